This is an optimization exercise on Yosys and OpenROAD, whose aim is a short achievable clock period and few clock cycles, not a production implementation.
RTL that was checked went through simulation tests only; none was proved equivalent to the original.
Runs are listed by start time; runs that overlapped did not see each other's results, and the first one shown may already differ from the original design.
Not every run is shown, and edits may drop behaviour that the tests do not exercise.
No functional check of the RTL was part of runs 1 to 7, 9, 12 and 13.
Power figures rest on the tool's default switching activity, not on a simulated workload.

===== design.v =====
package hart_pkg;
  typedef union packed {
    struct packed {
      logic [6:0] funct7;
      logic [4:0] rs2;
      logic [4:0] rs1;
      logic [2:0] funct3;
      logic [4:0] rd;
      logic [6:0] opcode;
    } r;
    struct packed {
      logic [11:0] imm;
      logic [4:0]  rs1;
      logic [2:0]  funct3;
      logic [4:0]  rd;
      logic [6:0]  opcode;
    } i;
    struct packed {
      logic [6:0] imm_hi;  
      logic [4:0] rs2;
      logic [4:0] rs1;
      logic [2:0] funct3;
      logic [4:0] imm_lo;  
      logic [6:0] opcode;
    } s;
    struct packed {
      logic       imm12;
      logic [5:0] imm10_5;
      logic [4:0] rs2;
      logic [4:0] rs1;
      logic [2:0] funct3;  
      logic [3:0] imm4_1;
      logic       imm11;
      logic [6:0] opcode;
    } b;
    struct packed {
      logic [19:0] imm;  
      logic [4:0]  rd;
      logic [6:0]  opcode;
    } u;
    struct packed {
      logic       imm20;
      logic [9:0] imm10_1;
      logic       imm11;
      logic [7:0] imm19_12;
      logic [4:0] rd;
      logic [6:0] opcode;
    } j;
  } inst_u;
  typedef enum logic [3:0] {
    ALU_ADD, ALU_SUB, ALU_SLL, ALU_SLT, ALU_SLTU, ALU_XOR,
    ALU_SRL, ALU_SRA, ALU_OR, ALU_AND,
    ALU_PASS_B  
  } alu_op_e;
  typedef enum logic [1:0] {
    WB_ALU,
    WB_MEM,
    WB_PC4  
  } wb_sel_e;
endpackage
`timescale 1ns/1ps
module hart (
  input  logic                   i_clk,
  input  logic                   i_rst,
  output logic [32-1:0]       o_imem_raddr,
  input  logic [32-1:0]       i_imem_rdata,
  output logic [32-1:0]       o_dmem_addr,
  output logic                   o_dmem_ren,
  output logic                   o_dmem_wen,
  output logic [32-1:0]       o_dmem_wdata,
  input  logic [32-1:0]       i_dmem_rdata,
  output logic                   o_retire_valid,
  output logic [32-1:0]       o_retire_inst,
  output logic                   o_retire_halt,
  output logic [32-1:0]       o_retire_pc,
  output logic [32-1:0]       o_retire_next_pc,
  output logic [5-1:0] o_retire_rd_waddr,
  output logic [32-1:0]       o_retire_rd_wdata,
  output logic [32-1:0]       o_retire_dmem_addr,
  output logic                   o_retire_dmem_ren,
  output logic                   o_retire_dmem_wen,
  output logic [32-1:0]       o_retire_dmem_rdata,
  output logic [32-1:0]       o_retire_dmem_wdata
);
  logic [32-1:0]       pc;
  logic [32-1:0]       rf [1:(1 << 5) - 1];  
  logic                   ex_valid, ex_wr, ex_load, ex_store, ex_branch, ex_pred;
  logic                   ex_fa, ex_fb, ex_fs;
  logic                   ex_sub, ex_sel_add, ex_sel_sll, ex_sel_slt, ex_sel_sltu;
  logic                   ex_sel_xor, ex_sel_sr, ex_sra, ex_sel_or, ex_sel_and;
  logic [2:0]             ex_f3;
  logic [5-1:0] ex_rd;
  logic [32-1:0]       ex_pc, ex_inst, ex_opa, ex_opb, ex_sdata, ex_npc, ex_alt;
  logic                   mem_valid, mem_wr, mem_load, mem_store;
  logic [5-1:0] mem_rd;
  logic [32-1:0]       mem_pc, mem_inst, mem_res, mem_sdata, mem_npc;
  logic                   wb_valid, wb_halt, wb_ren, wb_wen;
  logic [5-1:0] wb_rd;
  logic [32-1:0]       wb_pc, wb_inst, wb_npc, wb_wdata, wb_addr, wb_rdata, wb_sdata;
  logic [32-1:0]       mem_val;
  assign mem_val = mem_load ? i_dmem_rdata : mem_res;
  logic [32-1:0]       inst;
  logic [6:0]             opc;
  logic [2:0]             f3;
  logic [5-1:0] rd, rs1, rs2;
  logic                   is_op, is_opimm, is_lui, is_auipc, is_load, is_store, is_branch, is_jal;
  logic                   writes, pred;
  logic [32-1:0]       imm_i, imm_s, imm_b, imm_u, imm_j, off, target, pc4;
  logic [32-1:0]       rf1, rf2, rs1_val, rs2_val, opa, opb;
  logic                   alt_bit, sh_right;
  assign o_imem_raddr = pc;  
  assign inst = i_imem_rdata;
  assign opc  = inst[6:0];
  assign f3   = inst[14:12];
  assign rd   = inst[11:7];
  assign rs1  = inst[19:15];
  assign rs2  = inst[24:20];
  assign is_op     = opc == 7'b0110011;
  assign is_opimm  = opc == 7'b0010011;
  assign is_lui    = opc == 7'b0110111;
  assign is_auipc  = opc == 7'b0010111;
  assign is_load   = opc == 7'b0000011;
  assign is_store  = opc == 7'b0100011;
  assign is_branch = opc == 7'b1100011;
  assign is_jal    = opc == 7'b1101111;
  assign writes = (is_op || is_opimm || is_lui || is_auipc || is_load || is_jal) && rd != '0;
  assign imm_i = {{20{inst[31]}}, inst[31:20]};
  assign imm_s = {{20{inst[31]}}, inst[31:25], inst[11:7]};
  assign imm_b = {{19{inst[31]}}, inst[31], inst[7], inst[30:25], inst[11:8], 1'b0};
  assign imm_u = {inst[31:12], 12'b0};
  assign imm_j = {{11{inst[31]}}, inst[31], inst[19:12], inst[20], inst[30:21], 1'b0};
  assign pred   = is_jal || (is_branch && inst[31] && !(f3[2:1] == 2'b01));
  assign off    = is_jal ? imm_j : imm_b;
  assign target = pc + off;
  assign pc4    = pc + 32'(4);
  assign rf1 = (rs1 == '0) ? '0 : rf[rs1];
  assign rf2 = (rs2 == '0) ? '0 : rf[rs2];
  assign rs1_val = (mem_wr && mem_rd == rs1) ? mem_val : rf1;
  assign rs2_val = (mem_wr && mem_rd == rs2) ? mem_val : rf2;
  always_comb begin
    if (is_auipc || is_jal) opa = pc;
    else if (is_lui)        opa = '0;
    else                    opa = rs1_val;
    if (is_op || is_branch)      opb = rs2_val;
    else if (is_jal)             opb = 32'(4);
    else if (is_lui || is_auipc) opb = imm_u;
    else if (is_store)           opb = imm_s;
    else                         opb = imm_i;
  end
  assign alt_bit  = inst[30];
  assign sh_right = f3 == 3'b101;
  logic kill, ex_mispredict;
  assign kill = i_rst || ex_mispredict;
  always_ff @(posedge i_clk) begin
    if (kill) begin
      ex_valid  <= 1'b0;
      ex_wr     <= 1'b0;
      ex_load   <= 1'b0;
      ex_store  <= 1'b0;
      ex_branch <= 1'b0;
    end else begin
      ex_valid  <= 1'b1;
      ex_wr     <= writes;
      ex_load   <= is_load;
      ex_store  <= is_store;
      ex_branch <= is_branch;
    end
  end
  always_ff @(posedge i_clk) begin
    ex_pc    <= pc;
    ex_inst  <= inst;
    ex_rd    <= rd;
    ex_f3    <= f3;
    ex_pred  <= pred;
    ex_opa   <= opa;
    ex_opb   <= opb;
    ex_sdata <= rs2_val;
    ex_npc   <= pred ? target : pc4;
    ex_alt   <= pred ? pc4 : target;
    ex_fa    <= ex_wr && ex_rd == rs1 && !(is_auipc || is_jal || is_lui);
    ex_fb    <= ex_wr && ex_rd == rs2 && (is_op || is_branch);
    ex_fs    <= ex_wr && ex_rd == rs2;
    ex_sub      <= (is_op && f3 == 3'b000 && alt_bit) || is_branch ||
                   ((is_op || is_opimm) && f3[2:1] == 2'b01);
    ex_sel_add  <= !(is_op || is_opimm) || f3 == 3'b000;
    ex_sel_sll  <= (is_op || is_opimm) && f3 == 3'b001;
    ex_sel_slt  <= (is_op || is_opimm) && f3 == 3'b010;
    ex_sel_sltu <= (is_op || is_opimm) && f3 == 3'b011;
    ex_sel_xor  <= (is_op || is_opimm) && f3 == 3'b100;
    ex_sel_sr   <= (is_op || is_opimm) && sh_right;
    ex_sra      <= alt_bit;
    ex_sel_or   <= (is_op || is_opimm) && f3 == 3'b110;
    ex_sel_and  <= (is_op || is_opimm) && f3 == 3'b111;
  end
  logic [32-1:0] a, b, s, bx, sum, shl, shr, res;
  logic             carry, eq, lt, ltu, cond;
  assign a = ex_fa ? mem_val : ex_opa;
  assign b = ex_fb ? mem_val : ex_opb;
  assign s = ex_fs ? mem_val : ex_sdata;
  assign bx           = ex_sub ? ~b : b;
  assign {carry, sum} = {1'b0, a} + {1'b0, bx} + {{32{1'b0}}, ex_sub};
  assign eq           = a == b;
  assign ltu          = !carry;
  assign lt           = (a[31] ^ b[31]) ? a[31] : sum[31];
  assign shl = a << b[4:0];
  assign shr = $unsigned($signed({ex_sra && a[31], a}) >>> b[4:0]);
  assign res = ({32{ex_sel_add}}  & sum)
             | ({32{ex_sel_sll}}  & shl)
             | ({32{ex_sel_slt}}  & 32'(lt))
             | ({32{ex_sel_sltu}} & 32'(ltu))
             | ({32{ex_sel_xor}}  & (a ^ b))
             | ({32{ex_sel_sr}}   & shr)
             | ({32{ex_sel_or}}   & (a | b))
             | ({32{ex_sel_and}}  & (a & b));
  always_comb begin
    case (ex_f3)
      3'b000:  cond = eq;
      3'b001:  cond = !eq;
      3'b100:  cond = lt;
      3'b101:  cond = !lt;
      3'b110:  cond = ltu;
      3'b111:  cond = !ltu;
      default: cond = 1'b0;
    endcase
  end
  assign ex_mispredict = ex_branch && (cond != ex_pred);
  always_ff @(posedge i_clk) begin
    if (i_rst)              pc <= 32'h0000_0000;
    else if (ex_mispredict) pc <= ex_alt;
    else if (pred)          pc <= target;
    else                    pc <= pc4;
  end
  always_ff @(posedge i_clk) begin
    if (i_rst) begin
      mem_valid <= 1'b0;
      mem_wr    <= 1'b0;
      mem_load  <= 1'b0;
      mem_store <= 1'b0;
    end else begin
      mem_valid <= ex_valid;
      mem_wr    <= ex_wr;
      mem_load  <= ex_load;
      mem_store <= ex_store;
    end
  end
  always_ff @(posedge i_clk) begin
    mem_pc    <= ex_pc;
    mem_inst  <= ex_inst;
    mem_rd    <= ex_rd;
    mem_res   <= res;
    mem_sdata <= s;
    mem_npc   <= ex_mispredict ? ex_alt : ex_npc;
  end
  assign o_dmem_addr  = mem_res;
  assign o_dmem_ren   = mem_load;
  assign o_dmem_wen   = mem_store;
  assign o_dmem_wdata = mem_sdata;
  always_ff @(posedge i_clk) begin
    if (mem_wr) rf[mem_rd] <= mem_val;
  end
  always_ff @(posedge i_clk) begin
    if (i_rst) begin
      wb_valid <= 1'b0;
      wb_halt  <= 1'b0;
      wb_ren   <= 1'b0;
      wb_wen   <= 1'b0;
    end else begin
      wb_valid <= mem_valid;
      wb_halt  <= mem_valid && mem_inst == 32'h0010_0073;
      wb_ren   <= mem_load;
      wb_wen   <= mem_store;
    end
  end
  always_ff @(posedge i_clk) begin
    wb_pc    <= mem_pc;
    wb_inst  <= mem_inst;
    wb_npc   <= mem_npc;
    wb_rd    <= mem_wr ? mem_rd : '0;
    wb_wdata <= mem_val;
    wb_addr  <= mem_res;
    wb_rdata <= i_dmem_rdata;
    wb_sdata <= mem_sdata;
  end
  assign o_retire_valid      = wb_valid;
  assign o_retire_inst       = wb_inst;
  assign o_retire_halt       = wb_halt;
  assign o_retire_pc         = wb_pc;
  assign o_retire_next_pc    = wb_npc;
  assign o_retire_rd_waddr   = wb_rd;
  assign o_retire_rd_wdata   = wb_wdata;
  assign o_retire_dmem_addr  = wb_addr;
  assign o_retire_dmem_ren   = wb_ren;
  assign o_retire_dmem_wen   = wb_wen;
  assign o_retire_dmem_rdata = wb_rdata;
  assign o_retire_dmem_wdata = wb_sdata;
endmodule

===== run.sh =====
#!/bin/bash
# synth_recipe.tcl (not shown) runs the flow's synth.tcl, then flattens the netlist and writes it again
# the make line also repeats each setting of config.mk as NAME=value (left out here)
make -C /OpenROAD-flow-scripts/flow DESIGN_CONFIG=/design/flow/config.mk WORK_HOME=/design/flow/orfs CLKGATE_MAP_FILE= SYNTH_SCRIPT=/design/flow/synth_recipe.tcl finish

===== config.mk =====
export PLATFORM = sky130hd
export DESIGN_NAME = hart
export DESIGN_NICKNAME = hart
export VERILOG_FILES = /design/flow/design.v
export SDC_FILE = /design/flow/constraint.sdc
export NUM_CORES = 4
export LEC_CHECK = 0
export ABC_CLOCK_PERIOD_IN_PS = 3000
export CAP_MARGIN = 20
export CORE_MARGIN = 2
export CORE_UTILIZATION = 40
export PLACE_DENSITY = 0.6
export SETUP_SLACK_MARGIN = 4.5
export SLEW_MARGIN = 20

===== constraint.sdc =====
create_clock -name core_clock -period 8.0 [get_ports {i_clk}]
set_input_delay 1.6000 -clock core_clock [delete_from_list [all_inputs] [get_ports {i_clk}]]
set_output_delay 1.6000 -clock core_clock [all_outputs]
set_load 0.01 [all_outputs]

==> results of run 1 <==
[power groups by stage]
stage | logic [mW] | registers (mW) | clock network, mW
after global placement | 3.82 | 10.6 | 0
final | 4.73 | 10.4 | 8.15
after detailed placement | 3.85 | 10.6 | 0
after global routing | 4.97 | 10.4 | 8.61
after floorplan | 1.94 | 10.5 | 0
after CTS | 4.47 | 10.4 | 8.28
[per-layer routing]
layer | vias up | wire length, um | GRT usage | share of wire
met3 | 558 | 21630 | 0.04509 | 0.081
met4 | 6 | 14590 | 0.1339 | 0.054
li1 | 21250 | - | - | -
met5 | - | 40 | 0 | 0.00015
met1 | 26180 | 102700 | 0.3631 | 0.38
met2 | 2605 | 129300 | 0.4568 | 0.48
[kinds of logic (layout without fill, tap and decap cells)]
group           after synthesis  in the layout
flops                      1661           1661
compound gates              891            892
xor+xnor                    130            130
simple gates                791            792
mux                         926            926
buf+inv                     534           1377
fa+ha+maj                   129            129
other cells                   0              6
[cells in the mapped netlist (15+ instances only)]
library cell	number	area (um^2)
edfxtp_1	992	29790
dfxtp_1	669	13390
mux4_2	554	12480
nor2_1	357	1340
mux2i_1	327	3273
a21oi_1	268	1341
clkbuf_1	241	904.6
nand2_1	182	683.2
inv_1	180	675.7
o21ai_0	138	690.7
ha_1	127	1589
xnor2_1	85	744.5
o22ai_1	76	475.5
buf_1	75	281.5
a21o_1	63	473.0
nand3_1	48	240.2
xor2_1	45	394.1
nor3_1	42	210.2
o211ai_1	40	300.3
a22o_1	34	297.8
a211oi_1	33	247.7
mux2_2	33	371.6
a31oi_1	30	187.7
buf_2	28	140.1
a222oi_1	26	260.3
nor4_1	26	162.7
nand4_1	23	143.9
a31o_2	18	157.7
and3_1	17	106.4
nor2b_1	15	93.84
o311a_1	15	150.1
[through the flow]
stage	setup slack [ns]	total power [mW]	hold WS, ns	utilization	instances
floorplan	2.547	12.49	0.3096	-	5062
global route	3.023	24.02	0.3276	0.5126	8374
finish	3.084	23.30	0.3218	0.5126	8377
global placement	1.401	14.42	0.3098	0.4450	7696
detailed placement	1.318	14.44	0.3121	0.4450	7696
CTS	3.292	23.18	0.3229	0.5021	8297
[how the worst max path moves through the flow]
stage / start / endpoint / slack (ns)
5_1_grt: i_dmem_rdata[0] / mem_npc[9] / 3.02
2_1_floorplan: i_dmem_rdata[0] / mem_npc[10] / 2.55
3_5_place_dp: i_dmem_rdata[19] / mem_npc[20] / 1.32
6_report: i_dmem_rdata[0] / mem_npc[4] / 3.08
4_1_cts: i_dmem_rdata[30] / mem_npc[2] / 3.29
3_3_place_gp: i_dmem_rdata[3] / mem_npc[11] / 1.40
[cell type report]
class | count | area, um^2
Clock buffer | 223 | 4651
Sequential cell | 1661 | 43350
Inverter | 184 | 721.9
Tap cell | 2464 | 3083
Timing Repair inverter | 1 | 7.507
Timing Repair Buffer | 869 | 8782
Clock inverter | 100 | 1077
Antenna cell | 6 | 15.01
Multi-Input combinational cell | 2869 | 32170
Fill cell | 15230 | 89230
[what timing repair did]
action,4_1_cts,5_1_grt
pin swaps,158,109
resized for setup,696,237
setup buffers,260,61
endpoints found under the setup margin,311,198
cloned,18,8
==> impl_metrics.csv, run 1 <==
group,metric,value,unit
route,drt-wirelength-per-cell,32.02,um
yosys,synth_edf_count,992,
setup_path,critical-path-top-delay-family,"compound AO/OA/AOI/OAI gates",
layout,regMostFlops,"rf",
pwr,power.switching,6.637,mW
layout,drive_gt1_frac,0.3286,
placement,port-buffer-count,396,
cts,h-tree-depth,4,
layout,postLayoutCellArea,93860,um^2
cts,clk_pin_slew_worst_paths,0.07,ns
yosys,synth_seq_cells,1661,
pwr,p_comb_frac,0.203,
floorplanning,die_h,433.4,um
setup_path,cp_max_fo,5,
worst_hold_path,min_delay_path_depth,0,
setup_path,worstPathCellList,"buf_6 -> mux2i_4 -> a21o_2 -> inv_2 -> o211ai_1 -> buf_4 -> fa_2 -> nor2b_4 -> o31a_1 -> o41a_1 -> a211oi_4 -> o21bai_4 -> and3_4 -> o2111a_2 -> nor3_4 -> buf_6 -> buf_8 -> buf_12 -> buf_16 -> mux2_4",
setup_path,cpPeakStageDelay,0.47,ns
sta,rsz0062_at_grt,"true",
sta,fin_tns_setup,0,ns
pwr,ir_drop,0.0002248,V
route,vias_per_cell,6.041,
setup_path,end_kind,"flop",
layout,layout_commonest_cell,"edfxtp_1",
floorplanning,die-area,187800,um^2
global_route,grt_util_all_layers,0.2793,
layout,largest_register_ffs,992,
floorplanning,die_w,433.4,um
layout,syn_to_final_growth,27.26,%
sta,min_period,4.916,ns
setup_path,cp_slowest_cell,"o41a_1",
setup_path,critPathBufInv,7,
yosys,synth-compound-area-share,0.07971,
cts,cts_tree,"built",
status,status,"complete, no violations",
setup_path,cp.required,8.70,ns
pwr,switching_share,0.2848,
route,wirelength,268300,um
setup_path,reg2regPathDepth,19,
yosys,synth_simple_gate_area_share,0.04852,
cts,cts_buffers,173,
yosys,ys_warn_count,1,
pwr,p_clk_frac,0.350,
setup_path,r2r_end,"mem_npc[4]",
sta,fin_crit_sh,0.6145,
global_route,grt-ovfl-total,0,
setup_path,ff2ff_setup_slack,3.21,ns
layout,layout_common_cells,"edfxtp_1 (992), dfxtp_1 (605), mux4_2 (554)",
setup_path,crit_type,"input pin to flop",
global_route,grt_max_degree,94,
yosys,synth_area,73750,um^2
yosys,synthXorXnorAreaFrac,0.01544,
sta,setup_viol,0,
floorplanning,core,183100,um^2
flow_run,max_cap_viol_count,0,
sta,fmax,0.2034,GHz
floorplanning,pin_count,397,
route,detail_route.iter0.violations,6035,
setup_path,cp_common_cell,"buf_6",
setup_path,worst-path-stages,20,
placement,place_hpwl,162700,um
global_route,antenna_found_initial,13,
yosys,synth_flop_cell,"edfxtp_1",
sta,skew,0.04119,ns
cts,worst_skew_pair.late_latency,0.82,ns
yosys,synth_comb_area_leader,"multiplexers",
setup_path,critical_path_arrival,5.62,ns
cts,postCtsHoldBufs,0,
layout,finalNetCount,5954,
sta,max-slew-margin-rel,0.2335,
global_route,grt_pass1_wl,372700,um
route,firstDrtPassIters,6,
pwr,leakage,33.71,nW
route,drc_errors,0,
placement,globalplace.congestion,0.9764,
route,vias,50610,
route,ant_nets,0,
sta,finalMaxSlewViolations,0,
yosys,syn-num-nets,5257,
cts,cts_buffer_depth,3,
sta,max_slew.worst_pin.slew,1.143,ns
yosys,synthesis.instances,5062,
global_route,grt_pass1_vias,49570,
worst_hold_path,holdPathEnd,"wb_pc[12]",
yosys,yosysSeqAreaShare,0.5855,
floorplanning,start_util,0.4028,
worst_hold_path,hp-start,"mem_pc[12]",
yosys,async_reset_ff_frac,0,
cts,cts_num_sinks,1661,
sta,hold_viol_final,0,
setup_path,r2r_start,"ex_fb",
pwr,internal_power,16.66,mW
placement,placed_area,81470,um^2
cts,cts_root_buf,"clkbuf_16",
yosys,synth_adder_area_share,0.02209,
worst_hold_path,hold_path.class,"flop to flop",
setup_path,startpoint_type,"input pin",
pwr,p_seq_frac,0.447,
floorplanning,rows,157,
pwr,powerDensity,248.3,nW/um^2
yosys,yosys.cell_types.count,87,
yosys,syn-mean-instance-area,14.57,um^2
yosys,post_synth_mux_area_share,0.2206,
==> run 2, diff against run 1 <==
--- a/design.v
+++ b/design.v
@@ -84,5 +84,8 @@
 );
+  localparam int BHT_W = 5;  
   logic [32-1:0]       pc;
   logic [32-1:0]       rf [1:(1 << 5) - 1];  
+  logic [1:0]             bht [0:(1 << BHT_W) - 1];
   logic                   ex_valid, ex_wr, ex_load, ex_store, ex_branch, ex_pred;
+  logic                   ex_back, ex_k_eq, ex_k_ne, ex_k_lt, ex_k_ge, ex_k_ltu, ex_k_geu;
   logic                   ex_fa, ex_fb, ex_fs;
@@ -90,8 +93,9 @@
   logic                   ex_sel_xor, ex_sel_sr, ex_sra, ex_sel_or, ex_sel_and;
-  logic [2:0]             ex_f3;
   logic [5-1:0] ex_rd;
   logic [32-1:0]       ex_pc, ex_inst, ex_opa, ex_opb, ex_sdata, ex_npc, ex_alt;
-  logic                   mem_valid, mem_wr, mem_load, mem_store;
+  logic                   mem_valid, mem_wr, mem_load, mem_store, mem_mp;
+  logic                   mem_upd, mem_taken;
+  logic [BHT_W-1:0]       mem_bidx;
   logic [5-1:0] mem_rd;
-  logic [32-1:0]       mem_pc, mem_inst, mem_res, mem_sdata, mem_npc;
+  logic [32-1:0]       mem_pc, mem_inst, mem_res, mem_sdata, mem_npc, mem_alt;
   logic                   wb_valid, wb_halt, wb_ren, wb_wen;
@@ -131,5 +135,19 @@
   assign imm_j = {{11{inst[31]}}, inst[31], inst[19:12], inst[20], inst[30:21], 1'b0};
-  assign pred   = is_jal || (is_branch && inst[31] && !(f3[2:1] == 2'b01));
+  logic       disagree;
+  assign disagree = bht[pc[BHT_W+1:2]][1];
+  assign pred     = is_jal || (is_branch && (inst[31] ^ disagree) && !(f3[2:1] == 2'b01));
   assign off    = is_jal ? imm_j : imm_b;
-  assign target = pc + off;
+  logic [21:0]  tlo;
+  logic [10:0]  pc_hi_inc, pc_hi_dec, thi;
+  assign tlo       = {1'b0, pc[20:0]} + {1'b0, off[20:0]};
+  assign pc_hi_inc = pc[31:21] + 11'd1;
+  assign pc_hi_dec = pc[31:21] - 11'd1;
+  always_comb begin
+    case ({off[20], tlo[21]})
+      2'b01:   thi = pc_hi_inc;
+      2'b10:   thi = pc_hi_dec;
+      default: thi = pc[31:21];
+    endcase
+  end
+  assign target = {thi, tlo[20:0]};
   assign pc4    = pc + 32'(4);
@@ -151,3 +169,4 @@
   assign sh_right = f3 == 3'b101;
-  logic kill, ex_mispredict;
+  logic kill, ex_mispredict, brt;
+  assign brt = is_branch && imm_b != 32'(4);
   assign kill = i_rst || ex_mispredict;
@@ -160,2 +179,8 @@
       ex_branch <= 1'b0;
+      ex_k_eq   <= 1'b0;
+      ex_k_ne   <= 1'b0;
+      ex_k_lt   <= 1'b0;
+      ex_k_ge   <= 1'b0;
+      ex_k_ltu  <= 1'b0;
+      ex_k_geu  <= 1'b0;
     end else begin
@@ -166,2 +191,8 @@
       ex_branch <= is_branch;
+      ex_k_eq   <= brt && ((f3 == 3'b000 && !pred) || (f3 == 3'b001 && pred));
+      ex_k_ne   <= brt && ((f3 == 3'b000 && pred) || (f3 == 3'b001 && !pred));
+      ex_k_lt   <= brt && ((f3 == 3'b100 && !pred) || (f3 == 3'b101 && pred));
+      ex_k_ge   <= brt && ((f3 == 3'b100 && pred) || (f3 == 3'b101 && !pred));
+      ex_k_ltu  <= brt && ((f3 == 3'b110 && !pred) || (f3 == 3'b111 && pred));
+      ex_k_geu  <= brt && ((f3 == 3'b110 && pred) || (f3 == 3'b111 && !pred));
     end
@@ -172,4 +203,4 @@
     ex_rd    <= rd;
-    ex_f3    <= f3;
     ex_pred  <= pred;
+    ex_back  <= inst[31];
     ex_opa   <= opa;
@@ -182,4 +213,3 @@
     ex_fs    <= ex_wr && ex_rd == rs2;
-    ex_sub      <= (is_op && f3 == 3'b000 && alt_bit) || is_branch ||
-                   ((is_op || is_opimm) && f3[2:1] == 2'b01);
+    ex_sub      <= is_op && f3 == 3'b000 && alt_bit;
     ex_sel_add  <= !(is_op || is_opimm) || f3 == 3'b000;
@@ -194,4 +224,4 @@
   end
-  logic [32-1:0] a, b, s, bx, sum, shl, shr, res;
-  logic             carry, eq, lt, ltu, cond;
+  logic [32-1:0] a, b, s, sum, shl, shr, res;
+  logic             eq, lt, ltu, cond;
   assign a = ex_fa ? mem_val : ex_opa;
@@ -199,7 +229,6 @@
   assign s = ex_fs ? mem_val : ex_sdata;
-  assign bx           = ex_sub ? ~b : b;
-  assign {carry, sum} = {1'b0, a} + {1'b0, bx} + {{32{1'b0}}, ex_sub};
+  assign sum          = ex_sub ? a - b : a + b;
   assign eq           = a == b;
-  assign ltu          = !carry;
-  assign lt           = (a[31] ^ b[31]) ? a[31] : sum[31];
+  assign ltu          = a < b;
+  assign lt           = ltu ^ a[31] ^ b[31];
   assign shl = a << b[4:0];
@@ -214,14 +243,16 @@
              | ({32{ex_sel_and}}  & (a & b));
-  always_comb begin
-    case (ex_f3)
-      3'b000:  cond = eq;
-      3'b001:  cond = !eq;
-      3'b100:  cond = lt;
-      3'b101:  cond = !lt;
-      3'b110:  cond = ltu;
-      3'b111:  cond = !ltu;
-      default: cond = 1'b0;
-    endcase
+  assign ex_mispredict = (ex_k_eq && eq) || (ex_k_ne && !eq) || (ex_k_lt && lt) ||
+                         (ex_k_ge && !lt) || (ex_k_ltu && ltu) || (ex_k_geu && !ltu);
+  assign cond = ex_pred ^ ex_mispredict;
+  always_ff @(posedge i_clk) begin
+    if (i_rst) begin
+      for (int i = 0; i < (1 << BHT_W); i++) bht[i] <= 2'd1;
+    end else if (mem_upd) begin
+      if (!mem_taken) begin
+        if (bht[mem_bidx] != 2'd0) bht[mem_bidx] <= bht[mem_bidx] - 2'd1;
+      end else begin
+        if (bht[mem_bidx] != 2'd3) bht[mem_bidx] <= bht[mem_bidx] + 2'd1;
+      end
+    end
   end
-  assign ex_mispredict = ex_branch && (cond != ex_pred);
   always_ff @(posedge i_clk) begin
@@ -238,2 +269,4 @@
       mem_store <= 1'b0;
+      mem_upd   <= 1'b0;
+      mem_mp    <= 1'b0;
     end else begin
@@ -243,2 +276,4 @@
       mem_store <= ex_store;
+      mem_upd   <= ex_k_eq || ex_k_ne || ex_k_lt || ex_k_ge || ex_k_ltu || ex_k_geu;
+      mem_mp    <= ex_mispredict;
     end
@@ -251,3 +286,6 @@
     mem_sdata <= s;
-    mem_npc   <= ex_mispredict ? ex_alt : ex_npc;
+    mem_npc   <= ex_npc;
+    mem_alt   <= ex_alt;
+    mem_taken <= cond ^ ex_back;  
+    mem_bidx  <= ex_pc[BHT_W+1:2];
   end
@@ -276,3 +314,3 @@
     wb_inst  <= mem_inst;
-    wb_npc   <= mem_npc;
+    wb_npc   <= mem_mp ? mem_alt : mem_npc;
     wb_rd    <= mem_wr ? mem_rd : '0;
==> impl_metrics.csv, run 2 <==
group,metric,value,unit
layout,postLayoutCellArea,102500,um^2
cts,worst_skew_pair.late_latency,0.86,ns
layout,multi_input_area,35150,um^2
yosys,ys_warn_count,1,
route,firstDrtPassIters,6,
setup_path,startpoint_type,"input pin",
sta,hold_ws,0.3206,ns
global_route,grt-ovfl-total,0,
pwr,ir_drop,0.0002032,V
global_route,antenna_found_initial,13,
layout,drive_gt1_frac,0.3459,
route,drt-wirelength-per-cell,32.35,um
floorplanning,die_w,448.3,um
sta,rsz0062_at_grt,"true",
cts,clk_pin_slew_worst_paths,0.08,ns
yosys,synth_seq_cells,1763,
cts,cts_buffers,181,
yosys,syn-num-nets,5730,
cts,cts_num_sinks,1763,
route,vias,55790,
floorplanning,die-area,200900,um^2
floorplanning,die_h,448.3,um
layout,layout.area.seq,46000,um^2
sta,fin_tns_setup,0,ns
route,drc_errors,0,
sta,max-slew-margin-rel,0.1859,
yosys,syn-mean-instance-area,14.27,um^2
layout,layout_common_cells,"edfxtp_1 (1056), dfxtp_1 (643), mux4_2 (573)",
yosys,synth_common_cells,"edfxtp_1 (1056), dfxtp_1 (707), mux4_2 (573), nor2_1 (383), mux2i_1 (345)",
sta,hold_viol_final,0,
yosys,synth_top_area_cell,"edfxtp_1",
yosys,synth_top_area_frac,0.4017,
placement,place_hpwl,177600,um
yosys,synth_area,78950,um^2
global_route,grt_max_degree,78,
yosys,synthesis.instances,5532,
cts,h-tree-depth,4,
floorplanning,rows,163,
layout,fillCellCount,16110,
layout,syn_to_final_growth,29.83,%
yosys,synthTopCellsByArea,"edfxtp_1 (40%), dfxtp_1 (18%), mux4_2 (16%)",
cts,cts_root_buf,"clkbuf_16",
layout,largest_register_ffs,992,
global_route,grt_pass1_vias,55050,
yosys,synth_flop_cell,"edfxtp_1",
layout,finalNetCount,6542,
yosys,yosys.cell_types.count,92,
sta,fmax,0.1688,GHz
setup_path,cp_max_fo,4,
yosys,synth_edf_count,1056,
sta,max_slew.worst_pin.slew,1.220,ns
route,vias_per_cell,6.101,
sta,fin_crit_sh,0.7404,
sta,skew,0.05307,ns
yosys,yosysSeqAreaShare,0.5809,
setup_path,end_kind,"flop",
floorplanning,core,196800,um^2
global_route,grt_pass1_wl,411500,um
sta,min_period,5.923,ns
cts,cts_buffer_depth,3,
layout,regMostFlops,"rf",
cts,postCtsHoldBufs,0,
pwr,leakage,36.80,nW
pwr,powerDensity,246.0,nW/um^2
status,status,"complete, no violations",
layout,layout_commonest_cell,"edfxtp_1",
yosys,yosys.cell_count.top_type,"edfxtp_1",
floorplanning,pin_count,397,
flow_run,max_cap_viol_count,0,
setup_path,crit_type,"input pin to flop",
layout,reg_top3,"rf: 992 flops, bht: 64 flops",
global_route,grt_util_all_layers,0.2879,
cts,cts_tree,"built",
floorplanning,start_util,0.4012,
placement,port-buffer-count,396,
placement,globalplace.congestion,0.9544,
route,wirelength,295700,um
worst_hold_path,hold_path.class,"flop to flop",
sta,finalMaxSlewViolations,0,
sta,setup_viol,0,
yosys,async_reset_ff_frac,0,
setup_path,cp.required,8.76,ns
placement,placed_area,86710,um^2
route,detail_route.iter0.violations,6596,
setup_path,critical_path_arrival,6.68,ns
route,ant_nets,0,
-- run 2: area by class of cell --
class | count | area share
multi-input cells | 3219 | 0.3429
well taps | 2640 | 0.03223
clock buffers | 241 | 0.04907
inverters | 155 | 0.006213
diodes | 4 | 0.00009766
clock inverters | 97 | 0.01100
repair buffers | 1024 | 0.1097
flip-flops and latches | 1763 | 0.4488
-- run 2: through the flow --
| stage | util | worst slack [ns] | power [mW] | std cells |
|---|---|---|---|---|
| 2_1_floorplan | - | 1.485 | 13.30 | 5532 |
| 3_3_place_gp | 0.4405 | 0.2614 | 15.38 | 8333 |
| 3_5_place_dp | 0.4406 | 0.3022 | 15.42 | 8333 |
| 4_1_cts | 0.5111 | 2.125 | 25.03 | 9051 |
| 5_1_grt | 0.5208 | 1.949 | 25.96 | 9140 |
| 6_report | 0.5208 | 2.077 | 25.21 | 9143 |
-- run 2: power by group --
part | switching, mW | total, mW | internal [mW]
logic | 3.21 | 5.44 | 2.23
registers | 0.301 | 11.0 | 10.7
clock network | 3.76 | 8.76 | 4.99
total | 7.28 | 25.2 | 17.9
-- run 2: worst paths after layout --
path,start,slack (ns),end,depth (start not counted)
worst max-delay path,i_imem_rdata[3],2.08,pc[31],28
worst min-delay path,ex_pc[11],0.32,mem_pc[11],0
worst max register to register,pc[1],3.15,pc[31],23
worst min register to register,ex_pc[11],0.32,mem_pc[11],0
-- run 2: layer usage --
metal,track usage,routed length [um]
met4,0.1462,16650
met3,0.05352,25930
met1,0.3725,112700
met2,0.4641,140500
met5,0,33
-- run 2: logic make-up (layout without fill, tap and decap cells) --
| kind of cell | Yosys count | count (layout) | synth area share |
|---|---|---|---|
| flip-flops | 1763 | 1763 | 0.5809 |
| AO/OA/AOI/OAI | 1022 | 1024 | 0.08568 |
| multiplexers | 983 | 983 | 0.2165 |
| AND/OR/NAND/NOR | 971 | 972 | 0.05533 |
| buffers and inverters | 553 | 1517 | 0.02827 |
| adder cells (fa/ha/maj) | 132 | 132 | 0.02130 |
| XOR/XNOR | 108 | 108 | 0.01198 |
| other | 0 | 4 | 0 |
-- run 2: critical path: stages --
cell and delay, ns:
buf_6 0.07, nand4_1 0.19, or2_4 0.35, nand2_2 0.07, nand2_2 0.07, ha_4 0.16
inv_2 0.05, fa_2 0.23, nor2b_4 0.05, o31a_1 0.34, o311ai_4 0.35, a21oi_2 0.10
a2111o_1 0.38, a21o_1 0.18, a21o_1 0.19, a21oi_4 0.16, ha_4 0.19, buf_4 0.12
ha_4 0.21, a211oi_4 0.29, o21bai_4 0.12, a2111oi_4 0.35, o31ai_2 0.10, xnor2_1 0.14
nor2_1 0.06, xnor2_1 0.20, mux2i_1 0.12, a31o_1 0.23
-- run 2: timing repair --
| item | CTS | global route |
|---|---|---|
| setup buffers | 339 | 78 |
| gates resized for setup | 1036 | 247 |
| setup endpoints to repair | 413 | 281 |
| pin swaps | 246 | 165 |
| gates cloned | 41 | 10 |
==> run 3, diff against run 2 <==
--- a/config.mk
+++ b/config.mk
@@ -12,3 +12,3 @@
 export PLACE_DENSITY = 0.6
-export SETUP_SLACK_MARGIN = 4.5
+export SETUP_SLACK_MARGIN = 5
 export SLEW_MARGIN = 20
==> impl_metrics.csv, run 3 <==
group,metric,value,unit
status,status,"complete, no violations",
setup_path,critical_path_arrival,6.93,ns
sta,max-slew-margin-rel,0.2462,
yosys,synth_seq_cells,1763,
layout,layout_commonest_cell,"edfxtp_1",
route,ant_nets,0,
layout,fillCellCount,15730,
setup_path,cp_max_fo,5,
global_route,grt_pass1_wl,435500,um
setup_path,cp.required,8.75,ns
global_route,grt_max_degree,73,
layout,reg_top3,"rf: 992 flops, bht: 64 flops",
yosys,synth_common_cells,"edfxtp_1 (1056), dfxtp_1 (707), mux4_2 (573), nor2_1 (383), mux2i_1 (345)",
route,firstDrtPassIters,6,
cts,cts_buffer_depth,3,
sta,skew,0.02981,ns
route,vias,58340,
flow_run,max_cap_viol_count,0,
placement,placed_cells,8337,
placement,globalplace.congestion,0.9674,
cts,cts_buffers,182,
layout,regMostFlops,"rf",
placement,place_hpwl,178200,um
floorplanning,die_h,448.3,um
pwr,leakage,38.99,nW
cts,postCtsHoldBufs,0,
setup_path,startpoint_type,"input pin",
yosys,async_reset_ff_frac,0,
cts,cts_tree,"built",
cts,h-tree-depth,4,
layout,layout_common_cells,"edfxtp_1 (1056), dfxtp_1 (587), mux4_2 (573)",
sta,rsz0062_at_grt,"true",
cts,cts_num_sinks,1763,
yosys,yosys.cell_count.top_type,"edfxtp_1",
yosys,synth_top_area_frac,0.4017,
yosys,synth_area,78950,um^2
sta,setup_viol,0,
global_route,grt_util_all_layers,0.3087,
sta,hold_viol_final,0,
pwr,ir_drop,0.0001870,V
floorplanning,pin_count,397,
layout,instances_no_fill,9390,
yosys,synth_flop_cell,"edfxtp_1",
setup_path,end_kind,"flop",
sta,min_period,6.180,ns
route,wirelength,322000,um
yosys,yosys.cell_types.count,92,
floorplanning,rows,163,
route,detail_route.iter0.violations,6694,
pwr,powerDensity,240.2,nW/um^2
cts,cts_root_buf,"clkbuf_16",
floorplanning,die-area,200900,um^2
placement,port-buffer-count,396,
yosys,synth_edf_count,1056,
floorplanning,core,196800,um^2
sta,fin_crit_sh,0.7726,
route,drc_errors,0,
yosys,synthesis.instances,5532,
sta,fmax,0.1618,GHz
yosys,yosysSeqAreaShare,0.5809,
sta,finalMaxSlewViolations,0,
worst_hold_path,hold_path.class,"flop to flop",
route,drt-wirelength-per-cell,34.29,um
yosys,syn-mean-instance-area,14.27,um^2
yosys,synthTopCellsByArea,"edfxtp_1 (40%), dfxtp_1 (18%), mux4_2 (16%)",
yosys,syn-num-nets,5730,
sta,hold_ws,0.3171,ns
floorplanning,die_w,448.3,um
global_route,grt_pass1_vias,55850,
sta,max_slew.worst_pin.slew,1.099,ns
sta,fin_tns_setup,0,ns
global_route,grt-ovfl-total,0,
floorplanning,start_util,0.4012,
layout,syn_to_final_growth,34.96,%
yosys,ys_warn_count,1,
route,vias_per_cell,6.213,
global_route,antenna_found_initial,17,
pwr,p_total,25.59,mW
layout,drive_gt1_frac,0.4424,
cts,worst_skew_pair.late_latency,0.86,ns
layout,largest_register_ffs,992,
setup_path,crit_type,"input pin to flop",
layout,finalNetCount,6783,
cts,clk_pin_slew_worst_paths,0.06,ns
yosys,synth_top_area_cell,"edfxtp_1",
run 3: final timing paths:
kind / slack [ns] / cells after the start / from / to
min reg2reg: 0.32 / 0 / ex_npc[28] / mem_npc[28]
max: 1.82 / 28 / i_imem_rdata[4] / pc[30]
max reg2reg: 3.00 / 23 / pc[8] / pc[31]
min: 0.32 / 0 / ex_npc[28] / mem_npc[28]
run 3: final cells by class:
cell class	count	area, um^2	share of cell area
multi-input cells	3220	36080	0.3386
clock inverters	95	1107	0.01039
repair inverters	1	5.005	0.00004697
diodes	11	27.53	0.0002583
inverters	155	676.9	0.006353
well taps	2640	3303	0.03100
flip-flops and latches	1763	46170	0.4333
clock buffers	243	4996	0.04689
repair buffers	1262	14190	0.1332
run 3: cells by family (layout without fill, tap and decap cells):
family,count (synthesis),after routing,share of synthesized area
AOI/OAI and AO/OA,1022,1023,0.08568
other,0,11,0
muxes,983,983,0.2165
buffers and inverters,553,1756,0.02827
DFF,1763,1763,0.5809
and+or+nand+nor,971,974,0.05533
xor gates and xnor gates,108,108,0.01198
adders and majority gates,132,132,0.02130
run 3: through the flow:
step / instance area, um^2 / worst slack, ns / utilization
finish: 106600 / 1.820 / 0.5414
global route: 106500 / 1.593 / 0.5413
CTS: 102800 / 1.929 / 0.5222
detailed placement: 86820 / 0.3138 / 0.4412
global placement: 86820 / 0.3088 / 0.4412
floorplan: 80530 / 1.485 / -
run 3: worst max-delay path: stages:
cell and delay (ns):
buf_8 0.11, nand3b_1 0.27, or2_4 0.33, nand2_2 0.08, nand2_2 0.07, ha_4 0.17
inv_2 0.05, fa_2 0.23, nor2b_4 0.05, o31a_1 0.31, o311ai_2 0.34, a21oi_1 0.13
a2111o_1 0.36, a21o_1 0.18, a21o_1 0.20, a21oi_4 0.20, ha_4 0.19, buf_6 0.10
ha_4 0.19, a211o_1 0.32, a211oi_2 0.28, o21bai_1 0.14, a31oi_1 0.21, o21bai_1 0.11
xor2_1 0.14, mux2i_1 0.19, mux2i_1 0.13, a31o_1 0.23
run 3: power by group:
| group | total (mW) | switching, mW | internal (mW) |
|---|---|---|---|
| Combinational | 5.86 | 3.47 | 2.39 |
| Clock | 8.69 | 3.76 | 4.92 |
| Sequential | 11.0 | 0.292 | 10.8 |
| Total | 25.6 | 7.52 | 18.1 |
run 3: metal layers:
layer / routed length, um / part of all wire / vias up / GRT usage
met5: 75 / 0.00023 / - / 0
met4: 23010 / 0.071 / 12 / 0.1764
met2: 150800 / 0.47 / 3661 / 0.4957
li1: - / - / 23780 / -
met1: 118300 / 0.37 / 29980 / 0.3914
met3: 29780 / 0.092 / 907 / 0.05993
run 3: what timing repair did:
| item | CTS | global route |
|---|---|---|
| resized for setup | 2691 | 370 |
| pin swaps | 252 | 252 |
| setup endpoints to repair | 951 | 788 |
| setup buffers | 415 | 168 |
| gates cloned | 89 | 32 |
==> run 4, diff against run 3 <==
--- a/design.v
+++ b/design.v
@@ -90,3 +90,3 @@
   logic                   ex_back, ex_k_eq, ex_k_ne, ex_k_lt, ex_k_ge, ex_k_ltu, ex_k_geu;
-  logic                   ex_fa, ex_fb, ex_fs;
+  logic                   ex_fa_alu, ex_fa_ld, ex_fb_alu, ex_fb_ld, ex_fs;
   logic                   ex_sub, ex_sel_add, ex_sel_sll, ex_sel_slt, ex_sel_sltu;
@@ -111,3 +111,3 @@
   logic                   writes, pred;
-  logic [32-1:0]       imm_i, imm_s, imm_b, imm_u, imm_j, off, target, pc4;
+  logic [32-1:0]       imm_i, imm_s, imm_b, imm_u, imm_j, target, pc4;
   logic [32-1:0]       rf1, rf2, rs1_val, rs2_val, opa, opb;
@@ -138,16 +138,6 @@
   assign pred     = is_jal || (is_branch && (inst[31] ^ disagree) && !(f3[2:1] == 2'b01));
-  assign off    = is_jal ? imm_j : imm_b;
-  logic [21:0]  tlo;
-  logic [10:0]  pc_hi_inc, pc_hi_dec, thi;
-  assign tlo       = {1'b0, pc[20:0]} + {1'b0, off[20:0]};
-  assign pc_hi_inc = pc[31:21] + 11'd1;
-  assign pc_hi_dec = pc[31:21] - 11'd1;
-  always_comb begin
-    case ({off[20], tlo[21]})
-      2'b01:   thi = pc_hi_inc;
-      2'b10:   thi = pc_hi_dec;
-      default: thi = pc[31:21];
-    endcase
-  end
-  assign target = {thi, tlo[20:0]};
+  logic [32-1:0] btarget, jtarget;
+  assign btarget = pc + imm_b;
+  assign jtarget = pc + imm_j;
+  assign target  = is_jal ? jtarget : btarget;
   assign pc4    = pc + 32'(4);
@@ -169,7 +159,11 @@
   assign sh_right = f3 == 3'b101;
-  logic kill, ex_mispredict, brt;
+  logic ex_mispredict, brt, ex_live_wr, fa, fb, stall, bubble;
+  assign ex_live_wr = ex_wr && !mem_mp;
+  assign fa = ex_live_wr && ex_rd == rs1 && !(is_auipc || is_jal || is_lui);
+  assign fb = ex_live_wr && ex_rd == rs2 && (is_op || is_branch);
+  assign stall  = is_branch && ex_live_wr && ex_load && (ex_rd == rs1 || ex_rd == rs2);
+  assign bubble = i_rst || stall;
   assign brt = is_branch && imm_b != 32'(4);
-  assign kill = i_rst || ex_mispredict;
   always_ff @(posedge i_clk) begin
-    if (kill) begin
+    if (bubble) begin
       ex_valid  <= 1'b0;
@@ -210,5 +204,7 @@
     ex_alt   <= pred ? pc4 : target;
-    ex_fa    <= ex_wr && ex_rd == rs1 && !(is_auipc || is_jal || is_lui);
-    ex_fb    <= ex_wr && ex_rd == rs2 && (is_op || is_branch);
-    ex_fs    <= ex_wr && ex_rd == rs2;
+    ex_fa_alu <= fa && !ex_load;
+    ex_fa_ld  <= fa && ex_load;
+    ex_fb_alu <= fb && !ex_load;
+    ex_fb_ld  <= fb && ex_load;
+    ex_fs     <= ex_live_wr && ex_rd == rs2;
     ex_sub      <= is_op && f3 == 3'b000 && alt_bit;
@@ -226,9 +222,15 @@
   logic             eq, lt, ltu, cond;
-  assign a = ex_fa ? mem_val : ex_opa;
-  assign b = ex_fb ? mem_val : ex_opb;
+  assign a = ex_fa_alu ? mem_res : ex_fa_ld ? i_dmem_rdata : ex_opa;
+  assign b = ex_fb_alu ? mem_res : ex_fb_ld ? i_dmem_rdata : ex_opb;
   assign s = ex_fs ? mem_val : ex_sdata;
   assign sum          = ex_sub ? a - b : a + b;
-  assign eq           = a == b;
-  assign ltu          = a < b;
-  assign lt           = ltu ^ a[31] ^ b[31];
+  logic [32-1:0] ca, cb;
+  assign ca  = ex_fa_alu ? mem_res : ex_opa;
+  assign cb  = ex_fb_alu ? mem_res : ex_opb;
+  assign eq  = ca == cb;
+  assign ltu = ca < cb;
+  assign lt  = ltu ^ ca[31] ^ cb[31];
+  logic slt_u, slt_s;
+  assign slt_u = a < b;
+  assign slt_s = slt_u ^ a[31] ^ b[31];
   assign shl = a << b[4:0];
@@ -237,4 +239,4 @@
              | ({32{ex_sel_sll}}  & shl)
-             | ({32{ex_sel_slt}}  & 32'(lt))
-             | ({32{ex_sel_sltu}} & 32'(ltu))
+             | ({32{ex_sel_slt}}  & 32'(slt_s))
+             | ({32{ex_sel_sltu}} & 32'(slt_u))
              | ({32{ex_sel_xor}}  & (a ^ b))
@@ -243,4 +245,5 @@
              | ({32{ex_sel_and}}  & (a & b));
-  assign ex_mispredict = (ex_k_eq && eq) || (ex_k_ne && !eq) || (ex_k_lt && lt) ||
-                         (ex_k_ge && !lt) || (ex_k_ltu && ltu) || (ex_k_geu && !ltu);
+  assign ex_mispredict = !mem_mp &&
+                         ((ex_k_eq && eq) || (ex_k_ne && !eq) || (ex_k_lt && lt) ||
+                          (ex_k_ge && !lt) || (ex_k_ltu && ltu) || (ex_k_geu && !ltu));
   assign cond = ex_pred ^ ex_mispredict;
@@ -260,2 +263,3 @@
     else if (ex_mispredict) pc <= ex_alt;
+    else if (stall)         pc <= pc;
     else if (pred)          pc <= target;
@@ -272,7 +276,7 @@
     end else begin
-      mem_valid <= ex_valid;
-      mem_wr    <= ex_wr;
-      mem_load  <= ex_load;
-      mem_store <= ex_store;
-      mem_upd   <= ex_k_eq || ex_k_ne || ex_k_lt || ex_k_ge || ex_k_ltu || ex_k_geu;
+      mem_valid <= ex_valid && !mem_mp;
+      mem_wr    <= ex_wr && !mem_mp;
+      mem_load  <= ex_load && !mem_mp;
+      mem_store <= ex_store && !mem_mp;
+      mem_upd   <= !mem_mp && (ex_k_eq || ex_k_ne || ex_k_lt || ex_k_ge || ex_k_ltu || ex_k_geu);
       mem_mp    <= ex_mispredict;
==> impl_metrics.csv, run 4 <==
group,metric,value,unit
status,status,"complete, no violations",
layout,drive_gt1_frac,0.4395,
yosys,synthesis.instances,5768,
yosys,synth_adder_area_share,0.02543,
cts,cts_tree,"built",
pwr,switching_share,0.2939,
layout,postLayoutCellArea,107900,um^2
global_route,grt_util_all_layers,0.2914,
cts,worst_skew_pair.late_latency,0.90,ns
setup_path,cp_max_fo,4,
sta,fmax,0.2454,GHz
floorplanning,start_util,0.4015,
yosys,synth_top_area_frac,0.3911,
worst_hold_path,min_delay_path_depth,0,
route,vias,59220,
yosys,yosysSeqAreaShare,0.5674,
pwr,leakage,39.11,nW
layout,layout_commonest_cell,"edfxtp_1",
cts,cts_root_buf,"clkbuf_16",
global_route,antenna_found_initial,8,
layout,finalNetCount,6989,
global_route,grt_max_degree,68,
layout,layout_common_cells,"edfxtp_1 (1056), dfxtp_1 (592), mux4_2 (578)",
global_route,grt_pass1_wl,428400,um
yosys,ys_warn_count,1,
cts,cts_buffers,184,
route,drt-wirelength-per-cell,33.22,um
layout,regMostFlops,"rf",
cts,h-tree-depth,4,
yosys,synth_comb_area_leader,"multiplexers",
worst_hold_path,hp-start,"ex_npc[12]",
yosys,synthTopCellsByArea,"edfxtp_1 (39%), dfxtp_1 (18%), mux4_2 (16%)",
pwr,power.switching,7.451,mW
yosys,synth_simple_gate_area_share,0.05576,
yosys,syn-num-nets,5997,
pwr,p_clk_frac,0.349,
setup_path,critical_path_arrival,4.84,ns
layout,largest_register_ffs,992,
yosys,synth_area,81070,um^2
yosys,synth_flop_cell,"edfxtp_1",
setup_path,reg2regPathDepth,14,
route,drc_errors,0,
global_route,grt-ovfl-total,0,
setup_path,cp.required,8.76,ns
placement,place_hpwl,178700,um
placement,port-buffer-count,396,
setup_path,r2r_end,"mem_res[0]",
route,firstDrtPassIters,7,
layout,reg_top3,"rf: 992 flops, bht: 64 flops",
sta,fin_crit_sh,0.5094,
route,ant_nets,0,
setup_path,crit_type,"input pin to flop",
floorplanning,die-area,206300,um^2
yosys,synthXorXnorAreaFrac,0.01178,
worst_hold_path,hold_path.class,"flop to flop",
yosys,syn-mean-instance-area,14.06,um^2
route,detail_route.iter0.violations,7334,
layout,fillCellCount,16250,
yosys,synth_edf_count,1056,
cts,cts_num_sinks,1770,
sta,hold_viol_final,0,
sta,setup_viol,0,
layout,syn_to_final_growth,33.12,%
floorplanning,core,201900,um^2
setup_path,r2r_start,"ex_fb_ld",
setup_path,ff2ff_setup_slack,4.09,ns
route,vias_per_cell,6.176,
setup_path,startpoint_type,"input pin",
floorplanning,die_w,454.2,um
cts,cts_buffer_depth,3,
floorplanning,rows,165,
yosys,synth_top_area_cell,"edfxtp_1",
pwr,internal_power,17.91,mW
yosys,synth_seq_cells,1770,
sta,fin_tns_setup,0,ns
floorplanning,die_h,454.2,um
yosys,yosys.cell_count.top_type,"edfxtp_1",
floorplanning,pin_count,397,
sta,rsz0062_at_grt,"true",
worst_hold_path,holdPathEnd,"mem_npc[12]",
pwr,p_seq_frac,0.441,
pwr,powerDensity,235.0,nW/um^2
sta,skew,0.06498,ns
pwr,p_comb_frac,0.211,
yosys,post_synth_mux_area_share,0.2266,
sta,min_period,4.075,ns
sta,finalMaxSlewViolations,0,
placement,placed_area,88530,um^2
sta,max_slew.worst_pin.slew,1.190,ns
cts,postCtsHoldBufs,0,
yosys,synth-compound-area-share,0.08278,
setup_path,end_kind,"flop",
flow_run,max_cap_viol_count,0,
placement,globalplace.congestion,0.9451,
pwr,ir_drop,0.0002006,V
sta,max-slew-margin-rel,0.2056,
cts,clk_pin_slew_worst_paths,0.06,ns
yosys,synth_common_cells,"edfxtp_1 (1056), dfxtp_1 (714), mux4_2 (578), mux2i_1 (468), nor2_1 (354)",
yosys,yosys.cell_types.count,99,
yosys,async_reset_ff_frac,0,
route,wirelength,318600,um
global_route,grt_pass1_vias,57140,
==> run 4: metal layers <==
layer  share of wire  GRT usage  vias to the layer above
met5        0.000082          0                        -
li1                -          -                    24430
met4           0.067     0.1577                        4
met3           0.089    0.05561                      882
met1            0.37     0.3631                    30470
met2            0.48     0.4798                     3439
==> run 4: per-stage QoR <==
| stage | total power [mW] | utilization | hold slack (ns) | std cells | worst slack [ns] |
|---|---|---|---|---|---|
| 2_1_floorplan | 13.39 | - | 0.3096 | 5768 | 3.150 |
| 3_3_place_gp | 15.34 | 0.4385 | 0.3099 | 8563 | 2.043 |
| 3_5_place_dp | 15.38 | 0.4385 | 0.3121 | 8563 | 2.027 |
| 4_1_cts | 24.88 | 0.5084 | 0.3170 | 9305 | 3.968 |
| 5_1_grt | 26.07 | 0.5345 | 0.3151 | 9584 | 3.787 |
| 6_report | 25.36 | 0.5345 | 0.3143 | 9589 | 3.925 |
==> run 4: how the worst max path moves through the flow <==
stage / endpoint / slack [ns] / start / cells after the start
final: pc[29] / 3.92 / i_imem_rdata[4] / 19
after detailed placement: pc[19] / 2.03 / i_imem_rdata[2] / 15
after global placement: pc[19] / 2.04 / i_imem_rdata[2] / 15
after floorplan: mem_res[26] / 3.15 / i_dmem_rdata[0] / 19
after CTS: pc[19] / 3.97 / i_imem_rdata[4] / 15
after global routing: pc[30] / 3.79 / i_imem_rdata[4] / 19
==> run 4: critical path: stages <==
cell,delay [ns]
buf_12,0.10
nand3b_1,0.24
buf_4,0.20
buf_6,0.10
or2_4,0.25
nand2_4,0.08
nand2_4,0.06
buf_6,0.11
fa_2,0.38
a21oi_2,0.18
o22a_2,0.22
o2bb2ai_4,0.14
o211ai_1,0.09
buf_4,0.18
nand2_4,0.09
o211ai_1,0.10
xnor2_1,0.24
mux2i_1,0.13
a221o_1,0.33
==> run 4: kinds of logic after synthesis <==
kind of cell    after synthesis
compound gates             1031
xor+xnor                    109
fa+ha+maj                   163
buf+inv                     597
flops                      1770
mux                        1104
simple gates                994
==> run 4: cell type report <==
cell class	count	area [um^2]	share of cell area
Antenna cell	7	17.52	0.0001623
Clock buffer	246	5104	0.04729
Clock inverter	90	1171	0.01085
Inverter	203	850.8	0.007883
Multi-Input combinational cell	3408	38190	0.3538
Sequential cell	1770	46360	0.4296
Tap cell	2672	3343	0.03098
Timing Repair Buffer	1188	12850	0.1190
Timing Repair inverter	5	40.04	0.0003710
==> run 4: power groups by stage <==
stage	combinational (mW)	sequential, mW	clock (mW)
4_1_cts	4.79	11.2	8.92
5_1_grt	5.59	11.2	9.27
3_3_place_gp	3.97	11.4	0
2_1_floorplan	2.16	11.2	0
3_5_place_dp	4.01	11.4	0
6_report	5.34	11.2	8.84
==> run 4: what timing repair did <==
action	CTS	global route
setup buffers	336	240
pin swaps	185	271
endpoints found under the setup margin	1186	549
resized for setup	2668	593
gates cloned	70	37
==> run 5, diff against run 4 <==
--- a/design.v
+++ b/design.v
@@ -84,18 +84,18 @@
 );
-  localparam int BHT_W = 5;  
+  localparam int BHT_W = 5;   
+  localparam int NBTB  = 8;   
+  localparam int TAG_W = 12;  
   logic [32-1:0]       pc;
   logic [32-1:0]       rf [1:(1 << 5) - 1];  
-  logic [1:0]             bht [0:(1 << BHT_W) - 1];
-  logic                   ex_valid, ex_wr, ex_load, ex_store, ex_branch, ex_pred;
-  logic                   ex_back, ex_k_eq, ex_k_ne, ex_k_lt, ex_k_ge, ex_k_ltu, ex_k_geu;
-  logic                   ex_fa_alu, ex_fa_ld, ex_fb_alu, ex_fb_ld, ex_fs;
+  logic                   ex_valid, ex_wr, ex_load, ex_store, ex_branch, ex_jal, ex_back;
+  logic                   ex_fa, ex_fb, ex_fs;
   logic                   ex_sub, ex_sel_add, ex_sel_sll, ex_sel_slt, ex_sel_sltu;
   logic                   ex_sel_xor, ex_sel_sr, ex_sra, ex_sel_or, ex_sel_and;
+  logic                   ex_c_eq, ex_c_ne, ex_c_lt, ex_c_ge, ex_c_ltu, ex_c_geu;
   logic [5-1:0] ex_rd;
-  logic [32-1:0]       ex_pc, ex_inst, ex_opa, ex_opb, ex_sdata, ex_npc, ex_alt;
-  logic                   mem_valid, mem_wr, mem_load, mem_store, mem_mp;
-  logic                   mem_upd, mem_taken;
-  logic [BHT_W-1:0]       mem_bidx;
+  logic [32-1:0]       ex_pc, ex_inst, ex_opa, ex_opb, ex_sdata, ex_target, ex_pc4;
+  logic                   mem_valid, mem_wr, mem_load, mem_store, mem_redir;
+  logic                   mem_br, mem_jal, mem_back, mem_taken;
   logic [5-1:0] mem_rd;
-  logic [32-1:0]       mem_pc, mem_inst, mem_res, mem_sdata, mem_npc, mem_alt;
+  logic [32-1:0]       mem_pc, mem_inst, mem_res, mem_sdata, mem_target, mem_pc4;
   logic                   wb_valid, wb_halt, wb_ren, wb_wen;
@@ -105,2 +105,34 @@
   assign mem_val = mem_load ? i_dmem_rdata : mem_res;
+  logic ex_live, ex_live_wr;
+  assign ex_live    = ex_valid && !mem_redir;
+  assign ex_live_wr = ex_wr && !mem_redir;
+  logic [NBTB-1:0]  btb_v, btb_jal, btb_back;
+  logic [TAG_W-1:0] btb_tag [0:NBTB-1];
+  logic [32-1:0] btb_tgt [0:NBTB-1];
+  logic [$clog2(NBTB)-1:0] btb_ptr;
+  logic [1:0]       bht [0:(1 << BHT_W) - 1];
+  logic [1:0]       lp_v, lp_tv;
+  logic [TAG_W-1:0] lp_tag  [0:1];
+  logic [3:0]       lp_trip [0:1];
+  logic [3:0]       lp_cur  [0:1];
+  logic             lp_ptr;
+  logic [NBTB-1:0]  f_hit, f_take;
+  logic             disagree, lp_exit, f_taken;
+  logic [32-1:0] f_tgt, pc4;
+  assign disagree = bht[pc[BHT_W+1:2]][1];
+  assign lp_exit  = (lp_v[0] && lp_tv[0] && lp_tag[0] == pc[TAG_W+1:2] && lp_cur[0] == lp_trip[0]) ||
+                    (lp_v[1] && lp_tv[1] && lp_tag[1] == pc[TAG_W+1:2] && lp_cur[1] == lp_trip[1]);
+  always_comb begin
+    f_tgt = '0;
+    for (int i = 0; i < NBTB; i++) begin
+      f_hit[i]  = btb_v[i] && btb_tag[i] == pc[TAG_W+1:2];
+      f_take[i] = f_hit[i] && (btb_jal[i] || (btb_back[i] ? !(disagree || lp_exit) : disagree));
+      f_tgt     = f_tgt | ({32{f_hit[i]}} & btb_tgt[i]);
+    end
+  end
+  assign f_taken = |f_take;
+  assign pc4[2:0] = {~pc[2], pc[1:0]};
+  for (genvar i = 3; i < 32; i++) begin : g_pc4
+    assign pc4[i] = pc[i] ^ (&pc[i-1:2]);
+  end
   logic [32-1:0]       inst;
@@ -110,6 +142,6 @@
   logic                   is_op, is_opimm, is_lui, is_auipc, is_load, is_store, is_branch, is_jal;
-  logic                   writes, pred;
-  logic [32-1:0]       imm_i, imm_s, imm_b, imm_u, imm_j, target, pc4;
+  logic                   writes, use1, use2;
+  logic [32-1:0]       imm_i, imm_s, imm_b, imm_u, imm_j, btarget, jtarget;
   logic [32-1:0]       rf1, rf2, rs1_val, rs2_val, opa, opb;
-  logic                   alt_bit, sh_right;
+  logic                   alt_bit, stall, bubble;
   assign o_imem_raddr = pc;  
@@ -130,2 +162,4 @@
   assign writes = (is_op || is_opimm || is_lui || is_auipc || is_load || is_jal) && rd != '0;
+  assign use1   = is_op || is_opimm || is_load || is_store || is_branch;
+  assign use2   = is_op || is_branch;
   assign imm_i = {{20{inst[31]}}, inst[31:20]};
@@ -135,10 +169,4 @@
   assign imm_j = {{11{inst[31]}}, inst[31], inst[19:12], inst[20], inst[30:21], 1'b0};
-  logic       disagree;
-  assign disagree = bht[pc[BHT_W+1:2]][1];
-  assign pred     = is_jal || (is_branch && (inst[31] ^ disagree) && !(f3[2:1] == 2'b01));
-  logic [32-1:0] btarget, jtarget;
   assign btarget = pc + imm_b;
   assign jtarget = pc + imm_j;
-  assign target  = is_jal ? jtarget : btarget;
-  assign pc4    = pc + 32'(4);
   assign rf1 = (rs1 == '0) ? '0 : rf[rs1];
@@ -157,11 +185,5 @@
   end
-  assign alt_bit  = inst[30];
-  assign sh_right = f3 == 3'b101;
-  logic ex_mispredict, brt, ex_live_wr, fa, fb, stall, bubble;
-  assign ex_live_wr = ex_wr && !mem_mp;
-  assign fa = ex_live_wr && ex_rd == rs1 && !(is_auipc || is_jal || is_lui);
-  assign fb = ex_live_wr && ex_rd == rs2 && (is_op || is_branch);
-  assign stall  = is_branch && ex_live_wr && ex_load && (ex_rd == rs1 || ex_rd == rs2);
+  assign stall  = ex_live_wr && ex_load && ((use1 && ex_rd == rs1) || (use2 && ex_rd == rs2));
   assign bubble = i_rst || stall;
-  assign brt = is_branch && imm_b != 32'(4);
+  assign alt_bit = inst[30];
   always_ff @(posedge i_clk) begin
@@ -173,8 +195,3 @@
       ex_branch <= 1'b0;
-      ex_k_eq   <= 1'b0;
-      ex_k_ne   <= 1'b0;
-      ex_k_lt   <= 1'b0;
-      ex_k_ge   <= 1'b0;
-      ex_k_ltu  <= 1'b0;
-      ex_k_geu  <= 1'b0;
+      ex_jal    <= 1'b0;
     end else begin
@@ -185,8 +202,3 @@
       ex_branch <= is_branch;
-      ex_k_eq   <= brt && ((f3 == 3'b000 && !pred) || (f3 == 3'b001 && pred));
-      ex_k_ne   <= brt && ((f3 == 3'b000 && pred) || (f3 == 3'b001 && !pred));
-      ex_k_lt   <= brt && ((f3 == 3'b100 && !pred) || (f3 == 3'b101 && pred));
-      ex_k_ge   <= brt && ((f3 == 3'b100 && pred) || (f3 == 3'b101 && !pred));
-      ex_k_ltu  <= brt && ((f3 == 3'b110 && !pred) || (f3 == 3'b111 && pred));
-      ex_k_geu  <= brt && ((f3 == 3'b110 && pred) || (f3 == 3'b111 && !pred));
+      ex_jal    <= is_jal;
     end
@@ -194,17 +206,20 @@
   always_ff @(posedge i_clk) begin
-    ex_pc    <= pc;
-    ex_inst  <= inst;
-    ex_rd    <= rd;
-    ex_pred  <= pred;
-    ex_back  <= inst[31];
-    ex_opa   <= opa;
-    ex_opb   <= opb;
-    ex_sdata <= rs2_val;
-    ex_npc   <= pred ? target : pc4;
-    ex_alt   <= pred ? pc4 : target;
-    ex_fa_alu <= fa && !ex_load;
-    ex_fa_ld  <= fa && ex_load;
-    ex_fb_alu <= fb && !ex_load;
-    ex_fb_ld  <= fb && ex_load;
+    ex_pc     <= pc;
+    ex_inst   <= inst;
+    ex_rd     <= rd;
+    ex_back   <= inst[31];
+    ex_opa    <= opa;
+    ex_opb    <= opb;
+    ex_sdata  <= rs2_val;
+    ex_target <= ({32{is_jal}} & jtarget) | ({32{!is_jal}} & btarget);
+    ex_pc4    <= pc4;
+    ex_fa     <= ex_live_wr && ex_rd == rs1 && use1;
+    ex_fb     <= ex_live_wr && ex_rd == rs2 && use2;
     ex_fs     <= ex_live_wr && ex_rd == rs2;
+    ex_c_eq   <= f3 == 3'b000;
+    ex_c_ne   <= f3 == 3'b001;
+    ex_c_lt   <= f3 == 3'b100;
+    ex_c_ge   <= f3 == 3'b101;
+    ex_c_ltu  <= f3 == 3'b110;
+    ex_c_geu  <= f3 == 3'b111;
     ex_sub      <= is_op && f3 == 3'b000 && alt_bit;
@@ -215,3 +230,3 @@
     ex_sel_xor  <= (is_op || is_opimm) && f3 == 3'b100;
-    ex_sel_sr   <= (is_op || is_opimm) && sh_right;
+    ex_sel_sr   <= (is_op || is_opimm) && f3 == 3'b101;
     ex_sra      <= alt_bit;
@@ -220,48 +235,35 @@
   end
-  logic [32-1:0] a, b, s, sum, shl, shr, res;
-  logic             eq, lt, ltu, cond;
-  assign a = ex_fa_alu ? mem_res : ex_fa_ld ? i_dmem_rdata : ex_opa;
-  assign b = ex_fb_alu ? mem_res : ex_fb_ld ? i_dmem_rdata : ex_opb;
+  logic [32-1:0] a, b, s, sum, dif, shl, shr, res;
+  logic             eq, lt, ltu, cond, need_t, eq_t, eq_4, redirect;
+  assign a = ex_fa ? mem_res : ex_opa;
+  assign b = ex_fb ? mem_res : ex_opb;
   assign s = ex_fs ? mem_val : ex_sdata;
-  assign sum          = ex_sub ? a - b : a + b;
-  logic [32-1:0] ca, cb;
-  assign ca  = ex_fa_alu ? mem_res : ex_opa;
-  assign cb  = ex_fb_alu ? mem_res : ex_opb;
-  assign eq  = ca == cb;
-  assign ltu = ca < cb;
-  assign lt  = ltu ^ ca[31] ^ cb[31];
-  logic slt_u, slt_s;
-  assign slt_u = a < b;
-  assign slt_s = slt_u ^ a[31] ^ b[31];
+  assign sum = a + b;
+  assign dif = a - b;
+  assign eq  = a == b;
+  assign ltu = a < b;
+  assign lt  = ltu ^ a[31] ^ b[31];
   assign shl = a << b[4:0];
   assign shr = $unsigned($signed({ex_sra && a[31], a}) >>> b[4:0]);
-  assign res = ({32{ex_sel_add}}  & sum)
-             | ({32{ex_sel_sll}}  & shl)
-             | ({32{ex_sel_slt}}  & 32'(slt_s))
-             | ({32{ex_sel_sltu}} & 32'(slt_u))
-             | ({32{ex_sel_xor}}  & (a ^ b))
-             | ({32{ex_sel_sr}}   & shr)
-             | ({32{ex_sel_or}}   & (a | b))
-             | ({32{ex_sel_and}}  & (a & b));
-  assign ex_mispredict = !mem_mp &&
-                         ((ex_k_eq && eq) || (ex_k_ne && !eq) || (ex_k_lt && lt) ||
-                          (ex_k_ge && !lt) || (ex_k_ltu && ltu) || (ex_k_geu && !ltu));
-  assign cond = ex_pred ^ ex_mispredict;
-  always_ff @(posedge i_clk) begin
-    if (i_rst) begin
-      for (int i = 0; i < (1 << BHT_W); i++) bht[i] <= 2'd1;
-    end else if (mem_upd) begin
-      if (!mem_taken) begin
-        if (bht[mem_bidx] != 2'd0) bht[mem_bidx] <= bht[mem_bidx] - 2'd1;
-      end else begin
-        if (bht[mem_bidx] != 2'd3) bht[mem_bidx] <= bht[mem_bidx] + 2'd1;
-      end
-    end
-  end
+  assign res = ({32{ex_sel_add && !ex_sub}} & sum)
+             | ({32{ex_sub}}                & dif)
+             | ({32{ex_sel_sll}}            & shl)
+             | ({32{ex_sel_slt}}            & 32'(lt))
+             | ({32{ex_sel_sltu}}           & 32'(ltu))
+             | ({32{ex_sel_xor}}            & (a ^ b))
+             | ({32{ex_sel_sr}}             & shr)
+             | ({32{ex_sel_or}}             & (a | b))
+             | ({32{ex_sel_and}}            & (a & b));
+  assign cond = (ex_c_eq && eq) || (ex_c_ne && !eq) || (ex_c_lt && lt) ||
+                (ex_c_ge && !lt) || (ex_c_ltu && ltu) || (ex_c_geu && !ltu);
+  assign need_t   = ex_jal || (ex_branch && cond);
+  assign eq_t     = pc == ex_target;
+  assign eq_4     = pc == ex_pc4;
+  assign redirect = ex_live && (need_t ? !eq_t : !eq_4);
   always_ff @(posedge i_clk) begin
-    if (i_rst)              pc <= 32'h0000_0000;
-    else if (ex_mispredict) pc <= ex_alt;
-    else if (stall)         pc <= pc;
-    else if (pred)          pc <= target;
-    else                    pc <= pc4;
+    if (i_rst)         pc <= 32'h0000_0000;
+    else if (redirect) pc <= need_t ? ex_target : ex_pc4;
+    else if (stall)    pc <= pc;
+    else if (f_taken)  pc <= f_tgt;
+    else               pc <= pc4;
   end
@@ -273,11 +275,14 @@
       mem_store <= 1'b0;
-      mem_upd   <= 1'b0;
-      mem_mp    <= 1'b0;
+      mem_br    <= 1'b0;
+      mem_jal   <= 1'b0;
+      mem_redir <= 1'b0;
     end else begin
-      mem_valid <= ex_valid && !mem_mp;
-      mem_wr    <= ex_wr && !mem_mp;
-      mem_load  <= ex_load && !mem_mp;
-      mem_store <= ex_store && !mem_mp;
-      mem_upd   <= !mem_mp && (ex_k_eq || ex_k_ne || ex_k_lt || ex_k_ge || ex_k_ltu || ex_k_geu);
-      mem_mp    <= ex_mispredict;
+      mem_valid <= ex_live;
+      mem_wr    <= ex_live_wr;
+      mem_load  <= ex_load && !mem_redir;
+      mem_store <= ex_store && !mem_redir;
+      mem_br    <= ex_branch && !mem_redir &&
+                   (ex_c_eq || ex_c_ne || ex_c_lt || ex_c_ge || ex_c_ltu || ex_c_geu);
+      mem_jal   <= ex_jal && !mem_redir;
+      mem_redir <= redirect;
     end
@@ -285,11 +290,11 @@
   always_ff @(posedge i_clk) begin
-    mem_pc    <= ex_pc;
-    mem_inst  <= ex_inst;
-    mem_rd    <= ex_rd;
-    mem_res   <= res;
-    mem_sdata <= s;
-    mem_npc   <= ex_npc;
-    mem_alt   <= ex_alt;
-    mem_taken <= cond ^ ex_back;  
-    mem_bidx  <= ex_pc[BHT_W+1:2];
+    mem_pc     <= ex_pc;
+    mem_inst   <= ex_inst;
+    mem_rd     <= ex_rd;
+    mem_res    <= res;
+    mem_sdata  <= s;
+    mem_target <= ex_target;
+    mem_pc4    <= ex_pc4;
+    mem_taken  <= need_t;
+    mem_back   <= ex_back;
   end
@@ -302,2 +307,60 @@
   end
+  logic [NBTB-1:0] u_hit;
+  logic [1:0]      l_hit;
+  logic [BHT_W-1:0] bidx;
+  always_comb begin
+    for (int i = 0; i < NBTB; i++) u_hit[i] = btb_v[i] && btb_tag[i] == mem_pc[TAG_W+1:2];
+    for (int i = 0; i < 2; i++)    l_hit[i] = lp_v[i] && lp_tag[i] == mem_pc[TAG_W+1:2];
+  end
+  assign bidx = mem_pc[BHT_W+1:2];
+  always_ff @(posedge i_clk) begin
+    if (i_rst) begin
+      btb_v   <= '0;
+      btb_ptr <= '0;
+    end else if ((mem_br || mem_jal) && mem_taken && u_hit == '0) begin
+      btb_v[btb_ptr]    <= 1'b1;
+      btb_jal[btb_ptr]  <= mem_jal;
+      btb_back[btb_ptr] <= mem_back;
+      btb_tag[btb_ptr]  <= mem_pc[TAG_W+1:2];
+      btb_tgt[btb_ptr]  <= mem_target;
+      btb_ptr           <= btb_ptr + 1'b1;
+    end
+  end
+  always_ff @(posedge i_clk) begin
+    if (i_rst) begin
+      for (int i = 0; i < (1 << BHT_W); i++) bht[i] <= 2'd1;
+    end else if (mem_br) begin
+      if (mem_taken == mem_back) begin
+        if (bht[bidx] != 2'd0) bht[bidx] <= bht[bidx] - 2'd1;
+      end else begin
+        if (bht[bidx] != 2'd3) bht[bidx] <= bht[bidx] + 2'd1;
+      end
+    end
+  end
+  always_ff @(posedge i_clk) begin
+    if (i_rst) begin
+      lp_v   <= 2'b00;
+      lp_ptr <= 1'b0;
+    end else if (mem_br && mem_back) begin
+      if (l_hit == 2'b00) begin
+        lp_v[lp_ptr]   <= 1'b1;
+        lp_tv[lp_ptr]  <= 1'b0;
+        lp_tag[lp_ptr] <= mem_pc[TAG_W+1:2];
+        lp_cur[lp_ptr] <= mem_taken ? 4'd1 : 4'd0;
+        lp_ptr         <= !lp_ptr;
+      end else begin
+        for (int i = 0; i < 2; i++) begin
+          if (l_hit[i]) begin
+            if (mem_taken) begin
+              if (lp_cur[i] != 4'd15) lp_cur[i] <= lp_cur[i] + 4'd1;
+            end else begin
+              lp_tv[i]   <= 1'b1;
+              lp_trip[i] <= lp_cur[i];
+              lp_cur[i]  <= 4'd0;
+            end
+          end
+        end
+      end
+    end
+  end
   always_ff @(posedge i_clk) begin
@@ -318,3 +381,3 @@
     wb_inst  <= mem_inst;
-    wb_npc   <= mem_mp ? mem_alt : mem_npc;
+    wb_npc   <= mem_taken ? mem_target : mem_pc4;
     wb_rd    <= mem_wr ? mem_rd : '0;
==> impl_metrics.csv, run 5 <==
group,metric,value,unit
status,status,"complete, no violations",
setup_path,cpPeakStageDelay,0.42,ns
setup_path,critical-path-top-delay-family,"compound AO/OA/AOI/OAI gates",
cts,cts_root_buf,"clkbuf_16",
floorplanning,die-area,247900,um^2
setup_path,crit_type,"flop to flop",
global_route,grt_pass1_wl,524500,um
route,firstDrtPassIters,8,
cts,worst_skew_pair.late_latency,0.94,ns
route,vias,69920,
floorplanning,pin_count,397,
sta,max-slew-margin-rel,0.1839,
setup_path,cp.required,8.75,ns
setup_path,cp_slowest_cell,"dfxtp_4",
yosys,post_synth_mux_area_share,0.1764,
sta,skew,0.08928,ns
floorplanning,rows,181,
yosys,synth_adder_area_share,0.02018,
sta,fmax,0.2174,GHz
route,detail_route.iter0.violations,8657,
layout,instances_no_fill,11240,
yosys,synth_top_area_cell,"edfxtp_1",
layout,syn_to_final_growth,30.98,%
global_route,grt-ovfl-total,0,
sta,hold_viol_final,0,
sta,fin_crit_sh,0.5751,
route,met1_length,140300,um
placement,place_hpwl,218900,um
cts,cts_buffers,228,
worst_hold_path,hold_path.class,"flop to flop",
layout,largest_register_ffs,992,
cts,cts_tree,"built",
route,wirelength,384700,um
pwr,ir_drop,0.0002648,V
global_route,grt_pass1_vias,67670,
cts,cts_num_sinks,2194,
yosys,ys_warn_count,2,
yosys,yosys.cell_count.top_type,"edfxtp_1",
yosys,yosys.cell_types.count,86,
yosys,syn-mean-instance-area,14.33,um^2
pwr,switching_share,0.2882,
pwr,power.switching,8.854,mW
yosys,syn-num-nets,7029,
layout,finalNetCount,8034,
cts,clk_pin_slew_worst_paths,0.07,ns
cts,cts_buffer_depth,3,
layout,fillCellCount,19670,
layout,reg_top3,"rf: 992 flops, btb_tgt: 256 flops, btb_tag: 96 flops",
yosys,synth_area,97580,um^2
setup_path,critPathBufInv,5,
sta,finalMaxSlewViolations,0,
pwr,p_seq_frac,0.452,
yosys,synthesis.instances,6808,
sta,rsz0062_at_grt,"true",
yosys,synth-compound-area-share,0.07784,
pwr,powerDensity,240.4,nW/um^2
layout,regMostFlops,"rf",
setup_path,critical_path_arrival,5.35,ns
layout,layout_common_cells,"edfxtp_1 (1466), mux4_2 (599), dfxtp_1 (544)",
layout,layout_commonest_cell,"edfxtp_1",
global_route,antenna_found_initial,22,
sta,max_slew.worst_pin.slew,1.224,ns
yosys,async_reset_ff_frac,0,
yosys,synth_edf_count,1466,
sta,fin_tns_setup,0,ns
setup_path,end_kind,"flop",
route,dr_wl_met2,181800,um
route,wl_met3,32120,um
yosys,yosysSeqAreaShare,0.6005,
yosys,synthXorXnorAreaFrac,0.03725,
yosys,synth_seq_cells,2194,
pwr,p_comb_frac,0.192,
yosys,synthTopCellsByArea,"edfxtp_1 (45%), dfxtp_1 (15%), mux4_2 (14%)",
route,ant_nets,0,
sta,setup_viol,0,
yosys,synth_comb_area_leader,"multiplexers",
yosys,synth_common_cells,"edfxtp_1 (1466), dfxtp_1 (728), mux4_2 (599), nor2_1 (434), clkbuf_1 (326)",
setup_path,startpoint_type,"flop",
yosys,synth_flop_cell,"edfxtp_1",
pwr,leakage,45.21,nW
placement,globalplace.congestion,0.9754,
cts,h-tree-depth,4,
yosys,synth_top_area_frac,0.4511,
yosys,synth_simple_gate_area_share,0.06268,
cts,postCtsHoldBufs,0,
pwr,internal_power,21.87,mW
floorplanning,die_w,497.9,um
route,vias_per_cell,6.222,
floorplanning,core,243000,um^2
floorplanning,die_h,497.9,um
setup_path,cp_max_fo,7,
route,drt-wirelength-per-cell,34.23,um
layout,drive_gt1_frac,0.3864,
route,drc_errors,0,
flow_run,max_cap_viol_count,0,
placement,placed_cells,10140,
route,dr.max_layer_used,"met5",
setup_path,worstPathCellList,"buf_12 -> mux2i_4 -> inv_4 -> buf_6 -> buf_12 -> ha_4 -> fa_2 -> a211oi_4 -> o21ai_4 -> a2111oi_4 -> buf_4 -> o41ai_4 -> nand2b_1 -> a21oi_2 -> and3_1 -> nand2b_4 -> o31a_1 -> a221o_1 -> a221o_1",
global_route,grt_max_degree,65,
placement,port-buffer-count,396,
worst_hold_path,min_delay_path_depth,0,
setup_path,reg2regPathDepth,19,
pwr,p_clk_frac,0.357,
floorplanning,start_util,0.4016,
sta,min_period,4.601,ns
setup_path,worst-path-stages,19,
global_route,grt_util_all_layers,0.2964,
[run 5: cell types whose count changed after synthesis, moves of 80 or more]
| cell | delta |
|---|---|
| nor2_1 | +80 |
| clkbuf_1 | +110 |
| xor2_1 | +180 |
| edfxtp_1 | +410 |
| mux2i_1 | -166 |
| xnor2_1 | +126 |
[run 5: worst paths after layout]
kind,startpoint,to,slack [ns]
hold / removal,ex_inst[12],mem_inst[12],0.27
hold reg to reg,ex_inst[12],mem_inst[12],0.27
setup / recovery,ex_fb,mem_res[28],3.40
setup reg to reg,ex_fb,mem_res[28],3.40
[run 5: power by group through the flow]
stage / Sequential (mW) / Combinational, mW / Clock (mW)
after floorplan: 13.8 / 2.35 / 0
after global placement: 14.1 / 4.34 / 0
after detailed placement: 14.1 / 4.37 / 0
after CTS: 13.8 / 5.34 / 11.1
after global routing: 13.9 / 6.11 / 11.5
final: 13.9 / 5.89 / 11.0
[run 5: cell families (layout without fill, tap and decap cells)]
group	after synthesis	after routing
DFF	2194	2194
buffers and inverters	639	1835
xor gates and xnor gates	415	415
and+or+nand+nor	1294	1301
muxes	963	970
adders and majority gates	155	155
AOI/OAI and AO/OA	1148	1150
other	0	15
[run 5: repair_timing]
item,4_1_cts,5_1_grt
setup buffers,332,196
gates cloned,85,34
endpoints found under the setup margin,1291,1447
gates resized for setup,2782,542
pin swaps,144,209
[run 5: cell type report]
class / count / area, um^2 / share of cell area
Multi-Input combinational cell: 3991 / 42160 / 0.3298
Timing Repair inverter: 8 / 71.32 / 0.0005580
Clock buffer: 330 / 6502 / 0.05088
Tap cell: 3202 / 4006 / 0.03135
Antenna cell: 15 / 37.54 / 0.0002937
Inverter: 179 / 744.5 / 0.005825
Clock inverter: 107 / 1249 / 0.009770
Sequential cell: 2194 / 59070 / 0.4622
Timing Repair Buffer: 1211 / 13970 / 0.1093
[run 5: routing by layer]
| layer | global-route usage | vias up |
|---|---|---|
| met3 | 0.06104 | 1131 |
| met2 | 0.4729 | 4025 |
| met5 | 0 | - |
| met1 | 0.3649 | 36150 |
| met4 | 0.1976 | 6 |
| li1 | - | 28610 |
[run 5: per-stage QoR]
step / instance area [um^2] / power (mW) / hold WS [ns] / utilization / setup slack, ns
5_1_grt: 127800 / 31.50 / 0.2766 / 0.5259 / 3.332
4_1_cts: 123200 / 30.24 / 0.2701 / 0.5072 / 3.383
2_1_floorplan: 99700 / 16.14 / 0.3095 / - / 3.551
6_report: 127800 / 30.72 / 0.2684 / 0.5260 / 3.399
3_5_place_dp: 106400 / 18.43 / 0.3120 / 0.4379 / 1.466
3_3_place_gp: 106400 / 18.39 / 0.3097 / 0.4378 / 1.596
==> run 6, diff against run 5 <==
--- a/design.v
+++ b/design.v
@@ -196,2 +196,8 @@
       ex_jal    <= 1'b0;
+      ex_c_eq   <= 1'b0;
+      ex_c_ne   <= 1'b0;
+      ex_c_lt   <= 1'b0;
+      ex_c_ge   <= 1'b0;
+      ex_c_ltu  <= 1'b0;
+      ex_c_geu  <= 1'b0;
     end else begin
@@ -203,2 +209,8 @@
       ex_jal    <= is_jal;
+      ex_c_eq   <= is_branch && f3 == 3'b000;
+      ex_c_ne   <= is_branch && f3 == 3'b001;
+      ex_c_lt   <= is_branch && f3 == 3'b100;
+      ex_c_ge   <= is_branch && f3 == 3'b101;
+      ex_c_ltu  <= is_branch && f3 == 3'b110;
+      ex_c_geu  <= is_branch && f3 == 3'b111;
     end
@@ -218,8 +230,2 @@
     ex_fs     <= ex_live_wr && ex_rd == rs2;
-    ex_c_eq   <= f3 == 3'b000;
-    ex_c_ne   <= f3 == 3'b001;
-    ex_c_lt   <= f3 == 3'b100;
-    ex_c_ge   <= f3 == 3'b101;
-    ex_c_ltu  <= f3 == 3'b110;
-    ex_c_geu  <= f3 == 3'b111;
     ex_sub      <= is_op && f3 == 3'b000 && alt_bit;
@@ -236,3 +242,4 @@
   logic [32-1:0] a, b, s, sum, dif, shl, shr, res;
-  logic             eq, lt, ltu, cond, need_t, eq_t, eq_4, redirect;
+  logic             eq, lt, ltu, cond, need_t, eq_t, eq_4, redirect, r_t, r_4;
+  logic [32-1:0] fetch_next, pc_t, pc_4;
   assign a = ex_fa ? mem_res : ex_opa;
@@ -258,12 +265,18 @@
                 (ex_c_ge && !lt) || (ex_c_ltu && ltu) || (ex_c_geu && !ltu);
-  assign need_t   = ex_jal || (ex_branch && cond);
+  assign need_t   = ex_jal || cond;
   assign eq_t     = pc == ex_target;
   assign eq_4     = pc == ex_pc4;
-  assign redirect = ex_live && (need_t ? !eq_t : !eq_4);
+  assign r_t      = ex_live && !eq_t;
+  assign r_4      = ex_live && !eq_4;
+  assign redirect = need_t ? r_t : r_4;
+  always_comb begin
+    if (i_rst)        fetch_next = 32'h0000_0000;
+    else if (stall)   fetch_next = pc;
+    else if (f_taken) fetch_next = f_tgt;
+    else              fetch_next = pc4;
+    pc_t = (r_t && !i_rst) ? ex_target : fetch_next;
+    pc_4 = (r_4 && !i_rst) ? ex_pc4 : fetch_next;
+  end
   always_ff @(posedge i_clk) begin
-    if (i_rst)         pc <= 32'h0000_0000;
-    else if (redirect) pc <= need_t ? ex_target : ex_pc4;
-    else if (stall)    pc <= pc;
-    else if (f_taken)  pc <= f_tgt;
-    else               pc <= pc4;
+    pc <= need_t ? pc_t : pc_4;
   end
==> impl_metrics.csv, run 6 <==
group,metric,value,unit
floorplanning,pin_count,397,
cts,cts_tree,"built",
layout,regMostFlops,"rf",
layout,fillCellCount,19890,
layout,finalNetCount,8238,
floorplanning,rows,181,
cts,cts_buffers,225,
setup_path,r2r_start,"ex_fb",
route,wirelength,391400,um
yosys,synth_top_area_frac,0.4484,
yosys,async_reset_ff_frac,0,
cts,clk_pin_slew_worst_paths,0.06,ns
setup_path,ff2ff_setup_slack,3.62,ns
pwr,ir_drop,0.0002409,V
layout,layout_common_cells,"edfxtp_1 (1466), mux4_2 (599), dfxtp_1 (576)",
placement,port-buffer-count,396,
yosys,synth_edf_count,1466,
floorplanning,die_w,499.4,um
yosys,yosys.cell_count.top_type,"edfxtp_1",
global_route,grt_pass1_vias,69400,
cts,cts_root_buf,"clkbuf_16",
setup_path,end_kind,"flop",
placement,placed_area,107000,um^2
placement,globalplace.congestion,0.9589,
global_route,grt_util_all_layers,0.3026,
sta,min_period,4.385,ns
yosys,syn-mean-instance-area,14.09,um^2
status,status,"complete, no violations",
yosys,yosysSeqAreaShare,0.5958,
setup_path,critPathLaunch,"ex_fb",
sta,fmax,0.2281,GHz
yosys,ys_warn_count,2,
layout,instances_no_fill,11430,
yosys,syn-num-nets,7200,
setup_path,r2r_end,"pc[12]",
sta,fin_crit_sh,0.5481,
cts,cts_buffer_depth,3,
placement,placed_cells,10300,
setup_path,cp.required,8.76,ns
sta,max_slew.worst_pin.slew,1.144,ns
layout,final_util,0.5267,
worst_hold_path,hold_path.class,"flop to flop",
sta,rsz0062_at_grt,"true",
global_route,grt-ovfl-total,0,
worst_hold_path,holdPathEnd,"wb_pc[29]",
floorplanning,die_h,499.4,um
layout,drive_gt1_frac,0.3904,
flow_run,max_cap_viol_count,0,
worst_hold_path,min_delay_path_depth,0,
layout,reg_top3,"rf: 992 flops, btb_tgt: 256 flops, btb_tag: 96 flops",
sta,finalMaxSlewViolations,0,
route,vias,71480,
cts,h-tree-depth,4,
route,drc_errors,0,
setup_path,crit_type,"flop to flop",
worst_hold_path,hp-start,"mem_pc[29]",
layout,postLayoutCellArea,128300,um^2
layout,multi_input_area,42690,um^2
layout,largest_register_ffs,992,
route,firstDrtPassIters,6,
global_route,grt_max_degree,65,
sta,skew,0.09376,ns
route,ant_nets,0,
setup_path,critical_path_arrival,5.15,ns
pwr,powerDensity,238.1,nW/um^2
yosys,synth_top_area_cell,"edfxtp_1",
route,vias_per_cell,6.256,
yosys,synth_area,98190,um^2
route,detail_route.iter0.violations,9371,
sta,setup_viol,0,
route,drt-wirelength-per-cell,34.26,um
setup_path,reg2regPathDepth,19,
floorplanning,die-area,249400,um^2
placement,place_hpwl,226100,um
sta,hold_ws,0.2701,ns
global_route,antenna_found_initial,15,
layout,syn_to_final_growth,30.71,%
yosys,synth_seq_cells,2189,
global_route,grt_pass1_wl,536800,um
yosys,synth_common_cells,"edfxtp_1 (1466), dfxtp_1 (723), mux4_2 (599), nor2_1 (453), nand2_1 (385)",
setup_path,cp_max_fo,11,
sta,hold_viol_final,0,
yosys,synthTopCellsByArea,"edfxtp_1 (45%), dfxtp_1 (15%), mux4_2 (14%)",
yosys,yosys.cell_types.count,86,
yosys,synth_flop_cell,"edfxtp_1",
sta,fin_ws,3.615,ns
sta,max-slew-margin-rel,0.2356,
cts,cts_num_sinks,2189,
floorplanning,start_util,0.4029,
floorplanning,core,243700,um^2
setup_path,startpoint_type,"flop",
layout,layout.area.seq,58880,um^2
sta,fin_tns_setup,0,ns
cts,worst_skew_pair.late_latency,0.91,ns
layout,layout_commonest_cell,"edfxtp_1",
yosys,synthesis.instances,6971,
pwr,p_total,30.56,mW
placement,pre_cts_ws,1.895,ns
cts,postCtsHoldBufs,0,
pwr,leakage,45.42,nW
[run 6: critical path, cell delays in order (launching register included)]
cell,delay [ns]
dfxtp_4,0.40
buf_12,0.16
mux2i_4,0.29
inv_4,0.08
ha_4,0.17
fa_2,0.38
o21bai_4,0.16
a21oi_4,0.09
o211ai_1,0.30
a221o_2,0.30
a2111oi_4,0.09
o41a_1,0.39
o21a_1,0.23
o211ai_1,0.24
buf_6,0.18
buf_4,0.14
mux2i_4,0.25
buf_12,0.17
o211a_1,0.16
nor3_1,0.05
[run 6: where the power goes]
group          internal [mW]  leakage [nW]  switching [mW]  total, mW
clock                   6.44          3.88            4.71       11.1
combinational           2.33          22.3            3.44       5.77
sequential              13.1          19.2           0.520       13.6
[run 6: logic make-up (layout without fill, tap and decap cells)]
kind of cell	count (synthesis)	count (layout)	share of synthesized area
AOI/OAI and AO/OA	1261	1262	0.08437
adders and majority gates	163	163	0.02108
buffers and inverters	640	1874	0.02494
xor gates and xnor gates	413	413	0.03684
muxes	926	926	0.1715
and+or+nand+nor	1379	1386	0.06553
other	0	11	0
DFF	2189	2189	0.5958
[run 6: cell type report]
cell class | instances | share of cell area
well taps | 3202 | 0.03122
flip-flops and latches | 2189 | 0.4587
diodes | 11 | 0.0002145
clock buffers | 310 | 0.04974
repair buffers | 1266 | 0.1094
clock inverters | 121 | 0.01211
repair inverters | 7 | 0.0003705
inverters | 170 | 0.005547
multi-input cells | 4150 | 0.3326
[run 6: routing by layer]
layer  vias up  GRT usage  wire length [um]
met5         -          0                44
met4         6     0.1970             30730
met3      1051    0.05616             37430
met2      4516     0.4768            180100
met1     36680     0.3836            143100
li1      29220          -                 -
[run 6: how the worst max path moves through the flow]
| stage | to | slack, ns | cells past startpoint |
|---|---|---|---|
| 2_1_floorplan | pc[18] | 3.46 | 19 |
| 3_3_place_gp | pc[3] | 1.91 | 14 |
| 3_5_place_dp | pc[3] | 1.90 | 14 |
| 4_1_cts | pc[3] | 3.76 | 19 |
| 5_1_grt | pc[23] | 3.56 | 18 |
| 6_report | pc[12] | 3.62 | 19 |
[run 6: repair_timing]
action,CTS,global route
setup buffers,428,151
endpoints found under the hold margin,0,0
pin swaps,257,211
gates resized for setup,2868,426
cloned,86,15
endpoints found under the setup margin,1317,601
==> run 7, diff against run 6 <==
--- a/design.v
+++ b/design.v
@@ -89,13 +89,14 @@
   logic [32-1:0]       rf [1:(1 << 5) - 1];  
-  logic                   ex_valid, ex_wr, ex_load, ex_store, ex_branch, ex_jal, ex_back;
-  logic                   ex_fa, ex_fb, ex_fs;
-  logic                   ex_sub, ex_sel_add, ex_sel_sll, ex_sel_slt, ex_sel_sltu;
+  logic                   ex_valid, ex_wr, ex_load, ex_store, ex_jal, ex_back, ex_is_sum;
+  logic                   ex_fa_s, ex_fa_o, ex_fb_s, ex_fb_o, ex_fs, ex_bz_s;
+  logic                   ex_sel_sub, ex_sel_sll, ex_sel_slt, ex_sel_sltu;
   logic                   ex_sel_xor, ex_sel_sr, ex_sra, ex_sel_or, ex_sel_and;
   logic                   ex_c_eq, ex_c_ne, ex_c_lt, ex_c_ge, ex_c_ltu, ex_c_geu;
+  logic                   ex_k_z, ex_k_nz, ex_k_n, ex_k_nn, ex_k_pos, ex_k_np, ex_k_1;
   logic [5-1:0] ex_rd;
   logic [32-1:0]       ex_pc, ex_inst, ex_opa, ex_opb, ex_sdata, ex_target, ex_pc4;
-  logic                   mem_valid, mem_wr, mem_load, mem_store, mem_redir;
+  logic                   mem_valid, mem_wr, mem_load, mem_store, mem_redir, mem_is_sum;
   logic                   mem_br, mem_jal, mem_back, mem_taken;
   logic [5-1:0] mem_rd;
-  logic [32-1:0]       mem_pc, mem_inst, mem_res, mem_sdata, mem_target, mem_pc4;
+  logic [32-1:0]       mem_pc, mem_inst, mem_sum, mem_oth, mem_sdata, mem_target, mem_pc4;
   logic                   wb_valid, wb_halt, wb_ren, wb_wen;
@@ -103,3 +104,4 @@
   logic [32-1:0]       wb_pc, wb_inst, wb_npc, wb_wdata, wb_addr, wb_rdata, wb_sdata;
-  logic [32-1:0]       mem_val;
+  logic [32-1:0]       mem_res, mem_val;
+  assign mem_res = mem_is_sum ? mem_sum : mem_oth;
   assign mem_val = mem_load ? i_dmem_rdata : mem_res;
@@ -133,2 +135,4 @@
   assign f_taken = |f_take;
+  logic [31:13] pcb_inc, pcb_dec;
+  logic [31:21] pcj_inc, pcj_dec;
   assign pc4[2:0] = {~pc[2], pc[1:0]};
@@ -137,2 +141,14 @@
   end
+  assign pcb_inc[13] = ~pc[13];
+  assign pcb_dec[13] = ~pc[13];
+  for (genvar i = 14; i < 32; i++) begin : g_pcb
+    assign pcb_inc[i] = pc[i] ^ (&pc[i-1:13]);
+    assign pcb_dec[i] = pc[i] ^ ~(|pc[i-1:13]);
+  end
+  assign pcj_inc[21] = ~pc[21];
+  assign pcj_dec[21] = ~pc[21];
+  for (genvar i = 22; i < 32; i++) begin : g_pcj
+    assign pcj_inc[i] = pc[i] ^ (&pc[i-1:21]);
+    assign pcj_dec[i] = pc[i] ^ ~(|pc[i-1:21]);
+  end
   logic [32-1:0]       inst;
@@ -142,5 +158,9 @@
   logic                   is_op, is_opimm, is_lui, is_auipc, is_load, is_store, is_branch, is_jal;
-  logic                   writes, use1, use2;
+  logic                   is_alu, writes, use1, use2, hit1, hit2, br_z, ld_stall, br_stall;
   logic [32-1:0]       imm_i, imm_s, imm_b, imm_u, imm_j, btarget, jtarget;
   logic [32-1:0]       rf1, rf2, rs1_val, rs2_val, opa, opb;
+  logic [13:0]            blo;
+  logic [21:0]            jlo;
+  logic [31:13]           bhi;
+  logic [31:21]           jhi;
   logic                   alt_bit, stall, bubble;
@@ -161,5 +181,6 @@
   assign is_jal    = opc == 7'b1101111;
-  assign writes = (is_op || is_opimm || is_lui || is_auipc || is_load || is_jal) && rd != '0;
-  assign use1   = is_op || is_opimm || is_load || is_store || is_branch;
-  assign use2   = is_op || is_branch;
+  assign is_alu    = is_op || is_opimm;
+  assign writes = (is_alu || is_lui || is_auipc || is_load || is_jal) && rd != '0;
+  assign use1   = is_alu || is_load || is_store;
+  assign use2   = is_op;
   assign imm_i = {{20{inst[31]}}, inst[31:20]};
@@ -169,4 +190,12 @@
   assign imm_j = {{11{inst[31]}}, inst[31], inst[19:12], inst[20], inst[30:21], 1'b0};
-  assign btarget = pc + imm_b;
-  assign jtarget = pc + imm_j;
+  assign blo = {1'b0, pc[12:0]} + {1'b0, imm_b[12:0]};
+  assign jlo = {1'b0, pc[20:0]} + {1'b0, imm_j[20:0]};
+  assign bhi = ({19{ imm_b[12] && !blo[13]}} & pcb_dec)
+             | ({19{!imm_b[12] &&  blo[13]}} & pcb_inc)
+             | ({19{imm_b[12] == blo[13]}}   & pc[31:13]);
+  assign jhi = ({11{ imm_j[20] && !jlo[21]}} & pcj_dec)
+             | ({11{!imm_j[20] &&  jlo[21]}} & pcj_inc)
+             | ({11{imm_j[20] == jlo[21]}}   & pc[31:21]);
+  assign btarget = {bhi, blo[12:0]};
+  assign jtarget = {jhi, jlo[20:0]};
   assign rf1 = (rs1 == '0) ? '0 : rf[rs1];
@@ -185,4 +214,9 @@
   end
-  assign stall  = ex_live_wr && ex_load && ((use1 && ex_rd == rs1) || (use2 && ex_rd == rs2));
-  assign bubble = i_rst || stall;
+  assign hit1 = ex_live_wr && ex_rd == rs1;
+  assign hit2 = ex_live_wr && ex_rd == rs2;
+  assign br_z = is_branch && !ex_load && ((hit1 && rs2 == '0) || (hit2 && rs1 == '0));
+  assign ld_stall = ex_load && ((use1 && hit1) || (use2 && hit2) || (is_branch && (hit1 || hit2)));
+  assign br_stall = is_branch && (hit1 || hit2) && !br_z;
+  assign stall    = ld_stall || br_stall;
+  assign bubble   = i_rst || stall;
   assign alt_bit = inst[30];
@@ -194,3 +228,2 @@
       ex_store  <= 1'b0;
-      ex_branch <= 1'b0;
       ex_jal    <= 1'b0;
@@ -202,2 +235,9 @@
       ex_c_geu  <= 1'b0;
+      ex_k_z    <= 1'b0;
+      ex_k_nz   <= 1'b0;
+      ex_k_n    <= 1'b0;
+      ex_k_nn   <= 1'b0;
+      ex_k_pos  <= 1'b0;
+      ex_k_np   <= 1'b0;
+      ex_k_1    <= 1'b0;
     end else begin
@@ -207,10 +247,16 @@
       ex_store  <= is_store;
-      ex_branch <= is_branch;
       ex_jal    <= is_jal;
-      ex_c_eq   <= is_branch && f3 == 3'b000;
-      ex_c_ne   <= is_branch && f3 == 3'b001;
-      ex_c_lt   <= is_branch && f3 == 3'b100;
-      ex_c_ge   <= is_branch && f3 == 3'b101;
-      ex_c_ltu  <= is_branch && f3 == 3'b110;
-      ex_c_geu  <= is_branch && f3 == 3'b111;
+      ex_c_eq   <= is_branch && !br_z && f3 == 3'b000;
+      ex_c_ne   <= is_branch && !br_z && f3 == 3'b001;
+      ex_c_lt   <= is_branch && !br_z && f3 == 3'b100;
+      ex_c_ge   <= is_branch && !br_z && f3 == 3'b101;
+      ex_c_ltu  <= is_branch && !br_z && f3 == 3'b110;
+      ex_c_geu  <= is_branch && !br_z && f3 == 3'b111;
+      ex_k_z    <= br_z && (f3 == 3'b000 || (rs1 == '0 && f3 == 3'b111));
+      ex_k_nz   <= br_z && (f3 == 3'b001 || (rs1 == '0 && f3 == 3'b110));
+      ex_k_n    <= br_z && rs2 == '0 && f3 == 3'b100;
+      ex_k_nn   <= br_z && rs2 == '0 && f3 == 3'b101;
+      ex_k_pos  <= br_z && rs1 == '0 && f3 == 3'b100;
+      ex_k_np   <= br_z && rs1 == '0 && f3 == 3'b101;
+      ex_k_1    <= br_z && rs2 == '0 && f3 == 3'b111;
     end
@@ -227,21 +273,27 @@
     ex_pc4    <= pc4;
-    ex_fa     <= ex_live_wr && ex_rd == rs1 && use1;
-    ex_fb     <= ex_live_wr && ex_rd == rs2 && use2;
-    ex_fs     <= ex_live_wr && ex_rd == rs2;
-    ex_sub      <= is_op && f3 == 3'b000 && alt_bit;
-    ex_sel_add  <= !(is_op || is_opimm) || f3 == 3'b000;
-    ex_sel_sll  <= (is_op || is_opimm) && f3 == 3'b001;
-    ex_sel_slt  <= (is_op || is_opimm) && f3 == 3'b010;
-    ex_sel_sltu <= (is_op || is_opimm) && f3 == 3'b011;
-    ex_sel_xor  <= (is_op || is_opimm) && f3 == 3'b100;
-    ex_sel_sr   <= (is_op || is_opimm) && f3 == 3'b101;
+    ex_fa_s   <= use1 && hit1 && ex_is_sum;
+    ex_fa_o   <= use1 && hit1 && !ex_is_sum;
+    ex_fb_s   <= use2 && hit2 && ex_is_sum;
+    ex_fb_o   <= use2 && hit2 && !ex_is_sum;
+    ex_fs     <= hit2;
+    ex_bz_s   <= ex_is_sum;
+    ex_is_sum   <= !is_alu || (f3 == 3'b000 && !(is_op && alt_bit));
+    ex_sel_sub  <= is_op && f3 == 3'b000 && alt_bit;
+    ex_sel_sll  <= is_alu && f3 == 3'b001;
+    ex_sel_slt  <= is_alu && f3 == 3'b010;
+    ex_sel_sltu <= is_alu && f3 == 3'b011;
+    ex_sel_xor  <= is_alu && f3 == 3'b100;
+    ex_sel_sr   <= is_alu && f3 == 3'b101;
     ex_sra      <= alt_bit;
-    ex_sel_or   <= (is_op || is_opimm) && f3 == 3'b110;
-    ex_sel_and  <= (is_op || is_opimm) && f3 == 3'b111;
+    ex_sel_or   <= is_alu && f3 == 3'b110;
+    ex_sel_and  <= is_alu && f3 == 3'b111;
   end
-  logic [32-1:0] a, b, s, sum, dif, shl, shr, res;
-  logic             eq, lt, ltu, cond, need_t, eq_t, eq_4, redirect, r_t, r_4;
+  logic [32-1:0] a, b, s, v, sum, dif, shl, shr, oth;
+  logic             eq, lt, ltu, slt_u, slt_s, z, n, cond, need_t;
+  logic             eq_t, eq_4, redirect, r_t, r_4;
   logic [32-1:0] fetch_next, pc_t, pc_4;
-  assign a = ex_fa ? mem_res : ex_opa;
-  assign b = ex_fb ? mem_res : ex_opb;
+  assign a = ({32{ex_fa_s}} & mem_sum) | ({32{ex_fa_o}} & mem_oth) |
+             ({32{!(ex_fa_s || ex_fa_o)}} & ex_opa);
+  assign b = ({32{ex_fb_s}} & mem_sum) | ({32{ex_fb_o}} & mem_oth) |
+             ({32{!(ex_fb_s || ex_fb_o)}} & ex_opb);
   assign s = ex_fs ? mem_val : ex_sdata;
@@ -249,18 +301,24 @@
   assign dif = a - b;
-  assign eq  = a == b;
-  assign ltu = a < b;
-  assign lt  = ltu ^ a[31] ^ b[31];
-  assign shl = a << b[4:0];
-  assign shr = $unsigned($signed({ex_sra && a[31], a}) >>> b[4:0]);
-  assign res = ({32{ex_sel_add && !ex_sub}} & sum)
-             | ({32{ex_sub}}                & dif)
-             | ({32{ex_sel_sll}}            & shl)
-             | ({32{ex_sel_slt}}            & 32'(lt))
-             | ({32{ex_sel_sltu}}           & 32'(ltu))
-             | ({32{ex_sel_xor}}            & (a ^ b))
-             | ({32{ex_sel_sr}}             & shr)
-             | ({32{ex_sel_or}}             & (a | b))
-             | ({32{ex_sel_and}}            & (a & b));
+  assign slt_u = a < b;
+  assign slt_s = slt_u ^ a[31] ^ b[31];
+  assign shl   = a << b[4:0];
+  assign shr   = $unsigned($signed({ex_sra && a[31], a}) >>> b[4:0]);
+  assign oth = ({32{ex_sel_sub}}  & dif)
+             | ({32{ex_sel_sll}}  & shl)
+             | ({32{ex_sel_slt}}  & 32'(slt_s))
+             | ({32{ex_sel_sltu}} & 32'(slt_u))
+             | ({32{ex_sel_xor}}  & (a ^ b))
+             | ({32{ex_sel_sr}}   & shr)
+             | ({32{ex_sel_or}}   & (a | b))
+             | ({32{ex_sel_and}}  & (a & b));
+  assign eq  = ex_opa == ex_opb;
+  assign ltu = ex_opa < ex_opb;
+  assign lt  = ltu ^ ex_opa[31] ^ ex_opb[31];
+  assign v = ex_bz_s ? mem_sum : mem_oth;
+  assign z = v == '0;
+  assign n = v[31];
   assign cond = (ex_c_eq && eq) || (ex_c_ne && !eq) || (ex_c_lt && lt) ||
-                (ex_c_ge && !lt) || (ex_c_ltu && ltu) || (ex_c_geu && !ltu);
+                (ex_c_ge && !lt) || (ex_c_ltu && ltu) || (ex_c_geu && !ltu) ||
+                (ex_k_z && z) || (ex_k_nz && !z) || (ex_k_n && n) || (ex_k_nn && !n) ||
+                (ex_k_pos && !n && !z) || (ex_k_np && (n || z)) || ex_k_1;
   assign need_t   = ex_jal || cond;
@@ -296,4 +354,5 @@
       mem_store <= ex_store && !mem_redir;
-      mem_br    <= ex_branch && !mem_redir &&
-                   (ex_c_eq || ex_c_ne || ex_c_lt || ex_c_ge || ex_c_ltu || ex_c_geu);
+      mem_br    <= !mem_redir && (ex_c_eq || ex_c_ne || ex_c_lt || ex_c_ge || ex_c_ltu ||
+                                  ex_c_geu || ex_k_z || ex_k_nz || ex_k_n || ex_k_nn ||
+                                  ex_k_pos || ex_k_np || ex_k_1);
       mem_jal   <= ex_jal && !mem_redir;
@@ -306,3 +365,5 @@
     mem_rd     <= ex_rd;
-    mem_res    <= res;
+    mem_is_sum <= ex_is_sum;
+    mem_sum    <= sum;
+    mem_oth    <= oth;
     mem_sdata  <= s;
@@ -313,3 +374,3 @@
   end
-  assign o_dmem_addr  = mem_res;
+  assign o_dmem_addr  = mem_sum;
   assign o_dmem_ren   = mem_load;
@@ -320,4 +381,4 @@
   end
-  logic [NBTB-1:0] u_hit;
-  logic [1:0]      l_hit;
+  logic [NBTB-1:0]  u_hit;
+  logic [1:0]       l_hit;
   logic [BHT_W-1:0] bidx;
@@ -397,3 +458,3 @@
     wb_wdata <= mem_val;
-    wb_addr  <= mem_res;
+    wb_addr  <= mem_sum;
     wb_rdata <= i_dmem_rdata;
==> impl_metrics.csv, run 7 <==
group,metric,value,unit
floorplanning,rows,184,
placement,port-buffer-count,396,
sta,max_slew.worst_pin.slew,1.158,ns
setup_path,cp.required,8.77,ns
placement,place_hpwl,227600,um
cts,cts_root_buf,"clkbuf_16",
floorplanning,die_h,507.9,um
cts,h-tree-depth,4,
route,ant_nets,0,
cts,worst_skew_pair.late_latency,0.95,ns
flow_run,max_cap_viol_count,0,
route,detail_route.iter0.violations,10820,
layout,instances_no_fill,12160,
yosys,syn-num-nets,7763,
route,vias,76460,
cts,clk_pin_slew_worst_paths,0.07,ns
sta,fmax,0.2508,GHz
setup_path,critPathLaunch,"ex_fa_s",
yosys,synth_edf_count,1466,
sta,skew,0.1072,ns
yosys,synth_top_area_cell,"edfxtp_1",
floorplanning,start_util,0.4032,
setup_path,r2r_end,"mem_sum[30]",
setup_path,reg2regPathDepth,17,
sta,fin_ws,4.013,ns
setup_path,cp_max_fo,8,
yosys,yosys.cell_types.count,97,
sta,max-slew-margin-rel,0.2280,
yosys,ys_warn_count,2,
setup_path,crit_type,"flop to flop",
cts,cts_num_sinks,2230,
floorplanning,die_w,507.9,um
cts,cts_buffers,229,
setup_path,ff2ff_setup_slack,4.01,ns
floorplanning,die-area,257900,um^2
layout,largest_register_ffs,992,
sta,hold_viol_final,0,
layout,finalNetCount,8847,
route,wirelength,412700,um
cts,cts_tree,"built",
yosys,synthesis.instances,7505,
pwr,leakage,49.30,nW
layout,layout_commonest_cell,"edfxtp_1",
route,drt-wirelength-per-cell,33.94,um
layout,reg_top3,"rf: 992 flops, btb_tgt: 256 flops, btb_tag: 96 flops",
global_route,grt_pass1_wl,556100,um
setup_path,startpoint_type,"flop",
setup_path,end_kind,"flop",
layout,regMostFlops,"rf",
route,drc_errors,0,
placement,globalplace.congestion,0.9461,
placement,pre_cts_ws,2.085,ns
yosys,synth_flop_cell,"edfxtp_1",
sta,finalMaxSlewViolations,0,
floorplanning,pin_count,397,
yosys,synth_seq_cells,2230,
yosys,synth_top_area_frac,0.4335,
placement,placed_cells,10930,
setup_path,critPathCapture,"mem_sum[30]",
status,status,"complete, no violations",
sta,setup_viol,0,
sta,rsz0062_at_grt,"true",
global_route,grt-ovfl-total,0,
setup_path,critical_path_arrival,4.76,ns
cts,cts_buffer_depth,3,
global_route,grt_pass1_vias,73000,
yosys,async_reset_ff_frac,0,
route,vias_per_cell,6.289,
floorplanning,core,251900,um^2
yosys,synth_area,101600,um^2
route,firstDrtPassIters,8,
global_route,grt_max_degree,54,
yosys,syn-mean-instance-area,13.53,um^2
sta,min_period,3.987,ns
yosys,synthTopCellsByArea,"edfxtp_1 (43%), dfxtp_1 (15%), mux4_2 (11%)",
yosys,synth_common_cells,"edfxtp_1 (1466), dfxtp_1 (764), mux4_2 (502), nor2_1 (448), clkbuf_1 (392)",
worst_hold_path,hold_path.class,"flop to flop",
layout,layout_common_cells,"edfxtp_1 (1466), dfxtp_1 (539), buf_4 (515)",
setup_path,r2r_start,"ex_fa_s",
layout,syn_to_final_growth,31.97,%
yosys,yosysSeqAreaShare,0.5841,
pwr,powerDensity,239.3,nW/um^2
global_route,antenna_found_initial,29,
sta,fin_tns_setup,0,ns
global_route,grt_util_all_layers,0.3030,
layout,drive_gt1_frac,0.3854,
sta,fin_crit_sh,0.4983,
yosys,yosys.cell_count.top_type,"edfxtp_1",
pwr,ir_drop,0.0001868,V
==> run 7: cell types whose count changed in the layout (fill, tap and decap cells not counted), sizes merged, moves of 29 or more <==
cell | before | now
inv | 165 | 257
mux2 | 59 | 116
a22o | 77 | 106
a21o | 45 | 101
mux2i | 268 | 354
ha | 159 | 188
buf | 1186 | 1240
a221oi | 55 | 86
a22oi | 74 | 156
dfxtp | 723 | 764
o21ai | 254 | 307
xnor2 | 227 | 256
mux4 | 599 | 502
==> run 7: where the power goes <==
group / internal [mW] / total [mW] / switching, mW
Combinational: 2.72 / 6.70 / 3.97
Sequential: 13.5 / 14.1 / 0.599
Clock: 6.40 / 11.2 / 4.83
==> run 7: repair_timing <==
action	in CTS	in global routing
cloned	96	30
setup endpoints to repair	1144	778
hold buffers	0	0
resized for setup	2789	658
pin swaps	237	252
setup buffers	422	229
==> run 7: critical path, stage by stage (launching register included) <==
cell and delay, ns:
dfxtp_4 0.35, buf_12 0.14, a22oi_2 0.30, nand2_8 0.11, buf_6 0.14, ha_4 0.17, fa_2 0.37, nor2b_4 0.14
o211ai_1 0.23, buf_4 0.20, a31oi_4 0.10, nand3b_1 0.31, a221oi_4 0.37, o311a_1 0.23, a211oi_2 0.10, a41o_1 0.24
o211ai_1 0.22, xnor2_1 0.13
==> run 7: how the worst min path moves through the flow <==
stage,start,to,slack (ns),depth (start not counted)
after detailed placement,mem_pc[18],wb_pc[18],0.31,0
after CTS,ex_inst[3],mem_inst[3],0.32,0
after global placement,ex_pc[4],mem_pc[4],0.31,0
final,ex_pc[9],mem_pc[9],0.32,0
after global routing,mem_pc[18],wb_pc[18],0.33,0
after floorplan,ex_pc[2],mem_pc[2],0.31,0
==> run 7: per-stage QoR <==
step	area (um^2)	util	power (mW)	hold slack (ns)
floorplan	103700	-	16.80	0.3089
global placement	110400	0.4385	19.23	0.3102
detailed placement	110500	0.4386	19.30	0.3121
CTS	128700	0.5110	31.51	0.3201
global route	134000	0.5321	32.88	0.3269
finish	134000	0.5321	32.07	0.3204
==> run 7: final cells by class <==
cell class / instances / area [um^2]
Fill cell: 20270 / 117800
Sequential cell: 2230 / 59830
Multi-Input combinational cell: 4515 / 44880
Timing Repair Buffer: 1358 / 15950
Clock buffer: 315 / 6636
Tap cell: 3348 / 4189
Clock inverter: 123 / 1369
Inverter: 251 / 1082
Timing Repair inverter: 4 / 45.04
Antenna cell: 15 / 37.54
==> run 7: metal layers <==
metal  vias to the layer above  routed length (um)  global-route usage
met2                      5220              189300              0.4730
met1                     38690              149300              0.3821
li1                      31140                   -                   -
met4                        12               32040              0.1941
met3                      1400               41980             0.06584
met5                         -                  79                   0
==> run 7: logic make-up (layout without fill, tap and decap cells) <==
logic type,count (synthesis),in the layout,share of synthesized area
compound gates,1445,1445,0.09609
xor+xnor,446,446,0.03846
fa+ha+maj,192,192,0.02395
buf+inv,770,2051,0.02963
flops,2230,2230,0.5841
mux,969,972,0.1587
other cells,0,15,0
simple gates,1453,1460,0.06904
==> run 8, diff against run 7 <==
==> design.v (replaced) <==
package hart_pkg;
  typedef union packed {
    struct packed {
      logic [6:0] funct7;
      logic [4:0] rs2;
      logic [4:0] rs1;
      logic [2:0] funct3;
      logic [4:0] rd;
      logic [6:0] opcode;
    } r;
    struct packed {
      logic [11:0] imm;
      logic [4:0]  rs1;
      logic [2:0]  funct3;
      logic [4:0]  rd;
      logic [6:0]  opcode;
    } i;
    struct packed {
      logic [6:0] imm_hi;  
      logic [4:0] rs2;
      logic [4:0] rs1;
      logic [2:0] funct3;
      logic [4:0] imm_lo;  
      logic [6:0] opcode;
    } s;
    struct packed {
      logic       imm12;
      logic [5:0] imm10_5;
      logic [4:0] rs2;
      logic [4:0] rs1;
      logic [2:0] funct3;  
      logic [3:0] imm4_1;
      logic       imm11;
      logic [6:0] opcode;
    } b;
    struct packed {
      logic [19:0] imm;  
      logic [4:0]  rd;
      logic [6:0]  opcode;
    } u;
    struct packed {
      logic       imm20;
      logic [9:0] imm10_1;
      logic       imm11;
      logic [7:0] imm19_12;
      logic [4:0] rd;
      logic [6:0] opcode;
    } j;
  } inst_u;
  typedef enum logic [3:0] {
    ALU_ADD, ALU_SUB, ALU_SLL, ALU_SLT, ALU_SLTU, ALU_XOR,
    ALU_SRL, ALU_SRA, ALU_OR, ALU_AND,
    ALU_PASS_B  
  } alu_op_e;
  typedef enum logic [1:0] {
    WB_ALU,
    WB_MEM,
    WB_PC4  
  } wb_sel_e;
endpackage
`timescale 1ns/1ps
module hart (
  input  logic                   i_clk,
  input  logic                   i_rst,
  output logic [32-1:0]       o_imem_raddr,
  input  logic [32-1:0]       i_imem_rdata,
  output logic [32-1:0]       o_dmem_addr,
  output logic                   o_dmem_ren,
  output logic                   o_dmem_wen,
  output logic [32-1:0]       o_dmem_wdata,
  input  logic [32-1:0]       i_dmem_rdata,
  output logic                   o_retire_valid,
  output logic [32-1:0]       o_retire_inst,
  output logic                   o_retire_halt,
  output logic [32-1:0]       o_retire_pc,
  output logic [32-1:0]       o_retire_next_pc,
  output logic [5-1:0] o_retire_rd_waddr,
  output logic [32-1:0]       o_retire_rd_wdata,
  output logic [32-1:0]       o_retire_dmem_addr,
  output logic                   o_retire_dmem_ren,
  output logic                   o_retire_dmem_wen,
  output logic [32-1:0]       o_retire_dmem_rdata,
  output logic [32-1:0]       o_retire_dmem_wdata
);
  localparam int BHT_W = 5;  
  logic [32-1:0]       pc;
  logic [32-1:0]       rf [1:(1 << 5) - 1];  
  logic [1:0]             bht [0:(1 << BHT_W) - 1];
  logic                   ex_valid, ex_wr, ex_load, ex_store, ex_branch, ex_pred;
  logic                   ex_back, ex_k_eq, ex_k_ne, ex_k_lt, ex_k_ge, ex_k_ltu, ex_k_geu;
  logic                   ex_fa_alu, ex_fa_ld, ex_fb_alu, ex_fb_ld, ex_fs;
  logic                   ex_sub, ex_sel_add, ex_sel_sll, ex_sel_slt, ex_sel_sltu;
  logic                   ex_sel_xor, ex_sel_sr, ex_sra, ex_sel_or, ex_sel_and;
  logic [5-1:0] ex_rd;
  logic [32-1:0]       ex_pc, ex_inst, ex_opa, ex_opb, ex_sdata, ex_npc, ex_alt;
  logic                   mem_valid, mem_wr, mem_load, mem_store, mem_mp;
  logic                   mem_upd, mem_taken, mem_back;
  logic [BHT_W-1:0]       mem_bidx;
  logic [5-1:0] mem_rd;
  logic [32-1:0]       mem_pc, mem_inst, mem_res, mem_sdata, mem_npc, mem_alt;
  logic                   wb_valid, wb_halt, wb_ren, wb_wen;
  logic [5-1:0] wb_rd;
  logic [32-1:0]       wb_pc, wb_inst, wb_npc, wb_wdata, wb_addr, wb_rdata, wb_sdata;
  logic [32-1:0]       mem_val;
  assign mem_val = mem_load ? i_dmem_rdata : mem_res;
  logic [32-1:0]       inst;
  logic [6:0]             opc;
  logic [2:0]             f3;
  logic [5-1:0] rd, rs1, rs2;
  logic                   is_op, is_opimm, is_lui, is_auipc, is_load, is_store, is_branch, is_jal;
  logic                   writes, pred;
  logic [32-1:0]       imm_i, imm_s, imm_b, imm_u, imm_j, target, pc4;
  logic [32-1:0]       rf1, rf2, rs1_val, rs2_val, opa, opb;
  logic                   alt_bit, sh_right;
  assign o_imem_raddr = pc;  
  assign inst = i_imem_rdata;
  assign opc  = inst[6:0];
  assign f3   = inst[14:12];
  assign rd   = inst[11:7];
  assign rs1  = inst[19:15];
  assign rs2  = inst[24:20];
  assign is_op     = opc == 7'b0110011;
  assign is_opimm  = opc == 7'b0010011;
  assign is_lui    = opc == 7'b0110111;
  assign is_auipc  = opc == 7'b0010111;
  assign is_load   = opc == 7'b0000011;
  assign is_store  = opc == 7'b0100011;
  assign is_branch = opc == 7'b1100011;
  assign is_jal    = opc == 7'b1101111;
  assign writes = (is_op || is_opimm || is_lui || is_auipc || is_load || is_jal) && rd != '0;
  assign imm_i = {{20{inst[31]}}, inst[31:20]};
  assign imm_s = {{20{inst[31]}}, inst[31:25], inst[11:7]};
  assign imm_b = {{19{inst[31]}}, inst[31], inst[7], inst[30:25], inst[11:8], 1'b0};
  assign imm_u = {inst[31:12], 12'b0};
  assign imm_j = {{11{inst[31]}}, inst[31], inst[19:12], inst[20], inst[30:21], 1'b0};
  logic       disagree;
  assign disagree = bht[pc[BHT_W+1:2]][1];
  localparam int LP_TW = 12;  
  logic [1:0]       lp_v, lp_tv;
  logic [LP_TW-1:0] lp_tag  [0:1];
  logic [3:0]       lp_trip [0:1];
  logic [3:0]       lp_cur  [0:1];
  logic             lp_ptr, lp_exit;
  assign lp_exit = (lp_v[0] && lp_tv[0] && lp_tag[0] == pc[LP_TW+1:2] && lp_cur[0] == lp_trip[0]) ||
                   (lp_v[1] && lp_tv[1] && lp_tag[1] == pc[LP_TW+1:2] && lp_cur[1] == lp_trip[1]);
  assign pred = is_jal || (is_branch && !(f3[2:1] == 2'b01) &&
                           (inst[31] ? !(disagree || lp_exit) : disagree));
  logic [32-1:0] btarget, jtarget;
  assign btarget = pc + imm_b;
  assign jtarget = pc + imm_j;
  assign target  = is_jal ? jtarget : btarget;
  assign pc4    = pc + 32'(4);
  assign rf1 = (rs1 == '0) ? '0 : rf[rs1];
  assign rf2 = (rs2 == '0) ? '0 : rf[rs2];
  assign rs1_val = (mem_wr && mem_rd == rs1) ? mem_val : rf1;
  assign rs2_val = (mem_wr && mem_rd == rs2) ? mem_val : rf2;
  always_comb begin
    if (is_auipc || is_jal) opa = pc;
    else if (is_lui)        opa = '0;
    else                    opa = rs1_val;
    if (is_op || is_branch)      opb = rs2_val;
    else if (is_jal)             opb = 32'(4);
    else if (is_lui || is_auipc) opb = imm_u;
    else if (is_store)           opb = imm_s;
    else                         opb = imm_i;
  end
  assign alt_bit  = inst[30];
  assign sh_right = f3 == 3'b101;
  logic ex_mispredict, brt, ex_live_wr, fa, fb, stall, bubble;
  assign ex_live_wr = ex_wr && !mem_mp;
  assign fa = ex_live_wr && ex_rd == rs1 && !(is_auipc || is_jal || is_lui);
  assign fb = ex_live_wr && ex_rd == rs2 && (is_op || is_branch);
  assign stall  = is_branch && ex_live_wr && ex_load && (ex_rd == rs1 || ex_rd == rs2);
  assign bubble = i_rst || stall;
  assign brt = is_branch && imm_b != 32'(4);
  always_ff @(posedge i_clk) begin
    if (bubble) begin
      ex_valid  <= 1'b0;
      ex_wr     <= 1'b0;
      ex_load   <= 1'b0;
      ex_store  <= 1'b0;
      ex_branch <= 1'b0;
      ex_k_eq   <= 1'b0;
      ex_k_ne   <= 1'b0;
      ex_k_lt   <= 1'b0;
      ex_k_ge   <= 1'b0;
      ex_k_ltu  <= 1'b0;
      ex_k_geu  <= 1'b0;
    end else begin
      ex_valid  <= 1'b1;
      ex_wr     <= writes;
      ex_load   <= is_load;
      ex_store  <= is_store;
      ex_branch <= is_branch;
      ex_k_eq   <= brt && ((f3 == 3'b000 && !pred) || (f3 == 3'b001 && pred));
      ex_k_ne   <= brt && ((f3 == 3'b000 && pred) || (f3 == 3'b001 && !pred));
      ex_k_lt   <= brt && ((f3 == 3'b100 && !pred) || (f3 == 3'b101 && pred));
      ex_k_ge   <= brt && ((f3 == 3'b100 && pred) || (f3 == 3'b101 && !pred));
      ex_k_ltu  <= brt && ((f3 == 3'b110 && !pred) || (f3 == 3'b111 && pred));
      ex_k_geu  <= brt && ((f3 == 3'b110 && pred) || (f3 == 3'b111 && !pred));
    end
  end
  always_ff @(posedge i_clk) begin
    ex_pc    <= pc;
    ex_inst  <= inst;
    ex_rd    <= rd;
    ex_pred  <= pred;
    ex_back  <= inst[31];
    ex_opa   <= opa;
    ex_opb   <= opb;
    ex_sdata <= rs2_val;
    ex_npc   <= pred ? target : pc4;
    ex_alt   <= pred ? pc4 : target;
    ex_fa_alu <= fa && !ex_load;
    ex_fa_ld  <= fa && ex_load;
    ex_fb_alu <= fb && !ex_load;
    ex_fb_ld  <= fb && ex_load;
    ex_fs     <= ex_live_wr && ex_rd == rs2;
    ex_sub      <= is_op && f3 == 3'b000 && alt_bit;
    ex_sel_add  <= !(is_op || is_opimm) || f3 == 3'b000;
    ex_sel_sll  <= (is_op || is_opimm) && f3 == 3'b001;
    ex_sel_slt  <= (is_op || is_opimm) && f3 == 3'b010;
    ex_sel_sltu <= (is_op || is_opimm) && f3 == 3'b011;
    ex_sel_xor  <= (is_op || is_opimm) && f3 == 3'b100;
    ex_sel_sr   <= (is_op || is_opimm) && sh_right;
    ex_sra      <= alt_bit;
    ex_sel_or   <= (is_op || is_opimm) && f3 == 3'b110;
    ex_sel_and  <= (is_op || is_opimm) && f3 == 3'b111;
  end
  logic [32-1:0] a, b, s, sum, shl, shr, res;
  logic             eq, lt, ltu, cond;
  assign a = ex_fa_alu ? mem_res : ex_fa_ld ? i_dmem_rdata : ex_opa;
  assign b = ex_fb_alu ? mem_res : ex_fb_ld ? i_dmem_rdata : ex_opb;
  assign s = ex_fs ? mem_val : ex_sdata;
  assign sum          = ex_sub ? a - b : a + b;
  logic [32-1:0] ca, cb;
  assign ca  = ex_fa_alu ? mem_res : ex_opa;
  assign cb  = ex_fb_alu ? mem_res : ex_opb;
  assign eq  = ca == cb;
  assign ltu = ca < cb;
  assign lt  = ltu ^ ca[31] ^ cb[31];
  logic slt_u, slt_s;
  assign slt_u = a < b;
  assign slt_s = slt_u ^ a[31] ^ b[31];
  assign shl = a << b[4:0];
  assign shr = $unsigned($signed({ex_sra && a[31], a}) >>> b[4:0]);
  assign res = ({32{ex_sel_add}}  & sum)
             | ({32{ex_sel_sll}}  & shl)
             | ({32{ex_sel_slt}}  & 32'(slt_s))
             | ({32{ex_sel_sltu}} & 32'(slt_u))
             | ({32{ex_sel_xor}}  & (a ^ b))
             | ({32{ex_sel_sr}}   & shr)
             | ({32{ex_sel_or}}   & (a | b))
             | ({32{ex_sel_and}}  & (a & b));
  assign ex_mispredict = !mem_mp &&
                         ((ex_k_eq && eq) || (ex_k_ne && !eq) || (ex_k_lt && lt) ||
                          (ex_k_ge && !lt) || (ex_k_ltu && ltu) || (ex_k_geu && !ltu));
  assign cond = ex_pred ^ ex_mispredict;
  logic [1:0] lp_hit;
  logic       mem_tk;
  assign mem_tk    = mem_taken ^ mem_back;
  assign lp_hit[0] = lp_v[0] && lp_tag[0] == mem_pc[LP_TW+1:2];
  assign lp_hit[1] = lp_v[1] && lp_tag[1] == mem_pc[LP_TW+1:2];
  always_ff @(posedge i_clk) begin
    if (i_rst) begin
      lp_v   <= 2'b00;
      lp_ptr <= 1'b0;
    end else if (mem_upd && mem_back) begin
      if (lp_hit == 2'b00) begin
        lp_v[lp_ptr]    <= 1'b1;
        lp_tv[lp_ptr]   <= 1'b0;
        lp_tag[lp_ptr]  <= mem_pc[LP_TW+1:2];
        lp_cur[lp_ptr]  <= mem_tk ? 4'd1 : 4'd0;
        lp_ptr          <= !lp_ptr;
      end else begin
        for (int i = 0; i < 2; i++) begin
          if (lp_hit[i]) begin
            if (mem_tk) begin
              if (lp_cur[i] != 4'd15) lp_cur[i] <= lp_cur[i] + 4'd1;
            end else begin
              lp_tv[i]   <= 1'b1;
              lp_trip[i] <= lp_cur[i];
              lp_cur[i]  <= 4'd0;
            end
          end
        end
      end
    end
  end
  always_ff @(posedge i_clk) begin
    if (i_rst) begin
      for (int i = 0; i < (1 << BHT_W); i++) bht[i] <= 2'd1;
    end else if (mem_upd) begin
      if (!mem_taken) begin
        if (bht[mem_bidx] != 2'd0) bht[mem_bidx] <= bht[mem_bidx] - 2'd1;
      end else begin
        if (bht[mem_bidx] != 2'd3) bht[mem_bidx] <= bht[mem_bidx] + 2'd1;
      end
    end
  end
  always_ff @(posedge i_clk) begin
    if (i_rst)              pc <= 32'h0000_0000;
    else if (ex_mispredict) pc <= ex_alt;
    else if (stall)         pc <= pc;
    else if (pred)          pc <= target;
    else                    pc <= pc4;
  end
  always_ff @(posedge i_clk) begin
    if (i_rst) begin
      mem_valid <= 1'b0;
      mem_wr    <= 1'b0;
      mem_load  <= 1'b0;
      mem_store <= 1'b0;
      mem_upd   <= 1'b0;
      mem_mp    <= 1'b0;
    end else begin
      mem_valid <= ex_valid && !mem_mp;
      mem_wr    <= ex_wr && !mem_mp;
      mem_load  <= ex_load && !mem_mp;
      mem_store <= ex_store && !mem_mp;
      mem_upd   <= !mem_mp && (ex_k_eq || ex_k_ne || ex_k_lt || ex_k_ge || ex_k_ltu || ex_k_geu);
      mem_mp    <= ex_mispredict;
    end
  end
  always_ff @(posedge i_clk) begin
    mem_pc    <= ex_pc;
    mem_inst  <= ex_inst;
    mem_rd    <= ex_rd;
    mem_res   <= res;
    mem_sdata <= s;
    mem_npc   <= ex_npc;
    mem_alt   <= ex_alt;
    mem_taken <= cond ^ ex_back;  
    mem_back  <= ex_back;
    mem_bidx  <= ex_pc[BHT_W+1:2];
  end
  assign o_dmem_addr  = mem_res;
  assign o_dmem_ren   = mem_load;
  assign o_dmem_wen   = mem_store;
  assign o_dmem_wdata = mem_sdata;
  always_ff @(posedge i_clk) begin
    if (mem_wr) rf[mem_rd] <= mem_val;
  end
  always_ff @(posedge i_clk) begin
    if (i_rst) begin
      wb_valid <= 1'b0;
      wb_halt  <= 1'b0;
      wb_ren   <= 1'b0;
      wb_wen   <= 1'b0;
    end else begin
      wb_valid <= mem_valid;
      wb_halt  <= mem_valid && mem_inst == 32'h0010_0073;
      wb_ren   <= mem_load;
      wb_wen   <= mem_store;
    end
  end
  always_ff @(posedge i_clk) begin
    wb_pc    <= mem_pc;
    wb_inst  <= mem_inst;
    wb_npc   <= mem_mp ? mem_alt : mem_npc;
    wb_rd    <= mem_wr ? mem_rd : '0;
    wb_wdata <= mem_val;
    wb_addr  <= mem_res;
    wb_rdata <= i_dmem_rdata;
    wb_sdata <= mem_sdata;
  end
  assign o_retire_valid      = wb_valid;
  assign o_retire_inst       = wb_inst;
  assign o_retire_halt       = wb_halt;
  assign o_retire_pc         = wb_pc;
  assign o_retire_next_pc    = wb_npc;
  assign o_retire_rd_waddr   = wb_rd;
  assign o_retire_rd_wdata   = wb_wdata;
  assign o_retire_dmem_addr  = wb_addr;
  assign o_retire_dmem_ren   = wb_ren;
  assign o_retire_dmem_wen   = wb_wen;
  assign o_retire_dmem_rdata = wb_rdata;
  assign o_retire_dmem_wdata = wb_sdata;
endmodule
==> impl_metrics.csv, run 8 <==
group,metric,value,unit
setup_path,critical_path_arrival,4.99,ns
layout,regMostFlops,"rf",
flow_run,max_cap_viol_count,0,
floorplanning,rows,167,
yosys,async_reset_ff_frac,0,
sta,skew,0.06972,ns
setup_path,cp_max_fo,5,
yosys,synth_common_cells,"edfxtp_1 (1098), dfxtp_1 (717), mux4_2 (585), mux2i_1 (435), nor2_1 (371)",
cts,cts_root_buf,"clkbuf_16",
sta,finalMaxSlewViolations,0,
layout,layout_common_cells,"edfxtp_1 (1098), mux4_2 (585), dfxtp_1 (576)",
floorplanning,die_h,459.2,um
cts,clk_pin_slew_worst_paths,0.06,ns
cts,worst_skew_pair.late_latency,0.88,ns
pwr,leakage,39.68,nW
setup_path,crit_type,"input pin to flop",
layout,fillCellCount,16750,
floorplanning,die-area,210900,um^2
sta,fmax,0.2350,GHz
yosys,synth_flop_cell,"edfxtp_1",
placement,port-buffer-count,396,
route,firstDrtPassIters,9,
route,drc_errors,0,
cts,cts_buffers,188,
setup_path,ff2ff_setup_slack,3.95,ns
route,drt-wirelength-per-cell,33.07,um
cts,cts_tree,"built",
layout,syn_to_final_growth,31.67,%
cts,h-tree-depth,4,
layout,reg_top3,"rf: 992 flops, bht: 64 flops",
status,status,"complete, no violations",
yosys,synth_top_area_cell,"edfxtp_1",
floorplanning,die_w,459.2,um
yosys,ys_warn_count,2,
global_route,antenna_found_initial,13,
layout,layout_commonest_cell,"edfxtp_1",
yosys,synth_area,82890,um^2
sta,fin_tns_setup,0,ns
sta,hold_viol_final,0,
route,vias_per_cell,6.185,
global_route,grt-ovfl-total,0,
layout,finalNetCount,7107,
floorplanning,pin_count,397,
global_route,grt_max_degree,72,
setup_path,reg2regPathDepth,19,
yosys,synth_top_area_frac,0.3978,
setup_path,cp.required,8.73,ns
yosys,synthTopCellsByArea,"edfxtp_1 (40%), dfxtp_1 (17%), mux4_2 (16%)",
layout,largest_register_ffs,992,
setup_path,cpPeakStageDelay,0.35,ns
layout,drive_gt1_frac,0.4177,
yosys,syn-num-nets,6151,
route,wirelength,322200,um
yosys,synth_seq_cells,1815,
global_route,grt_pass1_vias,57850,
route,detail_route.iter0.violations,8237,
placement,globalplace.congestion,0.9508,
sta,max-slew-margin-rel,0.1788,
cts,cts_buffer_depth,3,
placement,place_hpwl,184100,um
sta,rsz0062_at_grt,"true",
yosys,synth_edf_count,1098,
pwr,powerDensity,236.9,nW/um^2
worst_hold_path,min_delay_path_depth,0,
global_route,grt_pass1_wl,441400,um
setup_path,worstPathCellList,"buf_8 -> nand4_1 -> nor2_4 -> buf_12 -> mux2_4 -> ha_4 -> fa_2 -> a21oi_2 -> o211a_1 -> o21ai_2 -> a21o_1 -> a31o_4 -> a211o_1 -> a21oi_2 -> xnor2_2 -> a21o_1 -> a311o_1",
yosys,syn-mean-instance-area,14.00,um^2
setup_path,startpoint_type,"input pin",
sta,fin_crit_sh,0.5320,
sta,setup_viol,0,
setup_path,end_kind,"flop",
cts,cts_num_sinks,1815,
floorplanning,core,206400,um^2
layout,final_util,0.5286,
route,vias,60260,
worst_hold_path,hold_path.class,"flop to flop",
setup_path,cp_slowest_cell,"fa_2",
pwr,ir_drop,0.0002152,V
yosys,synthesis.instances,5920,
yosys,yosys.cell_types.count,92,
yosys,yosys.cell_count.top_type,"edfxtp_1",
floorplanning,start_util,0.4015,
sta,max_slew.worst_pin.slew,1.232,ns
global_route,grt_util_all_layers,0.2954,
route,ant_nets,0,
sta,min_period,4.256,ns
yosys,yosysSeqAreaShare,0.5710,
## run 8: logic make-up after synthesis
family,synth area share
DFF,0.5710
muxes,0.2196
and+or+nand+nor,0.05732
AOI/OAI and AO/OA,0.07850
buffers and inverters,0.03024
xor gates and xnor gates,0.01817
adders and majority gates,0.02518
## run 8: final cells by class
cell class	count	area [um^2]	share of cell area
diodes	8	20.02	0.0001834
clock buffers	258	5278	0.04836
clock inverters	87	1006	0.009217
inverters	234	967.2	0.008862
multi-input cells	3474	38010	0.3482
flip-flops and latches	1815	47720	0.4372
well taps	2704	3383	0.03100
repair buffers	1160	12720	0.1166
repair inverters	3	32.53	0.0002981
## run 8: path summary, 6_finish.rpt
path / startpoint / to
setup reg to reg: ex_fb_alu / mem_res[28]
setup / recovery: i_imem_rdata[1] / pc[29]
hold / removal: ex_npc[24] / mem_npc[24]
hold reg to reg: ex_npc[24] / mem_npc[24]
## run 8: worst max-delay path, delay by kind of cell
kind	cells	cell delay, ns
simple gates	2	0.35
fa+ha+maj	2	0.52
mux	1	0.32
buf+inv	2	0.22
xor+xnor	1	0.10
compound gates	9	1.87
## run 8: report_power, final
part / leakage, nW / internal, mW / switching [mW]
Clock: 3.07 / 5.16 / 3.85
Combinational: 20.7 / 2.18 / 3.26
Sequential: 15.9 / 11.0 / 0.380
## run 8: metal layers
metal  vias to the layer above  routed length [um]  GRT usage
met2                      3759              148600     0.4696
met5                         -                  20          0
met3                       860               31870    0.06136
met1                     30830              121600     0.3830
li1                      24810                   -          -
met4                         4               20090     0.1507
## run 8: stage by stage
stage / power, mW / hold slack (ns) / cells / worst slack, ns / area [um^2]
after floorplan: 13.64 / 0.3089 / 5920 / 3.115 / 84490
after global placement: 15.64 / 0.3097 / 8759 / 1.698 / 90690
after detailed placement: 15.69 / 0.3118 / 8759 / 1.670 / 90690
after CTS: 25.47 / 0.3104 / 9567 / 3.806 / 105500
after global routing: 26.58 / 0.3103 / 9737 / 3.655 / 109100
final: 25.86 / 0.3029 / 9743 / 3.744 / 109100
## run 8: repair_timing
item,4_1_cts,5_1_grt
resized for setup,2654,458
pin swaps,168,229
setup endpoints to repair,1103,503
hold buffers,0,0
gates cloned,72,19
setup buffers,391,149
Testbench counts for the RTL of run 8, summed over its fixed seeds: cycles 119,586.
==> run 9, diff against run 8 <==
==> design.v (replaced) <==
package hart_pkg;
  typedef union packed {
    struct packed {
      logic [6:0] funct7;
      logic [4:0] rs2;
      logic [4:0] rs1;
      logic [2:0] funct3;
      logic [4:0] rd;
      logic [6:0] opcode;
    } r;
    struct packed {
      logic [11:0] imm;
      logic [4:0]  rs1;
      logic [2:0]  funct3;
      logic [4:0]  rd;
      logic [6:0]  opcode;
    } i;
    struct packed {
      logic [6:0] imm_hi;  
      logic [4:0] rs2;
      logic [4:0] rs1;
      logic [2:0] funct3;
      logic [4:0] imm_lo;  
      logic [6:0] opcode;
    } s;
    struct packed {
      logic       imm12;
      logic [5:0] imm10_5;
      logic [4:0] rs2;
      logic [4:0] rs1;
      logic [2:0] funct3;  
      logic [3:0] imm4_1;
      logic       imm11;
      logic [6:0] opcode;
    } b;
    struct packed {
      logic [19:0] imm;  
      logic [4:0]  rd;
      logic [6:0]  opcode;
    } u;
    struct packed {
      logic       imm20;
      logic [9:0] imm10_1;
      logic       imm11;
      logic [7:0] imm19_12;
      logic [4:0] rd;
      logic [6:0] opcode;
    } j;
  } inst_u;
  typedef enum logic [3:0] {
    ALU_ADD, ALU_SUB, ALU_SLL, ALU_SLT, ALU_SLTU, ALU_XOR,
    ALU_SRL, ALU_SRA, ALU_OR, ALU_AND,
    ALU_PASS_B  
  } alu_op_e;
  typedef enum logic [1:0] {
    WB_ALU,
    WB_MEM,
    WB_PC4  
  } wb_sel_e;
endpackage
`timescale 1ns/1ps
module hart (
  input  logic                   i_clk,
  input  logic                   i_rst,
  output logic [32-1:0]       o_imem_raddr,
  input  logic [32-1:0]       i_imem_rdata,
  output logic [32-1:0]       o_dmem_addr,
  output logic                   o_dmem_ren,
  output logic                   o_dmem_wen,
  output logic [32-1:0]       o_dmem_wdata,
  input  logic [32-1:0]       i_dmem_rdata,
  output logic                   o_retire_valid,
  output logic [32-1:0]       o_retire_inst,
  output logic                   o_retire_halt,
  output logic [32-1:0]       o_retire_pc,
  output logic [32-1:0]       o_retire_next_pc,
  output logic [5-1:0] o_retire_rd_waddr,
  output logic [32-1:0]       o_retire_rd_wdata,
  output logic [32-1:0]       o_retire_dmem_addr,
  output logic                   o_retire_dmem_ren,
  output logic                   o_retire_dmem_wen,
  output logic [32-1:0]       o_retire_dmem_rdata,
  output logic [32-1:0]       o_retire_dmem_wdata
);
  localparam int NBTB  = 8;   
  localparam int TAG_W = 12;  
  logic [32-1:0]       pc;
  logic [32-1:0]       rf [1:(1 << 5) - 1];  
  logic                   ex_valid, ex_wr, ex_load, ex_store, ex_jal, ex_back, ex_is_sum;
  logic                   ex_fa_s, ex_fa_o, ex_fb_s, ex_fb_o, ex_fs, ex_bz_s;
  logic                   ex_ga_s, ex_ga_o, ex_gb_s, ex_gb_o;
  logic                   ex_sel_sub, ex_sel_sll, ex_sel_slt, ex_sel_sltu;
  logic                   ex_sel_xor, ex_sel_sr, ex_sra, ex_sel_or, ex_sel_and;
  logic                   ex_c_eq, ex_c_ne, ex_c_lt, ex_c_ge, ex_c_ltu, ex_c_geu;
  logic                   ex_k_z, ex_k_nz, ex_k_n, ex_k_nn, ex_k_pos, ex_k_np, ex_k_1;
  logic [5-1:0] ex_rd;
  logic [32-1:0]       ex_pc, ex_inst, ex_opa, ex_opb, ex_sdata, ex_btgt, ex_jtgt, ex_pc4;
  logic                   mem_valid, mem_wr, mem_load, mem_store, mem_redir, mem_is_sum;
  logic                   mem_br, mem_jal, mem_back, mem_taken;
  logic [5-1:0] mem_rd;
  logic [32-1:0]       mem_pc, mem_inst, mem_sum, mem_oth, mem_sdata, mem_target, mem_pc4;
  logic                   wb_valid, wb_halt, wb_ren, wb_wen;
  logic [5-1:0] wb_rd;
  logic [32-1:0]       wb_pc, wb_inst, wb_npc, wb_wdata, wb_addr, wb_rdata, wb_sdata;
  logic [32-1:0]       mem_res, mem_val;
  assign mem_res = mem_is_sum ? mem_sum : mem_oth;
  assign mem_val = mem_load ? i_dmem_rdata : mem_res;
  logic ex_live, ex_live_wr;
  assign ex_live    = ex_valid && !mem_redir;
  assign ex_live_wr = ex_wr && !mem_redir;
  logic [NBTB-1:0]  btb_v, btb_jal, btb_back;
  logic [TAG_W-1:0] btb_tag [0:NBTB-1];
  logic [32-1:0] btb_tgt [0:NBTB-1];
  logic [1:0]       btb_ctr [0:NBTB-1];
  logic [$clog2(NBTB)-1:0] btb_ptr;
  logic [1:0]       lp_v, lp_tv;
  logic [TAG_W-1:0] lp_tag  [0:1];
  logic [3:0]       lp_trip [0:1];
  logic [3:0]       lp_cur  [0:1];
  logic             lp_ptr;
  logic [NBTB-1:0]  f_hit, f_take;
  logic             lp_exit, f_taken;
  logic [32-1:0] f_tgt, pc4;
  assign lp_exit  = (lp_v[0] && lp_tv[0] && lp_tag[0] == pc[TAG_W+1:2] && lp_cur[0] == lp_trip[0]) ||
                    (lp_v[1] && lp_tv[1] && lp_tag[1] == pc[TAG_W+1:2] && lp_cur[1] == lp_trip[1]);
  always_comb begin
    f_tgt = '0;
    for (int i = 0; i < NBTB; i++) begin
      f_hit[i]  = btb_v[i] && btb_tag[i] == pc[TAG_W+1:2];
      f_take[i] = f_hit[i] && (btb_jal[i] || (btb_back[i] ? !(btb_ctr[i][1] || lp_exit)
                                                           : btb_ctr[i][1]));
      f_tgt     = f_tgt | ({32{f_hit[i]}} & btb_tgt[i]);
    end
  end
  assign f_taken = |f_take;
  logic [31:13] pcb_inc, pcb_dec;
  logic [31:21] pcj_inc, pcj_dec;
  assign pc4[2:0] = {~pc[2], pc[1:0]};
  for (genvar i = 3; i < 32; i++) begin : g_pc4
    assign pc4[i] = pc[i] ^ (&pc[i-1:2]);
  end
  assign pcb_inc[13] = ~pc[13];
  assign pcb_dec[13] = ~pc[13];
  for (genvar i = 14; i < 32; i++) begin : g_pcb
    assign pcb_inc[i] = pc[i] ^ (&pc[i-1:13]);
    assign pcb_dec[i] = pc[i] ^ ~(|pc[i-1:13]);
  end
  assign pcj_inc[21] = ~pc[21];
  assign pcj_dec[21] = ~pc[21];
  for (genvar i = 22; i < 32; i++) begin : g_pcj
    assign pcj_inc[i] = pc[i] ^ (&pc[i-1:21]);
    assign pcj_dec[i] = pc[i] ^ ~(|pc[i-1:21]);
  end
  logic [32-1:0]       inst;
  logic [6:0]             opc;
  logic [2:0]             f3;
  logic [5-1:0] rd, rs1, rs2;
  logic                   is_op, is_opimm, is_lui, is_auipc, is_load, is_store, is_branch, is_jal;
  logic                   is_alu, is_sum, writes, use1, use2, hit1, hit2, br_z, ld_stall, br_stall;
  logic [32-1:0]       imm_i, imm_s, imm_b, imm_u, imm_j, btarget, jtarget;
  logic [32-1:0]       rf1, rf2, rs1_val, rs2_val, opa, opb;
  logic [13:0]            blo;
  logic [21:0]            jlo;
  logic [31:13]           bhi;
  logic [31:21]           jhi;
  logic                   alt_bit, stall, bubble;
  assign o_imem_raddr = pc;  
  assign inst = i_imem_rdata;
  assign opc  = inst[6:0];
  assign f3   = inst[14:12];
  assign rd   = inst[11:7];
  assign rs1  = inst[19:15];
  assign rs2  = inst[24:20];
  assign is_op     = opc == 7'b0110011;
  assign is_opimm  = opc == 7'b0010011;
  assign is_lui    = opc == 7'b0110111;
  assign is_auipc  = opc == 7'b0010111;
  assign is_load   = opc == 7'b0000011;
  assign is_store  = opc == 7'b0100011;
  assign is_branch = opc == 7'b1100011;
  assign is_jal    = opc == 7'b1101111;
  assign is_alu    = is_op || is_opimm;
  assign writes = (is_alu || is_lui || is_auipc || is_load || is_jal) && rd != '0;
  assign use1   = is_alu || is_load || is_store;
  assign use2   = is_op;
  assign imm_i = {{20{inst[31]}}, inst[31:20]};
  assign imm_s = {{20{inst[31]}}, inst[31:25], inst[11:7]};
  assign imm_b = {{19{inst[31]}}, inst[31], inst[7], inst[30:25], inst[11:8], 1'b0};
  assign imm_u = {inst[31:12], 12'b0};
  assign imm_j = {{11{inst[31]}}, inst[31], inst[19:12], inst[20], inst[30:21], 1'b0};
  assign blo = {1'b0, pc[12:0]} + {1'b0, imm_b[12:0]};
  assign jlo = {1'b0, pc[20:0]} + {1'b0, imm_j[20:0]};
  assign bhi = ({19{ imm_b[12] && !blo[13]}} & pcb_dec)
             | ({19{!imm_b[12] &&  blo[13]}} & pcb_inc)
             | ({19{imm_b[12] == blo[13]}}   & pc[31:13]);
  assign jhi = ({11{ imm_j[20] && !jlo[21]}} & pcj_dec)
             | ({11{!imm_j[20] &&  jlo[21]}} & pcj_inc)
             | ({11{imm_j[20] == jlo[21]}}   & pc[31:21]);
  assign btarget = {bhi, blo[12:0]};
  assign jtarget = {jhi, jlo[20:0]};
  assign rf1 = (rs1 == '0) ? '0 : rf[rs1];
  assign rf2 = (rs2 == '0) ? '0 : rf[rs2];
  assign rs1_val = (mem_wr && mem_rd == rs1) ? mem_val : rf1;
  assign rs2_val = (mem_wr && mem_rd == rs2) ? mem_val : rf2;
  always_comb begin
    if (is_auipc || is_jal) opa = pc;
    else if (is_lui)        opa = '0;
    else                    opa = rs1_val;
    if (is_op || is_branch)      opb = rs2_val;
    else if (is_jal)             opb = 32'(4);
    else if (is_lui || is_auipc) opb = imm_u;
    else if (is_store)           opb = imm_s;
    else                         opb = imm_i;
  end
  assign hit1 = ex_live_wr && ex_rd == rs1;
  assign hit2 = ex_live_wr && ex_rd == rs2;
  assign br_z = is_branch && !ex_load && ((hit1 && rs2 == '0) || (hit2 && rs1 == '0));
  assign ld_stall = ex_load && ((use1 && hit1) || (use2 && hit2) || (is_branch && (hit1 || hit2)));
  assign br_stall = is_branch && (hit1 || hit2) && !br_z;
  assign stall    = ld_stall || br_stall;
  assign bubble   = i_rst || stall;
  assign alt_bit = inst[30];
  assign is_sum  = !is_alu || (f3 == 3'b000 && !(is_op && alt_bit));
  always_ff @(posedge i_clk) begin
    if (bubble) begin
      ex_valid  <= 1'b0;
      ex_wr     <= 1'b0;
      ex_load   <= 1'b0;
      ex_store  <= 1'b0;
      ex_jal    <= 1'b0;
      ex_c_eq   <= 1'b0;
      ex_c_ne   <= 1'b0;
      ex_c_lt   <= 1'b0;
      ex_c_ge   <= 1'b0;
      ex_c_ltu  <= 1'b0;
      ex_c_geu  <= 1'b0;
      ex_k_z    <= 1'b0;
      ex_k_nz   <= 1'b0;
      ex_k_n    <= 1'b0;
      ex_k_nn   <= 1'b0;
      ex_k_pos  <= 1'b0;
      ex_k_np   <= 1'b0;
      ex_k_1    <= 1'b0;
    end else begin
      ex_valid  <= 1'b1;
      ex_wr     <= writes;
      ex_load   <= is_load;
      ex_store  <= is_store;
      ex_jal    <= is_jal;
      ex_c_eq   <= is_branch && !br_z && f3 == 3'b000;
      ex_c_ne   <= is_branch && !br_z && f3 == 3'b001;
      ex_c_lt   <= is_branch && !br_z && f3 == 3'b100;
      ex_c_ge   <= is_branch && !br_z && f3 == 3'b101;
      ex_c_ltu  <= is_branch && !br_z && f3 == 3'b110;
      ex_c_geu  <= is_branch && !br_z && f3 == 3'b111;
      ex_k_z    <= br_z && (f3 == 3'b000 || (rs1 == '0 && f3 == 3'b111));
      ex_k_nz   <= br_z && (f3 == 3'b001 || (rs1 == '0 && f3 == 3'b110));
      ex_k_n    <= br_z && rs2 == '0 && f3 == 3'b100;
      ex_k_nn   <= br_z && rs2 == '0 && f3 == 3'b101;
      ex_k_pos  <= br_z && rs1 == '0 && f3 == 3'b100;
      ex_k_np   <= br_z && rs1 == '0 && f3 == 3'b101;
      ex_k_1    <= br_z && rs2 == '0 && f3 == 3'b111;
    end
  end
  always_ff @(posedge i_clk) begin
    ex_pc     <= pc;
    ex_inst   <= inst;
    ex_rd     <= rd;
    ex_back   <= inst[31];
    ex_opa    <= opa;
    ex_opb    <= opb;
    ex_sdata  <= rs2_val;
    ex_btgt   <= btarget;
    ex_jtgt   <= jtarget;
    ex_pc4    <= pc4;
    ex_fa_s   <= use1 && hit1 && ex_is_sum && is_sum;
    ex_fa_o   <= use1 && hit1 && !ex_is_sum && is_sum;
    ex_fb_s   <= use2 && hit2 && ex_is_sum && is_sum;
    ex_fb_o   <= use2 && hit2 && !ex_is_sum && is_sum;
    ex_ga_s   <= use1 && hit1 && ex_is_sum && !is_sum;
    ex_ga_o   <= use1 && hit1 && !ex_is_sum && !is_sum;
    ex_gb_s   <= use2 && hit2 && ex_is_sum && !is_sum;
    ex_gb_o   <= use2 && hit2 && !ex_is_sum && !is_sum;
    ex_fs     <= hit2;
    ex_bz_s   <= ex_is_sum;
    ex_is_sum   <= is_sum;
    ex_sel_sub  <= is_op && f3 == 3'b000 && alt_bit;
    ex_sel_sll  <= is_alu && f3 == 3'b001;
    ex_sel_slt  <= is_alu && f3 == 3'b010;
    ex_sel_sltu <= is_alu && f3 == 3'b011;
    ex_sel_xor  <= is_alu && f3 == 3'b100;
    ex_sel_sr   <= is_alu && f3 == 3'b101;
    ex_sra      <= alt_bit;
    ex_sel_or   <= is_alu && f3 == 3'b110;
    ex_sel_and  <= is_alu && f3 == 3'b111;
  end
  logic [32-1:0] a, b, ga, gb, s, v, sum, dif, shl, shr, oth;
  logic             eq, lt, ltu, slt_u, slt_s, z, n, cond, need_t;
  logic             eq_t, eq_4, redirect, r_t, r_4;
  logic [32-1:0] ex_target;
  logic [32-1:0] fetch_next, pc_t, pc_4;
  assign a = ({32{ex_fa_s}} & mem_sum) | ({32{ex_fa_o}} & mem_oth) |
             ({32{!(ex_fa_s || ex_fa_o)}} & ex_opa);
  assign b = ({32{ex_fb_s}} & mem_sum) | ({32{ex_fb_o}} & mem_oth) |
             ({32{!(ex_fb_s || ex_fb_o)}} & ex_opb);
  assign ga = ({32{ex_ga_s}} & mem_sum) | ({32{ex_ga_o}} & mem_oth) |
              ({32{!(ex_ga_s || ex_ga_o)}} & ex_opa);
  assign gb = ({32{ex_gb_s}} & mem_sum) | ({32{ex_gb_o}} & mem_oth) |
              ({32{!(ex_gb_s || ex_gb_o)}} & ex_opb);
  assign s = ex_fs ? mem_val : ex_sdata;
  assign sum = a + b;
  assign dif = ga - gb;
  assign slt_u = ga < gb;
  assign slt_s = slt_u ^ ga[31] ^ gb[31];
  assign shl   = ga << gb[4:0];
  assign shr   = $unsigned($signed({ex_sra && ga[31], ga}) >>> gb[4:0]);
  assign oth = ({32{ex_sel_sub}}  & dif)
             | ({32{ex_sel_sll}}  & shl)
             | ({32{ex_sel_slt}}  & 32'(slt_s))
             | ({32{ex_sel_sltu}} & 32'(slt_u))
             | ({32{ex_sel_xor}}  & (ga ^ gb))
             | ({32{ex_sel_sr}}   & shr)
             | ({32{ex_sel_or}}   & (ga | gb))
             | ({32{ex_sel_and}}  & (ga & gb));
  assign eq  = ex_opa == ex_opb;
  assign ltu = ex_opa < ex_opb;
  assign lt  = ltu ^ ex_opa[31] ^ ex_opb[31];
  assign v = ex_bz_s ? mem_sum : mem_oth;
  assign z = v == '0;
  assign n = v[31];
  assign cond = (ex_c_eq && eq) || (ex_c_ne && !eq) || (ex_c_lt && lt) ||
                (ex_c_ge && !lt) || (ex_c_ltu && ltu) || (ex_c_geu && !ltu) ||
                (ex_k_z && z) || (ex_k_nz && !z) || (ex_k_n && n) || (ex_k_nn && !n) ||
                (ex_k_pos && !n && !z) || (ex_k_np && (n || z)) || ex_k_1;
  assign need_t   = ex_jal || cond;
  assign ex_target = ex_jal ? ex_jtgt : ex_btgt;
  assign eq_t      = ex_jal ? pc == ex_jtgt : pc == ex_btgt;
  assign eq_4     = pc == ex_pc4;
  assign r_t      = ex_live && !eq_t;
  assign r_4      = ex_live && !eq_4;
  assign redirect = need_t ? r_t : r_4;
  always_comb begin
    if (i_rst)        fetch_next = 32'h0000_0000;
    else if (stall)   fetch_next = pc;
    else if (f_taken) fetch_next = f_tgt;
    else              fetch_next = pc4;
    pc_t = (r_t && !i_rst) ? ex_target : fetch_next;
    pc_4 = (r_4 && !i_rst) ? ex_pc4 : fetch_next;
  end
  always_ff @(posedge i_clk) begin
    pc <= need_t ? pc_t : pc_4;
  end
  always_ff @(posedge i_clk) begin
    if (i_rst) begin
      mem_valid <= 1'b0;
      mem_wr    <= 1'b0;
      mem_load  <= 1'b0;
      mem_store <= 1'b0;
      mem_br    <= 1'b0;
      mem_jal   <= 1'b0;
      mem_redir <= 1'b0;
    end else begin
      mem_valid <= ex_live;
      mem_wr    <= ex_live_wr;
      mem_load  <= ex_load && !mem_redir;
      mem_store <= ex_store && !mem_redir;
      mem_br    <= !mem_redir && (ex_c_eq || ex_c_ne || ex_c_lt || ex_c_ge || ex_c_ltu ||
                                  ex_c_geu || ex_k_z || ex_k_nz || ex_k_n || ex_k_nn ||
                                  ex_k_pos || ex_k_np || ex_k_1);
      mem_jal   <= ex_jal && !mem_redir;
      mem_redir <= redirect;
    end
  end
  always_ff @(posedge i_clk) begin
    mem_pc     <= ex_pc;
    mem_inst   <= ex_inst;
    mem_rd     <= ex_rd;
    mem_is_sum <= ex_is_sum;
    mem_sum    <= sum;
    mem_oth    <= oth;
    mem_sdata  <= s;
    mem_target <= ex_target;
    mem_pc4    <= ex_pc4;
    mem_taken  <= need_t;
    mem_back   <= ex_back;
  end
  assign o_dmem_addr  = mem_sum;
  assign o_dmem_ren   = mem_load;
  assign o_dmem_wen   = mem_store;
  assign o_dmem_wdata = mem_sdata;
  always_ff @(posedge i_clk) begin
    if (mem_wr) rf[mem_rd] <= mem_val;
  end
  logic [NBTB-1:0]  u_hit;
  logic [1:0]       l_hit;
  always_comb begin
    for (int i = 0; i < NBTB; i++) u_hit[i] = btb_v[i] && btb_tag[i] == mem_pc[TAG_W+1:2];
    for (int i = 0; i < 2; i++)    l_hit[i] = lp_v[i] && lp_tag[i] == mem_pc[TAG_W+1:2];
  end
  always_ff @(posedge i_clk) begin
    if (i_rst) begin
      btb_v   <= '0;
      btb_ptr <= '0;
    end else if ((mem_br || mem_jal) && mem_taken && u_hit == '0) begin
      btb_v[btb_ptr]    <= 1'b1;
      btb_jal[btb_ptr]  <= mem_jal;
      btb_back[btb_ptr] <= mem_back;
      btb_tag[btb_ptr]  <= mem_pc[TAG_W+1:2];
      btb_tgt[btb_ptr]  <= mem_target;
      btb_ctr[btb_ptr]  <= (mem_back || mem_jal) ? 2'd0 : 2'd2;
      btb_ptr           <= btb_ptr + 1'b1;
    end else if (mem_br) begin
      for (int i = 0; i < NBTB; i++) begin
        if (u_hit[i]) begin
          if (mem_taken == mem_back) begin
            if (btb_ctr[i] != 2'd0) btb_ctr[i] <= btb_ctr[i] - 2'd1;
          end else begin
            if (btb_ctr[i] != 2'd3) btb_ctr[i] <= btb_ctr[i] + 2'd1;
          end
        end
      end
    end
  end
  always_ff @(posedge i_clk) begin
    if (i_rst) begin
      lp_v   <= 2'b00;
      lp_ptr <= 1'b0;
    end else if (mem_br && mem_back) begin
      if (l_hit == 2'b00) begin
        lp_v[lp_ptr]   <= 1'b1;
        lp_tv[lp_ptr]  <= 1'b0;
        lp_tag[lp_ptr] <= mem_pc[TAG_W+1:2];
        lp_cur[lp_ptr] <= mem_taken ? 4'd1 : 4'd0;
        lp_ptr         <= !lp_ptr;
      end else begin
        for (int i = 0; i < 2; i++) begin
          if (l_hit[i]) begin
            if (mem_taken) begin
              if (lp_cur[i] != 4'd15) lp_cur[i] <= lp_cur[i] + 4'd1;
            end else begin
              lp_tv[i]   <= 1'b1;
              lp_trip[i] <= lp_cur[i];
              lp_cur[i]  <= 4'd0;
            end
          end
        end
      end
    end
  end
  always_ff @(posedge i_clk) begin
    if (i_rst) begin
      wb_valid <= 1'b0;
      wb_halt  <= 1'b0;
      wb_ren   <= 1'b0;
      wb_wen   <= 1'b0;
    end else begin
      wb_valid <= mem_valid;
      wb_halt  <= mem_valid && mem_inst == 32'h0010_0073;
      wb_ren   <= mem_load;
      wb_wen   <= mem_store;
    end
  end
  always_ff @(posedge i_clk) begin
    wb_pc    <= mem_pc;
    wb_inst  <= mem_inst;
    wb_npc   <= mem_taken ? mem_target : mem_pc4;
    wb_rd    <= mem_wr ? mem_rd : '0;
    wb_wdata <= mem_val;
    wb_addr  <= mem_sum;
    wb_rdata <= i_dmem_rdata;
    wb_sdata <= mem_sdata;
  end
  assign o_retire_valid      = wb_valid;
  assign o_retire_inst       = wb_inst;
  assign o_retire_halt       = wb_halt;
  assign o_retire_pc         = wb_pc;
  assign o_retire_next_pc    = wb_npc;
  assign o_retire_rd_waddr   = wb_rd;
  assign o_retire_rd_wdata   = wb_wdata;
  assign o_retire_dmem_addr  = wb_addr;
  assign o_retire_dmem_ren   = wb_ren;
  assign o_retire_dmem_wen   = wb_wen;
  assign o_retire_dmem_rdata = wb_rdata;
  assign o_retire_dmem_wdata = wb_sdata;
endmodule
==> impl_metrics.csv, run 9 <==
group,metric,value,unit
pwr,ir_drop,0.0002659,V
yosys,synth_common_cells,"edfxtp_1 (1418), dfxtp_1 (798), nand2_1 (491), mux4_2 (481), nor2_1 (397)",
cts,h-tree-depth,4,
yosys,synthesis.instances,7671,
setup_path,r2r_start,"ex_fa_s",
layout,finalNetCount,9109,
cts,cts_root_buf,"clkbuf_16",
placement,port-buffer-count,396,
route,firstDrtPassIters,6,
route,wirelength,426000,um
setup_path,cp_max_fo,5,
worst_hold_path,holdPathEnd,"mem_inst[19]",
sta,rsz0062_at_grt,"true",
cts,cts_buffer_depth,3,
route,detail_route.iter0.violations,10850,
setup_path,end_kind,"flop",
setup_path,r2r_end,"mem_sum[31]",
global_route,grt_pass1_vias,74140,
cts,cts_buffers,229,
cts,cts_tree,"built",
global_route,grt-ovfl-total,0,
yosys,synth_area,101600,um^2
route,vias,77910,
layout,syn_to_final_growth,33.97,%
sta,fin_crit_sh,0.4821,
route,ant_nets,0,
sta,fin_tns_setup,0,ns
yosys,synth_top_area_cell,"edfxtp_1",
floorplanning,core,253500,um^2
global_route,grt_busiest_layer,"met2",
sta,hold_viol_final,0,
floorplanning,start_util,0.4010,
setup_path,cp.required,8.83,ns
status,status,"complete, no violations",
yosys,synth_flop_cell,"edfxtp_1",
worst_hold_path,hold_path.class,"flop to flop",
global_route,grt_max_degree,63,
global_route,grt_use_met2,0.4893,
setup_path,reg2regPathDepth,16,
sta,fmax,0.2593,GHz
yosys,syn-mean-instance-area,13.25,um^2
global_route,antenna_found_initial,34,
cts,cts_num_sinks,2216,
floorplanning,die_h,508.1,um
yosys,yosys.cell_count.top_type,"edfxtp_1",
layout,fillCellCount,20250,
sta,finalMaxSlewViolations,0,
flow_run,max_cap_viol_count,0,
setup_path,crit_type,"flop to flop",
pwr,leakage,50.43,nW
sta,hold_ws,0.2771,ns
global_route,grt_util_all_layers,0.3120,
pwr,p_total,37.72,mW
placement,pre_cts_ws,2.644,ns
setup_path,startpoint_type,"flop",
global_route,grt_pass1_wl,570500,um
setup_path,ff2ff_setup_slack,4.14,ns
layout,layout_commonest_cell,"edfxtp_1",
worst_hold_path,min_delay_path_depth,0,
yosys,yosysSeqAreaShare,0.5761,
setup_path,critical_path_arrival,4.69,ns
layout,reg_top3,"rf: 992 flops, btb_tgt: 256 flops, btb_tag: 96 flops",
route,drc_errors,0,
cts,clk_pin_slew_worst_paths,0.07,ns
sta,skew,0.1153,ns
global_route,use_met3,0.06789,
floorplanning,rows,185,
layout,regMostFlops,"rf",
sta,setup_viol,0,
pwr,powerDensity,277.0,nW/um^2
cts,worst_skew_pair.late_latency,0.96,ns
yosys,synth_top_area_frac,0.4189,
sta,max-slew-margin-rel,0.2797,
yosys,ys_warn_count,2,
layout,multi_input_area,46480,um^2
placement,place_hpwl,237300,um
yosys,synthTopCellsByArea,"edfxtp_1 (42%), dfxtp_1 (16%), mux4_2 (11%)",
global_route,grt_util_met1,0.3897,
layout,layout_common_cells,"edfxtp_1 (1418), dfxtp_1 (590), buf_4 (543)",
route,vias_per_cell,6.281,
yosys,syn-num-nets,7962,
yosys,async_reset_ff_frac,0,
floorplanning,die-area,258200,um^2
sta,max_slew.worst_pin.slew,1.076,ns
route,drt-wirelength-per-cell,34.34,um
floorplanning,die_w,508.1,um
worst_hold_path,hp-start,"ex_inst[19]",
layout,layout.area.seq,59060,um^2
placement,globalplace.congestion,0.9588,
yosys,yosys.cell_types.count,95,
floorplanning,pin_count,397,
yosys,synth_seq_cells,2216,
yosys,synth_edf_count,1418,
sta,min_period,3.857,ns
layout,largest_register_ffs,992,
sta,fin_ws,4.143,ns
layout,drive_gt1_frac,0.3848,
-- run 9: cell count changes in the layout (fill, tap and decap cells not counted), sizes merged, moves of 61 or more --
cell,before,now
mux4,585,481
mux2i,435,355
a22oi,4,223
edfxtp,1098,1418
nand3,78,152
nor4,23,91
nand2,319,492
a221oi,12,80
dfxtp,717,798
xor2,63,147
buf,1091,1286
a22o,33,115
xnor2,109,301
clkbuf,280,341
-- run 9: power by group --
group / switching, mW / internal (mW) / leakage (nW)
registers: 0.960 / 14.2 / 19.5
clock network: 4.95 / 6.50 / 3.97
logic: 6.59 / 4.56 / 27.0
-- run 9: metrics by stage --
| stage | util | area [um^2] | instances |
|---|---|---|---|
| final | 0.5372 | 136200 | 12400 |
| after detailed placement | 0.4368 | 110700 | 11120 |
| after global routing | 0.5371 | 136100 | 12390 |
| after floorplan | - | 104000 | 7671 |
| after global placement | 0.4366 | 110700 | 11120 |
| after CTS | 0.5160 | 130800 | 12150 |
-- run 9: critical path: stages (launching register included) --
cell,delay (ns)
dfxtp_4,0.35
buf_12,0.13
nor2_4,0.13
buf_12,0.13
nand2_4,0.06
nand2_4,0.09
ha_4,0.20
a211o_1,0.31
or3_1,0.36
o21ba_4,0.21
a21o_1,0.18
o21a_1,0.22
a31o_1,0.28
o41a_1,0.37
a211o_1,0.36
a21oi_4,0.24
xnor2_1,0.14
-- run 9: worst max-delay path by stage --
stage                           startpoint           to  slack [ns]  cells after the start
after floorplan           i_imem_rdata[22]  ex_jtgt[31]        3.55                     19
after global placement    i_imem_rdata[28]  ex_jtgt[31]        2.62                     15
after detailed placement  i_imem_rdata[28]  ex_jtgt[31]        2.64                     15
after CTS                          ex_ga_s   mem_oth[0]        4.20                     16
after global routing               ex_fb_o  mem_sum[31]        4.10                     15
final                              ex_fa_s  mem_sum[31]        4.14                     16
-- run 9: final cells by class --
| class | instances | share of cell area |
|---|---|---|
| Multi-Input combinational cell | 4682 | 0.3413 |
| Timing Repair inverter | 1 | 0.00008270 |
| Clock inverter | 136 | 0.01257 |
| Tap cell | 3366 | 0.03093 |
| Antenna cell | 14 | 0.0002573 |
| Sequential cell | 2216 | 0.4337 |
| Timing Repair Buffer | 1414 | 0.1251 |
| Clock buffer | 301 | 0.04758 |
| Inverter | 274 | 0.008453 |
-- run 9: layer usage --
metal,routed length (um),vias up
met5,98,-
met4,35580,14
met3,42970,1383
met2,193900,5203
met1,153400,39450
li1,-,31860
-- run 9: kinds of logic (layout without fill, tap and decap cells) --
| family | Yosys count | after routing | synth area share |
|---|---|---|---|
| flip-flops | 2216 | 2216 | 0.5761 |
| AO/OA/AOI/OAI | 1552 | 1556 | 0.1033 |
| AND/OR/NAND/NOR | 1500 | 1507 | 0.06908 |
| multiplexers | 946 | 946 | 0.1537 |
| buffers and inverters | 784 | 2126 | 0.03118 |
| XOR/XNOR | 448 | 448 | 0.03860 |
| adder cells (fa/ha/maj) | 225 | 225 | 0.02799 |
| other | 0 | 14 | 0 |
-- run 9: timing repair --
item,in CTS,in global routing
setup buffers,489,192
pin swaps,246,266
hold buffers,0,0
resized for setup,2914,552
cloned,107,42
endpoints found under the setup margin,1401,785
==> run 10, diff against run 9 <==
--- a/design.v
+++ b/design.v
@@ -114,3 +114,3 @@
   logic [1:0]       btb_ctr [0:NBTB-1];
-  logic [$clog2(NBTB)-1:0] btb_ptr;
+  logic [2:0]       btb_ptr;  
   logic [1:0]       lp_v, lp_tv;
==> impl_metrics.csv, run 10 <==
group,metric,value,unit
route,ant_nets,0,
sta,finalMaxSlewViolations,0,
layout,drive_gt1_frac,0.3848,
layout,postLayoutCellArea,136200,um^2
layout,layout_commonest_cell,"edfxtp_1",
global_route,grt_pass1_vias,74140,
cts,cts_num_sinks,2216,
yosys,async_reset_ff_frac,0,
placement,place_hpwl,237300,um
sta,min_period,3.857,ns
pwr,powerDensity,277.0,nW/um^2
worst_hold_path,hold_path.class,"flop to flop",
route,wirelength,426000,um
cts,cts_tree,"built",
yosys,yosys.cell_types.count,95,
yosys,synth_seq_cells,2216,
yosys,syn-mean-instance-area,13.25,um^2
layout,layout.area.seq,59060,um^2
floorplanning,die-area,258200,um^2
setup_path,startpoint_type,"flop",
setup_path,cp.required,8.83,ns
flow_run,max_cap_viol_count,0,
cts,cts_buffers,229,
global_route,grt_max_degree,63,
route,drc_errors,0,
route,wl_met3,42970,um
route,dr_wl_met2,193900,um
floorplanning,die_w,508.1,um
floorplanning,core,253500,um^2
layout,layout_common_cells,"edfxtp_1 (1418), dfxtp_1 (590), buf_4 (543)",
sta,rsz0062_at_grt,"true",
global_route,antenna_found_initial,34,
sta,max_slew.worst_pin.slew,1.076,ns
sta,fin_crit_sh,0.4821,
sta,skew,0.1153,ns
layout,syn_to_final_growth,33.97,%
yosys,synth_edf_count,1418,
yosys,synthTopCellsByArea,"edfxtp_1 (42%), dfxtp_1 (16%), mux4_2 (11%)",
setup_path,critical_path_arrival,4.69,ns
cts,cts_buffer_depth,3,
layout,multi_input_area,46480,um^2
global_route,grt_util_all_layers,0.3120,
route,firstDrtPassIters,6,
yosys,synth_common_cells,"edfxtp_1 (1418), dfxtp_1 (798), nand2_1 (491), mux4_2 (481), nor2_1 (397)",
setup_path,cp_max_fo,5,
floorplanning,start_util,0.4010,
placement,port-buffer-count,396,
yosys,synth_top_area_frac,0.4189,
yosys,synth_top_area_cell,"edfxtp_1",
route,vias_per_cell,6.281,
layout,reg_top3,"rf: 992 flops, btb_tgt: 256 flops, btb_tag: 96 flops",
yosys,yosys.cell_count.top_type,"edfxtp_1",
sta,max-slew-margin-rel,0.2797,
yosys,yosysSeqAreaShare,0.5761,
global_route,grt_pass1_wl,570500,um
yosys,ys_warn_count,2,
route,drt-wirelength-per-cell,34.34,um
layout,fillCellCount,20250,
cts,h-tree-depth,4,
layout,largest_register_ffs,992,
status,status,"complete, no violations",
yosys,syn-num-nets,7962,
sta,hold_viol_final,0,
sta,setup_viol,0,
cts,cts_root_buf,"clkbuf_16",
route,dr.max_layer_used,"met5",
yosys,synth_flop_cell,"edfxtp_1",
placement,globalplace.congestion,0.9588,
global_route,grt-ovfl-total,0,
pwr,leakage,50.43,nW
cts,clk_pin_slew_worst_paths,0.07,ns
sta,fmax,0.2593,GHz
sta,hold_ws,0.2771,ns
yosys,synthesis.instances,7671,
floorplanning,die_h,508.1,um
setup_path,end_kind,"flop",
layout,finalNetCount,9109,
route,detail_route.iter0.violations,10850,
route,vias,77910,
route,met1_length,153400,um
cts,worst_skew_pair.late_latency,0.96,ns
placement,placed_area,110700,um^2
layout,regMostFlops,"rf",
floorplanning,pin_count,397,
pwr,ir_drop,0.0002659,V
setup_path,crit_type,"flop to flop",
sta,fin_tns_setup,0,ns
floorplanning,rows,185,
yosys,synth_area,101600,um^2
run 10: cell counts after synthesis:
Identical to the previous run, type by type.
run 10: metrics by stage:
step	setup slack (ns)	instances	power (mW)	util
global route	4.097	12390	38.67	0.5371
floorplan	3.551	7671	19.33	-
global placement	2.616	11120	23.07	0.4366
finish	4.143	12400	37.72	0.5372
detailed placement	2.644	11120	23.18	0.4368
CTS	4.196	12150	36.79	0.5160
run 10: what timing repair did:
| action | in CTS | in global routing |
|---|---|---|
| hold endpoints to repair | 0 | 0 |
| setup endpoints to repair | 1401 | 785 |
| cloned | 107 | 42 |
| setup buffers | 489 | 192 |
| gates resized for setup | 2914 | 552 |
| hold buffers | 0 | 0 |
| pin swaps | 246 | 266 |
run 10: where the power goes:
| part | internal [mW] | switching (mW) |
|---|---|---|
| Sequential | 14.2 | 0.960 |
| Clock | 6.50 | 4.95 |
| Combinational | 4.56 | 6.59 |
run 10: cell type report:
cell class / instances / area share
Multi-Input combinational cell: 4682 / 0.3413
Inverter: 274 / 0.008453
Timing Repair inverter: 1 / 0.00008270
Timing Repair Buffer: 1414 / 0.1251
Clock buffer: 301 / 0.04758
Tap cell: 3366 / 0.03093
Antenna cell: 14 / 0.0002573
Sequential cell: 2216 / 0.4337
Clock inverter: 136 / 0.01257
run 10: critical path, stage by stage, from the launching register on:
cell     delay (ns)
dfxtp_4        0.35
buf_12         0.13
nor2_4         0.13
buf_12         0.13
nand2_4        0.06
nand2_4        0.09
ha_4           0.20
a211o_1        0.31
or3_1          0.36
o21ba_4        0.21
a21o_1         0.18
o21a_1         0.22
a31o_1         0.28
o41a_1         0.37
a211o_1        0.36
a21oi_4        0.24
xnor2_1        0.14
run 10: cells by family (layout without fill, tap and decap cells):
logic type / Yosys count / after routing / synth area share
multiplexers: 946 / 946 / 0.1537
other: 0 / 14 / 0
adder cells (fa/ha/maj): 225 / 225 / 0.02799
AO/OA/AOI/OAI: 1552 / 1556 / 0.1033
flip-flops: 2216 / 2216 / 0.5761
buffers and inverters: 784 / 2126 / 0.03118
XOR/XNOR: 448 / 448 / 0.03860
AND/OR/NAND/NOR: 1500 / 1507 / 0.06908
run 10: final timing paths:
kind / startpoint / endpoint / slack, ns / depth (start not counted)
worst max register to register: ex_fa_s / mem_sum[31] / 4.14 / 16
worst min-delay path: ex_inst[19] / mem_inst[19] / 0.28 / 0
worst min register to register: ex_inst[19] / mem_inst[19] / 0.28 / 0
worst max-delay path: ex_fa_s / mem_sum[31] / 4.14 / 16
run 10: routing by layer:
metal	global-route usage	vias to the layer above
met4	0.2037	14
li1	-	31860
met3	0.06789	1383
met5	0	-
met2	0.4893	5203
met1	0.3897	39450
Testbench counts for the RTL of run 10, summed over its fixed seeds: cycles 124,071.
==> run 11, diff against run 10 <==
--- a/config.mk
+++ b/config.mk
@@ -14 +14,2 @@
 export SLEW_MARGIN = 20
+export TNS_END_PERCENT = 10
==> impl_metrics.csv, run 11 <==
group,metric,value,unit
yosys,yosys.cell_types.count,95,
setup_path,r2r_start,"mem_wr",
placement,pre_cts_ws,1.915,ns
layout,layout_commonest_cell,"edfxtp_1",
cts,worst_skew_pair.late_latency,0.96,ns
cts,cts_buffers,232,
placement,globalplace.congestion,0.9673,
yosys,synth_top_area_frac,0.4189,
cts,h-tree-depth,4,
setup_path,critical-path-top-delay-family,"simple AND/OR/NAND/NOR gates",
sta,fin_ws,4.139,ns
yosys,synthTopCellsByArea,"edfxtp_1 (42%), dfxtp_1 (16%), mux4_2 (11%)",
floorplanning,start_util,0.4010,
yosys,syn-mean-instance-area,13.25,um^2
setup_path,cpPeakStageDelay,0.92,ns
yosys,synth_common_cells,"edfxtp_1 (1418), dfxtp_1 (798), nand2_1 (491), mux4_2 (481), nor2_1 (397)",
worst_hold_path,hold_path.class,"flop to flop",
sta,fmax,0.2590,GHz
setup_path,cp.required,8.51,ns
yosys,async_reset_ff_frac,0,
setup_path,ff2ff_setup_slack,4.14,ns
route,firstDrtPassIters,10,
sta,max_slew.worst_pin.slew,1.315,ns
layout,finalNetCount,8969,
sta,fin_tns_setup,0,ns
sta,skew,0.09289,ns
setup_path,worst-path-stages,4,
route,vias_per_cell,6.247,
sta,hold_ws,0.2913,ns
floorplanning,core,253500,um^2
cts,cts_buffer_depth,3,
global_route,use_met3,0.05765,
yosys,synthesis.instances,7671,
placement,port-buffer-count,396,
yosys,synth-compound-area-share,0.1033,
yosys,synth_area,101600,um^2
route,wirelength,411400,um
layout,reg_top3,"rf: 992 flops, btb_tgt: 256 flops, btb_tag: 96 flops",
floorplanning,die-area,258200,um^2
pwr,leakage,48.18,nW
yosys,synth_edf_count,1418,
sta,finalMaxSlewViolations,0,
route,detail_route.iter0.violations,11280,
global_route,grt-ovfl-total,0,
route,ant_nets,0,
layout,drive_gt1_frac,0.2959,
layout,regMostFlops,"rf",
yosys,yosys.cell_count.top_type,"edfxtp_1",
cts,cts_num_sinks,2216,
yosys,synth_adder_area_share,0.02799,
setup_path,worstPathCellList,"and2_1 -> nand2b_1 -> nor2_4 -> buf_4",
global_route,grt_pass1_wl,547400,um
yosys,ys_warn_count,2,
sta,setup_viol,0,
setup_path,r2r_end,"rf[9][20]",
yosys,synth_comb_area_leader,"multiplexers",
route,drt-wirelength-per-cell,33.50,um
route,vias,76700,
setup_path,reg2regPathDepth,4,
global_route,grt_util_met1,0.3781,
floorplanning,die_w,508.1,um
global_route,grt_use_met2,0.4685,
sta,min_period,3.861,ns
global_route,grt_max_degree,68,
setup_path,end_kind,"flop",
floorplanning,rows,185,
setup_path,cp_max_fo,19,
setup_path,cp_slowest_cell,"nor2_4",
setup_path,critPathCapture,"rf[9][20]",
setup_path,critical_path_arrival,4.37,ns
global_route,grt_busiest_layer,"met2",
setup_path,critPathLaunch,"mem_wr",
setup_path,crit_type,"flop to flop",
sta,hold_viol_final,0,
floorplanning,pin_count,397,
sta,max-slew-margin-rel,0.1231,
cts,clk_pin_slew_worst_paths,0.06,ns
layout,largest_register_ffs,992,
cts,cts_tree,"built",
flow_run,max_cap_viol_count,0,
setup_path,startpoint_type,"flop",
global_route,grt_pass1_vias,72240,
pwr,powerDensity,282.8,nW/um^2
yosys,synth_seq_cells,2216,
status,status,"complete, no violations",
layout,syn_to_final_growth,29.06,%
yosys,syn-num-nets,7962,
floorplanning,die_h,508.1,um
global_route,antenna_found_initial,31,
cts,postCtsHoldBufs,0,
yosys,synth_top_area_cell,"edfxtp_1",
route,drc_errors,0,
pwr,ir_drop,0.0003087,V
sta,rsz0062_at_grt,"true",
sta,fin_crit_sh,0.4826,
setup_path,critPathBufInv,1,
yosys,synthXorXnorAreaFrac,0.03860,
yosys,synth_simple_gate_area_share,0.06908,
cts,cts_root_buf,"clkbuf_16",
layout,layout_common_cells,"edfxtp_1 (1418), dfxtp_1 (684), buf_4 (564)",
placement,place_hpwl,239000,um
yosys,synth_flop_cell,"edfxtp_1",
yosys,yosysSeqAreaShare,0.5761,
global_route,grt_util_all_layers,0.2973,
yosys,post_synth_mux_area_share,0.1537,
run 11: where the power goes:
| part | switching, mW | total [mW] | internal (mW) |
|---|---|---|---|
| clock | 4.85 | 11.2 | 6.35 |
| combinational | 6.10 | 10.7 | 4.56 |
| sequential | 1.11 | 15.2 | 14.1 |
| total | 12.1 | 37.1 | 25.0 |
run 11: kinds of logic (layout without fill, tap and decap cells):
family | after synthesis | count (layout)
flip-flops | 2216 | 2216
buffers and inverters | 784 | 1997
other | 0 | 25
AO/OA/AOI/OAI | 1552 | 1552
AND/OR/NAND/NOR | 1500 | 1504
XOR/XNOR | 448 | 448
multiplexers | 946 | 946
adder cells (fa/ha/maj) | 225 | 225
run 11: how the worst min path moves through the flow:
stage,startpoint,endpoint,cells past startpoint
4_1_cts,ex_inst[18],mem_inst[18],0
3_3_place_gp,ex_inst[13],mem_inst[13],0
6_report,ex_inst[18],mem_inst[18],0
2_1_floorplan,ex_pc[10],mem_pc[10],0
3_5_place_dp,ex_pc[12],mem_pc[12],0
5_1_grt,ex_inst[18],mem_inst[18],0
run 11: repair_timing:
item | in CTS | in global routing
endpoints found under the hold margin | 0 | 0
pin swaps | 159 | 144
setup buffers | 273 | 302
setup endpoints to repair | 1574 | 1544
cloned | 56 | 45
gates resized for setup | 762 | 874
run 11: layout make-up:
class	instances	area, um^2
Fill cell	21000	122300
Sequential cell	2216	58900
Multi-Input combinational cell	4675	44000
Timing Repair Buffer	1277	14860
Clock buffer	319	6495
Tap cell	3366	4212
Clock inverter	125	1489
Inverter	274	1146
Antenna cell	25	62.56
Timing Repair inverter	2	18.77
run 11: metrics by stage:
step                      cells  power, mW  instance area [um^2]  utilization
after floorplan            7671      19.14                101900            -
after global placement    11130      23.02                110100       0.4345
after detailed placement  11130      23.12                110100       0.4345
after CTS                 11900      35.47                124800       0.4924
after global routing      12270      38.04                131200       0.5175
final                     12280      37.09                131200       0.5176
run 11: layer usage:
layer / vias to the layer above / share of wire
met5: - / 0.00020
met4: 12 / 0.076
met3: 1218 / 0.10
met2: 4870 / 0.46
met1: 39010 / 0.37
li1: 31590 / -
==> run 12, diff against run 11 <==
--- a/design.v
+++ b/design.v
@@ -91,2 +91,3 @@
   logic                   ex_ga_s, ex_ga_o, ex_gb_s, ex_gb_o;
+  logic                   ex_fa_r, ex_fb_r, ex_ga_r, ex_gb_r;
   logic                   ex_sel_sub, ex_sel_sll, ex_sel_slt, ex_sel_sltu;
@@ -101,3 +102,3 @@
   logic [32-1:0]       mem_pc, mem_inst, mem_sum, mem_oth, mem_sdata, mem_target, mem_pc4;
-  logic                   wb_valid, wb_halt, wb_ren, wb_wen;
+  logic                   wb_valid, wb_halt, wb_ren, wb_wen, wb_we;
   logic [5-1:0] wb_rd;
@@ -202,4 +203,4 @@
   assign rf2 = (rs2 == '0) ? '0 : rf[rs2];
-  assign rs1_val = (mem_wr && mem_rd == rs1) ? mem_val : rf1;
-  assign rs2_val = (mem_wr && mem_rd == rs2) ? mem_val : rf2;
+  assign rs1_val = (mem_wr && mem_rd == rs1) ? mem_val : (wb_we && wb_rd == rs1) ? wb_wdata : rf1;
+  assign rs2_val = (mem_wr && mem_rd == rs2) ? mem_val : (wb_we && wb_rd == rs2) ? wb_wdata : rf2;
   always_comb begin
@@ -283,2 +284,6 @@
     ex_gb_o   <= use2 && hit2 && !ex_is_sum && !is_sum;
+    ex_fa_r   <= !(use1 && hit1 && is_sum);
+    ex_fb_r   <= !(use2 && hit2 && is_sum);
+    ex_ga_r   <= !(use1 && hit1 && !is_sum);
+    ex_gb_r   <= !(use2 && hit2 && !is_sum);
     ex_fs     <= hit2;
@@ -300,11 +305,7 @@
   logic [32-1:0] ex_target;
-  logic [32-1:0] fetch_next, pc_t, pc_4;
-  assign a = ({32{ex_fa_s}} & mem_sum) | ({32{ex_fa_o}} & mem_oth) |
-             ({32{!(ex_fa_s || ex_fa_o)}} & ex_opa);
-  assign b = ({32{ex_fb_s}} & mem_sum) | ({32{ex_fb_o}} & mem_oth) |
-             ({32{!(ex_fb_s || ex_fb_o)}} & ex_opb);
-  assign ga = ({32{ex_ga_s}} & mem_sum) | ({32{ex_ga_o}} & mem_oth) |
-              ({32{!(ex_ga_s || ex_ga_o)}} & ex_opa);
-  assign gb = ({32{ex_gb_s}} & mem_sum) | ({32{ex_gb_o}} & mem_oth) |
-              ({32{!(ex_gb_s || ex_gb_o)}} & ex_opb);
+  logic [32-1:0] pred_next, hold, n_t, n_4, h_t, h_4;
+  assign a = ({32{ex_fa_s}} & mem_sum) | ({32{ex_fa_o}} & mem_oth) | ({32{ex_fa_r}} & ex_opa);
+  assign b = ({32{ex_fb_s}} & mem_sum) | ({32{ex_fb_o}} & mem_oth) | ({32{ex_fb_r}} & ex_opb);
+  assign ga = ({32{ex_ga_s}} & mem_sum) | ({32{ex_ga_o}} & mem_oth) | ({32{ex_ga_r}} & ex_opa);
+  assign gb = ({32{ex_gb_s}} & mem_sum) | ({32{ex_gb_o}} & mem_oth) | ({32{ex_gb_r}} & ex_opb);
   assign s = ex_fs ? mem_val : ex_sdata;
@@ -342,11 +343,18 @@
   always_comb begin
-    if (i_rst)        fetch_next = 32'h0000_0000;
-    else if (stall)   fetch_next = pc;
-    else if (f_taken) fetch_next = f_tgt;
-    else              fetch_next = pc4;
-    pc_t = (r_t && !i_rst) ? ex_target : fetch_next;
-    pc_4 = (r_4 && !i_rst) ? ex_pc4 : fetch_next;
+    if (i_rst)        pred_next = 32'h0000_0000;
+    else if (f_taken) pred_next = f_tgt;
+    else              pred_next = pc4;
+    hold = i_rst ? 32'h0000_0000 : pc;
+    n_t  = (r_t && !i_rst) ? ex_target : pred_next;
+    n_4  = (r_4 && !i_rst) ? ex_pc4 : pred_next;
+    h_t  = (r_t && !i_rst) ? ex_target : hold;
+    h_4  = (r_4 && !i_rst) ? ex_pc4 : hold;
   end
   always_ff @(posedge i_clk) begin
-    pc <= need_t ? pc_t : pc_4;
+    case ({need_t, stall})
+      2'b11:   pc <= h_t;
+      2'b10:   pc <= n_t;
+      2'b01:   pc <= h_4;
+      default: pc <= n_4;
+    endcase
   end
@@ -390,5 +398,2 @@
   assign o_dmem_wdata = mem_sdata;
-  always_ff @(posedge i_clk) begin
-    if (mem_wr) rf[mem_rd] <= mem_val;
-  end
   logic [NBTB-1:0]  u_hit;
@@ -455,2 +460,3 @@
       wb_wen   <= 1'b0;
+      wb_we    <= 1'b0;
     end else begin
@@ -460,4 +466,8 @@
       wb_wen   <= mem_store;
+      wb_we    <= mem_wr;
     end
   end
+  always_ff @(posedge i_clk) begin
+    if (wb_we) rf[wb_rd] <= wb_wdata;
+  end
   always_ff @(posedge i_clk) begin
--- a/config.mk
+++ b/config.mk
@@ -14,2 +14 @@
 export SLEW_MARGIN = 20
-export TNS_END_PERCENT = 10
==> impl_metrics.csv, run 12 <==
group,metric,value,unit
setup_path,critical_path_arrival,5.02,ns
route,ant_nets,0,
setup_path,critical-path-top-delay-family,"compound AO/OA/AOI/OAI gates",
yosys,syn-mean-instance-area,13.11,um^2
sta,fin_ws,3.803,ns
route,vias_per_cell,6.486,
yosys,ys_warn_count,2,
pwr,powerDensity,269.5,nW/um^2
worst_hold_path,hold_path.class,"flop to flop",
global_route,grt_busiest_layer,"met2",
sta,min_period,4.197,ns
setup_path,cp_slowest_cell,"a222oi_1",
global_route,grt_pass1_wl,622700,um
sta,hold_viol_final,0,
setup_path,r2r_start,"ex_fa_s",
layout,regMostFlops,"rf",
cts,cts_buffer_depth,3,
flow_run,max_cap_viol_count,0,
pwr,leakage,52.67,nW
cts,cts_buffers,234,
pwr,switching_share,0.3204,
sta,setup_viol,0,
yosys,synth_area,101900,um^2
yosys,synth_flop_cell,"edfxtp_1",
pwr,p_seq_frac,0.393,
layout,largest_register_ffs,992,
global_route,grt_use_met2,0.5228,
pwr,internal_power,25.76,mW
cts,postCtsHoldBufs,0,
cts,worst_skew_pair.late_latency,0.97,ns
yosys,synth_common_cells,"edfxtp_1 (1418), dfxtp_1 (803), nor2_1 (450), nand2_1 (428), mux4_2 (421)",
sta,fmax,0.2383,GHz
sta,fin_tns_setup,0,ns
layout,layout.area.seq,59320,um^2
route,vias,83130,
layout,drive_gt1_frac,0.4030,
pwr,p_comb_frac,0.300,
cts,cts_root_buf,"clkbuf_16",
pwr,power.switching,12.14,mW
global_route,use_met3,0.09762,
setup_path,cp.required,8.82,ns
route,wirelength,465900,um
placement,place_hpwl,244400,um
setup_path,worst-path-stages,15,
pwr,p_clk_frac,0.307,
setup_path,cpPeakStageDelay,0.96,ns
floorplanning,die-area,258900,um^2
yosys,async_reset_ff_frac,0,
floorplanning,die_w,508.9,um
placement,pre_cts_ws,2.228,ns
global_route,grt_util_met1,0.4171,
layout,final_util,0.5544,
sta,skew,0.1164,ns
worst_hold_path,min_delay_path_depth,0,
sta,finalMaxSlewViolations,0,
sta,max-slew-margin-rel,0.1445,
setup_path,reg2regPathDepth,15,
yosys,synthTopCellsByArea,"edfxtp_1 (42%), dfxtp_1 (16%), mux4_2 (9.3%)",
global_route,grt_util_all_layers,0.3422,
layout,multi_input_area,45650,um^2
yosys,synth_edf_count,1418,
layout,syn_to_final_growth,37.97,%
sta,fin_crit_sh,0.5246,
floorplanning,core,253700,um^2
setup_path,r2r_end,"mem_sum[30]",
layout,finalNetCount,9513,
floorplanning,start_util,0.4019,
layout,reg_top3,"rf: 992 flops, btb_tgt: 256 flops, btb_tag: 96 flops",
global_route,grt-ovfl-total,0,
setup_path,cp_max_fo,8,
worst_hold_path,holdPathEnd,"mem_inst[14]",
status,status,"complete, no violations",
yosys,synthesis.instances,7778,
pwr,ir_drop,0.0002639,V
layout,fillCellCount,20030,
setup_path,ff2ff_setup_slack,3.80,ns
route,firstDrtPassIters,11,
sta,max_slew.worst_pin.slew,1.270,ns
floorplanning,pin_count,397,
setup_path,cp_common_cell,"buf_12",
floorplanning,rows,185,
global_route,grt_pass1_vias,78780,
cts,h-tree-depth,4,
yosys,synth_seq_cells,2221,
sta,hold_ws,0.2832,ns
sta,rsz0062_at_grt,"true",
global_route,antenna_found_initial,35,
yosys,yosys.cell_count.top_type,"edfxtp_1",
yosys,synth_top_area_cell,"edfxtp_1",
cts,cts_tree,"built",
yosys,synth_top_area_frac,0.4177,
layout,layout_common_cells,"edfxtp_1 (1418), buf_4 (688), dfxtp_1 (538)",
setup_path,end_kind,"flop",
route,drt-wirelength-per-cell,36.35,um
setup_path,crit_type,"flop to flop",
yosys,yosys.cell_types.count,86,
cts,cts_num_sinks,2221,
placement,globalplace.congestion,0.9510,
global_route,grt_max_degree,71,
worst_hold_path,hp-start,"ex_inst[14]",
floorplanning,die_h,508.9,um
yosys,syn-num-nets,8069,
setup_path,critPathBufInv,3,
route,detail_route.iter0.violations,13570,
route,drc_errors,0,
cts,clk_pin_slew_worst_paths,0.06,ns
setup_path,startpoint_type,"flop",
placement,port-buffer-count,396,
layout,layout_commonest_cell,"edfxtp_1",
yosys,yosysSeqAreaShare,0.5753,
setup_path,worstPathCellList,"buf_12 -> buf_12 -> a222oi_1 -> inv_1 -> ha_4 -> a21o_1 -> a21oi_2 -> o21ba_2 -> nor3b_4 -> a2111oi_4 -> nor4b_4 -> o31ai_2 -> or3_1 -> a31oi_2 -> xnor2_1",
==> run 12: repair_timing <==
item,CTS,global route
gates cloned,175,42
setup buffers,668,200
pin swaps,333,273
setup endpoints to repair,1044,857
resized for setup,3241,664
==> run 12: worst register-to-register path, stage by stage, from the launching register on <==
cell,delay (ns)
dfxtp_4,0.36
buf_12,0.14
buf_12,0.13
a222oi_1,0.96
inv_1,0.21
ha_4,0.25
a21o_1,0.20
a21oi_2,0.14
o21ba_2,0.17
nor3b_4,0.24
a2111oi_4,0.14
nor4b_4,0.30
o31ai_2,0.14
or3_1,0.38
a31oi_2,0.20
xnor2_1,0.17
==> run 12: worst max path at each step <==
stage,start,end
after floorplan,i_imem_rdata[22],ex_jtgt[31]
after global placement,i_imem_rdata[18],ex_opa[13]
after detailed placement,i_imem_rdata[8],ex_btgt[20]
after CTS,ex_gb_s,mem_oth[31]
after global routing,ex_fa_o,mem_sum[30]
final,ex_fa_s,mem_sum[30]
==> run 12: power groups by stage <==
| stage | registers (mW) | clock network, mW | logic (mW) |
|---|---|---|---|
| 2_1_floorplan | 15.1 | 0 | 3.44 |
| 3_3_place_gp | 15.1 | 0 | 6.91 |
| 3_5_place_dp | 15.1 | 0 | 6.97 |
| 4_1_cts | 14.8 | 11.6 | 10.3 |
| 5_1_grt | 15.0 | 12.1 | 11.7 |
| 6_report | 14.9 | 11.6 | 11.4 |
==> run 12: cell type report <==
class,count,share of cell area
timing repair inverter,4,0.0002669
inverter,277,0.008389
timing repair buffer,1723,0.1558
clock inverter,129,0.01074
antenna,17,0.0003024
sequential,2221,0.4218
tap,3366,0.02994
clock buffer,319,0.04829
multi-input combinational,4761,0.3245
==> run 12: cells by family after synthesis <==
kind of cell    share of synthesized area
buf+inv                           0.03119
mux                                0.1498
xor+xnor                          0.03866
flops                              0.5753
simple gates                      0.06789
fa+ha+maj                         0.02791
compound gates                     0.1092
==> run 12: per-stage QoR <==
| step | power, mW | area [um^2] | instances |
|---|---|---|---|
| floorplan | 18.57 | 103900 | 7778 |
| global placement | 22.02 | 111100 | 11260 |
| detailed placement | 22.11 | 111100 | 11270 |
| CTS | 36.79 | 135200 | 12560 |
| global route | 38.76 | 140600 | 12810 |
| finish | 37.90 | 140700 | 12820 |
==> run 12: layer usage <==
layer	part of all wire	vias to the layer above
li1	-	33060
met1	0.34	41610
met4	0.092	12
met3	0.13	1908
met5	0.00016	-
met2	0.44	6540
==> run 13, diff against run 12 <==
--- a/design.v
+++ b/design.v
@@ -96,2 +96,3 @@
   logic                   ex_k_z, ex_k_nz, ex_k_n, ex_k_nn, ex_k_pos, ex_k_np, ex_k_1;
+  logic                   ex_e_eq, ex_e_ne, ex_e_selb;
   logic [5-1:0] ex_rd;
@@ -159,3 +160,3 @@
   logic                   is_op, is_opimm, is_lui, is_auipc, is_load, is_store, is_branch, is_jal;
-  logic                   is_alu, is_sum, writes, use1, use2, hit1, hit2, br_z, ld_stall, br_stall;
+  logic                   is_alu, is_sum, writes, use1, use2, hit1, hit2, br_z, br_e, ld_stall, br_stall;
   logic [32-1:0]       imm_i, imm_s, imm_b, imm_u, imm_j, btarget, jtarget;
@@ -219,3 +220,4 @@
   assign ld_stall = ex_load && ((use1 && hit1) || (use2 && hit2) || (is_branch && (hit1 || hit2)));
-  assign br_stall = is_branch && (hit1 || hit2) && !br_z;
+  assign br_e = is_branch && !ex_load && !br_z && (hit1 != hit2) && f3[2:1] == 2'b00;
+  assign br_stall = is_branch && (hit1 || hit2) && !br_z && !br_e;
   assign stall    = ld_stall || br_stall;
@@ -244,2 +246,4 @@
       ex_k_1    <= 1'b0;
+      ex_e_eq   <= 1'b0;
+      ex_e_ne   <= 1'b0;
     end else begin
@@ -250,8 +254,8 @@
       ex_jal    <= is_jal;
-      ex_c_eq   <= is_branch && !br_z && f3 == 3'b000;
-      ex_c_ne   <= is_branch && !br_z && f3 == 3'b001;
-      ex_c_lt   <= is_branch && !br_z && f3 == 3'b100;
-      ex_c_ge   <= is_branch && !br_z && f3 == 3'b101;
-      ex_c_ltu  <= is_branch && !br_z && f3 == 3'b110;
-      ex_c_geu  <= is_branch && !br_z && f3 == 3'b111;
+      ex_c_eq   <= is_branch && !br_z && !br_e && f3 == 3'b000;
+      ex_c_ne   <= is_branch && !br_z && !br_e && f3 == 3'b001;
+      ex_c_lt   <= is_branch && !br_z && !br_e && f3 == 3'b100;
+      ex_c_ge   <= is_branch && !br_z && !br_e && f3 == 3'b101;
+      ex_c_ltu  <= is_branch && !br_z && !br_e && f3 == 3'b110;
+      ex_c_geu  <= is_branch && !br_z && !br_e && f3 == 3'b111;
       ex_k_z    <= br_z && (f3 == 3'b000 || (rs1 == '0 && f3 == 3'b111));
@@ -263,2 +267,4 @@
       ex_k_1    <= br_z && rs2 == '0 && f3 == 3'b111;
+      ex_e_eq   <= br_e && f3 == 3'b000;
+      ex_e_ne   <= br_e && f3 == 3'b001;
     end
@@ -290,2 +296,3 @@
     ex_bz_s   <= ex_is_sum;
+    ex_e_selb <= hit1;
     ex_is_sum   <= is_sum;
@@ -302,3 +309,3 @@
   logic [32-1:0] a, b, ga, gb, s, v, sum, dif, shl, shr, oth;
-  logic             eq, lt, ltu, slt_u, slt_s, z, n, cond, need_t;
+  logic             eq, lt, ltu, slt_u, slt_s, z, n, ze, cond, need_t;
   logic             eq_t, eq_4, redirect, r_t, r_4;
@@ -331,2 +338,3 @@
   assign n = v[31];
+  assign ze = (v ^ (ex_e_selb ? ex_opb : ex_opa)) == '0;
   assign cond = (ex_c_eq && eq) || (ex_c_ne && !eq) || (ex_c_lt && lt) ||
@@ -334,3 +342,4 @@
                 (ex_k_z && z) || (ex_k_nz && !z) || (ex_k_n && n) || (ex_k_nn && !n) ||
-                (ex_k_pos && !n && !z) || (ex_k_np && (n || z)) || ex_k_1;
+                (ex_k_pos && !n && !z) || (ex_k_np && (n || z)) || ex_k_1 ||
+                (ex_e_eq && ze) || (ex_e_ne && !ze);
   assign need_t   = ex_jal || cond;
@@ -376,3 +385,3 @@
                                   ex_c_geu || ex_k_z || ex_k_nz || ex_k_n || ex_k_nn ||
-                                  ex_k_pos || ex_k_np || ex_k_1);
+                                  ex_k_pos || ex_k_np || ex_k_1 || ex_e_eq || ex_e_ne);
       mem_jal   <= ex_jal && !mem_redir;
==> impl_metrics.csv, run 13 <==
group,metric,value,unit
status,status,"complete, no violations",
yosys,synthXorXnorAreaFrac,0.04150,
route,vias,83780,
cts,cts_buffers,227,
yosys,post_synth_mux_area_share,0.1431,
setup_path,reg2regPathDepth,14,
global_route,grt_pass1_wl,624900,um
floorplanning,die-area,260500,um^2
setup_path,r2r_end,"pc[5]",
route,detail_route.iter0.violations,13180,
sta,hold_viol_final,0,
route,drc_errors,0,
layout,drive_gt1_frac,0.3773,
worst_hold_path,hold_path.class,"flop to flop",
sta,rsz0062_at_grt,"true",
layout,finalNetCount,9553,
yosys,syn-num-nets,8238,
pwr,powerDensity,268.0,nW/um^2
sta,fin_crit_sh,0.4999,
route,met1_length,165300,um
setup_path,r2r_start,"ex_opb[18]",
layout,syn_to_final_growth,35.41,%
route,wl_met3,62700,um
pwr,p_total,37.22,mW
setup_path,crit_type,"flop to flop",
placement,port-buffer-count,396,
pwr,p_seq_frac,0.399,
cts,postCtsHoldBufs,0,
placement,place_hpwl,254600,um
setup_path,cp_max_fo,9,
worst_hold_path,holdPathEnd,"mem_inst[19]",
route,ant_nets,0,
layout,postLayoutCellArea,138900,um^2
setup_path,critical_path_arrival,4.82,ns
pwr,leakage,51.34,nW
yosys,synth_simple_gate_area_share,0.06611,
global_route,grt_util_all_layers,0.3419,
sta,fin_tns_setup,0,ns
setup_path,ff2ff_setup_slack,4.00,ns
yosys,ys_warn_count,2,
yosys,async_reset_ff_frac,0,
yosys,synth-compound-area-share,0.1169,
yosys,synth_area,102600,um^2
yosys,syn-mean-instance-area,12.91,um^2
cts,cts_buffer_depth,3,
setup_path,end_kind,"flop",
pwr,p_comb_frac,0.302,
route,dr_wl_met2,198000,um
global_route,grt-ovfl-total,0,
cts,h-tree-depth,4,
layout,layout_commonest_cell,"edfxtp_1",
sta,finalMaxSlewViolations,0,
placement,placed_area,111700,um^2
global_route,grt_max_degree,66,
setup_path,startpoint_type,"flop",
layout,reg_top3,"rf: 992 flops, btb_tgt: 256 flops, btb_tag: 96 flops",
pwr,power.switching,12.01,mW
cts,worst_skew_pair.late_latency,0.95,ns
pwr,switching_share,0.3226,
setup_path,cp.required,8.82,ns
route,vias_per_cell,6.523,
yosys,synth_flop_cell,"edfxtp_1",
sta,skew,0.06250,ns
floorplanning,die_h,510.4,um
pwr,internal_power,25.21,mW
layout,layout_common_cells,"edfxtp_1 (1418), buf_4 (639), dfxtp_1 (604)",
layout,largest_register_ffs,992,
route,dr.max_layer_used,"met5",
global_route,grt_pass1_vias,78630,
yosys,synthTopCellsByArea,"edfxtp_1 (42%), dfxtp_1 (16%), mux4_2 (8.5%)",
yosys,synth_edf_count,1418,
cts,cts_root_buf,"clkbuf_16",
route,wirelength,466700,um
yosys,yosys.cell_types.count,89,
yosys,synth_top_area_cell,"edfxtp_1",
placement,globalplace.congestion,0.9608,
pwr,ir_drop,0.0002588,V
yosys,synth_seq_cells,2224,
floorplanning,rows,185,
floorplanning,die_w,510.4,um
layout,regMostFlops,"rf",
sta,setup_viol,0,
yosys,synth_adder_area_share,0.02786,
worst_hold_path,min_delay_path_depth,0,
worst_hold_path,hp-start,"ex_inst[19]",
sta,fmax,0.2501,GHz
sta,max_slew.worst_pin.slew,1.275,ns
route,drt-wirelength-per-cell,36.33,um
global_route,antenna_found_initial,43,
floorplanning,start_util,0.4028,
sta,min_period,3.999,ns
cts,clk_pin_slew_worst_paths,0.07,ns
yosys,synth_top_area_frac,0.4152,
yosys,yosysSeqAreaShare,0.5725,
floorplanning,core,254600,um^2
flow_run,max_cap_viol_count,0,
pwr,p_clk_frac,0.299,
sta,max-slew-margin-rel,0.1258,
cts,cts_num_sinks,2224,
yosys,yosys.cell_count.top_type,"edfxtp_1",
floorplanning,pin_count,397,
yosys,synth_common_cells,"edfxtp_1 (1418), dfxtp_1 (806), nand2_1 (451), nor2_1 (415), mux2i_1 (408)",
yosys,synthesis.instances,7946,
cts,cts_tree,"built",
route,firstDrtPassIters,16,
yosys,synth_comb_area_leader,"multiplexers",
-- run 13: worst max path at each step --
stage / start / end / slack (ns) / depth (start not counted)
after floorplan: i_imem_rdata[22] / ex_jtgt[24] / 3.45 / 22
after global placement: i_imem_rdata[22] / pc[12] / 2.33 / 12
after detailed placement: i_imem_rdata[22] / pc[9] / 2.33 / 12
after CTS: ex_gb_r / mem_oth[30] / 3.99 / 17
after global routing: ex_gb_r / mem_oth[26] / 3.95 / 19
final: ex_opb[18] / pc[5] / 4.00 / 14
-- run 13: worst max-delay path, cell delays in order (launching register included) --
cell       delay, ns
dfxtp_1         0.75
inv_1           0.10
ha_1            0.32
a211oi_1        0.23
o21bai_1        0.11
a21oi_1         0.27
o21ai_2         0.19
or3_4           0.42
a21bo_4         0.33
nand3_4         0.14
buf_12          0.13
mux2i_4         0.32
clkbuf_16       0.20
nor2b_1         0.05
o32a_1          0.31
-- run 13: area by class of cell --
cell class / count / area (um^2)
fill: 20340 / 115700
tap: 3366 / 4212
antenna: 18 / 45.04
inverter: 290 / 1176
timing repair inverter: 2 / 17.52
sequential: 2224 / 59280
multi-input combinational: 4903 / 46400
clock inverter: 124 / 1424
clock buffer: 304 / 6371
timing repair buffer: 1613 / 19950
-- run 13: per-layer routing --
metal,vias up,GRT usage
li1,33320,-
met5,-,0.0003655
met1,41760,0.4333
met2,6939,0.5014
met4,22,0.2366
met3,1733,0.1024
-- run 13: cells by family (layout without fill, tap and decap cells) --
kind of cell / Yosys count / after routing
adders and majority gates: 226 / 226
xor gates and xnor gates: 486 / 486
AOI/OAI and AO/OA: 1771 / 1772
DFF: 2224 / 2224
buffers and inverters: 834 / 2333
other: 0 / 18
and+or+nand+nor: 1446 / 1460
muxes: 959 / 959
-- run 13: timing repair --
| action | in CTS | in global routing |
|---|---|---|
| pin swaps | 365 | 331 |
| resized for setup | 3096 | 554 |
| setup buffers | 666 | 175 |
| cloned | 149 | 20 |
| endpoints found under the setup margin | 1582 | 706 |
-- run 13: metrics by stage --
| stage | instances | worst slack (ns) | utilization | hold slack (ns) |
|---|---|---|---|---|
| 3_3_place_gp | 11390 | 2.333 | 0.4387 | 0.3103 |
| 5_1_grt | 12830 | 3.946 | 0.5453 | 0.3022 |
| 4_1_cts | 12630 | 3.988 | 0.5277 | 0.2962 |
| 3_5_place_dp | 11390 | 2.335 | 0.4387 | 0.3120 |
| 2_1_floorplan | 7946 | 3.450 | - | 0.3095 |
| 6_report | 12840 | 4.001 | 0.5454 | 0.2991 |
-- run 13: power groups by stage --
stage	registers, mW	clock network (mW)	logic (mW)
final	14.9	11.1	11.2
after detailed placement	15.2	0	6.98
after floorplan	15.1	0	3.55
after CTS	14.8	11.1	10.3
after global routing	14.9	11.6	11.5
after global placement	15.1	0	6.93
==> run 14, diff against run 13 <==
--- a/design.v
+++ b/design.v
@@ -91,3 +91,2 @@
   logic                   ex_ga_s, ex_ga_o, ex_gb_s, ex_gb_o;
-  logic                   ex_fa_r, ex_fb_r, ex_ga_r, ex_gb_r;
   logic                   ex_sel_sub, ex_sel_sll, ex_sel_slt, ex_sel_sltu;
@@ -96,3 +95,2 @@
   logic                   ex_k_z, ex_k_nz, ex_k_n, ex_k_nn, ex_k_pos, ex_k_np, ex_k_1;
-  logic                   ex_e_eq, ex_e_ne, ex_e_selb;
   logic [5-1:0] ex_rd;
@@ -160,3 +158,3 @@
   logic                   is_op, is_opimm, is_lui, is_auipc, is_load, is_store, is_branch, is_jal;
-  logic                   is_alu, is_sum, writes, use1, use2, hit1, hit2, br_z, br_e, ld_stall, br_stall;
+  logic                   is_alu, is_sum, writes, use1, use2, hit1, hit2, br_z, ld_stall, br_stall;
   logic [32-1:0]       imm_i, imm_s, imm_b, imm_u, imm_j, btarget, jtarget;
@@ -220,4 +218,3 @@
   assign ld_stall = ex_load && ((use1 && hit1) || (use2 && hit2) || (is_branch && (hit1 || hit2)));
-  assign br_e = is_branch && !ex_load && !br_z && (hit1 != hit2) && f3[2:1] == 2'b00;
-  assign br_stall = is_branch && (hit1 || hit2) && !br_z && !br_e;
+  assign br_stall = is_branch && (hit1 || hit2) && !br_z;
   assign stall    = ld_stall || br_stall;
@@ -246,4 +243,2 @@
       ex_k_1    <= 1'b0;
-      ex_e_eq   <= 1'b0;
-      ex_e_ne   <= 1'b0;
     end else begin
@@ -254,8 +249,8 @@
       ex_jal    <= is_jal;
-      ex_c_eq   <= is_branch && !br_z && !br_e && f3 == 3'b000;
-      ex_c_ne   <= is_branch && !br_z && !br_e && f3 == 3'b001;
-      ex_c_lt   <= is_branch && !br_z && !br_e && f3 == 3'b100;
-      ex_c_ge   <= is_branch && !br_z && !br_e && f3 == 3'b101;
-      ex_c_ltu  <= is_branch && !br_z && !br_e && f3 == 3'b110;
-      ex_c_geu  <= is_branch && !br_z && !br_e && f3 == 3'b111;
+      ex_c_eq   <= is_branch && !br_z && f3 == 3'b000;
+      ex_c_ne   <= is_branch && !br_z && f3 == 3'b001;
+      ex_c_lt   <= is_branch && !br_z && f3 == 3'b100;
+      ex_c_ge   <= is_branch && !br_z && f3 == 3'b101;
+      ex_c_ltu  <= is_branch && !br_z && f3 == 3'b110;
+      ex_c_geu  <= is_branch && !br_z && f3 == 3'b111;
       ex_k_z    <= br_z && (f3 == 3'b000 || (rs1 == '0 && f3 == 3'b111));
@@ -267,4 +262,2 @@
       ex_k_1    <= br_z && rs2 == '0 && f3 == 3'b111;
-      ex_e_eq   <= br_e && f3 == 3'b000;
-      ex_e_ne   <= br_e && f3 == 3'b001;
     end
@@ -290,9 +283,4 @@
     ex_gb_o   <= use2 && hit2 && !ex_is_sum && !is_sum;
-    ex_fa_r   <= !(use1 && hit1 && is_sum);
-    ex_fb_r   <= !(use2 && hit2 && is_sum);
-    ex_ga_r   <= !(use1 && hit1 && !is_sum);
-    ex_gb_r   <= !(use2 && hit2 && !is_sum);
     ex_fs     <= hit2;
     ex_bz_s   <= ex_is_sum;
-    ex_e_selb <= hit1;
     ex_is_sum   <= is_sum;
@@ -309,10 +297,14 @@
   logic [32-1:0] a, b, ga, gb, s, v, sum, dif, shl, shr, oth;
-  logic             eq, lt, ltu, slt_u, slt_s, z, n, ze, cond, need_t;
+  logic             eq, lt, ltu, slt_u, slt_s, z, n, cond, need_t;
   logic             eq_t, eq_4, redirect, r_t, r_4;
   logic [32-1:0] ex_target;
-  logic [32-1:0] pred_next, hold, n_t, n_4, h_t, h_4;
-  assign a = ({32{ex_fa_s}} & mem_sum) | ({32{ex_fa_o}} & mem_oth) | ({32{ex_fa_r}} & ex_opa);
-  assign b = ({32{ex_fb_s}} & mem_sum) | ({32{ex_fb_o}} & mem_oth) | ({32{ex_fb_r}} & ex_opb);
-  assign ga = ({32{ex_ga_s}} & mem_sum) | ({32{ex_ga_o}} & mem_oth) | ({32{ex_ga_r}} & ex_opa);
-  assign gb = ({32{ex_gb_s}} & mem_sum) | ({32{ex_gb_o}} & mem_oth) | ({32{ex_gb_r}} & ex_opb);
+  logic [32-1:0] fetch_next, pc_t, pc_4;
+  assign a = ({32{ex_fa_s}} & mem_sum) | ({32{ex_fa_o}} & mem_oth) |
+             ({32{!(ex_fa_s || ex_fa_o)}} & ex_opa);
+  assign b = ({32{ex_fb_s}} & mem_sum) | ({32{ex_fb_o}} & mem_oth) |
+             ({32{!(ex_fb_s || ex_fb_o)}} & ex_opb);
+  assign ga = ({32{ex_ga_s}} & mem_sum) | ({32{ex_ga_o}} & mem_oth) |
+              ({32{!(ex_ga_s || ex_ga_o)}} & ex_opa);
+  assign gb = ({32{ex_gb_s}} & mem_sum) | ({32{ex_gb_o}} & mem_oth) |
+              ({32{!(ex_gb_s || ex_gb_o)}} & ex_opb);
   assign s = ex_fs ? mem_val : ex_sdata;
@@ -338,3 +330,2 @@
   assign n = v[31];
-  assign ze = (v ^ (ex_e_selb ? ex_opb : ex_opa)) == '0;
   assign cond = (ex_c_eq && eq) || (ex_c_ne && !eq) || (ex_c_lt && lt) ||
@@ -342,4 +333,3 @@
                 (ex_k_z && z) || (ex_k_nz && !z) || (ex_k_n && n) || (ex_k_nn && !n) ||
-                (ex_k_pos && !n && !z) || (ex_k_np && (n || z)) || ex_k_1 ||
-                (ex_e_eq && ze) || (ex_e_ne && !ze);
+                (ex_k_pos && !n && !z) || (ex_k_np && (n || z)) || ex_k_1;
   assign need_t   = ex_jal || cond;
@@ -352,18 +342,11 @@
   always_comb begin
-    if (i_rst)        pred_next = 32'h0000_0000;
-    else if (f_taken) pred_next = f_tgt;
-    else              pred_next = pc4;
-    hold = i_rst ? 32'h0000_0000 : pc;
-    n_t  = (r_t && !i_rst) ? ex_target : pred_next;
-    n_4  = (r_4 && !i_rst) ? ex_pc4 : pred_next;
-    h_t  = (r_t && !i_rst) ? ex_target : hold;
-    h_4  = (r_4 && !i_rst) ? ex_pc4 : hold;
+    if (i_rst)        fetch_next = 32'h0000_0000;
+    else if (stall)   fetch_next = pc;
+    else if (f_taken) fetch_next = f_tgt;
+    else              fetch_next = pc4;
+    pc_t = (r_t && !i_rst) ? ex_target : fetch_next;
+    pc_4 = (r_4 && !i_rst) ? ex_pc4 : fetch_next;
   end
   always_ff @(posedge i_clk) begin
-    case ({need_t, stall})
-      2'b11:   pc <= h_t;
-      2'b10:   pc <= n_t;
-      2'b01:   pc <= h_4;
-      default: pc <= n_4;
-    endcase
+    pc <= need_t ? pc_t : pc_4;
   end
@@ -385,3 +368,3 @@
                                   ex_c_geu || ex_k_z || ex_k_nz || ex_k_n || ex_k_nn ||
-                                  ex_k_pos || ex_k_np || ex_k_1 || ex_e_eq || ex_e_ne);
+                                  ex_k_pos || ex_k_np || ex_k_1);
       mem_jal   <= ex_jal && !mem_redir;
==> impl_metrics.csv, run 14 <==
group,metric,value,unit
route,wirelength,454200,um
cts,cts_num_sinks,2217,
cts,h-tree-depth,4,
layout,layout_common_cells,"edfxtp_1 (1418), buf_4 (612), dfxtp_1 (562)",
layout,finalNetCount,9459,
yosys,synth_area,103000,um^2
yosys,synth_top_area_cell,"edfxtp_1",
placement,place_hpwl,240400,um
sta,fin_crit_sh,0.5053,
setup_path,ff2ff_setup_slack,3.96,ns
setup_path,r2r_start,"ex_ga_s",
global_route,grt_pass1_wl,615200,um
floorplanning,core,256500,um^2
sta,skew,0.09871,ns
flow_run,max_cap_viol_count,0,
yosys,synth_top_area_frac,0.4133,
floorplanning,start_util,0.4017,
floorplanning,die_w,511.5,um
status,status,"complete, no violations",
floorplanning,pin_count,397,
sta,hold_ws,0.2760,ns
layout,regMostFlops,"rf",
floorplanning,die-area,261600,um^2
sta,finalMaxSlewViolations,0,
pwr,powerDensity,235.9,nW/um^2
yosys,syn-num-nets,8177,
route,vias,82640,
yosys,yosysSeqAreaShare,0.5686,
worst_hold_path,min_delay_path_depth,0,
setup_path,critical_path_arrival,4.79,ns
setup_path,end_kind,"flop",
floorplanning,rows,186,
route,vias_per_cell,6.467,
global_route,grt_max_degree,54,
yosys,ys_warn_count,2,
placement,globalplace.congestion,0.9640,
layout,syn_to_final_growth,35.32,%
sta,fmax,0.2474,GHz
placement,pre_cts_ws,2.057,ns
global_route,grt_util_all_layers,0.3301,
setup_path,reg2regPathDepth,17,
placement,port-buffer-count,396,
layout,layout_commonest_cell,"edfxtp_1",
cts,cts_tree,"built",
cts,worst_skew_pair.late_latency,0.96,ns
layout,final_util,0.5436,
sta,rsz0062_at_grt,"true",
sta,max-slew-margin-rel,0.1389,
floorplanning,die_h,511.5,um
setup_path,r2r_end,"mem_oth[28]",
cts,cts_root_buf,"clkbuf_16",
yosys,async_reset_ff_frac,0,
worst_hold_path,hold_path.class,"flop to flop",
setup_path,crit_type,"flop to flop",
pwr,ir_drop,0.0002283,V
sta,setup_viol,0,
yosys,synthTopCellsByArea,"edfxtp_1 (41%), dfxtp_1 (16%), mux4_2 (9.2%)",
cts,postCtsHoldBufs,0,
yosys,yosys.cell_count.top_type,"edfxtp_1",
layout,reg_top3,"rf: 992 flops, btb_tgt: 256 flops, btb_tag: 96 flops",
yosys,synthesis.instances,7886,
cts,cts_buffer_depth,3,
setup_path,cp.required,8.75,ns
yosys,synth_flop_cell,"edfxtp_1",
layout,largest_register_ffs,992,
global_route,grt_pass1_vias,78150,
sta,max_slew.worst_pin.slew,1.291,ns
global_route,grt-ovfl-total,0,
route,drc_errors,0,
sta,fin_ws,3.958,ns
worst_hold_path,holdPathEnd,"mem_pc[11]",
setup_path,cp_max_fo,5,
pwr,p_total,32.89,mW
yosys,synth_common_cells,"edfxtp_1 (1418), dfxtp_1 (799), nand2_1 (520), mux2i_1 (428), mux4_2 (421)",
pwr,leakage,52.26,nW
route,firstDrtPassIters,10,
sta,fin_tns_setup,0,ns
cts,cts_buffers,227,
worst_hold_path,hp-start,"ex_pc[11]",
route,ant_nets,0,
yosys,yosys.cell_types.count,100,
sta,hold_viol_final,0,
layout,drive_gt1_frac,0.3862,
sta,min_period,4.042,ns
yosys,synth_seq_cells,2217,
route,detail_route.iter0.violations,12200,
yosys,syn-mean-instance-area,13.06,um^2
route,drt-wirelength-per-cell,35.54,um
cts,clk_pin_slew_worst_paths,0.07,ns
yosys,synth_edf_count,1418,
global_route,antenna_found_initial,46,
setup_path,startpoint_type,"flop",
==> run 14: cell count changes after synthesis, sizes merged, moves of 33 or more <==
cell	before	now
a221o	11	49
buf	152	205
inv	287	236
nand2	452	522
a211oi	177	86
a21o	65	98
o21ai	349	287
clkbuf	392	341
a31oi	96	59
a222oi	110	0
==> run 14: how the worst max path moves through the flow <==
stage / slack, ns / from / cells past startpoint / endpoint
floorplan: 3.29 / i_imem_rdata[22] / 19 / ex_jtgt[28]
global placement: 2.01 / i_imem_rdata[8] / 20 / ex_btgt[31]
detailed placement: 2.06 / i_imem_rdata[8] / 20 / ex_btgt[31]
CTS: 3.98 / ex_fb_s / 18 / mem_sum[30]
global route: 3.92 / ex_ga_s / 16 / mem_oth[0]
finish: 3.96 / ex_ga_s / 17 / mem_oth[28]
==> run 14: final cells by class <==
cell class	instances	area, um^2
antenna	26	65.06
fill	20540	117100
sequential	2217	59210
inverter	241	1025
tap	3384	4234
timing repair inverter	5	46.29
timing repair buffer	1576	19740
clock inverter	109	1379
multi-input combinational	4900	47200
clock buffer	321	6518
==> run 14: metal layers <==
| layer | track usage | up-vias | wire length (um) |
|---|---|---|---|
| li1 | - | 33060 | - |
| met1 | 0.4134 | 41510 | 159400 |
| met2 | 0.5038 | 6423 | 200000 |
| met3 | 0.08186 | 1624 | 54800 |
| met4 | 0.2253 | 20 | 39890 |
| met5 | 0 | - | 130 |
==> run 14: stage by stage <==
step                std cells  cell area, um^2
CTS                     12510           134000
global route            12770           139400
detailed placement      11340           111900
global placement        11340           111900
finish                  12780           139400
floorplan                7886           105100
==> run 14: logic make-up after synthesis <==
group                    share of synthesized area
AO/OA/AOI/OAI                               0.1118
XOR/XNOR                                   0.03825
adder cells (fa/ha/maj)                    0.02762
buffers and inverters                      0.03237
flip-flops                                  0.5686
multiplexers                                0.1498
AND/OR/NAND/NOR                            0.07157
==> run 14: critical path, cell delays in order (launching register included) <==
cell,delay [ns]
dfxtp_4,0.36
buf_12,0.14
buf_8,0.12
a22o_1,0.23
a21oi_4,0.24
ha_4,0.19
fa_2,0.23
nor2b_4,0.05
o2111ai_2,0.20
o211a_1,0.28
o41ai_4,0.10
a221oi_4,0.46
o211ai_1,0.21
a211o_1,0.38
buf_6,0.15
a221oi_4,0.27
nor3_1,0.07
nand3b_1,0.17
==> run 14: where the power goes <==
group	total, mW	internal (mW)	switching [mW]
registers	13.9	13.4	0.584
logic	7.71	3.45	4.25
clock network	11.2	6.37	4.86
==> run 14: repair_timing <==
action                                   CTS  global route
gates resized for setup                 3048           686
gates cloned                             166            24
endpoints found under the setup margin  1029           714
setup buffers                            574           221
pin swaps                                276           309
Testbench counts for the RTL of run 14, summed over its fixed seeds: cycles 124,071.
==> run 15, diff against run 14 <==
--- a/design.v
+++ b/design.v
@@ -101,3 +101,3 @@
   logic [32-1:0]       mem_pc, mem_inst, mem_sum, mem_oth, mem_sdata, mem_target, mem_pc4;
-  logic                   wb_valid, wb_halt, wb_ren, wb_wen, wb_we;
+  logic                   wb_valid, wb_halt, wb_ren, wb_wen;
   logic [5-1:0] wb_rd;
@@ -202,4 +202,4 @@
   assign rf2 = (rs2 == '0) ? '0 : rf[rs2];
-  assign rs1_val = (mem_wr && mem_rd == rs1) ? mem_val : (wb_we && wb_rd == rs1) ? wb_wdata : rf1;
-  assign rs2_val = (mem_wr && mem_rd == rs2) ? mem_val : (wb_we && wb_rd == rs2) ? wb_wdata : rf2;
+  assign rs1_val = (mem_wr && mem_rd == rs1) ? mem_val : rf1;
+  assign rs2_val = (mem_wr && mem_rd == rs2) ? mem_val : rf2;
   always_comb begin
@@ -390,2 +390,5 @@
   assign o_dmem_wdata = mem_sdata;
+  always_ff @(posedge i_clk) begin
+    if (mem_wr) rf[mem_rd] <= mem_val;
+  end
   logic [NBTB-1:0]  u_hit;
@@ -452,3 +455,2 @@
       wb_wen   <= 1'b0;
-      wb_we    <= 1'b0;
     end else begin
@@ -458,8 +460,4 @@
       wb_wen   <= mem_store;
-      wb_we    <= mem_wr;
     end
   end
-  always_ff @(posedge i_clk) begin
-    if (wb_we) rf[wb_rd] <= wb_wdata;
-  end
   always_ff @(posedge i_clk) begin
--- a/config.mk
+++ b/config.mk
@@ -11,2 +11,3 @@
 export CORE_UTILIZATION = 40
+export GPL_ROUTABILITY_DRIVEN = 0
 export PLACE_DENSITY = 0.6
==> impl_metrics.csv, run 15 <==
group,metric,value,unit
yosys,syn-mean-instance-area,13.25,um^2
layout,finalNetCount,9226,
layout,drive_gt1_frac,0.3855,
yosys,synth_top_area_frac,0.4189,
yosys,synth_adder_area_share,0.02799,
setup_path,r2r_end,"mem_sum[31]",
route,vias_per_cell,6.398,
yosys,syn-num-nets,7962,
cts,worst_skew_pair.late_latency,0.97,ns
global_route,grt_util_all_layers,0.3175,
floorplanning,die_w,508.1,um
yosys,synth_seq_cells,2216,
route,firstDrtPassIters,8,
route,wirelength,441100,um
sta,max_slew.worst_pin.slew,1.397,ns
sta,setup_viol,0,
floorplanning,pin_count,397,
worst_hold_path,hp-start,"ex_inst[20]",
route,detail_route.iter0.violations,12260,
status,status,"complete, no violations",
route,drc_errors,0,
global_route,grt-ovfl-total,0,
floorplanning,start_util,0.4010,
flow_run,max_cap_viol_count,0,
sta,skew,0.1075,ns
worst_hold_path,hold_path.class,"flop to flop",
placement,placed_cells,11110,
global_route,antenna_found_initial,33,
cts,cts_buffers,232,
placement,place_hpwl,236800,um
yosys,synthesis.instances,7671,
sta,fin_crit_sh,0.4899,
sta,rsz0062_at_grt,"true",
cts,cts_root_buf,"clkbuf_16",
pwr,leakage,50.95,nW
layout,regMostFlops,"rf",
setup_path,critical_path_arrival,4.74,ns
yosys,synth_flop_cell,"edfxtp_1",
layout,reg_top3,"rf: 992 flops, btb_tgt: 256 flops, btb_tag: 96 flops",
setup_path,cp.required,8.82,ns
sta,fmax,0.2552,GHz
cts,cts_num_sinks,2216,
route,drt-wirelength-per-cell,35.20,um
cts,cts_tree,"built",
yosys,synthTopCellsByArea,"edfxtp_1 (42%), dfxtp_1 (16%), mux4_2 (11%)",
sta,min_period,3.919,ns
placement,placed_area,110600,um^2
layout,instances_no_fill,12530,
layout,layout_commonest_cell,"edfxtp_1",
layout,postLayoutCellArea,136500,um^2
yosys,synth-compound-area-share,0.1033,
route,ant_nets,0,
pwr,ir_drop,0.0002677,V
yosys,synth_area,101600,um^2
yosys,yosysSeqAreaShare,0.5761,
yosys,synth_top_area_cell,"edfxtp_1",
sta,hold_viol_final,0,
setup_path,cp_max_fo,4,
yosys,yosys.cell_types.count,95,
yosys,ys_warn_count,2,
worst_hold_path,holdPathEnd,"mem_inst[20]",
floorplanning,rows,185,
setup_path,startpoint_type,"flop",
floorplanning,die_h,508.1,um
placement,port-buffer-count,396,
cts,h-tree-depth,4,
setup_path,ff2ff_setup_slack,4.08,ns
yosys,synth_simple_gate_area_share,0.06908,
layout,layout_common_cells,"edfxtp_1 (1418), buf_4 (607), dfxtp_1 (574)",
pwr,powerDensity,279.8,nW/um^2
yosys,synth_common_cells,"edfxtp_1 (1418), dfxtp_1 (798), nand2_1 (491), mux4_2 (481), nor2_1 (397)",
pwr,p_total,38.18,mW
setup_path,reg2regPathDepth,15,
sta,fin_tns_setup,0,ns
setup_path,end_kind,"flop",
sta,max-slew-margin-rel,0.04229,
cts,postCtsHoldBufs,0,
global_route,grt_pass1_vias,74720,
floorplanning,die-area,258200,um^2
yosys,post_synth_mux_area_share,0.1537,
floorplanning,core,253500,um^2
sta,hold_ws,0.2769,ns
cts,clk_pin_slew_worst_paths,0.07,ns
setup_path,r2r_start,"ex_fa_o",
cts,cts_buffer_depth,3,
global_route,grt_pass1_wl,579200,um
layout,largest_register_ffs,992,
global_route,grt_max_degree,69,
sta,finalMaxSlewViolations,0,
setup_path,crit_type,"flop to flop",
yosys,async_reset_ff_frac,0,
layout,syn_to_final_growth,34.27,%
yosys,synthXorXnorAreaFrac,0.03860,
yosys,synth_edf_count,1418,
worst_hold_path,min_delay_path_depth,0,
yosys,yosys.cell_count.top_type,"edfxtp_1",
route,vias,80170,
yosys,synth_comb_area_leader,"multiplexers",
-- run 15: cell count changes in the layout (fill, tap and decap cells not counted), sizes merged, moves of 39 or more --
cell,delta
a211oi,-60
a21oi,-46
a22o,+39
buf,-59
mux2i,-74
mux4,+60
nand3,+47
o22ai,+49
-- run 15: worst max-delay path by stage --
stage / startpoint / end / slack, ns
4_1_cts: ex_gb_s / mem_oth[0] / 4.20
2_1_floorplan: i_imem_rdata[22] / ex_jtgt[31] / 3.55
5_1_grt: ex_fa_o / mem_sum[29] / 4.04
3_5_place_dp: i_imem_rdata[22] / ex_jtgt[28] / 2.29
3_3_place_gp: i_imem_rdata[22] / ex_jtgt[28] / 2.29
6_report: ex_fa_o / mem_sum[31] / 4.08
-- run 15: cell families after synthesis --
logic type | after synthesis
AND/OR/NAND/NOR | 1500
XOR/XNOR | 448
buffers and inverters | 784
flip-flops | 2216
AO/OA/AOI/OAI | 1552
adder cells (fa/ha/maj) | 225
multiplexers | 946
-- run 15: routing by layer --
layer,global-route usage,vias to the layer above,share of wire
met5,0,-,0.00034
met2,0.4803,6263,0.44
met4,0.2292,18,0.094
li1,-,32120,-
met1,0.3885,40070,0.34
met3,0.09160,1702,0.12
-- run 15: timing repair --
action / 4_1_cts / 5_1_grt
cloned: 98 / 64
pin swaps: 278 / 266
endpoints found under the setup margin: 1736 / 687
hold endpoints to repair: 0 / 0
gates resized for setup: 2806 / 607
setup buffers: 541 / 250
-- run 15: power by group --
group,leakage [nW],total (mW),internal (mW),switching [mW]
clock network,3.99,11.5,6.60,4.90
logic,27.5,11.6,4.74,6.82
registers,19.5,15.1,14.2,0.957
total,50.9,38.2,25.5,12.7
-- run 15: layout make-up --
type,instances,area (um^2)
Fill cell,20240,117000
Sequential cell,2216,59050
Multi-Input combinational cell,4688,45700
Timing Repair Buffer,1521,18110
Clock buffer,305,6375
Tap cell,3366,4212
Clock inverter,139,1809
Inverter,274,1155
Antenna cell,19,47.55
Timing Repair inverter,2,17.52
-- run 15: through the flow --
step,util,worst slack [ns]
4_1_cts,0.5130,4.198
2_1_floorplan,-,3.551
3_3_place_gp,0.4364,2.289
3_5_place_dp,0.4365,2.290
6_report,0.5385,4.081
5_1_grt,0.5383,4.043
-- run 15: worst max-delay path, cell delays in order (launching register included) --
cell and delay (ns):
dfxtp_4 0.37, buf_12 0.13, buf_16 0.12, a22oi_2 0.16, nand2_2 0.09, ha_4 0.17
a211o_1 0.32, or3_4 0.38, o21ba_4 0.21, a21o_1 0.19, o21a_4 0.23, a31o_1 0.24
o41a_1 0.43, a211o_1 0.38, a21oi_4 0.28, xnor2_1 0.10
Testbench counts for the RTL of run 15, summed over its fixed seeds: cycles 124,071.
==> run 16, diff against run 15 <==
--- a/design.v
+++ b/design.v
@@ -95,2 +95,3 @@
   logic                   ex_k_z, ex_k_nz, ex_k_n, ex_k_nn, ex_k_pos, ex_k_np, ex_k_1;
+  logic                   ex_e_eq, ex_e_ne, ex_e_selb;
   logic [5-1:0] ex_rd;
@@ -158,3 +159,3 @@
   logic                   is_op, is_opimm, is_lui, is_auipc, is_load, is_store, is_branch, is_jal;
-  logic                   is_alu, is_sum, writes, use1, use2, hit1, hit2, br_z, ld_stall, br_stall;
+  logic                   is_alu, is_sum, writes, use1, use2, hit1, hit2, br_z, br_e, ld_stall, br_stall;
   logic [32-1:0]       imm_i, imm_s, imm_b, imm_u, imm_j, btarget, jtarget;
@@ -218,3 +219,4 @@
   assign ld_stall = ex_load && ((use1 && hit1) || (use2 && hit2) || (is_branch && (hit1 || hit2)));
-  assign br_stall = is_branch && (hit1 || hit2) && !br_z;
+  assign br_e = is_branch && !ex_load && !br_z && (hit1 != hit2) && f3[2:1] == 2'b00;
+  assign br_stall = is_branch && (hit1 || hit2) && !br_z && !br_e;
   assign stall    = ld_stall || br_stall;
@@ -243,2 +245,4 @@
       ex_k_1    <= 1'b0;
+      ex_e_eq   <= 1'b0;
+      ex_e_ne   <= 1'b0;
     end else begin
@@ -249,8 +253,8 @@
       ex_jal    <= is_jal;
-      ex_c_eq   <= is_branch && !br_z && f3 == 3'b000;
-      ex_c_ne   <= is_branch && !br_z && f3 == 3'b001;
-      ex_c_lt   <= is_branch && !br_z && f3 == 3'b100;
-      ex_c_ge   <= is_branch && !br_z && f3 == 3'b101;
-      ex_c_ltu  <= is_branch && !br_z && f3 == 3'b110;
-      ex_c_geu  <= is_branch && !br_z && f3 == 3'b111;
+      ex_c_eq   <= is_branch && !br_z && !br_e && f3 == 3'b000;
+      ex_c_ne   <= is_branch && !br_z && !br_e && f3 == 3'b001;
+      ex_c_lt   <= is_branch && !br_z && !br_e && f3 == 3'b100;
+      ex_c_ge   <= is_branch && !br_z && !br_e && f3 == 3'b101;
+      ex_c_ltu  <= is_branch && !br_z && !br_e && f3 == 3'b110;
+      ex_c_geu  <= is_branch && !br_z && !br_e && f3 == 3'b111;
       ex_k_z    <= br_z && (f3 == 3'b000 || (rs1 == '0 && f3 == 3'b111));
@@ -262,2 +266,4 @@
       ex_k_1    <= br_z && rs2 == '0 && f3 == 3'b111;
+      ex_e_eq   <= br_e && f3 == 3'b000;
+      ex_e_ne   <= br_e && f3 == 3'b001;
     end
@@ -285,2 +291,3 @@
     ex_bz_s   <= ex_is_sum;
+    ex_e_selb <= hit1;
     ex_is_sum   <= is_sum;
@@ -297,3 +304,3 @@
   logic [32-1:0] a, b, ga, gb, s, v, sum, dif, shl, shr, oth;
-  logic             eq, lt, ltu, slt_u, slt_s, z, n, cond, need_t;
+  logic             eq, lt, ltu, slt_u, slt_s, z, n, ze, cond, need_t;
   logic             eq_t, eq_4, redirect, r_t, r_4;
@@ -330,2 +337,3 @@
   assign n = v[31];
+  assign ze = (v ^ (ex_e_selb ? ex_opb : ex_opa)) == '0;
   assign cond = (ex_c_eq && eq) || (ex_c_ne && !eq) || (ex_c_lt && lt) ||
@@ -333,3 +341,4 @@
                 (ex_k_z && z) || (ex_k_nz && !z) || (ex_k_n && n) || (ex_k_nn && !n) ||
-                (ex_k_pos && !n && !z) || (ex_k_np && (n || z)) || ex_k_1;
+                (ex_k_pos && !n && !z) || (ex_k_np && (n || z)) || ex_k_1 ||
+                (ex_e_eq && ze) || (ex_e_ne && !ze);
   assign need_t   = ex_jal || cond;
@@ -368,3 +377,3 @@
                                   ex_c_geu || ex_k_z || ex_k_nz || ex_k_n || ex_k_nn ||
-                                  ex_k_pos || ex_k_np || ex_k_1);
+                                  ex_k_pos || ex_k_np || ex_k_1 || ex_e_eq || ex_e_ne);
       mem_jal   <= ex_jal && !mem_redir;
--- a/config.mk
+++ b/config.mk
@@ -11,3 +11,2 @@
 export CORE_UTILIZATION = 40
-export GPL_ROUTABILITY_DRIVEN = 0
 export PLACE_DENSITY = 0.6
==> impl_metrics.csv, run 16 <==
group,metric,value,unit
global_route,grt_pass1_vias,76470,
yosys,synth_top_area_cell,"edfxtp_1",
sta,finalMaxSlewViolations,0,
route,wirelength,443400,um
setup_path,crit_type,"flop to flop",
setup_path,worstPathCellList,"buf_12 -> buf_12 -> a22o_1 -> a21oi_4 -> inv_2 -> ha_4 -> a211o_1 -> o211ai_1 -> a211o_1 -> a31oi_4 -> o221ai_4 -> a211oi_2 -> o41ai_2 -> buf_4 -> a21oi_2 -> mux2_4 -> a221o_1",
yosys,synthesis.instances,7797,
yosys,ys_warn_count,2,
sta,fmax,0.2414,GHz
sta,max-slew-margin-rel,0.05422,
setup_path,ff2ff_setup_slack,3.86,ns
yosys,synthTopCellsByArea,"edfxtp_1 (41%), dfxtp_1 (16%), mux4_2 (11%)",
setup_path,critical-path-top-delay-family,"compound AO/OA/AOI/OAI gates",
cts,cts_num_sinks,2219,
setup_path,r2r_end,"mem_oth[30]",
floorplanning,core,254600,um^2
floorplanning,pin_count,397,
layout,fillCellCount,20400,
cts,cts_buffers,224,
cts,cts_root_buf,"clkbuf_16",
global_route,grt_pass1_wl,593500,um
global_route,grt_max_degree,68,
setup_path,critPathCapture,"mem_oth[30]",
route,vias,80250,
setup_path,cp.required,8.73,ns
cts,worst_skew_pair.late_latency,0.92,ns
yosys,syn-mean-instance-area,13.17,um^2
yosys,synth_flop_cell,"edfxtp_1",
setup_path,critPathLaunch,"ex_ga_s",
setup_path,reg2regPathDepth,17,
worst_hold_path,hp-start,"mem_pc[19]",
cts,clk_pin_slew_worst_paths,0.07,ns
floorplanning,rows,185,
sta,fin_crit_sh,0.5178,
route,drc_errors,0,
yosys,async_reset_ff_frac,0,
setup_path,cp_max_fo,6,
pwr,powerDensity,271.5,nW/um^2
yosys,yosysSeqAreaShare,0.5710,
setup_path,end_kind,"flop",
worst_hold_path,hold_path.class,"flop to flop",
floorplanning,die_h,510.6,um
layout,instances_no_fill,12520,
route,vias_per_cell,6.408,
cts,postCtsHoldBufs,0,
yosys,synth_edf_count,1418,
sta,fin_tns_setup,0,ns
pwr,ir_drop,0.0002493,V
setup_path,critPathBufInv,4,
sta,min_period,4.142,ns
global_route,grt_util_all_layers,0.3230,
flow_run,max_cap_viol_count,0,
layout,drive_gt1_frac,0.3740,
setup_path,cpPeakStageDelay,0.42,ns
yosys,synth_area,102600,um^2
layout,layout_commonest_cell,"edfxtp_1",
layout,largest_register_ffs,992,
placement,globalplace.congestion,1.003,
cts,cts_buffer_depth,3,
layout,reg_top3,"rf: 992 flops, btb_tgt: 256 flops, btb_tag: 96 flops",
setup_path,cp_slowest_cell,"a211o_1",
layout,layout_common_cells,"edfxtp_1 (1418), dfxtp_1 (620), buf_4 (494)",
floorplanning,start_util,0.4031,
sta,skew,0.07288,ns
global_route,grt-ovfl-total,0,
yosys,synth_seq_cells,2219,
setup_path,worst-path-stages,17,
setup_path,startpoint_type,"flop",
route,detail_route.iter0.violations,10820,
layout,regMostFlops,"rf",
sta,setup_viol,0,
layout,syn_to_final_growth,33.08,%
setup_path,r2r_start,"ex_ga_s",
yosys,syn-num-nets,8089,
cts,cts_tree,"built",
route,drt-wirelength-per-cell,35.41,um
yosys,yosys.cell_count.top_type,"edfxtp_1",
setup_path,critical_path_arrival,4.87,ns
sta,hold_viol_final,0,
layout,finalNetCount,9224,
sta,rsz0062_at_grt,"true",
placement,place_hpwl,239200,um
pwr,leakage,50.36,nW
placement,port-buffer-count,396,
floorplanning,die-area,260700,um^2
sta,max_slew.worst_pin.slew,1.413,ns
cts,h-tree-depth,4,
route,firstDrtPassIters,9,
yosys,synth_common_cells,"edfxtp_1 (1418), dfxtp_1 (801), nand2_1 (487), mux4_2 (481), nor2_1 (429)",
placement,placed_cells,11220,
yosys,synth_top_area_frac,0.4148,
global_route,antenna_found_initial,47,
route,ant_nets,0,
yosys,yosys.cell_types.count,91,
floorplanning,die_w,510.6,um
status,status,"complete, no violations",
-- run 16: cell count changes after synthesis, sizes merged, moves of 19 or more --
cell and change:
mux2 +56, a22oi -51, inv -42, o21ai +36
o22ai -32, nor2 +31, a221oi +30, xnor2 +28
nor3 +27, nand3 -24, clkbuf +22, nor2b +19
-- run 16: cell families (layout without fill, tap and decap cells) --
kind of cell             Yosys count  count (layout)  synth area share
flip-flops                      2219            2219            0.5710
AND/OR/NAND/NOR                 1595            1602           0.07318
AO/OA/AOI/OAI                   1513            1513           0.09848
multiplexers                    1020            1021            0.1602
buffers and inverters            754            2082           0.02917
XOR/XNOR                         470             470           0.04010
adder cells (fa/ha/maj)          226             226           0.02784
other                              0              24                 0
-- run 16: routing by layer --
layer / vias up / track usage / wire, um
met5: - / 0 / 155
met4: 24 / 0.2417 / 42680
met3: 1834 / 0.08366 / 48240
met2: 5864 / 0.5105 / 201100
met1: 40190 / 0.3790 / 151200
li1: 32340 / - / -
-- run 16: worst min-delay path by stage --
| stage | end | cells past startpoint |
|---|---|---|
| after floorplan | mem_pc[10] | 0 |
| after global placement | wb_pc[28] | 0 |
| after detailed placement | mem_pc[12] | 0 |
| after CTS | mem_back | 0 |
| after global routing | mem_inst[19] | 0 |
| final | wb_pc[19] | 0 |
-- run 16: stage by stage --
step	setup slack (ns)	hold slack, ns	util	total power, mW	area, um^2
2_1_floorplan	3.590	0.3095	-	19.13	104800
3_3_place_gp	2.433	0.3099	0.4371	22.68	111300
3_5_place_dp	2.408	0.3120	0.4371	22.79	111300
4_1_cts	3.906	0.3012	0.5166	36.04	131500
5_1_grt	3.772	0.3113	0.5364	37.96	136600
6_report	3.858	0.2990	0.5365	37.09	136600
-- run 16: final cells by class --
type / instances / area, um^2 / area share
flip-flops and latches: 2219 / 59060 / 0.4323
multi-input cells: 4832 / 47080 / 0.3446
repair buffers: 1420 / 17480 / 0.1280
clock buffers: 316 / 6456 / 0.04726
well taps: 3366 / 4212 / 0.03083
clock inverters: 111 / 1279 / 0.009361
inverters: 234 / 970.9 / 0.007108
diodes: 24 / 60.06 / 0.0004396
repair inverters: 1 / 8.758 / 0.00006412
-- run 16: report_power, final --
group	switching, mW	internal (mW)
Clock	4.75	6.25
Combinational	6.54	4.64
Sequential	0.873	14.0
Total	12.2	24.9
-- run 16: timing repair --
action                      CTS  global route
hold endpoints to repair      0             0
resized for setup          2826           594
cloned                      116            48
setup buffers               548           143
setup endpoints to repair  1023           687
pin swaps                   213           287
Testbench counts for the RTL of run 16, summed over its fixed seeds: cycles 123,365.

[port drivers added, routing unchanged]
No port has a modelled driver above. Below, the same layouts with a new extraction and two added sets of constraints.
Step 1, drivers: a clkbuf_16 drives i_clk and a buf_2 each remaining input, both assumed.
Step 2 moves the port delays by t, midway between the first and last clock arrival at a register: inputs arrive t later, outputs are due t later. That takes back most of the time a late clock gives input paths.
a / b / c = ideal / step 1 / step 2; a / b = the first two.
| run | t (ns) | setup WS [ns] | worst setup path after step 2 | latest minus earliest clock arrival (ns) | worst slew at a driven data input, ns |
|---|---|---|---|---|---|
| run 1 | 0.906 | 3.084 / 3.147 / 2.241 | input to register | 0.042 / 0.042 | 0.22 |
| run 2 | 0.924 | 2.077 / 2.118 / 1.194 | input to register | 0.058 / 0.058 | 0.19 |
| run 3 | 0.936 | 1.820 / 1.869 / 0.933 | input to register | 0.032 / 0.032 | 0.39 |
| run 4 | 0.955 | 3.925 / 3.949 / 2.994 | input to register | 0.067 / 0.066 | 0.34 |
| run 5 | 0.983 | 3.399 / 3.399 / 3.399 | register to register | 0.096 / 0.096 | 0.39 |
| run 6 | 0.976 | 3.615 / 3.615 / 3.255 | input to register | 0.102 / 0.102 | 0.52 |
| run 7 | 0.989 | 4.013 / 4.013 / 3.032 | input to register | 0.107 / 0.107 | 0.50 |
| run 8 | 0.934 | 3.744 / 3.763 / 2.829 | input to register | 0.070 / 0.070 | 0.37 |
| run 9 | 1.002 | 4.143 / 4.126 / 3.124 | input to register | 0.125 / 0.124 | 0.35 |
| run 10 | 1.002 | 4.143 / 4.126 / 3.124 | input to register | 0.125 / 0.124 | 0.35 |
| run 11 | 1.010 | 4.139 / 4.084 / 3.073 | input to register | 0.098 / 0.099 | 0.35 |
| run 12 | 1.002 | 3.803 / 3.803 / 3.269 | input to register | 0.124 / 0.124 | 0.49 |
| run 13 | 1.001 | 4.001 / 3.986 / 2.985 | input to register | 0.066 / 0.066 | 0.78 |
| run 14 | 1.014 | 3.958 / 3.923 / 2.910 | input to register | 0.110 / 0.111 | 0.61 |
| run 15 | 1.008 | 4.081 / 4.081 / 3.202 | input to register | 0.114 / 0.115 | 0.37 |
| run 16 | 0.979 | 3.858 / 3.858 / 2.993 | input to register | 0.082 / 0.082 | 0.42 |
After both steps every run listed still meets setup and hold. For run 11, which loses most, drivers alone change the setup slack by -0.055 ns; drivers and shift together by -1.066 ns.
